What follows belongs to an exercise in optimizing a design on an open flow for a short achievable clock period and few clock cycles per item; a production flow would make more cautious choices. RTL that was checked went through simulation tests only; none was proved equivalent to the original. Order is by start time. A run may have started before the one above it ended, and the first run may already hold edits. Some runs may be left out. An edit can pass the tests and still lose a function that they never use. Function not checked in runs 1, 2, 4 and 6 to 11: the RTL went through the layout flow alone. No activity file was given, so power comes from the tool's default toggle rates.

**flow/run.sh**
```bash
#!/bin/bash
# synth_recipe.tcl (not shown) runs the flow's synth.tcl, then flattens the netlist and writes it again
# the make line also repeats each setting of config.mk as NAME=value (left out here)
make -C /OpenROAD-flow-scripts/flow DESIGN_CONFIG=/design/flow/config.mk WORK_HOME=/design/flow/orfs CLKGATE_MAP_FILE= SYNTH_SCRIPT=/design/flow/synth_recipe.tcl finish
```
**flow/config.mk**
```make
export PLATFORM = sky130hd
export DESIGN_NAME = pulse_peak_rate_detector_core
export DESIGN_NICKNAME = pulse_peak_rate_detector_core
export VERILOG_FILES = /design/flow/design.v
export SDC_FILE = /design/flow/constraint.sdc
export NUM_CORES = 4
export LEC_CHECK = 0
export ABC_CLOCK_PERIOD_IN_PS = 2000
export CAP_MARGIN = 20
export CORE_MARGIN = 2
export CORE_UTILIZATION = 40
export SETUP_SLACK_MARGIN = 5
export SLEW_MARGIN = 20
export TNS_END_PERCENT = 100
```
**flow/constraint.sdc**
```tcl
create_clock -name core_clock -period 7.5 [get_ports {aclk}]
set_input_delay 1.5000 -clock core_clock [delete_from_list [all_inputs] [get_ports {aclk}]]
set_output_delay 1.5000 -clock core_clock [all_outputs]
set_load 0.01 [all_outputs]
```
**flow/design.v**
```verilog
package pprd_pkg;
    localparam int SAMPLE_W   = 18;
    localparam int RATE_W     = 21;
    localparam int POS_W      = 32;
    localparam int HYST_W     = 18;
    localparam int SPM_W      = 16;
    localparam int CFG_IDX_W  = 2;
    localparam int CFG_DATA_W = 18;
    localparam int STEP_W     = $clog2(RATE_W);
    localparam logic [HYST_W-1:0] HYST_RESET = HYST_W'(300);
    localparam logic [SPM_W-1:0]  SPM_RESET  = SPM_W'(6000);
    localparam int QUICK_COUNT = 5;
    localparam int QUICK_SPANS = 3;
    localparam int QUICK_ENTRY = 1;
    typedef enum logic [CFG_IDX_W-1:0] {
        REG_HYSTERESIS = 2'd0,
        REG_SPM        = 2'd1
    } cfg_reg_t;
    typedef enum logic [1:0] {
        EV_NONE = 2'd0,
        EV_MAX  = 2'd1,
        EV_MIN  = 2'd2
    } event_t;
    typedef enum logic [2:0] {
        ST_IDLE,
        ST_RING_OLD,
        ST_RING_ONE,
        ST_DIV,
        ST_OUT
    } state_t;
    typedef struct packed {
        logic              start;
        logic [RATE_W-1:0] dividend;
        logic [POS_W-1:0]  divisor;
    } div_req_t;
    typedef struct packed {
        logic              done;
        logic [RATE_W-1:0] quotient;
    } div_rsp_t;
endpackage
module pprd_ring_mem #(
    parameter int DEPTH  = 10,
    parameter int ADDR_W = $clog2(DEPTH)
) (
    input  logic                         aclk,
    input  logic                         wr_en,
    input  logic [ADDR_W-1:0]            wr_addr,
    input  logic [pprd_pkg::POS_W-1:0]   wr_data,
    output logic [DEPTH*pprd_pkg::POS_W-1:0] entries
);
    logic [pprd_pkg::POS_W-1:0] mem [DEPTH];
    always_ff @(posedge aclk) begin
        if (wr_en) begin
            mem[wr_addr] <= wr_data;
        end
    end
    for (genvar i = 0; i < DEPTH; i++) begin : g_out
        assign entries[i*pprd_pkg::POS_W +: pprd_pkg::POS_W] = mem[i];
    end
endmodule
module pprd_divider #(
    parameter int N = 21
) (
    input  logic          aclk,
    input  logic          aresetn,
    input  logic          start,
    input  logic [N-1:0]  num,
    input  logic [31:0]   den,
    output logic          busy,
    output logic          fin,
    output logic [N-1:0]  quo
);
    localparam int STEPS = (N + 1) / 2;
    localparam int M     = 2 * STEPS;        
    localparam int CW    = $clog2(STEPS + 1);
    logic          busy_reg, zero_reg;
    logic [CW-1:0] cnt_reg;
    logic [N-1:0]  d1_reg;
    logic [N:0]    d2_reg;
    logic [N+1:0]  d3_reg;
    logic [N-1:0]  rem_reg;
    logic [M-1:0]  nq_reg;                   
    logic [N+2:0]  trial, t1, t2, t3;    
    logic          ge1, ge2, ge3;
    logic [N-1:0]  rem_next;
    logic [1:0]    digit;
    logic          first;
    assign first = (cnt_reg == '0);
    always_comb begin
        trial = {1'b0, rem_reg, nq_reg[M-1 -: 2]};
        t1    = trial - {3'b000, d1_reg};
        t2    = trial - {2'b00, d2_reg};
        t3    = trial - {1'b0, d3_reg};
        ge1   = !t1[N+2];
        ge2   = !t2[N+2] && !first;
        ge3   = !t3[N+2] && !first;
        if (ge3) begin
            digit    = 2'd3;
            rem_next = t3[N-1:0];
        end else if (ge2) begin
            digit    = 2'd2;
            rem_next = t2[N-1:0];
        end else if (ge1) begin
            digit    = 2'd1;
            rem_next = t1[N-1:0];
        end else begin
            digit    = 2'd0;
            rem_next = trial[N-1:0];
        end
    end
    always_ff @(posedge aclk) begin
        if (!aresetn) begin
            busy_reg <= 1'b0;
        end else begin
            if (start) busy_reg <= 1'b1;
            else if (fin) busy_reg <= 1'b0;
        end
    end
    always_ff @(posedge aclk) begin
        if (start) begin
            cnt_reg  <= '0;
            zero_reg <= (den[31:N] != '0) || (den[N-1:0] == '0);
            d1_reg   <= den[N-1:0];
            d2_reg   <= {den[N-1:0], 1'b0};
            rem_reg  <= '0;
            nq_reg   <= M'(num);
        end else if (busy_reg) begin
            cnt_reg  <= cnt_reg + CW'(1);
            if (first) d3_reg <= {1'b0, d1_reg, 1'b0} + {2'b00, d1_reg};
            rem_reg  <= rem_next;
            nq_reg   <= {nq_reg[M-3:0], digit};
        end
    end
    logic [M-1:0] nq_last;
    assign nq_last = {nq_reg[M-3:0], digit};
    assign busy = busy_reg;
    assign fin  = busy_reg && (cnt_reg == CW'(STEPS - 1));
    assign quo  = zero_reg ? '0 : nq_last[N-1:0];
endmodule
module pulse_peak_rate_detector_core #(
    parameter int RING_DEPTH = 10
) (
    input  logic                               aclk,
    input  logic                               aresetn,
    input  logic                               s_valid,
    output logic                               s_ready,
    input  logic [pprd_pkg::SAMPLE_W-1:0]      s_sample,
    output logic                               m_valid,
    input  logic                               m_ready,
    output logic [pprd_pkg::RATE_W-1:0]        m_rate,
    output logic [1:0]                         m_event_res,
    output logic [pprd_pkg::SAMPLE_W-1:0]      m_extreme_value,
    output logic                               m_falling_phase,
    input  logic                               cfg_wr_en,
    input  logic [pprd_pkg::CFG_IDX_W-1:0]     cfg_index,
    input  logic [pprd_pkg::CFG_DATA_W-1:0]    cfg_wdata
);
    localparam int SW        = pprd_pkg::SAMPLE_W;
    localparam int PW        = pprd_pkg::POS_W;
    localparam int RW        = pprd_pkg::RATE_W;
    localparam int ADDR_W    = $clog2(RING_DEPTH);
    localparam int COUNT_MAX = RING_DEPTH + 2;
    localparam int CNT_W     = $clog2(RING_DEPTH + 3);
    localparam int Q_W       = 5;                
    localparam int Q_N       = 1 << Q_W;
    localparam int E_W       = 3;                
    localparam int E_N       = 1 << E_W;
    localparam int R_W       = 2;                
    localparam int R_N       = 1 << R_W;
    localparam int UNTRACKED = 5;
    localparam int UNTRACKED_MAX = 3;
    logic [pprd_pkg::HYST_W-1:0] hyst_reg;
    logic [pprd_pkg::SPM_W-1:0]  spm_reg;
    logic [RW-1:0]               num3_reg, num10_reg;
    always_ff @(posedge aclk) begin
        if (!aresetn) begin
            hyst_reg <= pprd_pkg::HYST_RESET;
            spm_reg  <= pprd_pkg::SPM_RESET;
        end else if (cfg_wr_en) begin
            if (cfg_index == pprd_pkg::REG_HYSTERESIS) hyst_reg <= cfg_wdata[pprd_pkg::HYST_W-1:0];
            if (cfg_index == pprd_pkg::REG_SPM)        spm_reg  <= cfg_wdata[pprd_pkg::SPM_W-1:0];
        end
    end
    always_ff @(posedge aclk) begin
        num3_reg  <= RW'(spm_reg) * RW'(pprd_pkg::QUICK_SPANS);
        num10_reg <= RW'(spm_reg) * RW'(RING_DEPTH);
    end
    logic          s_ready_reg;
    logic          a_v;
    logic [SW-1:0] a_x;
    logic          acc;
    assign acc = s_valid && s_ready_reg;
    always_ff @(posedge aclk) begin
        if (!aresetn) a_v <= 1'b0;
        else          a_v <= acc;
        a_x <= s_sample;
    end
    logic              rising_reg;
    logic [SW-1:0]     max_reg, min_reg;
    logic [SW:0]       max_ph, max_mh, min_ph, min_mh;   
    logic [PW-1:0]     index_reg, max_pos_reg;
    logic [ADDR_W-1:0] ptr_reg;
    logic [CNT_W-1:0]  count_reg;
    logic          b_v;
    logic [SW-1:0] b_x;
    logic [SW:0]   b_xph;     
    logic [SW:0]   b_xmh;     
    logic [2:0]    c_gt_max, c_lt_mmh, c_lt_min, c_gt_mph;
    function automatic logic below(input logic [SW-1:0] y, input logic [SW:0] t);
        below = !t[SW] && (y < t[SW-1:0]);
    endfunction
    function automatic logic above(input logic [SW-1:0] y, input logic [SW:0] t);
        above = !t[SW] && (y > t[SW-1:0]);
    endfunction
    always_ff @(posedge aclk) begin
        if (!aresetn) b_v <= 1'b0;
        else          b_v <= a_v;
        b_x   <= a_x;
        b_xph <= {1'b0, a_x} + {1'b0, hyst_reg};
        b_xmh <= {1'b0, a_x} - {1'b0, hyst_reg};
        c_gt_max <= {a_x > min_reg, a_x > b_x, a_x > max_reg};
        c_lt_min <= {a_x < max_reg, a_x < b_x, a_x < min_reg};
        c_lt_mmh <= {below(a_x, min_mh), below(a_x, b_xmh), below(a_x, max_mh)};
        c_gt_mph <= {above(a_x, max_ph), above(a_x, b_xph), above(a_x, min_ph)};
    end
    logic [1:0]        max_sel, min_sel;    
    logic [PW-1:0]     index_inc;
    logic              new_max, peak_hit, new_min, valley_hit;
    logic              is_peak, is_valley, is_event;
    logic              quick_next, full_next, rated;
    logic [1:0]        ev;
    logic              fall;
    always_comb begin
        index_inc  = index_reg + PW'(1);
        new_max    = c_gt_max[max_sel];
        peak_hit   = c_lt_mmh[max_sel];
        new_min    = c_lt_min[min_sel];
        valley_hit = c_gt_mph[min_sel];
        is_peak    = rising_reg && peak_hit;
        is_valley  = !rising_reg && valley_hit;
        is_event   = is_peak || is_valley;
        quick_next = (count_reg == CNT_W'(pprd_pkg::QUICK_COUNT - 1));
        full_next  = (count_reg >= CNT_W'(COUNT_MAX - 1));
        rated      = is_peak && (quick_next || full_next);
        ev         = is_peak ? pprd_pkg::EV_MAX : is_valley ? pprd_pkg::EV_MIN : pprd_pkg::EV_NONE;
        fall       = rising_reg ? peak_hit : !valley_hit;
    end
    always_ff @(posedge aclk) begin
        if (!aresetn) begin
            rising_reg  <= 1'b1;
            max_reg     <= '0;
            min_reg     <= '1;
            index_reg   <= '0;
            max_pos_reg <= '0;
            ptr_reg     <= '0;
            count_reg   <= '0;
        end else if (b_v) begin
            index_reg <= index_inc;
            if (rising_reg) begin
                if (new_max) begin
                    max_reg     <= b_x;
                    max_pos_reg <= index_inc;
                end else if (peak_hit) begin
                    rising_reg <= 1'b0;
                    min_reg    <= max_reg;
                    ptr_reg    <= (ptr_reg == ADDR_W'(RING_DEPTH - 1)) ? '0 : ptr_reg + ADDR_W'(1);
                    if (count_reg != CNT_W'(COUNT_MAX)) count_reg <= count_reg + CNT_W'(1);
                end
            end else begin
                if (new_min) begin
                    min_reg <= b_x;
                end else if (valley_hit) begin
                    rising_reg <= 1'b1;
                    max_reg    <= min_reg;
                end
            end
        end
    end
    always_ff @(posedge aclk) begin
        max_sel <= 2'd0;
        min_sel <= 2'd0;
        if (b_v) begin
            if (rising_reg) begin
                if (new_max)       max_sel <= 2'd1;
                else if (peak_hit) min_sel <= 2'd2;
            end else begin
                if (new_min)         min_sel <= 2'd1;
                else if (valley_hit) max_sel <= 2'd2;
            end
        end
    end
    always_ff @(posedge aclk) begin
        if (b_v) begin
            if (rising_reg) begin
                if (new_max) begin
                    max_ph <= b_xph;
                    max_mh <= b_xmh;
                end else if (peak_hit) begin
                    min_ph <= max_ph;
                    min_mh <= max_mh;
                end
            end else begin
                if (new_min) begin
                    min_ph <= b_xph;
                    min_mh <= b_xmh;
                end else if (valley_hit) begin
                    max_ph <= min_ph;
                    max_mh <= min_mh;
                end
            end
        end else begin
            max_ph <= {1'b0, max_reg} + {1'b0, hyst_reg};
            max_mh <= {1'b0, max_reg} - {1'b0, hyst_reg};
            min_ph <= {1'b0, min_reg} + {1'b0, hyst_reg};
            min_mh <= {1'b0, min_reg} - {1'b0, hyst_reg};
        end
    end
    logic          t_v;
    logic [1:0]    t_ev;
    logic          t_event;
    logic          t_fall;
    logic          t_rated;
    logic [SW-1:0] t_ext;
    logic          t_quick;
    logic [PW-1:0] t_pos;
    logic [ADDR_W-1:0] t_ptr;
    always_ff @(posedge aclk) begin
        if (!aresetn) t_v <= 1'b0;
        else          t_v <= b_v;
        t_ev    <= ev;
        t_event <= is_event;
        t_fall  <= fall;
        t_rated <= rated;
        t_ext   <= is_peak ? max_reg : min_reg;
        t_quick <= quick_next;
        t_pos   <= max_pos_reg;
        t_ptr   <= ptr_reg;
    end
    logic [RING_DEPTH*PW-1:0] ring;
    logic [PW-1:0]            src_reg;    
    pprd_ring_mem #(
        .DEPTH   (RING_DEPTH),
        .ADDR_W  (ADDR_W)
    ) u_ring (
        .aclk    (aclk),
        .wr_en   (t_v && t_ev == pprd_pkg::EV_MAX),
        .wr_addr (t_ptr),
        .wr_data (t_pos),
        .entries (ring)
    );
    always_ff @(posedge aclk) begin
        src_reg <= quick_next ? ring[pprd_pkg::QUICK_ENTRY*PW +: PW] : ring[ptr_reg*PW +: PW];
    end
    logic [1:0]     q_ev    [Q_N];
    logic           q_fall  [Q_N];
    logic           q_rated [Q_N];
    logic [Q_W-1:0] q_wr, q_rd;
    logic [Q_W:0]   q_cnt;
    always_ff @(posedge aclk) begin
        if (t_v) begin
            q_ev[q_wr]    <= t_ev;
            q_fall[q_wr]  <= t_fall;
            q_rated[q_wr] <= t_rated;
        end
    end
    logic [SW-1:0]  e_val [E_N];
    logic [E_W-1:0] e_wr, e_rd;
    logic [E_W:0]   e_cnt;
    always_ff @(posedge aclk) begin
        if (t_v && t_event) begin
            e_val[e_wr] <= t_ext;
        end
    end
    logic t_req;
    assign t_req = t_v && t_rated;
    logic [PW-1:0]  r_span  [R_N];
    logic           r_quick [R_N];
    logic [RW-1:0]  r_rate  [R_N];
    logic [R_N-1:0] r_req;       
    logic [R_N-1:0] r_done;      
    logic [R_W-1:0] r_wr, r_div, r_cur, r_rd;
    logic [R_W:0]   r_cnt;       
    logic           div_start, div_busy, div_fin;
    logic [RW-1:0]  div_quo;
    assign div_start = !div_busy && r_req[r_div];
    always_ff @(posedge aclk) begin
        if (t_req) begin
            r_span[r_wr]  <= t_pos - src_reg;
            r_quick[r_wr] <= t_quick;
        end
        if (div_fin) begin
            r_rate[r_cur] <= div_quo;
        end
        if (div_start) begin
            r_cur <= r_div;
        end
    end
    pprd_divider #(
        .N       (RW)
    ) u_div (
        .aclk    (aclk),
        .aresetn (aresetn),
        .start   (div_start),
        .num     (r_quick[r_div] ? num3_reg : num10_reg),
        .den     (r_span[r_div]),
        .busy    (div_busy),
        .fin     (div_fin),
        .quo     (div_quo)
    );
    logic          m_valid_reg;
    logic          h_v;
    logic [1:0]    h_ev;
    logic          h_event;
    logic          h_fall;
    logic          h_rated;
    logic          q_any, h_load, load_out, pop;
    assign q_any    = (q_cnt != '0);
    assign load_out = h_v && (!h_rated || r_done[r_rd]) && (!m_valid_reg || m_ready);
    assign h_load   = !h_v || load_out;
    assign pop      = m_valid_reg && m_ready;
    always_ff @(posedge aclk) begin
        if (!aresetn) h_v <= 1'b0;
        else if (h_load) h_v <= q_any;
        if (h_load) begin
            h_ev    <= q_ev[q_rd];
            h_event <= (q_ev[q_rd] != pprd_pkg::EV_NONE);
            h_fall  <= q_fall[q_rd];
            h_rated <= q_rated[q_rd];
        end
    end
    logic [RW-1:0] m_rate_reg;
    logic [1:0]    m_event_reg;
    logic [SW-1:0] m_extreme_reg;
    logic          m_falling_reg;
    logic [RW-1:0] o_rate;
    logic [SW-1:0] o_ext;
    assign o_rate = h_rated ? r_rate[r_rd] : '0;
    assign o_ext  = h_event ? e_val[e_rd] : '0;
    always_ff @(posedge aclk) begin
        m_rate_reg    <= ({RW{load_out}} & o_rate) | ({RW{!load_out}} & m_rate_reg);
        m_event_reg   <= ({2{load_out}} & h_ev)    | ({2{!load_out}} & m_event_reg);
        m_extreme_reg <= ({SW{load_out}} & o_ext)  | ({SW{!load_out}} & m_extreme_reg);
        m_falling_reg <= (load_out & h_fall)       | (!load_out & m_falling_reg);
    end
    logic [Q_W:0] total_reg;      
    always_ff @(posedge aclk) begin
        if (!aresetn) begin
            q_wr        <= '0;
            q_rd        <= '0;
            q_cnt       <= '0;
            e_wr        <= '0;
            e_rd        <= '0;
            e_cnt       <= '0;
            r_wr        <= '0;
            r_div       <= '0;
            r_rd        <= '0;
            r_cnt       <= '0;
            r_req       <= '0;
            r_done      <= '0;
            total_reg   <= '0;
            m_valid_reg <= 1'b0;
            s_ready_reg <= 1'b1;
        end else begin
            if (t_v) q_wr <= q_wr + Q_W'(1);
            if (h_load && q_any) q_rd <= q_rd + Q_W'(1);
            q_cnt <= q_cnt + (Q_W+1)'(t_v) - (Q_W+1)'(h_load && q_any);
            if (t_v && t_event) e_wr <= e_wr + E_W'(1);
            if (load_out && h_event) e_rd <= e_rd + E_W'(1);
            e_cnt <= e_cnt + (E_W+1)'(t_v && t_event) - (E_W+1)'(load_out && h_event);
            if (t_req) r_wr <= r_wr + R_W'(1);
            if (div_start) r_div <= r_div + R_W'(1);
            if (load_out && h_rated) r_rd <= r_rd + R_W'(1);
            r_cnt <= r_cnt + (R_W+1)'(t_req) - (R_W+1)'(load_out && h_rated);
            for (int i = 0; i < R_N; i++) begin
                if (t_req && r_wr == R_W'(i)) r_req[i] <= 1'b1;
                else if (div_start && r_div == R_W'(i)) r_req[i] <= 1'b0;
                if (div_fin && r_cur == R_W'(i)) r_done[i] <= 1'b1;
                else if (load_out && h_rated && r_rd == R_W'(i)) r_done[i] <= 1'b0;
            end
            total_reg <= total_reg + (Q_W+1)'(acc) - (Q_W+1)'(pop);
            if (load_out)     m_valid_reg <= 1'b1;
            else if (m_ready) m_valid_reg <= 1'b0;
            s_ready_reg <= (total_reg <= (Q_W+1)'(Q_N - 2))
                        && (e_cnt <= (E_W+1)'(E_N - UNTRACKED))
                        && (r_cnt <= (R_W+1)'(R_N - UNTRACKED_MAX));
        end
    end
    assign s_ready         = s_ready_reg;
    assign m_valid         = m_valid_reg;
    assign m_rate          = m_rate_reg;
    assign m_event_res     = m_event_reg;
    assign m_extreme_value = m_extreme_reg;
    assign m_falling_phase = m_falling_reg;
endmodule
```
==> run_results.csv, run 1 <==
group,metric,value,unit
clock_network,clock_latency,0.80,ns
synthesis,synth_top_cell_area_share,43.0,%
clock_network,clk_path_buf_depth,3,
synthesis,async_reset_ff_share,0,%
clock_network,postCtsHoldBufs,0,
critical_path,crit_arrival,4.05,ns
drt,wl_met2,84.8,mm
timing,fmax,297,MHz
clock_network,cts.sinks,1453,
power,switching_share,28.0,%
critical_path,crit_required,8.18,ns
floorplan,die_w,422,µm
timing,tns,0,ns
critical_path,path_class,"flip-flop to flip-flop",
clock_network,cts_buffers,157,
critical_path,crit_family,"compound AO/OA/AOI/OAI gates",
drt,drtIter0Drc,3417,
run_status,status,"timing/DRC/antenna clean",
placed_design,hpwl,113,mm
timing,rsz0062_at_grt,"yes",
critical_path,cp_cell_sequence,"buf_4, buf_6, fa_2, nor2b_4, o31a_1, o31a_1, o311a_4, a21oi_4, o31ai_4, a31oi_4, buf_6, buf_12, buf_16, a211o_1, a32o_1",
placed_design,port_buffers,86,
power,p_seq_share,44.3,%
run,cap_violations,0,
timing,holdWs,0.343,ns
critical_path,worst_setup_path_end_kind,"flip-flop",
global_routing,grt_pass1_vias,44500,
critical_path,critical_path_buf_inv_count,5,
synthesis,syn-num-nets,6122,
power,p_switching,6.21,mW
finish,top_regs,"u_ring.mem (320), e_val (144), r_span (128)",
finish,fillers,14900,
synthesis,synthAdderAreaFrac,9.12,%
critical_path,max_stage_delay,0.45,ns
finish,seq_area,39300,µm²
finish,area_delta_synth_final,22.7,%
drt,drtAntennaViolNets,0,
floorplan,coreArea,174000,µm²
finish,largest_reg_flops,320,
timing,setup_viol,0,
drt,wl_met1,79.5,mm
drt,first_pass_iters,6,
timing,finalHoldViolCount,0,
power,fin_total_pwr,22.2,mW
power,p_clk_share,35.2,%
synthesis,synth_seq_cells,1453,
synthesis,yosysTopAreaCell,"edfxtp_1",
synthesis,synth.area.top_cells,"edfxtp_1, dfxtp_1, ha_1",
min_path,hold_class,"flip-flop to flip-flop",
drt,viasPerCell,5.34,
floorplan,die_height,422,µm
finish,largest_register,"u_ring.mem",
global_routing,antenna_found_initial,8,
finish,final_layout_size_suffix_gt1_share,24.6,%
clock_network,tritoncts,"built",
synthesis,ys_seq_area_share,56.1,%
drt,vias,45200,
synthesis,postSynthAreaPerCell,12.5,µm²
power,p_comb_share,20.5,%
synthesis,synth_comb_area_leader,"compound AO/OA/AOI/OAI gates",
clock_network,clock-root-buffer,"clkbuf_16",
floorplan,dieArea,178000,µm²
floorplan,initial_core_util,40.2,%
global_routing,grt_overflow,0,
global_routing,grt_pass1_wl,269,mm
drt,routed.top_layer,"met4",
finish,multi_input_area,32000,µm²
synthesis,synth.distinct_cells,89,
placed_design,post_dp_cell_area,74200,µm²
power,p_per_area,260,nW/µm²
floorplan,rows,153,
clock_network,clk_pin_slew,0.06,ns
timing,timing.final.crit_period,3.37,ns
finish,final_cell_mix,"edfxtp_1, nand2_1, ha_1, inv_1, dfxtp_1",
synthesis,synth_flop_cell,"edfxtp_1",
finish,final_common_cell,"edfxtp_1",
placed_design,place.gp.congestion,0.866,
synthesis,yosys.area_share.simple,9.04,%
synthesis,synth_edf_count,999,
synthesis,muxShareOfSynthArea,8.66,%
critical_path,crit_path_start_kind,"flip-flop",
finish,fin_area,85500,µm²
global_routing,grtUsageTotal,19.6,%
critical_path,worstPathMaxFanout,4,
critical_path,crit_slowest_cell,"edfxtp_1",
power,p_int,16.0,mW
global_routing,grt_max_degree,93,
synthesis,synth-xor-area-share,3.53,%
drt,finalWirelength,179,mm
synthesis,synth-compound-area-share,10.2,%
synthesis,synth_warnings,3,
drt,route.met3.wl,10.1,mm
synthesis,syn_inst,5581,
power,ir_drop,0.000219,V
timing,post-route-period-util,44.9,%
timing,worst_pin_slew,1.13,ns
drt,drcViolationCount,0,
clock_network,htree_levels,4,
synthesis,syn_area,69700,µm²
floorplan,boundaryPins,87,
timing,maxSlewHeadroom,23.9,%
timing,fin_skew,0.0311,ns
drt,wl_per_cell,21.2,µm
timing,drv_slew,0,
finish,fin_nets,6549,
power,power.leakage,32.7,nW
==> metrics by stage <==
step	cells	util, %	worst slack, ns
final	8470	49.3	4.13
after global routing	8469	49.3	3.98
after CTS	8376	48.1	4.15
after detailed placement	7841	42.7	3.09
after global placement	7841	42.7	3.11
after floorplan	5581	-	3.30
==> worst paths after layout <==
path / from / to / slack, ns / depth (start not counted)
max reg2reg: u_div.d1_reg[1]$_DFFE_PP_ / u_div.rem_reg[3]$_SDFFE_PP0P_ / 4.13 / 15
min reg2reg: max_pos_reg[2]$_SDFFE_PN0P_ / t_pos[2]$_DFF_P_ / 0.34 / 0
max: u_div.d1_reg[1]$_DFFE_PP_ / u_div.rem_reg[3]$_SDFFE_PP0P_ / 4.13 / 15
min: max_pos_reg[2]$_SDFFE_PN0P_ / t_pos[2]$_DFF_P_ / 0.34 / 0
==> cells by family after synthesis <==
kind of cell / count (synthesis)
flip-flops: 1453
AND/OR/NAND/NOR: 1286
AO/OA/AOI/OAI: 1063
buffers and inverters: 629
adder cells (fa/ha/maj): 498
multiplexers: 371
XOR/XNOR: 281
==> power groups by stage <==
stage,sequential (mW),combinational (mW),clock [mW]
finish,9.84,4.56,7.82
global placement,10.0,3.58,0
detailed placement,10.0,3.63,0
floorplan,9.74,2.71,0
CTS,9.84,4.30,7.97
global route,9.91,4.99,8.29
==> cell usage after synthesis, drive strengths merged, types with 39 or more instances <==
cell	count
a21o	88
clkbuf	185
nor2	225
xor2	74
a21oi	255
dfxtp	454
xnor2	207
a21boi	39
o21ai	257
nand4	47
o21a	46
ha	481
nor2b	108
nor3	67
and2	116
nand2	436
nand2b	48
edfxtp	999
o211ai	70
inv	408
mux2i	173
mux4	184
nand3	85
o211a	54
==> cell type report <==
| class | count | share of cell area (%) |
|---|---|---|
| sequential | 1453 | 46.0 |
| multi-input combinational | 3502 | 37.4 |
| timing repair buffer | 485 | 5.31 |
| clock buffer | 223 | 5.19 |
| tap | 2325 | 3.40 |
| inverter | 409 | 1.83 |
| clock inverter | 71 | 0.911 |
| antenna | 2 | 0.00585 |
==> repair_timing <==
action | CTS | global route
setup endpoints to repair | 650 | 408
endpoints found under the hold margin | 0 | 0
setup buffers | 232 | 92
gates cloned | 9 | 0
pin swaps | 306 | 229
resized for setup | 756 | 281
==> worst register-to-register path, stage by stage, from the launching register on <==
cell,delay [ns]
edfxtp_1,0.45
buf_4,0.17
buf_6,0.10
fa_2,0.35
nor2b_4,0.13
o31a_1,0.17
o31a_1,0.21
o311a_4,0.23
a21oi_4,0.07
o31ai_4,0.27
a31oi_4,0.15
buf_6,0.15
buf_12,0.14
buf_16,0.14
a211o_1,0.28
a32o_1,0.25
==> routing by layer <==
metal  GRT usage [%]  vias up
met4            5.13        0
li1                -    21400
met5               0        -
met2            32.2     1160
met1            26.9    22400
met3            3.07      287
==> run 2: changes to the inputs <==
--- a/flow/design.v
+++ b/flow/design.v
@@ -59,55 +59,42 @@
     end
 endmodule
 module pprd_divider #(
-    parameter int N = 21
+    parameter int N  = 21,
+    parameter int LW = $clog2(N + 1)
 ) (
     input  logic          aclk,
     input  logic          aresetn,
     input  logic          start,
-    input  logic [N-1:0]  num,
+    input  logic [N-1:0]  num_norm,
+    input  logic [LW-1:0] nlen,
     input  logic [31:0]   den,
     output logic          busy,
     output logic          fin,
     output logic [N-1:0]  quo
 );
-    localparam int STEPS = (N + 1) / 2;
-    localparam int M     = 2 * STEPS;        
-    localparam int CW    = $clog2(STEPS + 1);
-    logic          busy_reg, zero_reg;
-    logic [CW-1:0] cnt_reg;
-    logic [N-1:0]  d1_reg;
-    logic [N:0]    d2_reg;
-    logic [N+1:0]  d3_reg;
-    logic [N-1:0]  rem_reg;
-    logic [M-1:0]  nq_reg;                   
-    logic [N+2:0]  trial, t1, t2, t3;    
-    logic          ge1, ge2, ge3;
-    logic [N-1:0]  rem_next;
-    logic [1:0]    digit;
-    logic          first;
-    assign first = (cnt_reg == '0);
-    always_comb begin
-        trial = {1'b0, rem_reg, nq_reg[M-1 -: 2]};
-        t1    = trial - {3'b000, d1_reg};
-        t2    = trial - {2'b00, d2_reg};
-        t3    = trial - {1'b0, d3_reg};
-        ge1   = !t1[N+2];
-        ge2   = !t2[N+2] && !first;
-        ge3   = !t3[N+2] && !first;
-        if (ge3) begin
-            digit    = 2'd3;
-            rem_next = t3[N-1:0];
-        end else if (ge2) begin
-            digit    = 2'd2;
-            rem_next = t2[N-1:0];
-        end else if (ge1) begin
-            digit    = 2'd1;
-            rem_next = t1[N-1:0];
-        end else begin
-            digit    = 2'd0;
-            rem_next = trial[N-1:0];
+    logic          busy_reg, setup_reg, zero_reg;
+    logic [LW-1:0] cnt_reg;
+    logic [LW-1:0] dlen_reg, nlen_reg;
+    logic [N-1:0]  d_reg, num_reg, rem_reg, nq_reg, q_reg;
+    function automatic logic [LW-1:0] bitlen(input logic [N-1:0] v);
+        bitlen = '0;
+        for (int i = 0; i < N; i++) begin
+            if (v[i]) bitlen = LW'(i + 1);
         end
-    end
+    endfunction
+    logic signed [LW+1:0] steps;
+    logic                 none;
+    logic [2*N-1:0]       cat;
+    always_comb begin
+        steps = $signed({2'b00, nlen_reg}) - $signed({2'b00, dlen_reg}) + (LW+2)'(1);
+        none  = zero_reg || (steps <= 0);
+        cat   = {num_reg, {N{1'b0}}} >> (N + 1 - dlen_reg);
+    end
+    logic [N:0]   trial, diff;
+    logic         ge;
+    assign trial = {rem_reg, nq_reg[N-1]};
+    assign diff  = trial - {1'b0, d_reg};
+    assign ge    = !diff[N];
     always_ff @(posedge aclk) begin
         if (!aresetn) begin
             busy_reg <= 1'b0;
@@ -118,24 +105,30 @@
     end
     always_ff @(posedge aclk) begin
         if (start) begin
-            cnt_reg  <= '0;
-            zero_reg <= (den[31:N] != '0) || (den[N-1:0] == '0);
-            d1_reg   <= den[N-1:0];
-            d2_reg   <= {den[N-1:0], 1'b0};
-            rem_reg  <= '0;
-            nq_reg   <= M'(num);
+            setup_reg <= 1'b1;
+            zero_reg  <= (den[31:N] != '0) || (den[N-1:0] == '0);
+            d_reg     <= den[N-1:0];
+            dlen_reg  <= bitlen(den[N-1:0]);
+            num_reg   <= num_norm;
+            nlen_reg  <= nlen;
         end else if (busy_reg) begin
-            cnt_reg  <= cnt_reg + CW'(1);
-            if (first) d3_reg <= {1'b0, d1_reg, 1'b0} + {2'b00, d1_reg};
-            rem_reg  <= rem_next;
-            nq_reg   <= {nq_reg[M-3:0], digit};
+            setup_reg <= 1'b0;
+            if (setup_reg) begin
+                cnt_reg <= LW'(steps - 1);
+                rem_reg <= cat[2*N-1:N];
+                nq_reg  <= cat[N-1:0];
+                q_reg   <= '0;
+            end else begin
+                cnt_reg <= cnt_reg - LW'(1);
+                rem_reg <= ge ? diff[N-1:0] : trial[N-1:0];
+                nq_reg  <= {nq_reg[N-2:0], 1'b0};
+                q_reg   <= {q_reg[N-2:0], ge};
+            end
         end
     end
-    logic [M-1:0] nq_last;
-    assign nq_last = {nq_reg[M-3:0], digit};
     assign busy = busy_reg;
-    assign fin  = busy_reg && (cnt_reg == CW'(STEPS - 1));
-    assign quo  = zero_reg ? '0 : nq_last[N-1:0];
+    assign fin  = busy_reg && (setup_reg ? none : (cnt_reg == '0));
+    assign quo  = setup_reg ? '0 : {q_reg[N-2:0], ge};
 endmodule
 module pulse_peak_rate_detector_core #(
     parameter int RING_DEPTH = 10
@@ -181,9 +174,22 @@
             if (cfg_index == pprd_pkg::REG_SPM)        spm_reg  <= cfg_wdata[pprd_pkg::SPM_W-1:0];
         end
     end
+    localparam int LW = $clog2(RW + 1);
+    logic [LW-1:0] len3_reg, len10_reg;
+    logic [RW-1:0] norm3_reg, norm10_reg;
+    function automatic logic [LW-1:0] bitlen(input logic [RW-1:0] v);
+        bitlen = '0;
+        for (int i = 0; i < RW; i++) begin
+            if (v[i]) bitlen = LW'(i + 1);
+        end
+    endfunction
     always_ff @(posedge aclk) begin
-        num3_reg  <= RW'(spm_reg) * RW'(pprd_pkg::QUICK_SPANS);
-        num10_reg <= RW'(spm_reg) * RW'(RING_DEPTH);
+        num3_reg   <= RW'(spm_reg) * RW'(pprd_pkg::QUICK_SPANS);
+        num10_reg  <= RW'(spm_reg) * RW'(RING_DEPTH);
+        len3_reg   <= bitlen(num3_reg);
+        len10_reg  <= bitlen(num10_reg);
+        norm3_reg  <= num3_reg << (LW'(RW) - len3_reg);
+        norm10_reg <= num10_reg << (LW'(RW) - len10_reg);
     end
     logic          s_ready_reg;
     logic          a_v;
@@ -401,7 +407,8 @@
         .aclk    (aclk),
         .aresetn (aresetn),
         .start   (div_start),
-        .num     (r_quick[r_div] ? num3_reg : num10_reg),
+        .num_norm (r_quick[r_div] ? norm3_reg : norm10_reg),
+        .nlen    (r_quick[r_div] ? len3_reg : len10_reg),
         .den     (r_span[r_div]),
         .busy    (div_busy),
         .fin     (div_fin),
@@ -434,13 +441,23 @@
     logic          m_falling_reg;
     logic [RW-1:0] o_rate;
     logic [SW-1:0] o_ext;
+    logic [RW-1:0] c_rate_n;
+    logic [1:0]    c_event_n;
+    logic [SW-1:0] c_ext_n;
+    logic          c_fall_n;
     assign o_rate = h_rated ? r_rate[r_rd] : '0;
     assign o_ext  = h_event ? e_val[e_rd] : '0;
     always_ff @(posedge aclk) begin
-        m_rate_reg    <= ({RW{load_out}} & o_rate) | ({RW{!load_out}} & m_rate_reg);
-        m_event_reg   <= ({2{load_out}} & h_ev)    | ({2{!load_out}} & m_event_reg);
-        m_extreme_reg <= ({SW{load_out}} & o_ext)  | ({SW{!load_out}} & m_extreme_reg);
-        m_falling_reg <= (load_out & h_fall)       | (!load_out & m_falling_reg);
+        if (load_out) begin
+            c_rate_n  <= ~o_rate;
+            c_event_n <= ~h_ev;
+            c_ext_n   <= ~o_ext;
+            c_fall_n  <= ~h_fall;
+        end
+        m_rate_reg    <= load_out ? o_rate : ~c_rate_n;
+        m_event_reg   <= load_out ? h_ev   : ~c_event_n;
+        m_extreme_reg <= load_out ? o_ext  : ~c_ext_n;
+        m_falling_reg <= load_out ? h_fall : ~c_fall_n;
     end
     logic [Q_W:0] total_reg;      
     always_ff @(posedge aclk) begin
--- a/flow/config.mk
+++ b/flow/config.mk
@@ -9,6 +9,9 @@
 export CAP_MARGIN = 20
 export CORE_MARGIN = 2
 export CORE_UTILIZATION = 40
+export CTS_BUF_LIST = sky130_fd_sc_hd__clkbuf_16
+export CTS_CLUSTER_DIAMETER = 80
+export CTS_CLUSTER_SIZE = 25
 export SETUP_SLACK_MARGIN = 5
 export SLEW_MARGIN = 20
 export TNS_END_PERCENT = 100
==> run 2 against run 1 <==
Against the previous run:
- sequential power rose by 11%
- critical endpoint is now max_ph[18]$_DFFE_PP_
- clock power fell by 25%
- count of clock-buffer cells in the layout fell by 121
- setup slack gained 0.27 ns
- register-to-register slack gained 0.27 ns
- largest cell class unchanged
- sequential share of layout area rose by 2.4 points
- non-clock buffer count decreased by 38
- synthesized area rose by 5.7%
- highest routed layer unchanged
- via count increased by 4.5%
- still clean on timing, DRC and antenna
- die area is 5.6% higher
- global-route usage down 0.32 points
- combinational power rose by 2%
==> run_results.csv, run 2 <==
group,metric,value,unit
run_status,status,"timing/DRC/antenna clean",
timing,fin_skew,0.0486,ns
critical_path,crit_arrival,3.60,ns
synthesis,synth_top_cell_area_share,42.9,%
global_routing,grt_max_degree,91,
power,ir_drop,0.000210,V
finish,fillers,16000,
finish,seq_area,42300,µm²
critical_path,path_class,"flip-flop to flip-flop",
synthesis,yosysTopAreaCell,"edfxtp_1",
synthesis,async_reset_ff_share,0,%
synthesis,postSynthAreaPerCell,12.4,µm²
min_path,min_from,"max_pos_reg[17]$_SDFFE_PN0P_",
timing,setup_viol,0,
power,p_per_area,244,nW/µm²
synthesis,synth_seq_cells,1575,
synthesis,syn-num-nets,6422,
timing,worst_pin_slew,1.07,ns
floorplan,boundaryPins,87,
clock_network,clk_pin_slew,0.09,ns
critical_path,crit_required,8.00,ns
synthesis,synth_most_common_cell,"edfxtp_1",
finish,largest_reg_flops,320,
finish,area_delta_synth_final,18.8,%
finish,fin_nets,6717,
placed_design,hpwl,120,mm
clock_network,clk_path_buf_depth,3,
drt,drcViolationCount,0,
floorplan,die_w,433,µm
drt,viasPerCell,5.38,
finish,final_common_cell,"edfxtp_1",
global_routing,grt_overflow,0,
floorplan,initial_core_util,40.3,%
power,power.leakage,32.4,nW
timing,rsz0062_at_grt,"yes",
global_routing,grt_pass1_wl,279,mm
synthesis,synth_flop_cell,"edfxtp_1",
critical_path,r2r-start,"hyst_reg[0]$_SDFFE_PN0P_",
timing,post-route-period-util,41.3,%
synthesis,synth.distinct_cells,98,
finish,multi_input_area,32800,µm²
synthesis,syn_inst,5941,
critical_path,worst_setup_path_end_kind,"flip-flop",
timing,holdWs,0.329,ns
critical_path,worstPathMaxFanout,4,
synthesis,syn_area,73700,µm²
placed_design,port_buffers,86,
floorplan,die_height,433,µm
synthesis,synth_edf_count,1053,
timing,timing.final.crit_period,3.10,ns
finish,top_regs,"u_ring.mem (320), e_val (144), r_span (128)",
clock_network,clock_latency,0.76,ns
clock_network,htree_levels,3,
timing,drv_slew,0,
drt,finalWirelength,184,mm
critical_path,startpoint,"hyst_reg[0]$_SDFFE_PN0P_",
drt,first_pass_iters,5,
drt,drtIter0Drc,3753,
timing,fmax,323,MHz
placed_design,place.gp.congestion,0.881,
critical_path,crit_path_start_kind,"flip-flop",
global_routing,grt_pass1_vias,46900,
finish,n_antenna_cell,0,
floorplan,rows,157,
floorplan,dieArea,188000,µm²
finish,final_layout_size_suffix_gt1_share,24.1,%
synthesis,synth.area.top_cells,"edfxtp_1, dfxtp_1, ha_1",
clock_network,postCtsHoldBufs,0,
clock_network,clock-root-buffer,"clkbuf_16",
clock_network,tritoncts,"built",
global_routing,antenna_found_initial,5,
finish,largest_register,"u_ring.mem",
clock_network,cts.sinks,1575,
drt,vias,47200,
min_path,hold_class,"flip-flop to flip-flop",
drt,wl_per_cell,20.9,µm
synthesis,synth_common_cells,"edfxtp_1, dfxtp_1, nand2_1",
floorplan,coreArea,183000,µm²
drt,drtAntennaViolNets,0,
run,cap_violations,0,
synthesis,synth_warnings,3,
clock_network,cts_buffers,95,
finish,final_cell_mix,"edfxtp_1, nand2_1, nor2_1, dfxtp_1, inv_1",
timing,tns,0,ns
global_routing,grtUsageTotal,19.2,%
timing,finalHoldViolCount,0,
timing,maxSlewHeadroom,28.9,%
synthesis,ys_seq_area_share,57.1,%
## run 2: cell count changes in the layout (fill, tap and decap cells not counted), moves of 46 or more
cell,before,now
nor2_1,192,405
mux2_2,5,57
xnor2_1,184,120
dfxtp_1,356,402
ha_1,402,354
mux2i_1,169,221
clkbuf_16,161,104
and2_1,112,23
edfxtp_1,999,1053
a21oi_1,163,235
## run 2: power breakdown
group	switching (mW)	internal (mW)	total [mW]	leakage [nW]
logic	2.55	2.10	4.65	16.7
registers	0.662	10.2	10.9	14.0
clock network	3.20	2.66	5.87	1.70
## run 2: stage by stage
stage	power, mW	cell area (µm²)	cells	utilization [%]	setup slack, ns
finish	21.4	87500	8783	47.8	4.40
global placement	15.1	78000	8309	42.6	2.94
CTS	21.3	85600	8705	46.7	4.36
global route	22.4	87500	8783	47.8	4.31
floorplan	13.7	74400	5941	-	4.15
detailed placement	15.1	78100	8315	42.6	2.96
## run 2: final timing paths
path	to	slack (ns)	cells after the start
setup / recovery	max_ph[18]$_DFFE_PP_	4.40	13
hold / removal	t_pos[17]$_DFF_P_	0.33	0
setup reg to reg	max_ph[18]$_DFFE_PP_	4.40	13
hold reg to reg	t_pos[17]$_DFF_P_	0.33	0
## run 2: area by class of cell
cell class                 count  share of cell area (%)
timing repair buffer         447                    5.00
tap                         2464                    3.52
clock buffer                 102                    2.92
sequential                  1575                    48.4
clock inverter                78                   0.920
multi-input combinational   3710                    37.5
timing repair inverter         1                  0.0100
inverter                     406                    1.82
## run 2: repair_timing
action,4_1_cts,5_1_grt
pin swaps,224,218
gates resized for setup,802,282
setup endpoints to repair,825,580
cloned,9,1
setup buffers,201,76
## run 2: metal layers
layer | global-route usage [%] | wire length [µm] | vias up
li1 | - | - | 22400
met1 | 25.8 | 80400 | 23500
met2 | 33.1 | 90700 | 1114
met3 | 2.35 | 8400 | 255
met4 | 4.58 | 4320 | 0
met5 | 0 | 0 | -
## run 2: kinds of logic (layout without fill, tap and decap cells)
group	after synthesis	after routing	synth area share, %
DFF	1575	1575	57.1
and+or+nand+nor	1404	1405	8.64
AOI/OAI and AO/OA	1106	1106	9.74
buffers and inverters	658	1034	3.42
muxes	508	508	10.5
adders and majority gates	438	438	7.59
xor gates and xnor gates	252	253	3.02
## run 2: critical path: stages, from the launching register on
cell	delay, ns
dfxtp_4	0.39
buf_6	0.13
ha_4	0.16
inv_2	0.06
fa_2	0.23
o21bai_4	0.06
a21oi_2	0.17
o21ai_2	0.12
a2111oi_4	0.41
o41ai_4	0.12
a311o_2	0.39
a211oi_2	0.21
nor3_1	0.08
o41a_1	0.32
==> run 3: changes to the inputs <==
--- a/flow/design.v
+++ b/flow/design.v
@@ -82,12 +82,10 @@
             if (v[i]) bitlen = LW'(i + 1);
         end
     endfunction
-    logic signed [LW+1:0] steps;
-    logic                 none;
-    logic [2*N-1:0]       cat;
+    logic           none;
+    logic [2*N-1:0] cat;
     always_comb begin
-        steps = $signed({2'b00, nlen_reg}) - $signed({2'b00, dlen_reg}) + (LW+2)'(1);
-        none  = zero_reg || (steps <= 0);
+        none  = zero_reg || (nlen_reg < dlen_reg);
         cat   = {num_reg, {N{1'b0}}} >> (N + 1 - dlen_reg);
     end
     logic [N:0]   trial, diff;
@@ -114,7 +112,7 @@
         end else if (busy_reg) begin
             setup_reg <= 1'b0;
             if (setup_reg) begin
-                cnt_reg <= LW'(steps - 1);
+                cnt_reg <= nlen_reg - dlen_reg;
                 rem_reg <= cat[2*N-1:N];
                 nq_reg  <= cat[N-1:0];
                 q_reg   <= '0;
==> run 3 against run 2 <==
Against the previous run:
- global-route usage shrank 0.20 points
- sequential cell count is the same
- hold slack gained 0.00072 ns
- design area grew 1.0%
- non-clock buffer count grew 47
- critical path depth is the same
- final cell count shrank 0.24%
- sequential share of layout area shrank 0.44 points
- critical path type unchanged
- largest cell class unchanged
- largest power group unchanged
==> run_results.csv, run 3 <==
group,metric,value,unit
synthesis,synth.area.top_cells,"edfxtp_1, dfxtp_1, ha_1",
run,cap_violations,0,
clock_network,cts.sinks,1575,
critical_path,crit_slowest_cell,"edfxtp_1",
power,ir_drop,0.000194,V
global_routing,grt_pass1_wl,278,mm
power,switching_share,30.2,%
timing,maxSlewHeadroom,29.8,%
power,p_per_area,244,nW/µm²
drt,wl_met2,89.0,mm
finish,fin_nets,6693,
critical_path,startpoint,"u_div.rem_reg[2]$_DFFE_PP_",
synthesis,synth_most_common_cell,"edfxtp_1",
min_path,min_from,"max_pos_reg[17]$_SDFFE_PN0P_",
synthesis,synth_top_cell_area_share,42.9,%
synthesis,async_reset_ff_share,0,%
synthesis,synth.distinct_cells,103,
synthesis,muxShareOfSynthArea,10.5,%
placed_design,dp.cells,8237,
power,fin_total_pwr,21.6,mW
synthesis,ys_seq_area_share,57.1,%
critical_path,r2r-start,"u_div.rem_reg[2]$_DFFE_PP_",
critical_path,path_class,"flip-flop to flip-flop",
floorplan,coreArea,183000,µm²
clock_network,clock-root-buffer,"clkbuf_16",
critical_path,r2r_slack,4.44,ns
timing,fin_skew,0.0724,ns
power,p_clk_share,27.8,%
clock_network,clk_pin_slew,0.10,ns
critical_path,worstPathMaxFanout,6,
drt,drtIter0Drc,3595,
finish,largest_reg_flops,320,
timing,setup_viol,0,
timing,fmax,327,MHz
synthesis,synth_common_cells,"edfxtp_1, dfxtp_1, nand2_1",
finish,area_delta_synth_final,20.0,%
synthesis,synth_seq_cells,1575,
timing,timing.final.crit_period,3.06,ns
finish,final_common_cell,"edfxtp_1",
finish,seq_area,42400,µm²
synthesis,synthAdderAreaFrac,7.57,%
synthesis,synth_comb_area_leader,"multiplexers",
drt,finalWirelength,183,mm
floorplan,die_w,433,µm
clock_network,tritoncts,"built",
finish,final_cell_mix,"edfxtp_1, nand2_1, dfxtp_1, inv_1, ha_1",
synthesis,yosysTopAreaCell,"edfxtp_1",
floorplan,die_height,433,µm
finish,fin_cells,8762,
drt,vias,47200,
global_routing,grtUsageTotal,19.0,%
synthesis,postSynthAreaPerCell,12.6,µm²
synthesis,syn_inst,5866,
synthesis,synth-compound-area-share,9.60,%
synthesis,syn_area,73700,µm²
finish,fillers,15900,
synthesis,synth-xor-area-share,3.02,%
critical_path,crit_path_start_kind,"flip-flop",
critical_path,cp_cell_sequence,"ha_4, o21a_1, o31a_1, a21oi_2, a211o_1, o21a_1, a21oi_4, mux2i_4, buf_12, nor2_4, buf_12, mux2i_2, o22ai_1",
synthesis,syn-num-nets,6346,
global_routing,grt_overflow,0,
global_routing,grt_pass1_vias,47000,
placed_design,place.gp.congestion,0.879,
floorplan,dieArea,188000,µm²
finish,top_regs,"u_ring.mem (320), e_val (144), r_span (128)",
power,p_switching,6.52,mW
synthesis,synth_warnings,3,
timing,worst_pin_slew,1.05,ns
floorplan,initial_core_util,40.2,%
critical_path,crit_arrival,3.49,ns
global_routing,antenna_found_initial,1,
finish,final_layout_size_suffix_gt1_share,25.3,%
critical_path,worst_setup_path_end_kind,"flip-flop",
drt,drcViolationCount,0,
critical_path,r2r-end,"u_div.rem_reg[5]$_DFFE_PP_",
global_routing,grt_max_degree,88,
drt,viasPerCell,5.38,
placed_design,hpwl,116,mm
critical_path,crit_required,7.93,ns
finish,final_core_util,48.3,%
drt,drtAntennaViolNets,0,
clock_network,clk_path_buf_depth,3,
drt,routed.top_layer,"met4",
timing,finalHoldViolCount,0,
placed_design,port_buffers,86,
critical_path,max_stage_delay,0.46,ns
synthesis,yosys.area_share.simple,8.75,%
clock_network,htree_levels,3,
floorplan,boundaryPins,87,
drt,route.met3.wl,7.92,mm
synthesis,synth_edf_count,1053,
power,power.leakage,33.2,nW
drt,wl_met1,81.7,mm
drt,wl_per_cell,20.9,µm
finish,largest_register,"u_ring.mem",
timing,tns,0,ns
critical_path,critical_path_buf_inv_count,2,
power,p_comb_share,22.0,%
clock_network,clock_latency,0.78,ns
critical_path,crit_family,"compound AO/OA/AOI/OAI gates",
power,p_int,15.0,mW
timing,rsz0062_at_grt,"yes",
clock_network,cts_buffers,95,
floorplan,rows,157,
min_path,hold_class,"flip-flop to flip-flop",
timing,drv_slew,0,
critical_path,reg2reg_depth,13,
critical_path,path_depth,13,
critical_path,endpoint,"u_div.rem_reg[5]$_DFFE_PP_",
power,p_seq_share,50.2,%
synthesis,synth_flop_cell,"edfxtp_1",
drt,first_pass_iters,6,
timing,post-route-period-util,40.8,%
finish,multi_input_area,33000,µm²
run_status,status,"timing/DRC/antenna clean",
==> run 3: changes by cell type in the layout (fill, tap and decap cells not counted), moves of 25 or more <==
cell      previous run  this run
buf_6              111       136
nor2_1             405       235
and2_1              23        75
a21boi_0             1        35
xor2_1              84        47
o211a_1             13        61
xnor2_1            120       158
a21oi_1            235       186
a211oi_1            54        23
==> run 3: worst min path at each step <==
stage	to	slack [ns]	cells past startpoint
after floorplan	t_pos[1]$_DFF_P_	0.33	0
after global placement	t_pos[18]$_DFF_P_	0.34	0
after detailed placement	t_pos[8]$_DFF_P_	0.34	0
after CTS	t_pos[17]$_DFF_P_	0.35	0
after global routing	t_pos[17]$_DFF_P_	0.35	0
final	t_pos[17]$_DFF_P_	0.33	0
==> run 3: per-stage QoR <==
stage | hold slack [ns] | cell area [µm²] | worst slack [ns]
global route | 0.346 | 88400 | 4.29
finish | 0.330 | 88400 | 4.44
CTS | 0.346 | 86100 | 4.38
detailed placement | 0.340 | 78000 | 2.81
global placement | 0.339 | 78000 | 2.82
floorplan | 0.328 | 74500 | 4.13
==> run 3: final cells by class <==
type	instances	area share, %
well taps	2464	3.49
diodes	2	0.00566
multi-input cells	3634	37.3
repair buffers	494	5.58
flip-flops and latches	1575	47.9
repair inverters	2	0.0198
clock buffers	97	2.74
clock inverters	83	1.11
inverters	411	1.82
==> run 3: kinds of logic after synthesis <==
| family | count (synthesis) |
|---|---|
| xor+xnor | 254 |
| fa+ha+maj | 437 |
| buf+inv | 664 |
| flops | 1575 |
| mux | 509 |
| simple gates | 1346 |
| compound gates | 1081 |
==> run 3: timing repair <==
item / in CTS / in global routing
cloned: 18 / 3
setup buffers: 214 / 108
resized for setup: 854 / 315
setup endpoints to repair: 815 / 582
endpoints found under the hold margin: 0 / 0
hold buffers: 0 / 0
pin swaps: 263 / 263
==> run 3: power by group through the flow <==
stage	sequential (mW)	clock, mW	combinational (mW)
floorplan	10.7	0	2.98
global placement	11.0	0	4.03
detailed placement	11.0	0	4.09
CTS	10.8	6.17	4.56
global route	10.9	6.45	5.22
finish	10.8	6.00	4.75
==> run 3: per-layer routing <==
metal | up-vias | GRT usage [%]
met5 | - | 0
met4 | 0 | 5.28
met3 | 259 | 1.87
met2 | 1022 | 32.2
met1 | 23600 | 26.0
li1 | 22200 | -
Testbench counts for the RTL of run 3, summed over its fixed seeds: cycles 32,495, items 32,000.
==> run 4: changes to the inputs <==
--- a/flow/design.v
+++ b/flow/design.v
@@ -72,27 +72,45 @@
     output logic          fin,
     output logic [N-1:0]  quo
 );
-    logic          busy_reg, setup_reg, zero_reg;
+    localparam int W = N + 4;      
+    typedef enum logic [1:0] {
+        PH_SETUP,
+        PH_STEP,
+        PH_SIGN,
+        PH_PICK
+    } phase_t;
+    logic          busy_reg, zero_reg, neg_reg;
+    phase_t        ph_reg;
     logic [LW-1:0] cnt_reg;
     logic [LW-1:0] dlen_reg, nlen_reg;
-    logic [N-1:0]  d_reg, num_reg, rem_reg, nq_reg, q_reg;
+    logic [N-1:0]  d_reg;          
+    logic [N-1:0]  f_reg;          
+    logic [W-1:0]  ws_reg, wc_reg;
+    logic [N-1:0]  q_reg, qm_reg;  
     function automatic logic [LW-1:0] bitlen(input logic [N-1:0] v);
         bitlen = '0;
         for (int i = 0; i < N; i++) begin
             if (v[i]) bitlen = LW'(i + 1);
         end
     endfunction
-    logic           none;
-    logic [2*N-1:0] cat;
+    logic [W-1:0] ys, yc, a, s_new, c_new;
+    logic [4:0]   est;
+    logic         q_pos, q_neg;
     always_comb begin
-        none  = zero_reg || (nlen_reg < dlen_reg);
-        cat   = {num_reg, {N{1'b0}}} >> (N + 1 - dlen_reg);
+        ys    = {ws_reg[W-2:0], f_reg[N-1]};
+        yc    = {wc_reg[W-2:0], 1'b0};
+        est   = ys[W-1 -: 5] + yc[W-1 -: 5];
+        q_pos = !est[4];
+        q_neg = est[4] && (est != 5'b11111);
+        a     = q_pos ? ~{{(W-N){1'b0}}, d_reg} : q_neg ? {{(W-N){1'b0}}, d_reg} : '0;
+        s_new = ys ^ yc ^ a;
+        c_new = {((ys & yc) | (ys & a) | (yc & a)), 1'b0};
+        c_new[0] = q_pos;                       
     end
-    logic [N:0]   trial, diff;
-    logic         ge;
-    assign trial = {rem_reg, nq_reg[N-1]};
-    assign diff  = trial - {1'b0, d_reg};
-    assign ge    = !diff[N];
+    assign busy = busy_reg;
+    assign fin  = busy_reg && ((ph_reg == PH_SETUP) ? (zero_reg || (nlen_reg < dlen_reg))
+                                                     : (ph_reg == PH_PICK));
+    assign quo  = (ph_reg == PH_SETUP) ? '0 : (neg_reg ? qm_reg : q_reg);
     always_ff @(posedge aclk) begin
         if (!aresetn) begin
             busy_reg <= 1'b0;
@@ -103,30 +121,43 @@
     end
     always_ff @(posedge aclk) begin
         if (start) begin
-            setup_reg <= 1'b1;
-            zero_reg  <= (den[31:N] != '0) || (den[N-1:0] == '0);
-            d_reg     <= den[N-1:0];
-            dlen_reg  <= bitlen(den[N-1:0]);
-            num_reg   <= num_norm;
-            nlen_reg  <= nlen;
+            ph_reg   <= PH_SETUP;
+            zero_reg <= (den[31:N] != '0) || (den[N-1:0] == '0);
+            d_reg    <= den[N-1:0];
+            dlen_reg <= bitlen(den[N-1:0]);
+            f_reg    <= num_norm;
+            nlen_reg <= nlen;
         end else if (busy_reg) begin
-            setup_reg <= 1'b0;
-            if (setup_reg) begin
-                cnt_reg <= nlen_reg - dlen_reg;
-                rem_reg <= cat[2*N-1:N];
-                nq_reg  <= cat[N-1:0];
-                q_reg   <= '0;
-            end else begin
-                cnt_reg <= cnt_reg - LW'(1);
-                rem_reg <= ge ? diff[N-1:0] : trial[N-1:0];
-                nq_reg  <= {nq_reg[N-2:0], 1'b0};
-                q_reg   <= {q_reg[N-2:0], ge};
-            end
+            unique case (ph_reg)
+                PH_SETUP: begin
+                    ph_reg  <= PH_STEP;
+                    cnt_reg <= nlen_reg - dlen_reg;
+                    d_reg   <= d_reg << (LW'(N) - dlen_reg);
+                    ws_reg  <= W'(f_reg[N-1:1]);
+                    wc_reg  <= '0;
+                    f_reg   <= {f_reg[0], {(N-1){1'b0}}};
+                    q_reg   <= '0;
+                    qm_reg  <= '1;
+                end
+                PH_STEP: begin
+                    if (cnt_reg == '0) ph_reg <= PH_SIGN;
+                    cnt_reg <= cnt_reg - LW'(1);
+                    ws_reg  <= s_new;
+                    wc_reg  <= c_new;
+                    f_reg   <= {f_reg[N-2:0], 1'b0};
+                    q_reg   <= q_pos ? {q_reg[N-2:0], 1'b1}  : q_neg ? {qm_reg[N-2:0], 1'b1}
+                                                             : {q_reg[N-2:0], 1'b0};
+                    qm_reg  <= q_pos ? {q_reg[N-2:0], 1'b0}  : q_neg ? {qm_reg[N-2:0], 1'b0}
+                                                             : {qm_reg[N-2:0], 1'b1};
+                end
+                PH_SIGN: begin
+                    ph_reg  <= PH_PICK;
+                    neg_reg <= (ws_reg + wc_reg) >> (W - 1);
+                end
+                default: ;
+            endcase
         end
     end
-    assign busy = busy_reg;
-    assign fin  = busy_reg && (setup_reg ? none : (cnt_reg == '0));
-    assign quo  = setup_reg ? '0 : {q_reg[N-2:0], ge};
 endmodule
 module pulse_peak_rate_detector_core #(
     parameter int RING_DEPTH = 10
@@ -201,31 +232,34 @@
     end
     logic              rising_reg;
     logic [SW-1:0]     max_reg, min_reg;
-    logic [SW:0]       max_ph, max_mh, min_ph, min_mh;   
     logic [PW-1:0]     index_reg, max_pos_reg;
     logic [ADDR_W-1:0] ptr_reg;
     logic [CNT_W-1:0]  count_reg;
+    logic          p_v;
+    logic [SW-1:0] p_x;
+    logic [SW:0]   p_ph;      
+    logic [SW:0]   p_mh;      
+    always_ff @(posedge aclk) begin
+        if (!aresetn) p_v <= 1'b0;
+        else          p_v <= a_v;
+        p_x  <= a_x;
+        p_ph <= {1'b0, a_x} + {1'b0, hyst_reg};
+        p_mh <= {1'b0, a_x} - {1'b0, hyst_reg};
+    end
     logic          b_v;
     logic [SW-1:0] b_x;
-    logic [SW:0]   b_xph;     
-    logic [SW:0]   b_xmh;     
-    logic [2:0]    c_gt_max, c_lt_mmh, c_lt_min, c_gt_mph;
-    function automatic logic below(input logic [SW-1:0] y, input logic [SW:0] t);
-        below = !t[SW] && (y < t[SW-1:0]);
-    endfunction
-    function automatic logic above(input logic [SW-1:0] y, input logic [SW:0] t);
-        above = !t[SW] && (y > t[SW-1:0]);
+    logic [2:0]    c_gt_max, c_peak, c_lt_min, c_valley;
+    function automatic logic above_mh(input logic [SW:0] mh, input logic [SW-1:0] v);
+        above_mh = !mh[SW] && (mh[SW-1:0] > v);
     endfunction
     always_ff @(posedge aclk) begin
         if (!aresetn) b_v <= 1'b0;
-        else          b_v <= a_v;
-        b_x   <= a_x;
-        b_xph <= {1'b0, a_x} + {1'b0, hyst_reg};
-        b_xmh <= {1'b0, a_x} - {1'b0, hyst_reg};
-        c_gt_max <= {a_x > min_reg, a_x > b_x, a_x > max_reg};
-        c_lt_min <= {a_x < max_reg, a_x < b_x, a_x < min_reg};
-        c_lt_mmh <= {below(a_x, min_mh), below(a_x, b_xmh), below(a_x, max_mh)};
-        c_gt_mph <= {above(a_x, max_ph), above(a_x, b_xph), above(a_x, min_ph)};
+        else          b_v <= p_v;
+        b_x      <= p_x;
+        c_gt_max <= {p_x > min_reg, p_x > b_x, p_x > max_reg};
+        c_peak   <= {p_ph < {1'b0, min_reg}, p_ph < {1'b0, b_x}, p_ph < {1'b0, max_reg}};
+        c_lt_min <= {p_x < max_reg, p_x < b_x, p_x < min_reg};
+        c_valley <= {above_mh(p_mh, max_reg), above_mh(p_mh, b_x), above_mh(p_mh, min_reg)};
     end
     logic [1:0]        max_sel, min_sel;    
     logic [PW-1:0]     index_inc;
@@ -237,9 +271,9 @@
     always_comb begin
         index_inc  = index_reg + PW'(1);
         new_max    = c_gt_max[max_sel];
-        peak_hit   = c_lt_mmh[max_sel];
+        peak_hit   = c_peak[max_sel];
         new_min    = c_lt_min[min_sel];
-        valley_hit = c_gt_mph[min_sel];
+        valley_hit = c_valley[min_sel];
         is_peak    = rising_reg && peak_hit;
         is_valley  = !rising_reg && valley_hit;
         is_event   = is_peak || is_valley;
@@ -293,40 +327,12 @@
             end
         end
     end
-    always_ff @(posedge aclk) begin
-        if (b_v) begin
-            if (rising_reg) begin
-                if (new_max) begin
-                    max_ph <= b_xph;
-                    max_mh <= b_xmh;
-                end else if (peak_hit) begin
-                    min_ph <= max_ph;
-                    min_mh <= max_mh;
-                end
-            end else begin
-                if (new_min) begin
-                    min_ph <= b_xph;
-                    min_mh <= b_xmh;
-                end else if (valley_hit) begin
-                    max_ph <= min_ph;
-                    max_mh <= min_mh;
-                end
-            end
-        end else begin
-            max_ph <= {1'b0, max_reg} + {1'b0, hyst_reg};
-            max_mh <= {1'b0, max_reg} - {1'b0, hyst_reg};
-            min_ph <= {1'b0, min_reg} + {1'b0, hyst_reg};
-            min_mh <= {1'b0, min_reg} - {1'b0, hyst_reg};
-        end
-    end
     logic          t_v;
     logic [1:0]    t_ev;
     logic          t_event;
     logic          t_fall;
     logic          t_rated;
-    logic [SW-1:0] t_ext;
     logic          t_quick;
-    logic [PW-1:0] t_pos;
     logic [ADDR_W-1:0] t_ptr;
     always_ff @(posedge aclk) begin
         if (!aresetn) t_v <= 1'b0;
@@ -335,9 +341,7 @@
         t_event <= is_event;
         t_fall  <= fall;
         t_rated <= rated;
-        t_ext   <= is_peak ? max_reg : min_reg;
         t_quick <= quick_next;
-        t_pos   <= max_pos_reg;
         t_ptr   <= ptr_reg;
     end
     logic [RING_DEPTH*PW-1:0] ring;
@@ -349,11 +353,13 @@
         .aclk    (aclk),
         .wr_en   (t_v && t_ev == pprd_pkg::EV_MAX),
         .wr_addr (t_ptr),
-        .wr_data (t_pos),
+        .wr_data (max_pos_reg),
         .entries (ring)
     );
+    logic [PW-1:0] span_reg;
     always_ff @(posedge aclk) begin
-        src_reg <= quick_next ? ring[pprd_pkg::QUICK_ENTRY*PW +: PW] : ring[ptr_reg*PW +: PW];
+        src_reg  <= quick_next ? ring[pprd_pkg::QUICK_ENTRY*PW +: PW] : ring[ptr_reg*PW +: PW];
+        span_reg <= max_pos_reg - src_reg;
     end
     logic [1:0]     q_ev    [Q_N];
     logic           q_fall  [Q_N];
@@ -372,7 +378,7 @@
     logic [E_W:0]   e_cnt;
     always_ff @(posedge aclk) begin
         if (t_v && t_event) begin
-            e_val[e_wr] <= t_ext;
+            e_val[e_wr] <= (t_ev == pprd_pkg::EV_MAX) ? min_reg : max_reg;
         end
     end
     logic t_req;
@@ -385,11 +391,16 @@
     logic [R_W-1:0] r_wr, r_div, r_cur, r_rd;
     logic [R_W:0]   r_cnt;       
     logic           div_start, div_busy, div_fin;
+    logic           d_quick;
     logic [RW-1:0]  div_quo;
-    assign div_start = !div_busy && r_req[r_div];
+    assign d_quick = div_slot ? r_quick[r_div] : t_quick;
+    logic div_slot, div_direct;
+    assign div_slot   = r_req[r_div];
+    assign div_direct = !div_slot && t_req;
+    assign div_start  = !div_busy && (div_slot || div_direct);
     always_ff @(posedge aclk) begin
         if (t_req) begin
-            r_span[r_wr]  <= t_pos - src_reg;
+            r_span[r_wr]  <= span_reg;
             r_quick[r_wr] <= t_quick;
         end
         if (div_fin) begin
@@ -405,9 +416,9 @@
         .aclk    (aclk),
         .aresetn (aresetn),
         .start   (div_start),
-        .num_norm (r_quick[r_div] ? norm3_reg : norm10_reg),
-        .nlen    (r_quick[r_div] ? len3_reg : len10_reg),
-        .den     (r_span[r_div]),
+        .num_norm (d_quick ? norm3_reg : norm10_reg),
+        .nlen    (d_quick ? len3_reg : len10_reg),
+        .den     (div_slot ? r_span[r_div] : span_reg),
         .busy    (div_busy),
         .fin     (div_fin),
         .quo     (div_quo)
@@ -481,13 +492,13 @@
             q_cnt <= q_cnt + (Q_W+1)'(t_v) - (Q_W+1)'(h_load && q_any);
             if (t_v && t_event) e_wr <= e_wr + E_W'(1);
             if (load_out && h_event) e_rd <= e_rd + E_W'(1);
-            e_cnt <= e_cnt + (E_W+1)'(t_v && t_event) - (E_W+1)'(load_out && h_event);
+            e_cnt <= e_cnt + (E_W+1)'(b_v && is_event) - (E_W+1)'(load_out && h_event);
             if (t_req) r_wr <= r_wr + R_W'(1);
             if (div_start) r_div <= r_div + R_W'(1);
             if (load_out && h_rated) r_rd <= r_rd + R_W'(1);
-            r_cnt <= r_cnt + (R_W+1)'(t_req) - (R_W+1)'(load_out && h_rated);
+            r_cnt <= r_cnt + (R_W+1)'(b_v && rated) - (R_W+1)'(load_out && h_rated);
             for (int i = 0; i < R_N; i++) begin
-                if (t_req && r_wr == R_W'(i)) r_req[i] <= 1'b1;
+                if (t_req && r_wr == R_W'(i) && !(div_direct && !div_busy)) r_req[i] <= 1'b1;
                 else if (div_start && r_div == R_W'(i)) r_req[i] <= 1'b0;
                 if (div_fin && r_cur == R_W'(i)) r_done[i] <= 1'b1;
                 else if (load_out && h_rated && r_rd == R_W'(i)) r_done[i] <= 1'b0;
--- a/flow/config.mk
+++ b/flow/config.mk
@@ -9,9 +9,6 @@
 export CAP_MARGIN = 20
 export CORE_MARGIN = 2
 export CORE_UTILIZATION = 40
-export CTS_BUF_LIST = sky130_fd_sc_hd__clkbuf_16
-export CTS_CLUSTER_DIAMETER = 80
-export CTS_CLUSTER_SIZE = 25
 export SETUP_SLACK_MARGIN = 5
 export SLEW_MARGIN = 20
 export TNS_END_PERCENT = 100
==> run 4 against run 3 <==
Against the previous run:
- still clean on timing, DRC and antenna
- synthesized area fell by 6.9%
- count of clock-buffer cells in the layout up 144
- sequential power is 6% lower
- combinational power fell by 23%
- wire length shrank 8.3%
- fmax grew 3.2%
- design area down 7.2%
- critical path type unchanged
==> run_results.csv, run 4 <==
group,metric,value,unit
finish,final_cell_mix,"edfxtp_1, dfxtp_1, nand2_1, nor2_1, ha_1",
synthesis,syn_inst,5373,
finish,final_common_cell,"edfxtp_1",
critical_path,startpoint,"spm_reg[1]$_SDFFE_PN0P_",
drt,drcViolationCount,0,
critical_path,worst_setup_path_end_kind,"flip-flop",
finish,top_regs,"u_ring.mem (320), e_val (144), r_span (128)",
power,ir_drop,0.000158,V
finish,n_antenna_cell,0,
critical_path,r2r-start,"spm_reg[1]$_SDFFE_PN0P_",
drt,first_pass_iters,5,
timing,fmax,338,MHz
clock_network,clk_path_buf_depth,3,
drt,finalWirelength,168,mm
min_path,min_to,"b_x[0]$_DFF_P_",
finish,final_core_util,48.0,%
synthesis,synth_most_common_cell,"edfxtp_1",
timing,finalHoldViolCount,0,
synthesis,synth_flop_cell,"edfxtp_1",
global_routing,grt_overflow,0,
critical_path,path_class,"flip-flop to flip-flop",
finish,largest_register,"u_ring.mem",
synthesis,synth_seq_cells,1532,
synthesis,synth.area.top_cells,"edfxtp_1, dfxtp_1, ha_1",
placed_design,port_buffers,86,
global_routing,antenna_found_initial,1,
power,p_per_area,264,nW/µm²
clock_network,cts.sinks,1532,
clock_network,clock_latency,0.81,ns
timing,drv_slew,0,
timing,post-route-period-util,39.5,%
global_routing,busiest_layer,"met2",
floorplan,die_w,418,µm
timing,setup_viol,0,
min_path,hold_class,"flip-flop to flip-flop",
drt,vias,42800,
finish,largest_reg_flops,320,
synthesis,synth_common_cells,"edfxtp_1, dfxtp_1, nor2_1",
timing,timing.final.crit_period,2.96,ns
synthesis,synth_edf_count,1008,
synthesis,synth_warnings,3,
drt,drtAntennaViolNets,0,
floorplan,die_height,418,µm
finish,fin_nets,6106,
critical_path,r2r-end,"num10_reg[18]$_DFF_P_",
min_path,hold_depth,0,
timing,fin_skew,0.0267,ns
floorplan,coreArea,171000,µm²
global_routing,grt_use_met2,32.0,%
timing,rsz0062_at_grt,"yes",
critical_path,crit_required,8.16,ns
critical_path,worstPathMaxFanout,2,
clock_network,htree_levels,4,
synthesis,async_reset_ff_share,0,%
min_path,min_from,"p_x[0]$_DFF_P_",
floorplan,dieArea,175000,µm²
run,cap_violations,0,
critical_path,r2r_slack,4.54,ns
synthesis,ys_seq_area_share,59.4,%
power,power.leakage,30.2,nW
run_status,status,"timing/DRC/antenna clean",
placed_design,hpwl,104,mm
clock_network,clk_pin_slew,0.06,ns
synthesis,synth_top_cell_area_share,44.1,%
clock_network,cts_buffers,163,
placed_design,place.gp.congestion,0.848,
synthesis,synth.distinct_cells,84,
timing,maxSlewHeadroom,30.8,%
global_routing,grtUsageTotal,18.7,%
finish,area_delta_synth_final,19.5,%
synthesis,syn_area,68600,µm²
drt,drtIter0Drc,3131,
synthesis,syn-num-nets,5812,
global_routing,use_met3,2.70,%
clock_network,tritoncts,"built",
critical_path,reg2reg_depth,12,
synthesis,postSynthAreaPerCell,12.8,µm²
clock_network,clock-root-buffer,"clkbuf_16",
floorplan,boundaryPins,87,
floorplan,initial_core_util,40.1,%
drt,wl_per_cell,20.9,µm
global_routing,grt_pass1_wl,253,mm
timing,worst_pin_slew,1.04,ns
floorplan,rows,152,
critical_path,crit_path_start_kind,"flip-flop",
global_routing,grt_max_degree,95,
synthesis,yosysTopAreaCell,"edfxtp_1",
global_routing,grt_pass1_vias,42200,
critical_path,crit_arrival,3.63,ns
timing,tns,0,ns
drt,viasPerCell,5.32,
global_routing,met1_usage,24.9,%
finish,final_layout_size_suffix_gt1_share,22.7,%
## run 4: worst max-delay path, stage by stage (launching register included)
cell      delay [ns]
dfxtp_4         0.36
ha_4            0.24
ha_4            0.16
fa_2            0.33
a21o_1          0.20
a21oi_2         0.14
o21bai_1        0.12
a211oi_2        0.27
o31ai_2         0.11
or4_4           0.45
a31o_4          0.24
a21oi_2         0.13
xnor2_1         0.07
## run 4: kinds of logic after synthesis
| kind of cell | count (synthesis) | share of synthesized area (%) |
|---|---|---|
| AOI/OAI and AO/OA | 888 | 8.01 |
| xor gates and xnor gates | 186 | 2.37 |
| adders and majority gates | 396 | 7.59 |
| buffers and inverters | 538 | 2.99 |
| DFF | 1532 | 59.4 |
| muxes | 473 | 10.7 |
| and+or+nand+nor | 1360 | 8.96 |
## run 4: worst max path at each step
stage | endpoint | depth (start not counted)
floorplan | q_cnt[5]$_SDFF_PN0_ | 13
global placement | e_cnt[1]$_SDFF_PN0_ | 12
detailed placement | e_cnt[1]$_SDFF_PN0_ | 12
CTS | u_div.ws_reg[5]$_DFFE_PP_ | 10
global route | num10_reg[18]$_DFF_P_ | 12
finish | num10_reg[18]$_DFF_P_ | 12
## run 4: final cells by class
type                            count  area [µm²]
Fill cell                       14700       88900
Clock buffer                      241        4740
Multi-Input combinational cell   3322       28200
Timing Repair inverter              2        17.5
Sequential cell                  1532       41000
Clock inverter                     63         593
Inverter                          296        1200
Tap cell                         2233        2790
Timing Repair Buffer              350        3530
## run 4: timing repair
action,CTS,global route
pin swaps,83,95
setup endpoints to repair,1037,453
resized for setup,561,302
endpoints found under the hold margin,0,0
hold buffers,0,0
cloned,23,14
setup buffers,119,67
## run 4: per-stage QoR
step / std cells / hold WS [ns] / area, µm² / worst slack [ns] / total power [mW]
after global routing: 8039 / 0.377 / 82000 / 4.44 / 22.6
after detailed placement: 7512 / 0.347 / 72400 / 2.85 / 13.5
after floorplan: 5373 / 0.329 / 69300 / 4.16 / 12.5
after CTS: 7958 / 0.365 / 80200 / 4.55 / 21.7
after global placement: 7512 / 0.342 / 72400 / 2.88 / 13.5
final: 8039 / 0.372 / 82000 / 4.54 / 21.7
## run 4: power by group
part / switching (mW) / internal [mW] / total (mW)
Sequential: 0.480 / 9.61 / 10.1
Clock: 3.39 / 4.56 / 7.95
Combinational: 1.97 / 1.67 / 3.64
## run 4: layer usage
metal  part of all wire (%)  wire (µm)
met4                    2.3       3930
met1                     44      74300
met3                    3.8       6370
met2                     50      83600
met5                      0          0
==> run 5: changes to the inputs <==
--- a/flow/design.v
+++ b/flow/design.v
@@ -80,6 +80,8 @@
         PH_PICK
     } phase_t;
     logic          busy_reg, zero_reg, neg_reg;
+    logic          half_reg;       
+    logic          qp_reg, qn_reg;
     phase_t        ph_reg;
     logic [LW-1:0] cnt_reg;
     logic [LW-1:0] dlen_reg, nlen_reg;
@@ -102,10 +104,10 @@
         est   = ys[W-1 -: 5] + yc[W-1 -: 5];
         q_pos = !est[4];
         q_neg = est[4] && (est != 5'b11111);
-        a     = q_pos ? ~{{(W-N){1'b0}}, d_reg} : q_neg ? {{(W-N){1'b0}}, d_reg} : '0;
+        a     = qp_reg ? ~{{(W-N){1'b0}}, d_reg} : qn_reg ? {{(W-N){1'b0}}, d_reg} : '0;
         s_new = ys ^ yc ^ a;
         c_new = {((ys & yc) | (ys & a) | (yc & a)), 1'b0};
-        c_new[0] = q_pos;                       
+        c_new[0] = qp_reg;                      
     end
     assign busy = busy_reg;
     assign fin  = busy_reg && ((ph_reg == PH_SETUP) ? (zero_reg || (nlen_reg < dlen_reg))
@@ -138,17 +140,24 @@
                     f_reg   <= {f_reg[0], {(N-1){1'b0}}};
                     q_reg   <= '0;
                     qm_reg  <= '1;
+                    half_reg <= 1'b0;
                 end
                 PH_STEP: begin
-                    if (cnt_reg == '0) ph_reg <= PH_SIGN;
-                    cnt_reg <= cnt_reg - LW'(1);
-                    ws_reg  <= s_new;
-                    wc_reg  <= c_new;
-                    f_reg   <= {f_reg[N-2:0], 1'b0};
-                    q_reg   <= q_pos ? {q_reg[N-2:0], 1'b1}  : q_neg ? {qm_reg[N-2:0], 1'b1}
-                                                             : {q_reg[N-2:0], 1'b0};
-                    qm_reg  <= q_pos ? {q_reg[N-2:0], 1'b0}  : q_neg ? {qm_reg[N-2:0], 1'b0}
-                                                             : {qm_reg[N-2:0], 1'b1};
+                    half_reg <= !half_reg;
+                    if (!half_reg) begin
+                        qp_reg <= q_pos;
+                        qn_reg <= q_neg;
+                    end else begin
+                        if (cnt_reg == '0) ph_reg <= PH_SIGN;
+                        cnt_reg <= cnt_reg - LW'(1);
+                        ws_reg  <= s_new;
+                        wc_reg  <= c_new;
+                        f_reg   <= {f_reg[N-2:0], 1'b0};
+                        q_reg   <= qp_reg ? {q_reg[N-2:0], 1'b1}  : qn_reg ? {qm_reg[N-2:0], 1'b1}
+                                                                  : {q_reg[N-2:0], 1'b0};
+                        qm_reg  <= qp_reg ? {q_reg[N-2:0], 1'b0}  : qn_reg ? {qm_reg[N-2:0], 1'b0}
+                                                                  : {qm_reg[N-2:0], 1'b1};
+                    end
                 end
                 PH_SIGN: begin
                     ph_reg  <= PH_PICK;
@@ -212,9 +221,24 @@
             if (v[i]) bitlen = LW'(i + 1);
         end
     endfunction
+    localparam int LO_W = RW / 2;
+    logic [RW-1:0]   spm2_reg, spm8_reg;
+    logic [LO_W:0]   lo3_reg, lo10_reg;
+    logic [RW-1:0]   spm_ext;
+    assign spm_ext = RW'(spm_reg);
     always_ff @(posedge aclk) begin
-        num3_reg   <= RW'(spm_reg) * RW'(pprd_pkg::QUICK_SPANS);
-        num10_reg  <= RW'(spm_reg) * RW'(RING_DEPTH);
+        lo3_reg    <= {1'b0, spm_ext[LO_W-2:0], 1'b0} + {1'b0, spm_ext[LO_W-1:0]};
+        lo10_reg   <= {1'b0, spm_ext[LO_W-4:0], 3'b000} + {1'b0, spm_ext[LO_W-2:0], 1'b0};
+        spm2_reg   <= spm_ext << 1;
+        spm8_reg   <= spm_ext << 3;
+    end
+    logic [RW-1:0] spm1_reg;
+    always_ff @(posedge aclk) begin
+        spm1_reg   <= spm_ext;
+        num3_reg   <= {spm2_reg[RW-1:LO_W] + spm1_reg[RW-1:LO_W] + (RW-LO_W)'(lo3_reg[LO_W]),
+                       lo3_reg[LO_W-1:0]};
+        num10_reg  <= {spm8_reg[RW-1:LO_W] + spm2_reg[RW-1:LO_W] + (RW-LO_W)'(lo10_reg[LO_W]),
+                       lo10_reg[LO_W-1:0]};
         len3_reg   <= bitlen(num3_reg);
         len10_reg  <= bitlen(num10_reg);
         norm3_reg  <= num3_reg << (LW'(RW) - len3_reg);
==> run 5 against run 4 <==
Against the previous run:
- synthesized cell count shrank 0.60%
- count of clock-buffer cells in the layout shrank 19
- core utilization shrank 0.83 points
- fmax grew 6.6%
- hold slack lost 0.045 ns
- via count shrank 2.7%
- setup slack gained 0.18 ns
- global-route usage shrank 1.1 points
- sequential cell count grew 32
- total power grew 0.97%
- wire length shrank 5.4%
- clock power grew 3.5%
- still clean on timing, DRC and antenna
- largest power group unchanged
==> run_results.csv, run 5 <==
group,metric,value,unit
clock_network,clk_pin_slew,0.06,ns
synthesis,synth.distinct_cells,95,
timing,tns,0,ns
finish,top_regs,"u_ring.mem (320), e_val (144), r_span (128)",
synthesis,ys_seq_area_share,59.8,%
drt,vias,41600,
clock_network,clk_path_buf_depth,3,
global_routing,grtUsageTotal,17.7,%
power,power.leakage,30.3,nW
drt,wl_per_cell,19.9,µm
drt,drcViolationCount,0,
critical_path,max_stage_delay,0.36,ns
critical_path,critical_path_buf_inv_count,1,
power,p_switching,5.72,mW
power,p_seq_share,46.9,%
timing,timing.final.crit_period,2.78,ns
critical_path,worst_setup_path_end_kind,"output port",
finish,fin_nets,5982,
finish,area_delta_synth_final,16.9,%
drt,drtIter0Drc,2758,
clock_network,htree_levels,4,
timing,holdWs,0.327,ns
clock_network,tritoncts,"built",
synthesis,synth_common_cells,"edfxtp_1, dfxtp_1, nand2_1",
drt,finalWirelength,159,mm
finish,final_cell_mix,"edfxtp_1, dfxtp_1, nand2_1, nor2_1, ha_1",
power,p_comb_share,15.6,%
floorplan,initial_core_util,40.3,%
synthesis,syn-num-nets,5767,
floorplan,coreArea,172000,µm²
floorplan,die_height,420,µm
critical_path,crit_required,6.00,ns
placed_design,place.gp.congestion,0.864,
synthesis,syn_inst,5341,
synthesis,async_reset_ff_share,0,%
global_routing,antenna_found_initial,1,
drt,viasPerCell,5.20,
floorplan,rows,152,
timing,maxSlewHeadroom,28.8,%
clock_network,cts.sinks,1564,
finish,final_layout_size_suffix_gt1_share,18.5,%
placed_design,port_buffers,86,
clock_network,postCtsHoldBufs,0,
timing,post-route-period-util,37.1,%
global_routing,grt_pass1_wl,242,mm
synthesis,syn_area,69300,µm²
timing,worst_pin_slew,1.07,ns
critical_path,r2r-end,"r_cnt[1]$_SDFF_PN0_",
power,p_clk_share,37.6,%
synthesis,yosysTopAreaCell,"edfxtp_1",
synthesis,synth_most_common_cell,"edfxtp_1",
critical_path,crit_family,"flip-flops",
timing,fin_skew,0.0310,ns
critical_path,r2r-start,"r_rd[0]$_SDFFE_PN0P_",
synthesis,synth_warnings,3,
synthesis,postSynthAreaPerCell,13.0,µm²
drt,first_pass_iters,8,
floorplan,die_w,420,µm
run_status,status,"timing/DRC/antenna clean",
power,p_int,16.2,mW
clock_network,clock-root-buffer,"clkbuf_16",
critical_path,cp_cell_sequence,"buf_6",
min_path,hold_class,"flip-flop to flip-flop",
synthesis,synth_seq_cells,1564,
finish,largest_reg_flops,320,
critical_path,endpoint,"m_valid",
timing,drv_slew,0,
clock_network,cts_buffers,161,
finish,final_common_cell,"edfxtp_1",
timing,finalHoldViolCount,0,
timing,fmax,360,MHz
power,p_per_area,270,nW/µm²
global_routing,grt_max_degree,83,
synthesis,synth_top_cell_area_share,43.8,%
floorplan,dieArea,177000,µm²
power,switching_share,26.1,%
finish,largest_register,"u_ring.mem",
critical_path,path_depth,1,
critical_path,crit_path_start_kind,"flip-flop",
floorplan,boundaryPins,87,
critical_path,path_class,"flip-flop to output port",
critical_path,worstPathMaxFanout,3,
run,cap_violations,0,
synthesis,synth_flop_cell,"edfxtp_1",
placed_design,hpwl,102,mm
critical_path,crit_arrival,1.28,ns
synthesis,synth.area.top_cells,"edfxtp_1, dfxtp_1, mux4_2",
clock_network,clock_latency,0.81,ns
critical_path,startpoint,"m_valid_reg$_SDFFE_PN0P_",
global_routing,grt_overflow,0,
drt,drtAntennaViolNets,0,
global_routing,grt_pass1_vias,41000,
critical_path,crit_slowest_cell,"dfxtp_4",
critical_path,reg2reg_depth,13,
synthesis,synth_edf_count,1011,
finish,final_core_util,47.2,%
timing,setup_viol,0,
critical_path,r2r_slack,4.82,ns
timing,rsz0062_at_grt,"yes",
power,ir_drop,0.000214,V
[run 5: cell count changes in the layout (fill, tap and decap cells not counted), sizes merged, moves of 29 or more]
cell | before | now
mux2i | 222 | 273
nor2 | 445 | 413
nand3 | 111 | 77
buf | 296 | 224
dfxtp | 524 | 553
[run 5: power groups by stage]
stage          Combinational [mW]  Clock, mW  Sequential [mW]
5_1_grt                      3.78       8.76             10.3
3_3_place_gp                 3.12          0             10.4
3_5_place_dp                 3.17          0             10.4
4_1_cts                      3.33       8.42             10.3
6_report                     3.40       8.23             10.3
2_1_floorplan                2.35          0             10.2
[run 5: how the worst min path moves through the flow]
stage                              startpoint                    to  slack, ns  cells past startpoint
after global placement     lo3_reg[0]$_DFF_P_   num3_reg[0]$_DFF_P_       0.31                      0
after global routing      lo10_reg[4]$_DFF_P_  num10_reg[4]$_DFF_P_       0.34                      0
after floorplan           spm1_reg[1]$_DFF_P_  num10_reg[2]$_DFF_P_       0.31                      0
after detailed placement   lo3_reg[3]$_DFF_P_   num3_reg[3]$_DFF_P_       0.31                      0
final                     lo10_reg[4]$_DFF_P_  num10_reg[4]$_DFF_P_       0.33                      0
after CTS                  lo3_reg[8]$_DFF_P_   num3_reg[8]$_DFF_P_       0.33                      0
[run 5: area by class of cell]
| cell class | count | area [µm²] |
|---|---|---|
| antenna | 1 | 2.50 |
| clock buffer | 222 | 4590 |
| clock inverter | 81 | 983 |
| fill | 15100 | 90900 |
| inverter | 321 | 1260 |
| multi-input combinational | 3232 | 27100 |
| sequential | 1564 | 41600 |
| tap | 2310 | 2890 |
| timing repair buffer | 275 | 2700 |
| timing repair inverter | 1 | 8.76 |
[run 5: kinds of logic after synthesis]
group                      after synthesis  share of synthesized area (%)
AOI/OAI and AO/OA                      870                           7.92
xor gates and xnor gates               183                           2.31
adders and majority gates              383                           7.32
buffers and inverters                  556                           3.18
DFF                                   1564                           59.8
muxes                                  512                           11.1
and+or+nand+nor                       1273                           8.46
[run 5: timing repair]
| item | 4_1_cts | 5_1_grt |
|---|---|---|
| endpoints found under the setup margin | 943 | 404 |
| setup buffers | 47 | 68 |
| gates resized for setup | 399 | 159 |
| cloned | 11 | 10 |
| pin swaps | 45 | 70 |
[run 5: layer usage]
layer  track usage (%)  vias to the layer above  wire (µm)
li1                  -                    20000          -
met1              24.2                    20600      72200
met2              29.4                      830      77300
met3              2.80                      193       6620
met4              4.30                        2       2910
met5                 0                        -         12
[run 5: stage by stage]
| step | setup WS [ns] | instance area, µm² | total power, mW | cells |
|---|---|---|---|---|
| after floorplan | 4.20 | 69700 | 12.6 | 5341 |
| after global placement | 3.06 | 72900 | 13.6 | 7566 |
| after detailed placement | 3.01 | 73000 | 13.6 | 7567 |
| after CTS | 4.63 | 79700 | 22.0 | 7928 |
| after global routing | 4.66 | 81100 | 22.9 | 8006 |
| final | 4.72 | 81100 | 21.9 | 8007 |
Testbench counts for the RTL of run 5, summed over its fixed seeds: cycles 32,830, items 32,000.
==> run 6: changes to the inputs <==
--- a/flow/design.v
+++ b/flow/design.v
@@ -80,8 +80,7 @@
         PH_PICK
     } phase_t;
     logic          busy_reg, zero_reg, neg_reg;
-    logic          half_reg;       
-    logic          qp_reg, qn_reg;
+    logic          qp_reg, qn_reg;  
     phase_t        ph_reg;
     logic [LW-1:0] cnt_reg;
     logic [LW-1:0] dlen_reg, nlen_reg;
@@ -96,19 +95,34 @@
         end
     endfunction
     logic [W-1:0] ys, yc, a, s_new, c_new;
-    logic [4:0]   est;
-    logic         q_pos, q_neg;
     always_comb begin
         ys    = {ws_reg[W-2:0], f_reg[N-1]};
         yc    = {wc_reg[W-2:0], 1'b0};
-        est   = ys[W-1 -: 5] + yc[W-1 -: 5];
-        q_pos = !est[4];
-        q_neg = est[4] && (est != 5'b11111);
         a     = qp_reg ? ~{{(W-N){1'b0}}, d_reg} : qn_reg ? {{(W-N){1'b0}}, d_reg} : '0;
         s_new = ys ^ yc ^ a;
         c_new = {((ys & yc) | (ys & a) | (yc & a)), 1'b0};
         c_new[0] = qp_reg;                      
     end
+    function automatic logic [1:0] pick(input logic [5:0] s6, input logic [5:0] c6,
+                                        input logic [5:0] a6);
+        logic [4:0] s5, c5, e;
+        s5 = s6[5:1] ^ c6[5:1] ^ a6[5:1];
+        c5 = (s6[4:0] & c6[4:0]) | (s6[4:0] & a6[4:0]) | (c6[4:0] & a6[4:0]);
+        e  = s5 + c5;
+        pick = {e[4] && (e != 5'b11111), !e[4]};    
+    endfunction
+    logic [5:0] ys6, yc6, dn6, dp6;
+    logic [1:0] nx_pos, nx_zero, nx_neg, nx;
+    always_comb begin
+        ys6     = ys[W-2 -: 6];
+        yc6     = yc[W-2 -: 6];
+        dp6     = {{(W-N){1'b0}}, d_reg} >> (W - 7);
+        dn6     = ~dp6;
+        nx_pos  = pick(ys6, yc6, dn6);
+        nx_zero = pick(ys6, yc6, 6'd0);
+        nx_neg  = pick(ys6, yc6, dp6);
+        nx      = qp_reg ? nx_pos : qn_reg ? nx_neg : nx_zero;
+    end
     assign busy = busy_reg;
     assign fin  = busy_reg && ((ph_reg == PH_SETUP) ? (zero_reg || (nlen_reg < dlen_reg))
                                                      : (ph_reg == PH_PICK));
@@ -140,24 +154,21 @@
                     f_reg   <= {f_reg[0], {(N-1){1'b0}}};
                     q_reg   <= '0;
                     qm_reg  <= '1;
-                    half_reg <= 1'b0;
+                    qp_reg  <= 1'b1;
+                    qn_reg  <= 1'b0;
                 end
                 PH_STEP: begin
-                    half_reg <= !half_reg;
-                    if (!half_reg) begin
-                        qp_reg <= q_pos;
-                        qn_reg <= q_neg;
-                    end else begin
-                        if (cnt_reg == '0) ph_reg <= PH_SIGN;
-                        cnt_reg <= cnt_reg - LW'(1);
-                        ws_reg  <= s_new;
-                        wc_reg  <= c_new;
-                        f_reg   <= {f_reg[N-2:0], 1'b0};
-                        q_reg   <= qp_reg ? {q_reg[N-2:0], 1'b1}  : qn_reg ? {qm_reg[N-2:0], 1'b1}
-                                                                  : {q_reg[N-2:0], 1'b0};
-                        qm_reg  <= qp_reg ? {q_reg[N-2:0], 1'b0}  : qn_reg ? {qm_reg[N-2:0], 1'b0}
-                                                                  : {qm_reg[N-2:0], 1'b1};
-                    end
+                    if (cnt_reg == '0) ph_reg <= PH_SIGN;
+                    cnt_reg <= cnt_reg - LW'(1);
+                    ws_reg  <= s_new;
+                    wc_reg  <= c_new;
+                    f_reg   <= {f_reg[N-2:0], 1'b0};
+                    q_reg   <= qp_reg ? {q_reg[N-2:0], 1'b1}  : qn_reg ? {qm_reg[N-2:0], 1'b1}
+                                                              : {q_reg[N-2:0], 1'b0};
+                    qm_reg  <= qp_reg ? {q_reg[N-2:0], 1'b0}  : qn_reg ? {qm_reg[N-2:0], 1'b0}
+                                                              : {qm_reg[N-2:0], 1'b1};
+                    qp_reg  <= nx[0];
+                    qn_reg  <= nx[1];
                 end
                 PH_SIGN: begin
                     ph_reg  <= PH_PICK;
@@ -245,10 +256,11 @@
         norm10_reg <= num10_reg << (LW'(RW) - len10_reg);
     end
     logic          s_ready_reg;
+    logic          s_busy_reg;       
     logic          a_v;
     logic [SW-1:0] a_x;
     logic          acc;
-    assign acc = s_valid && s_ready_reg;
+    assign acc = s_valid && !s_busy_reg;
     always_ff @(posedge aclk) begin
         if (!aresetn) a_v <= 1'b0;
         else          a_v <= acc;
@@ -448,6 +460,7 @@
         .quo     (div_quo)
     );
     logic          m_valid_reg;
+    logic          m_idle_reg;       
     logic          h_v;
     logic [1:0]    h_ev;
     logic          h_event;
@@ -455,9 +468,9 @@
     logic          h_rated;
     logic          q_any, h_load, load_out, pop;
     assign q_any    = (q_cnt != '0);
-    assign load_out = h_v && (!h_rated || r_done[r_rd]) && (!m_valid_reg || m_ready);
+    assign load_out = h_v && (!h_rated || r_done[r_rd]) && (m_idle_reg || m_ready);
     assign h_load   = !h_v || load_out;
-    assign pop      = m_valid_reg && m_ready;
+    assign pop      = !m_idle_reg && m_ready;
     always_ff @(posedge aclk) begin
         if (!aresetn) h_v <= 1'b0;
         else if (h_load) h_v <= q_any;
@@ -509,7 +522,9 @@
             r_done      <= '0;
             total_reg   <= '0;
             m_valid_reg <= 1'b0;
+            m_idle_reg  <= 1'b1;
             s_ready_reg <= 1'b1;
+            s_busy_reg  <= 1'b0;
         end else begin
             if (t_v) q_wr <= q_wr + Q_W'(1);
             if (h_load && q_any) q_rd <= q_rd + Q_W'(1);
@@ -528,11 +543,19 @@
                 else if (load_out && h_rated && r_rd == R_W'(i)) r_done[i] <= 1'b0;
             end
             total_reg <= total_reg + (Q_W+1)'(acc) - (Q_W+1)'(pop);
-            if (load_out)     m_valid_reg <= 1'b1;
-            else if (m_ready) m_valid_reg <= 1'b0;
+            if (load_out) begin
+                m_valid_reg <= 1'b1;
+                m_idle_reg  <= 1'b0;
+            end else if (m_ready) begin
+                m_valid_reg <= 1'b0;
+                m_idle_reg  <= 1'b1;
+            end
             s_ready_reg <= (total_reg <= (Q_W+1)'(Q_N - 2))
                         && (e_cnt <= (E_W+1)'(E_N - UNTRACKED))
                         && (r_cnt <= (R_W+1)'(R_N - UNTRACKED_MAX));
+            s_busy_reg  <= !((total_reg <= (Q_W+1)'(Q_N - 2))
+                        && (e_cnt <= (E_W+1)'(E_N - UNTRACKED))
+                        && (r_cnt <= (R_W+1)'(R_N - UNTRACKED_MAX)));
         end
     end
     assign s_ready         = s_ready_reg;
--- a/flow/config.mk
+++ b/flow/config.mk
@@ -8,7 +8,8 @@
 export ABC_CLOCK_PERIOD_IN_PS = 2000
 export CAP_MARGIN = 20
 export CORE_MARGIN = 2
-export CORE_UTILIZATION = 40
+export CORE_UTILIZATION = 60
+export PLACE_DENSITY = 0.7
 export SETUP_SLACK_MARGIN = 5
 export SLEW_MARGIN = 20
 export TNS_END_PERCENT = 100
==> run 6 against run 5 <==
Against the previous run:
- critical path depth increased by 10
- fmax decreased by 0.98%
- design area decreased by 1.1%
- clock power decreased by 3.4%
- sequential share of layout area increased by 0.60 points
- first-iteration DRC count increased by 37%
- synthesized area increased by 0.59%
- sequential power about the same
- synthesized cell count increased by 1.9%
==> run_results.csv, run 6 <==
group,metric,value,unit
drt,viasPerCell,5.89,
run,cap_violations,0,
drt,finalWirelength,156,mm
floorplan,coreArea,116000,µm²
synthesis,synth.area.top_cells,"edfxtp_1, dfxtp_1, ha_1",
clock_network,clk_pin_slew,0.07,ns
global_routing,grt_max_degree,86,
synthesis,syn_inst,5440,
clock_network,htree_levels,4,
drt,wl_per_cell,21.4,µm
synthesis,synth_edf_count,1010,
timing,setup_viol,0,
timing,holdWs,0.327,ns
timing,post-route-period-util,37.4,%
finish,fin_nets,6071,
global_routing,grt_overflow,0,
floorplan,die_height,345,µm
floorplan,dieArea,119000,µm²
critical_path,worst_setup_path_end_kind,"flip-flop",
floorplan,boundaryPins,87,
global_routing,antenna_found_initial,1,
power,p_per_area,272,nW/µm²
synthesis,synth_seq_cells,1565,
drt,drtIter0Drc,3767,
drt,vias,42900,
synthesis,synth.distinct_cells,81,
floorplan,rows,125,
synthesis,postSynthAreaPerCell,12.8,µm²
global_routing,grt_pass1_wl,239,mm
power,ir_drop,0.000207,V
critical_path,reg2reg_depth,11,
synthesis,synth_flop_cell,"edfxtp_1",
finish,top_regs,"u_ring.mem (320), e_val (144), r_span (128)",
finish,largest_reg_flops,320,
clock_network,tritoncts,"built",
clock_network,clock-root-buffer,"clkbuf_16",
floorplan,initial_core_util,60.3,%
finish,area_delta_synth_final,14.9,%
timing,drv_slew,0,
drt,drcViolationCount,0,
synthesis,syn_area,69700,µm²
placed_design,place.gp.congestion,0.889,
drt,first_pass_iters,7,
synthesis,synth_common_cells,"edfxtp_1, dfxtp_1, nor2_1",
global_routing,grtUsageTotal,26.1,%
critical_path,crit_path_start_kind,"flip-flop",
timing,maxSlewHeadroom,21.0,%
synthesis,syn-num-nets,5887,
floorplan,die_w,345,µm
drt,drtAntennaViolNets,0,
global_routing,busiest_layer,"met2",
finish,final_layout_size_suffix_gt1_share,16.8,%
synthesis,yosysTopAreaCell,"edfxtp_1",
critical_path,crit_required,8.02,ns
synthesis,synth_most_common_cell,"edfxtp_1",
power,fin_total_pwr,21.8,mW
clock_network,clock_latency,0.77,ns
clock_network,cts_buffers,159,
timing,tns,0,ns
finish,fin_area,80100,µm²
timing,setup_slack,4.69,ns
placed_design,dp_slack,2.94,ns
placed_design,hpwl,98.1,mm
clock_network,clk_path_buf_depth,3,
clock_network,cts.sinks,1565,
min_path,hold_class,"flip-flop to flip-flop",
finish,final_common_cell,"edfxtp_1",
timing,fin_skew,0.0260,ns
global_routing,use_met3,4.18,%
critical_path,worstPathMaxFanout,2,
timing,timing.final.crit_period,2.81,ns
critical_path,path_class,"flip-flop to flip-flop",
timing,worst_pin_slew,1.18,ns
finish,final_cell_mix,"edfxtp_1, dfxtp_1, nor2_1, nand2_1, ha_1",
timing,finalHoldViolCount,0,
clock_network,postCtsHoldBufs,0,
min_path,hold_depth,0,
finish,largest_register,"u_ring.mem",
global_routing,grt_pass1_vias,41900,
timing,fmax,356,MHz
placed_design,post_dp_cell_area,72400,µm²
critical_path,crit_arrival,3.33,ns
global_routing,grt_use_met2,41.3,%
synthesis,ys_seq_area_share,59.4,%
synthesis,synth_top_cell_area_share,43.5,%
run_status,status,"timing/DRC/antenna clean",
placed_design,port_buffers,86,
synthesis,synth_warnings,3,
synthesis,async_reset_ff_share,0,%
timing,rsz0062_at_grt,"yes",
power,power.leakage,30.2,nW
global_routing,met1_usage,37.7,%
## run 6: report_power, final
group	internal, mW	switching, mW	total, mW
Sequential	9.88	0.456	10.3
Combinational	1.52	1.96	3.49
Clock	4.64	3.31	7.95
Total	16.0	5.73	21.8
## run 6: repair_timing
| item | CTS | global route |
|---|---|---|
| resized for setup | 402 | 175 |
| endpoints found under the setup margin | 881 | 615 |
| setup buffers | 70 | 27 |
| pin swaps | 54 | 48 |
| cloned | 22 | 2 |
## run 6: cell families after synthesis
family | share of synthesized area, %
simple gates | 8.30
compound gates | 8.23
xor+xnor | 2.40
fa+ha+maj | 7.74
buf+inv | 3.18
flops | 59.4
mux | 10.7
## run 6: worst paths after layout
check	startpoint	end	slack (ns)
worst min register to register	lo3_reg[1]$_DFF_P_	num3_reg[1]$_DFF_P_	0.33
worst min-delay path	lo3_reg[1]$_DFF_P_	num3_reg[1]$_DFF_P_	0.33
worst max register to register	u_div.wc_reg[18]$_SDFFCE_PN0P_	u_div.qn_reg$_DFFE_PP_	4.69
worst max-delay path	u_div.wc_reg[18]$_SDFFCE_PN0P_	u_div.qn_reg$_DFFE_PP_	4.69
## run 6: layer usage
layer	vias to the layer above	part of all wire (%)
met1	21000	45
met2	1292	47
met4	0	2.2
met5	-	0
li1	20300	-
met3	219	5.9
## run 6: area by class of cell
cell class | count | area (µm²)
Inverter | 321 | 1270
Fill cell | 7988 | 35600
Timing Repair inverter | 1 | 8.76
Antenna cell | 1 | 2.50
Clock inverter | 82 | 851
Tap cell | 1524 | 1910
Multi-Input combinational cell | 3320 | 27400
Clock buffer | 216 | 4420
Timing Repair Buffer | 256 | 2750
Sequential cell | 1565 | 41600
## run 6: through the flow
stage	std cells	utilization, %
after floorplan	5440	-
after global placement	6866	62.5
after detailed placement	6866	62.5
after CTS	7256	68.4
after global routing	7285	69.2
final	7286	69.2
## run 6: critical path: stages (launching register included)
cell and delay [ns]:
edfxtp_1 0.37, inv_2 0.06, fa_1 0.58, inv_2 0.06, ha_4 0.16, fa_2 0.52, nand4_1 0.13, a211o_1 0.27
a21oi_2 0.15, a21oi_2 0.04, o22ai_2 0.16, nor3b_2 0.06
==> run 7: changes to the inputs <==
--- a/flow/design.v
+++ b/flow/design.v
@@ -80,7 +80,8 @@
         PH_PICK
     } phase_t;
     logic          busy_reg, zero_reg, neg_reg;
-    logic          qp_reg, qn_reg;  
+    logic          half_reg;       
+    logic          qp_reg, qn_reg;
     phase_t        ph_reg;
     logic [LW-1:0] cnt_reg;
     logic [LW-1:0] dlen_reg, nlen_reg;
@@ -95,34 +96,19 @@
         end
     endfunction
     logic [W-1:0] ys, yc, a, s_new, c_new;
+    logic [4:0]   est;
+    logic         q_pos, q_neg;
     always_comb begin
         ys    = {ws_reg[W-2:0], f_reg[N-1]};
         yc    = {wc_reg[W-2:0], 1'b0};
+        est   = ys[W-1 -: 5] + yc[W-1 -: 5];
+        q_pos = !est[4];
+        q_neg = est[4] && (est != 5'b11111);
         a     = qp_reg ? ~{{(W-N){1'b0}}, d_reg} : qn_reg ? {{(W-N){1'b0}}, d_reg} : '0;
         s_new = ys ^ yc ^ a;
         c_new = {((ys & yc) | (ys & a) | (yc & a)), 1'b0};
         c_new[0] = qp_reg;                      
     end
-    function automatic logic [1:0] pick(input logic [5:0] s6, input logic [5:0] c6,
-                                        input logic [5:0] a6);
-        logic [4:0] s5, c5, e;
-        s5 = s6[5:1] ^ c6[5:1] ^ a6[5:1];
-        c5 = (s6[4:0] & c6[4:0]) | (s6[4:0] & a6[4:0]) | (c6[4:0] & a6[4:0]);
-        e  = s5 + c5;
-        pick = {e[4] && (e != 5'b11111), !e[4]};    
-    endfunction
-    logic [5:0] ys6, yc6, dn6, dp6;
-    logic [1:0] nx_pos, nx_zero, nx_neg, nx;
-    always_comb begin
-        ys6     = ys[W-2 -: 6];
-        yc6     = yc[W-2 -: 6];
-        dp6     = {{(W-N){1'b0}}, d_reg} >> (W - 7);
-        dn6     = ~dp6;
-        nx_pos  = pick(ys6, yc6, dn6);
-        nx_zero = pick(ys6, yc6, 6'd0);
-        nx_neg  = pick(ys6, yc6, dp6);
-        nx      = qp_reg ? nx_pos : qn_reg ? nx_neg : nx_zero;
-    end
     assign busy = busy_reg;
     assign fin  = busy_reg && ((ph_reg == PH_SETUP) ? (zero_reg || (nlen_reg < dlen_reg))
                                                      : (ph_reg == PH_PICK));
@@ -154,21 +140,24 @@
                     f_reg   <= {f_reg[0], {(N-1){1'b0}}};
                     q_reg   <= '0;
                     qm_reg  <= '1;
-                    qp_reg  <= 1'b1;
-                    qn_reg  <= 1'b0;
+                    half_reg <= 1'b0;
                 end
                 PH_STEP: begin
-                    if (cnt_reg == '0) ph_reg <= PH_SIGN;
-                    cnt_reg <= cnt_reg - LW'(1);
-                    ws_reg  <= s_new;
-                    wc_reg  <= c_new;
-                    f_reg   <= {f_reg[N-2:0], 1'b0};
-                    q_reg   <= qp_reg ? {q_reg[N-2:0], 1'b1}  : qn_reg ? {qm_reg[N-2:0], 1'b1}
-                                                              : {q_reg[N-2:0], 1'b0};
-                    qm_reg  <= qp_reg ? {q_reg[N-2:0], 1'b0}  : qn_reg ? {qm_reg[N-2:0], 1'b0}
-                                                              : {qm_reg[N-2:0], 1'b1};
-                    qp_reg  <= nx[0];
-                    qn_reg  <= nx[1];
+                    half_reg <= !half_reg;
+                    if (!half_reg) begin
+                        qp_reg <= q_pos;
+                        qn_reg <= q_neg;
+                    end else begin
+                        if (cnt_reg == '0) ph_reg <= PH_SIGN;
+                        cnt_reg <= cnt_reg - LW'(1);
+                        ws_reg  <= s_new;
+                        wc_reg  <= c_new;
+                        f_reg   <= {f_reg[N-2:0], 1'b0};
+                        q_reg   <= qp_reg ? {q_reg[N-2:0], 1'b1}  : qn_reg ? {qm_reg[N-2:0], 1'b1}
+                                                                  : {q_reg[N-2:0], 1'b0};
+                        qm_reg  <= qp_reg ? {q_reg[N-2:0], 1'b0}  : qn_reg ? {qm_reg[N-2:0], 1'b0}
+                                                                  : {qm_reg[N-2:0], 1'b1};
+                    end
                 end
                 PH_SIGN: begin
                     ph_reg  <= PH_PICK;
==> run 7 against run 6 <==
Against the previous run:
- still clean on timing, DRC and antenna
- wire length is essentially flat
- fmax grew 1.7%
- clock power grew 2%
- design area shrank 0.76%
- critical endpoint is now r_cnt[1]$_SDFF_PN0_
- highest routed layer is now met5
==> run_results.csv, run 7 <==
group,metric,value,unit
timing,post-route-period-util,36.8,%
power,power.leakage,29.8,nW
drt,finalWirelength,156,mm
synthesis,postSynthAreaPerCell,13.0,µm²
finish,fillers,7911,
synthesis,yosys.area_share.simple,8.20,%
clock_network,clock-root-buffer,"clkbuf_16",
synthesis,synth_warnings,3,
synthesis,muxShareOfSynthArea,11.1,%
critical_path,crit_path_start_kind,"flip-flop",
drt,vias,42400,
finish,largest_reg_flops,320,
finish,final_core_util,69.7,%
drt,drcViolationCount,0,
finish,seq_area,41600,µm²
global_routing,grt_pass1_wl,239,mm
finish,final_common_cell,"edfxtp_1",
synthesis,synth-compound-area-share,7.72,%
power,p_comb_share,16.1,%
synthesis,synth_common_cells,"edfxtp_1, dfxtp_1, nor2_1",
global_routing,grtUsageTotal,26.4,%
global_routing,antenna_found_initial,2,
synthesis,async_reset_ff_share,0,%
synthesis,synth.distinct_cells,76,
synthesis,synth_most_common_cell,"edfxtp_1",
finish,fin_area,79500,µm²
synthesis,synth_flop_cell,"edfxtp_1",
critical_path,max_stage_delay,0.52,ns
power,ir_drop,0.000222,V
synthesis,syn-num-nets,5749,
floorplan,die_height,343,µm
synthesis,synth_comb_area_leader,"multiplexers",
synthesis,synth_edf_count,1011,
global_routing,grt_pass1_vias,41600,
timing,rsz0062_at_grt,"yes",
placed_design,place.gp.congestion,0.886,
critical_path,critical_path_buf_inv_count,6,
placed_design,post_dp_cell_area,71800,µm²
timing,tns,0,ns
floorplan,dieArea,118000,µm²
clock_network,clk_pin_slew,0.06,ns
critical_path,crit_family,"adder cells",
run_status,status,"timing/DRC/antenna clean",
critical_path,crit_required,8.12,ns
clock_network,cts_buffers,158,
floorplan,initial_core_util,60.5,%
drt,wl_per_cell,21.8,µm
critical_path,crit_slowest_cell,"fa_2",
finish,multi_input_area,26800,µm²
run,cap_violations,0,
finish,top_regs,"u_ring.mem (320), e_val (144), r_span (128)",
synthesis,synth_top_cell_area_share,44.0,%
clock_network,htree_levels,4,
power,p_switching,5.74,mW
timing,fin_skew,0.0303,ns
power,p_seq_share,47.1,%
global_routing,met1_usage,36.9,%
critical_path,r2r_slack,4.74,ns
placed_design,hpwl,98.4,mm
finish,final_layout_size_suffix_gt1_share,17.9,%
timing,maxSlewHeadroom,26.2,%
synthesis,syn_inst,5323,
clock_network,clk_path_buf_depth,3,
clock_network,cts.sinks,1566,
clock_network,tritoncts,"built",
timing,worst_pin_slew,1.10,ns
min_path,hold_class,"flip-flop to flip-flop",
critical_path,worstPathMaxFanout,3,
finish,final_cell_mix,"edfxtp_1, dfxtp_1, nor2_1, nand2_1, ha_1",
drt,drtAntennaViolNets,0,
drt,first_pass_iters,5,
floorplan,boundaryPins,87,
drt,drtIter0Drc,3308,
timing,setup_viol,0,
global_routing,grt_max_degree,96,
timing,fmax,362,MHz
timing,drv_slew,0,
critical_path,crit_arrival,3.38,ns
synthesis,synthAdderAreaFrac,7.35,%
critical_path,worst_setup_path_end_kind,"flip-flop",
global_routing,use_met3,3.84,%
floorplan,coreArea,114000,µm²
power,p_per_area,276,nW/µm²
synthesis,synth.area.top_cells,"edfxtp_1, dfxtp_1, mux4_2",
critical_path,cp_cell_sequence,"mux4_2, o21a_1, o21ai_4, buf_4, buf_6, buf_6, buf_6, nor2_4, ha_4, inv_4, ha_4, inv_2, fa_2, nor2_2",
floorplan,rows,124,
clock_network,clock_latency,0.78,ns
synthesis,syn_area,69100,µm²
global_routing,busiest_layer,"met2",
drt,viasPerCell,5.92,
finish,largest_register,"u_ring.mem",
finish,area_delta_synth_final,15.2,%
clock_network,postCtsHoldBufs,0,
synthesis,yosysTopAreaCell,"edfxtp_1",
power,p_clk_share,36.8,%
critical_path,cpMostUsedCell,"buf_6",
floorplan,die_w,343,µm
global_routing,grt_use_met2,43.4,%
global_routing,grt_overflow,0,
power,p_int,16.2,mW
timing,timing.final.crit_period,2.76,ns
power,switching_share,26.2,%
finish,fin_nets,5932,
finish,n_antenna_cell,0,
critical_path,path_class,"flip-flop to flip-flop",
synthesis,ys_seq_area_share,60.1,%
timing,finalHoldViolCount,0,
placed_design,port_buffers,86,
synthesis,synth_seq_cells,1566,
synthesis,synth-xor-area-share,2.41,%
==> run 7: cell count changes after synthesis, moves of 18 or more <==
cell,change
a21boi_0,+20
a21oi_1,-18
nand2_1,-30
nor2_1,-22
nor2b_1,+18
o211a_1,-19
==> run 7: power by group through the flow <==
stage	clock (mW)	combinational, mW	sequential [mW]
after floorplan	0	2.41	10.3
after CTS	8.20	3.39	10.3
final	8.08	3.52	10.3
after global placement	0	3.16	10.5
after global routing	8.55	3.89	10.4
after detailed placement	0	3.23	10.5
==> run 7: cells by family after synthesis <==
family,Yosys count
flops,1566
simple gates,1248
compound gates,869
buf+inv,553
mux,514
fa+ha+maj,383
xor+xnor,190
==> run 7: final timing paths <==
| kind | startpoint | end | cells past startpoint |
|---|---|---|---|
| min | lo3_reg[9]$_DFF_P_ | num3_reg[9]$_DFF_P_ | 0 |
| min reg2reg | lo3_reg[9]$_DFF_P_ | num3_reg[9]$_DFF_P_ | 0 |
| max | r_rd[0]$_SDFFE_PN0P_ | r_cnt[1]$_SDFF_PN0_ | 14 |
| max reg2reg | r_rd[0]$_SDFFE_PN0P_ | r_cnt[1]$_SDFF_PN0_ | 14 |
==> run 7: area by class of cell <==
cell class	count	share of cell area, %
clock inverter	79	1.28
clock buffer	219	5.50
inverter	317	1.55
multi-input combinational	3215	33.8
timing repair buffer	247	3.18
tap	1512	2.38
sequential	1566	52.3
timing repair inverter	1	0.0110
==> run 7: timing repair <==
action,in CTS,in global routing
setup endpoints to repair,794,564
endpoints found under the hold margin,0,0
cloned,11,10
setup buffers,61,29
gates resized for setup,410,162
pin swaps,52,45
==> run 7: routing by layer <==
metal / part of all wire (%) / wire [µm] / up-vias
met3: 6.1 / 9520 / 277
met1: 43 / 67100 / 20900
met5: 0.0077 / 12 / -
li1: - / - / 19900
met4: 2.6 / 4010 / 2
met2: 48 / 75500 / 1346
==> run 7: worst reg2reg max path, stage by stage, from the launching register on <==
cell	delay (ns)
dfxtp_4	0.35
mux4_2	0.51
o21a_1	0.24
o21ai_4	0.10
buf_4	0.15
buf_6	0.09
buf_6	0.08
buf_6	0.09
nor2_4	0.05
ha_4	0.22
inv_4	0.05
ha_4	0.12
inv_2	0.03
fa_2	0.52
nor2_2	0.03
==> run 7: stage by stage <==
step           power [mW]  hold WS, ns  std cells  worst slack (ns)
6_report             21.9        0.326       7156              4.74
2_1_floorplan        12.7        0.310       5323              4.32
3_3_place_gp         13.6        0.312       6746              3.34
3_5_place_dp         13.7        0.312       6747              3.30
4_1_cts              21.9        0.326       7117              4.71
5_1_grt              22.8        0.329       7156              4.62
==> run 8: changes to the inputs <==
--- a/flow/design.v
+++ b/flow/design.v
@@ -80,8 +80,7 @@
         PH_PICK
     } phase_t;
     logic          busy_reg, zero_reg, neg_reg;
-    logic          half_reg;       
-    logic          qp_reg, qn_reg;
+    logic          qp_reg, qn_reg;  
     phase_t        ph_reg;
     logic [LW-1:0] cnt_reg;
     logic [LW-1:0] dlen_reg, nlen_reg;
@@ -96,19 +95,33 @@
         end
     endfunction
     logic [W-1:0] ys, yc, a, s_new, c_new;
-    logic [4:0]   est;
-    logic         q_pos, q_neg;
     always_comb begin
         ys    = {ws_reg[W-2:0], f_reg[N-1]};
         yc    = {wc_reg[W-2:0], 1'b0};
-        est   = ys[W-1 -: 5] + yc[W-1 -: 5];
-        q_pos = !est[4];
-        q_neg = est[4] && (est != 5'b11111);
         a     = qp_reg ? ~{{(W-N){1'b0}}, d_reg} : qn_reg ? {{(W-N){1'b0}}, d_reg} : '0;
         s_new = ys ^ yc ^ a;
         c_new = {((ys & yc) | (ys & a) | (yc & a)), 1'b0};
         c_new[0] = qp_reg;                      
     end
+    function automatic logic [1:0] pick(input logic [4:0] s5, input logic [4:0] c5,
+                                        input logic [4:0] a5);
+        logic [3:0] sx, cx, e;
+        sx = s5[4:1] ^ c5[4:1] ^ a5[4:1];
+        cx = (s5[3:0] & c5[3:0]) | (s5[3:0] & a5[3:0]) | (c5[3:0] & a5[3:0]);
+        e  = sx + cx;
+        pick = {e[3] && (e != 4'b1111), !e[3]};    
+    endfunction
+    logic [4:0] ys5, yc5, dp5;
+    logic [1:0] nx_pos, nx_zero, nx_neg, nx;
+    always_comb begin
+        ys5     = ys[W-3 -: 5];
+        yc5     = yc[W-3 -: 5];
+        dp5     = {2'b00, 1'b1, d_reg[N-2 -: 2]};
+        nx_pos  = pick(ys5, yc5, ~dp5);
+        nx_zero = pick(ys5, yc5, 5'd0);
+        nx_neg  = pick(ys5, yc5, dp5);
+        nx      = qp_reg ? nx_pos : qn_reg ? nx_neg : nx_zero;
+    end
     assign busy = busy_reg;
     assign fin  = busy_reg && ((ph_reg == PH_SETUP) ? (zero_reg || (nlen_reg < dlen_reg))
                                                      : (ph_reg == PH_PICK));
@@ -140,24 +153,21 @@
                     f_reg   <= {f_reg[0], {(N-1){1'b0}}};
                     q_reg   <= '0;
                     qm_reg  <= '1;
-                    half_reg <= 1'b0;
+                    qp_reg  <= 1'b1;
+                    qn_reg  <= 1'b0;
                 end
                 PH_STEP: begin
-                    half_reg <= !half_reg;
-                    if (!half_reg) begin
-                        qp_reg <= q_pos;
-                        qn_reg <= q_neg;
-                    end else begin
-                        if (cnt_reg == '0) ph_reg <= PH_SIGN;
-                        cnt_reg <= cnt_reg - LW'(1);
-                        ws_reg  <= s_new;
-                        wc_reg  <= c_new;
-                        f_reg   <= {f_reg[N-2:0], 1'b0};
-                        q_reg   <= qp_reg ? {q_reg[N-2:0], 1'b1}  : qn_reg ? {qm_reg[N-2:0], 1'b1}
-                                                                  : {q_reg[N-2:0], 1'b0};
-                        qm_reg  <= qp_reg ? {q_reg[N-2:0], 1'b0}  : qn_reg ? {qm_reg[N-2:0], 1'b0}
-                                                                  : {qm_reg[N-2:0], 1'b1};
-                    end
+                    if (cnt_reg == '0) ph_reg <= PH_SIGN;
+                    cnt_reg <= cnt_reg - LW'(1);
+                    ws_reg  <= s_new;
+                    wc_reg  <= c_new;
+                    f_reg   <= {f_reg[N-2:0], 1'b0};
+                    q_reg   <= qp_reg ? {q_reg[N-2:0], 1'b1}  : qn_reg ? {qm_reg[N-2:0], 1'b1}
+                                                              : {q_reg[N-2:0], 1'b0};
+                    qm_reg  <= qp_reg ? {q_reg[N-2:0], 1'b0}  : qn_reg ? {qm_reg[N-2:0], 1'b0}
+                                                              : {qm_reg[N-2:0], 1'b1};
+                    qp_reg  <= nx[0];
+                    qn_reg  <= nx[1];
                 end
                 PH_SIGN: begin
                     ph_reg  <= PH_PICK;
==> run 8 against run 7 <==
Against the previous run:
- design area up 1.8%
- first-iteration DRC count increased by 4.3%
- global-route usage grew 1.2 points
- core utilization grew 0.30 points
- clock power rose by 1%
- die area is 0.97% higher
- critical path depth fell by 4
- total power up 0.45%
- critical endpoint is now span_reg[31]$_DFF_P_
==> run_results.csv, run 8 <==
group,metric,value,unit
finish,largest_reg_flops,320,
critical_path,crit_slowest_cell,"a2111oi_4",
timing,fmax,362,MHz
power,p_switching,5.80,mW
timing,drv_slew,0,
timing,timing.final.crit_period,2.76,ns
global_routing,use_met3,3.96,%
synthesis,syn_inst,5380,
finish,final_common_cell,"edfxtp_1",
timing,post-route-period-util,36.8,%
floorplan,coreArea,116000,µm²
drt,vias,43200,
floorplan,boundaryPins,87,
critical_path,worstPathMaxFanout,3,
drt,drtIter0Drc,3449,
finish,fin_nets,6058,
timing,finalHoldViolCount,0,
floorplan,die_w,345,µm
global_routing,grt_use_met2,46.6,%
synthesis,synth_edf_count,1010,
drt,first_pass_iters,6,
synthesis,syn_area,69700,µm²
synthesis,yosysTopAreaCell,"edfxtp_1",
clock_network,tritoncts,"built",
floorplan,rows,125,
critical_path,critical_path_buf_inv_count,1,
synthesis,synth_flop_cell,"edfxtp_1",
run,cap_violations,0,
power,p_clk_share,37.2,%
floorplan,die_height,345,µm
timing,tns,0,ns
global_routing,antenna_found_initial,2,
synthesis,synth.area.top_cells,"edfxtp_1, dfxtp_1, ha_1",
timing,maxSlewHeadroom,28.7,%
drt,viasPerCell,5.93,
finish,final_core_util,70.0,%
drt,drcViolationCount,0,
finish,final_layout_size_suffix_gt1_share,19.2,%
run_status,status,"timing/DRC/antenna clean",
critical_path,crit_required,8.14,ns
timing,worst_pin_slew,1.07,ns
finish,fin_area,81000,µm²
synthesis,synth_top_cell_area_share,43.5,%
critical_path,cp_cell_sequence,"inv_2, ha_4, o211ai_1, a2111oi_4, o21ai_2, a2111oi_4, o2111ai_2, a31oi_2, nor4_2, a311o_1",
synthesis,synth.distinct_cells,90,
clock_network,clock-root-buffer,"clkbuf_16",
finish,largest_register,"u_ring.mem",
global_routing,grt_pass1_wl,250,mm
min_path,hold_class,"flip-flop to flip-flop",
power,p_int,16.2,mW
clock_network,cts_buffers,159,
finish,fin_cells,7277,
power,power.leakage,30.6,nW
placed_design,dp_slack,3.50,ns
synthesis,ys_seq_area_share,59.4,%
critical_path,crit_arrival,3.40,ns
global_routing,busiest_layer,"met2",
critical_path,cpMostUsedCell,"a2111oi_4",
synthesis,synth_most_common_cell,"edfxtp_1",
drt,finalWirelength,165,mm
timing,setup_viol,0,
global_routing,grt_max_degree,78,
finish,area_delta_synth_final,16.1,%
floorplan,initial_core_util,60.2,%
power,switching_share,26.3,%
critical_path,crit_family,"compound AO/OA/AOI/OAI gates",
drt,wl_per_cell,22.7,µm
synthesis,postSynthAreaPerCell,13.0,µm²
placed_design,place.gp.congestion,0.890,
power,p_per_area,272,nW/µm²
timing,fin_skew,0.0281,ns
global_routing,met1_usage,36.9,%
finish,final_cell_mix,"edfxtp_1, dfxtp_1, nand2_1, nor2_1, ha_1",
global_routing,grtUsageTotal,27.6,%
synthesis,synth_seq_cells,1565,
timing,rsz0062_at_grt,"yes",
critical_path,worst_setup_path_end_kind,"flip-flop",
placed_design,port_buffers,86,
synthesis,synth_warnings,3,
power,ir_drop,0.000256,V
clock_network,clock_latency,0.79,ns
clock_network,cts.sinks,1565,
synthesis,syn-num-nets,5823,
critical_path,max_stage_delay,0.40,ns
power,p_comb_share,16.0,%
floorplan,dieArea,119000,µm²
power,p_seq_share,46.9,%
placed_design,hpwl,104,mm
power,fin_total_pwr,22.0,mW
placed_design,post_dp_cell_area,72400,µm²
finish,n_antenna_cell,0,
clock_network,clk_path_buf_depth,3,
synthesis,synth_common_cells,"edfxtp_1, dfxtp_1, nand2_1",
global_routing,grt_overflow,0,
timing,setup_slack,4.74,ns
clock_network,htree_levels,4,
clock_network,postCtsHoldBufs,0,
critical_path,crit_path_start_kind,"flip-flop",
synthesis,async_reset_ff_share,0,%
clock_network,clk_pin_slew,0.06,ns
finish,top_regs,"u_ring.mem (320), e_val (144), r_span (128)",
global_routing,grt_pass1_vias,42500,
placed_design,dp.cells,6818,
drt,drtAntennaViolNets,0,
timing,holdWs,0.318,ns
critical_path,path_class,"flip-flop to flip-flop",
-- run 8: cell types whose count changed in the layout (fill, tap and decap cells not counted), sizes merged, moves of 13 or more --
| cell | change |
|---|---|
| a21oi | -14 |
| o21ai | -13 |
| buf | +52 |
| nand2 | +28 |
| nor2 | -14 |
| o211a | +18 |
| inv | +18 |
-- run 8: power groups by stage --
stage	clock network, mW	registers (mW)	logic, mW
floorplan	0	10.3	2.36
global placement	0	10.5	3.19
detailed placement	0	10.5	3.25
CTS	8.30	10.3	3.41
global route	8.65	10.4	3.89
finish	8.19	10.3	3.52
-- run 8: path summary, 6_finish.rpt --
kind                           start  slack (ns)  depth (start not counted)                   end
hold / removal    lo3_reg[0]$_DFF_P_        0.32                          0   num3_reg[0]$_DFF_P_
setup reg to reg  src_reg[6]$_DFF_P_        4.74                         10  span_reg[31]$_DFF_P_
hold reg to reg   lo3_reg[0]$_DFF_P_        0.32                          0   num3_reg[0]$_DFF_P_
setup / recovery  src_reg[6]$_DFF_P_        4.74                         10  span_reg[31]$_DFF_P_
-- run 8: timing repair --
action,CTS,global route
setup endpoints to repair,990,463
setup buffers,83,52
gates resized for setup,451,176
pin swaps,54,89
endpoints found under the hold margin,0,0
cloned,19,6
-- run 8: routing by layer --
layer  share of wire (%)  vias up
met5               0.016        -
li1                    -    20200
met3                 5.4      308
met1                  42    21300
met4                 3.1        4
met2                  49     1319
-- run 8: area by class of cell --
cell class,count,area [µm²]
sequential,1565,41600
fill,7915,34800
multi-input combinational,3256,27600
clock buffer,220,4540
timing repair buffer,299,2990
tap,1524,1910
inverter,332,1320
clock inverter,79,963
timing repair inverter,2,20.0
-- run 8: worst register-to-register path: cells and delay by family (launching register included) --
family / cells / cell delay, ns
AOI/OAI and AO/OA: 7 / 1.95
and+or+nand+nor: 1 / 0.06
adders and majority gates: 1 / 0.26
buffers and inverters: 1 / 0.05
DFF: 1 / 0.32
-- run 8: kinds of logic (layout without fill, tap and decap cells) --
logic type	Yosys count	count (layout)	share of synthesized area, %
DFF	1565	1565	59.4
AOI/OAI and AO/OA	894	895	8.22
buffers and inverters	572	932	3.22
xor gates and xnor gates	179	179	2.25
adders and majority gates	400	400	7.65
and+or+nand+nor	1256	1268	8.20
muxes	514	514	11.0
==> run 9: changes to the inputs <==
--- a/flow/design.v
+++ b/flow/design.v
@@ -391,10 +391,16 @@
         .wr_data (max_pos_reg),
         .entries (ring)
     );
-    logic [PW-1:0] span_reg;
+    logic [RW:0]   span_reg;
+    logic [RW:0]   span_lo;
+    logic [PW-RW-1:0] mp_hi, src_hi;
+    assign span_lo = {1'b0, max_pos_reg[RW-1:0]} - {1'b0, src_reg[RW-1:0]};
+    assign mp_hi   = max_pos_reg[PW-1:RW];
+    assign src_hi  = src_reg[PW-1:RW];
     always_ff @(posedge aclk) begin
         src_reg  <= quick_next ? ring[pprd_pkg::QUICK_ENTRY*PW +: PW] : ring[ptr_reg*PW +: PW];
-        span_reg <= max_pos_reg - src_reg;
+        span_reg <= {span_lo[RW] ? (mp_hi != src_hi + (PW-RW)'(1)) : (mp_hi != src_hi),
+                     span_lo[RW-1:0]};
     end
     logic [1:0]     q_ev    [Q_N];
     logic           q_fall  [Q_N];
@@ -418,7 +424,7 @@
     end
     logic t_req;
     assign t_req = t_v && t_rated;
-    logic [PW-1:0]  r_span  [R_N];
+    logic [RW:0]    r_span  [R_N];
     logic           r_quick [R_N];
     logic [RW-1:0]  r_rate  [R_N];
     logic [R_N-1:0] r_req;       
@@ -453,7 +459,7 @@
         .start   (div_start),
         .num_norm (d_quick ? norm3_reg : norm10_reg),
         .nlen    (d_quick ? len3_reg : len10_reg),
-        .den     (div_slot ? r_span[r_div] : span_reg),
+        .den     (PW'(div_slot ? r_span[r_div] : span_reg)),
         .busy    (div_busy),
         .fin     (div_fin),
         .quo     (div_quo)
@@ -527,21 +533,37 @@
         end else begin
             if (t_v) q_wr <= q_wr + Q_W'(1);
             if (h_load && q_any) q_rd <= q_rd + Q_W'(1);
-            q_cnt <= q_cnt + (Q_W+1)'(t_v) - (Q_W+1)'(h_load && q_any);
+            unique case ({t_v, h_load && q_any})
+                2'b10:   q_cnt <= q_cnt + (Q_W+1)'(1);
+                2'b01:   q_cnt <= q_cnt - (Q_W+1)'(1);
+                default: ;
+            endcase
             if (t_v && t_event) e_wr <= e_wr + E_W'(1);
             if (load_out && h_event) e_rd <= e_rd + E_W'(1);
-            e_cnt <= e_cnt + (E_W+1)'(b_v && is_event) - (E_W+1)'(load_out && h_event);
+            unique case ({b_v && is_event, load_out && h_event})
+                2'b10:   e_cnt <= e_cnt + (E_W+1)'(1);
+                2'b01:   e_cnt <= e_cnt - (E_W+1)'(1);
+                default: ;
+            endcase
             if (t_req) r_wr <= r_wr + R_W'(1);
             if (div_start) r_div <= r_div + R_W'(1);
             if (load_out && h_rated) r_rd <= r_rd + R_W'(1);
-            r_cnt <= r_cnt + (R_W+1)'(b_v && rated) - (R_W+1)'(load_out && h_rated);
+            unique case ({b_v && rated, load_out && h_rated})
+                2'b10:   r_cnt <= r_cnt + (R_W+1)'(1);
+                2'b01:   r_cnt <= r_cnt - (R_W+1)'(1);
+                default: ;
+            endcase
             for (int i = 0; i < R_N; i++) begin
                 if (t_req && r_wr == R_W'(i) && !(div_direct && !div_busy)) r_req[i] <= 1'b1;
                 else if (div_start && r_div == R_W'(i)) r_req[i] <= 1'b0;
                 if (div_fin && r_cur == R_W'(i)) r_done[i] <= 1'b1;
                 else if (load_out && h_rated && r_rd == R_W'(i)) r_done[i] <= 1'b0;
             end
-            total_reg <= total_reg + (Q_W+1)'(acc) - (Q_W+1)'(pop);
+            unique case ({acc, pop})
+                2'b10:   total_reg <= total_reg + (Q_W+1)'(1);
+                2'b01:   total_reg <= total_reg - (Q_W+1)'(1);
+                default: ;
+            endcase
             if (load_out) begin
                 m_valid_reg <= 1'b1;
                 m_idle_reg  <= 1'b0;
==> run 9 against run 8 <==
Against the previous run:
- clock skew up 0.00083 ns
- sequential share of layout area down 0.46 points
- count of clock-buffer cells in the layout down 9
- combinational power down 5.7%
- sequential cell count down 50
- fmax down 7.6%
- synthesized area down 2.8%
- hold slack better by 0.0055 ns
- critical path depth down 1
- highest routed layer is now met4
==> run_results.csv, run 9 <==
group,metric,value,unit
floorplan,die_height,340,µm
finish,final_common_cell,"edfxtp_1",
global_routing,grt_overflow,0,
global_routing,antenna_found_initial,0,
critical_path,crit_path_start_kind,"flip-flop",
critical_path,worstPathMaxFanout,3,
finish,final_core_util,70.3,%
placed_design,dp_slack,3.13,ns
timing,maxSlewHeadroom,25.6,%
global_routing,grtUsageTotal,27.2,%
critical_path,crit_arrival,3.59,ns
clock_network,postCtsHoldBufs,0,
timing,setup_viol,0,
synthesis,synth.area.top_cells,"edfxtp_1, dfxtp_1, mux4_2",
drt,finalWirelength,159,mm
timing,tns,0,ns
placed_design,hpwl,98.3,mm
power,p_per_area,269,nW/µm²
critical_path,worst_setup_path_end_kind,"flip-flop",
finish,final_layout_size_suffix_gt1_share,19.8,%
timing,fmax,335,MHz
critical_path,cp_cell_sequence,"ha_4, a21o_1, o41ai_4, a21bo_4, o211ai_4, a211o_1, a221oi_2, o32ai_2, a2111o_1",
drt,drtAntennaViolNets,0,
floorplan,boundaryPins,87,
synthesis,synth_top_cell_area_share,43.0,%
finish,final_cell_mix,"edfxtp_1, dfxtp_1, nor2_1, nand2_1, ha_1",
finish,top_regs,"u_ring.mem (320), e_val (144), r_span (88)",
power,ir_drop,0.000237,V
drt,drcViolationCount,0,
clock_network,clk_pin_slew,0.06,ns
finish,area_delta_synth_final,16.6,%
synthesis,synth_edf_count,970,
clock_network,cts_buffers,156,
synthesis,synth.distinct_cells,83,
critical_path,max_stage_delay,0.48,ns
timing,holdWs,0.324,ns
run_status,status,"timing/DRC/antenna clean",
timing,drv_slew,0,
finish,fillers,7709,
synthesis,synth_most_common_cell,"edfxtp_1",
floorplan,dieArea,116000,µm²
synthesis,synth_seq_cells,1515,
floorplan,initial_core_util,60.4,%
synthesis,syn_inst,5293,
clock_network,clock_latency,0.77,ns
finish,fin_nets,5955,
run,cap_violations,0,
placed_design,place.gp.congestion,0.937,
global_routing,grt_pass1_vias,42100,
drt,first_pass_iters,6,
clock_network,tritoncts,"built",
critical_path,crit_required,8.10,ns
finish,fin_cells,7164,
placed_design,port_buffers,86,
critical_path,path_class,"flip-flop to flip-flop",
finish,largest_reg_flops,320,
placed_design,post_dp_cell_area,70700,µm²
synthesis,syn-num-nets,5719,
timing,post-route-period-util,39.8,%
timing,fin_skew,0.0290,ns
synthesis,synth_flop_cell,"edfxtp_1",
timing,timing.final.crit_period,2.99,ns
drt,wl_per_cell,22.2,µm
synthesis,synth_common_cells,"edfxtp_1, dfxtp_1, nor2_1",
global_routing,grt_max_degree,82,
clock_network,clock-root-buffer,"clkbuf_16",
critical_path,crit_slowest_cell,"a2111o_1",
clock_network,htree_levels,4,
min_path,hold_class,"flip-flop to flip-flop",
drt,vias,42500,
floorplan,die_w,340,µm
timing,worst_pin_slew,1.11,ns
clock_network,clk_path_buf_depth,3,
synthesis,ys_seq_area_share,59.1,%
synthesis,synth_warnings,3,
synthesis,syn_area,67800,µm²
synthesis,yosysTopAreaCell,"edfxtp_1",
placed_design,dp.cells,6712,
power,power.leakage,29.4,nW
synthesis,postSynthAreaPerCell,12.8,µm²
timing,rsz0062_at_grt,"yes",
finish,largest_register,"u_ring.mem",
floorplan,coreArea,112000,µm²
finish,fin_area,79000,µm²
timing,finalHoldViolCount,0,
global_routing,grt_pass1_wl,244,mm
finish,n_antenna_cell,0,
drt,viasPerCell,5.94,
timing,setup_slack,4.51,ns
floorplan,rows,123,
clock_network,cts.sinks,1515,
power,fin_total_pwr,21.3,mW
drt,drtIter0Drc,3200,
synthesis,async_reset_ff_share,0,%
critical_path,r2r_slack,4.51,ns
## run 9: changes by cell type after synthesis, sizes merged, moves of 12 or more
cell | before | now
edfxtp | 1010 | 970
ha | 356 | 340
a21o | 72 | 57
inv | 331 | 301
a211oi | 63 | 77
o21a | 46 | 31
xor2 | 78 | 95
o211a | 21 | 3
buf | 67 | 55
nor2 | 417 | 451
o21ai | 161 | 188
o211ai | 58 | 41
## run 9: worst max-delay path, delay by kind of cell (launching register included)
kind / cells / cell delay, ns
compound gates: 8 / 2.21
flops: 1 / 0.36
fa+ha+maj: 1 / 0.25
## run 9: logic make-up after synthesis
logic type | synth area share, %
buffers and inverters | 3.02
DFF | 59.1
xor gates and xnor gates | 2.56
adders and majority gates | 7.54
muxes | 11.5
AOI/OAI and AO/OA | 7.84
and+or+nand+nor | 8.52
## run 9: power breakdown
part,leakage (nW),switching [mW],total [mW],internal (mW)
clock,2.64,3.25,8.02,4.77
sequential,13.4,0.452,9.94,9.49
combinational,13.3,1.80,3.32,1.52
## run 9: worst paths after layout
check,startpoint,end,cells after the start
setup / recovery,max_pos_reg[4]$_SDFFE_PN0P_,span_reg[21]$_DFF_P_,9
hold / removal,spm1_reg[1]$_DFF_P_,num10_reg[2]$_DFF_P_,0
setup reg to reg,max_pos_reg[4]$_SDFFE_PN0P_,span_reg[21]$_DFF_P_,9
hold reg to reg,spm1_reg[1]$_DFF_P_,num10_reg[2]$_DFF_P_,0
## run 9: layer usage
| metal | global-route usage [%] | wire length, µm | vias up |
|---|---|---|---|
| met2 | 45.8 | 78200 | 1301 |
| li1 | - | - | 19900 |
| met3 | 3.55 | 8220 | 279 |
| met1 | 36.9 | 67700 | 21100 |
| met5 | 0 | 0 | - |
| met4 | 8.80 | 4790 | 0 |
## run 9: layout make-up
| type | instances | area [µm²] | share of cell area, % |
|---|---|---|---|
| Clock buffer | 211 | 4390 | 5.55 |
| Clock inverter | 82 | 1000 | 1.27 |
| Inverter | 302 | 1180 | 1.50 |
| Multi-Input combinational cell | 3253 | 27300 | 34.6 |
| Sequential cell | 1515 | 40200 | 50.9 |
| Tap cell | 1500 | 1880 | 2.37 |
| Timing Repair Buffer | 299 | 3010 | 3.81 |
| Timing Repair inverter | 2 | 17.5 | 0.0222 |
## run 9: timing repair
item                                    in CTS  in global routing
endpoints found under the setup margin     593                481
pin swaps                                   80                105
gates resized for setup                    498                177
setup buffers                               85                 50
cloned                                      18                  6
==> run 10: changes to the inputs <==
--- a/flow/design.v
+++ b/flow/design.v
@@ -80,7 +80,8 @@
         PH_PICK
     } phase_t;
     logic          busy_reg, zero_reg, neg_reg;
-    logic          qp_reg, qn_reg;  
+    logic          half_reg;       
+    logic          qp_reg, qn_reg;
     phase_t        ph_reg;
     logic [LW-1:0] cnt_reg;
     logic [LW-1:0] dlen_reg, nlen_reg;
@@ -95,33 +96,19 @@
         end
     endfunction
     logic [W-1:0] ys, yc, a, s_new, c_new;
+    logic [4:0]   est;
+    logic         q_pos, q_neg;
     always_comb begin
         ys    = {ws_reg[W-2:0], f_reg[N-1]};
         yc    = {wc_reg[W-2:0], 1'b0};
+        est   = ys[W-1 -: 5] + yc[W-1 -: 5];
+        q_pos = !est[4];
+        q_neg = est[4] && (est != 5'b11111);
         a     = qp_reg ? ~{{(W-N){1'b0}}, d_reg} : qn_reg ? {{(W-N){1'b0}}, d_reg} : '0;
         s_new = ys ^ yc ^ a;
         c_new = {((ys & yc) | (ys & a) | (yc & a)), 1'b0};
         c_new[0] = qp_reg;                      
     end
-    function automatic logic [1:0] pick(input logic [4:0] s5, input logic [4:0] c5,
-                                        input logic [4:0] a5);
-        logic [3:0] sx, cx, e;
-        sx = s5[4:1] ^ c5[4:1] ^ a5[4:1];
-        cx = (s5[3:0] & c5[3:0]) | (s5[3:0] & a5[3:0]) | (c5[3:0] & a5[3:0]);
-        e  = sx + cx;
-        pick = {e[3] && (e != 4'b1111), !e[3]};    
-    endfunction
-    logic [4:0] ys5, yc5, dp5;
-    logic [1:0] nx_pos, nx_zero, nx_neg, nx;
-    always_comb begin
-        ys5     = ys[W-3 -: 5];
-        yc5     = yc[W-3 -: 5];
-        dp5     = {2'b00, 1'b1, d_reg[N-2 -: 2]};
-        nx_pos  = pick(ys5, yc5, ~dp5);
-        nx_zero = pick(ys5, yc5, 5'd0);
-        nx_neg  = pick(ys5, yc5, dp5);
-        nx      = qp_reg ? nx_pos : qn_reg ? nx_neg : nx_zero;
-    end
     assign busy = busy_reg;
     assign fin  = busy_reg && ((ph_reg == PH_SETUP) ? (zero_reg || (nlen_reg < dlen_reg))
                                                      : (ph_reg == PH_PICK));
@@ -153,21 +140,24 @@
                     f_reg   <= {f_reg[0], {(N-1){1'b0}}};
                     q_reg   <= '0;
                     qm_reg  <= '1;
-                    qp_reg  <= 1'b1;
-                    qn_reg  <= 1'b0;
+                    half_reg <= 1'b0;
                 end
                 PH_STEP: begin
-                    if (cnt_reg == '0) ph_reg <= PH_SIGN;
-                    cnt_reg <= cnt_reg - LW'(1);
-                    ws_reg  <= s_new;
-                    wc_reg  <= c_new;
-                    f_reg   <= {f_reg[N-2:0], 1'b0};
-                    q_reg   <= qp_reg ? {q_reg[N-2:0], 1'b1}  : qn_reg ? {qm_reg[N-2:0], 1'b1}
-                                                              : {q_reg[N-2:0], 1'b0};
-                    qm_reg  <= qp_reg ? {q_reg[N-2:0], 1'b0}  : qn_reg ? {qm_reg[N-2:0], 1'b0}
-                                                              : {qm_reg[N-2:0], 1'b1};
-                    qp_reg  <= nx[0];
-                    qn_reg  <= nx[1];
+                    half_reg <= !half_reg;
+                    if (!half_reg) begin
+                        qp_reg <= q_pos;
+                        qn_reg <= q_neg;
+                    end else begin
+                        if (cnt_reg == '0) ph_reg <= PH_SIGN;
+                        cnt_reg <= cnt_reg - LW'(1);
+                        ws_reg  <= s_new;
+                        wc_reg  <= c_new;
+                        f_reg   <= {f_reg[N-2:0], 1'b0};
+                        q_reg   <= qp_reg ? {q_reg[N-2:0], 1'b1}  : qn_reg ? {qm_reg[N-2:0], 1'b1}
+                                                                  : {q_reg[N-2:0], 1'b0};
+                        qm_reg  <= qp_reg ? {q_reg[N-2:0], 1'b0}  : qn_reg ? {qm_reg[N-2:0], 1'b0}
+                                                                  : {qm_reg[N-2:0], 1'b1};
+                    end
                 end
                 PH_SIGN: begin
                     ph_reg  <= PH_PICK;
@@ -391,7 +381,7 @@
         .wr_data (max_pos_reg),
         .entries (ring)
     );
-    logic [RW:0]   span_reg;
+    logic [RW+2:0] span_reg;        
     logic [RW:0]   span_lo;
     logic [PW-RW-1:0] mp_hi, src_hi;
     assign span_lo = {1'b0, max_pos_reg[RW-1:0]} - {1'b0, src_reg[RW-1:0]};
@@ -399,14 +389,13 @@
     assign src_hi  = src_reg[PW-1:RW];
     always_ff @(posedge aclk) begin
         src_reg  <= quick_next ? ring[pprd_pkg::QUICK_ENTRY*PW +: PW] : ring[ptr_reg*PW +: PW];
-        span_reg <= {span_lo[RW] ? (mp_hi != src_hi + (PW-RW)'(1)) : (mp_hi != src_hi),
-                     span_lo[RW-1:0]};
+        span_reg <= {mp_hi == src_hi + (PW-RW)'(1), mp_hi == src_hi, span_lo};
     end
     logic [1:0]     q_ev    [Q_N];
     logic           q_fall  [Q_N];
     logic           q_rated [Q_N];
     logic [Q_W-1:0] q_wr, q_rd;
-    logic [Q_W:0]   q_cnt;
+    logic [Q_N-1:0] q_cnt;       
     always_ff @(posedge aclk) begin
         if (t_v) begin
             q_ev[q_wr]    <= t_ev;
@@ -416,7 +405,7 @@
     end
     logic [SW-1:0]  e_val [E_N];
     logic [E_W-1:0] e_wr, e_rd;
-    logic [E_W:0]   e_cnt;
+    logic [E_N-1:0] e_cnt;       
     always_ff @(posedge aclk) begin
         if (t_v && t_event) begin
             e_val[e_wr] <= (t_ev == pprd_pkg::EV_MAX) ? min_reg : max_reg;
@@ -424,17 +413,21 @@
     end
     logic t_req;
     assign t_req = t_v && t_rated;
-    logic [RW:0]    r_span  [R_N];
+    logic [RW+2:0]  r_span  [R_N];
+    logic [RW+2:0]  d_span;
+    logic           d_big;
     logic           r_quick [R_N];
     logic [RW-1:0]  r_rate  [R_N];
     logic [R_N-1:0] r_req;       
     logic [R_N-1:0] r_done;      
     logic [R_W-1:0] r_wr, r_div, r_cur, r_rd;
-    logic [R_W:0]   r_cnt;       
+    logic [R_N-1:0] r_cnt;       
     logic           div_start, div_busy, div_fin;
     logic           d_quick;
     logic [RW-1:0]  div_quo;
     assign d_quick = div_slot ? r_quick[r_div] : t_quick;
+    assign d_span  = div_slot ? r_span[r_div] : span_reg;
+    assign d_big   = d_span[RW] ? !d_span[RW+2] : !d_span[RW+1];
     logic div_slot, div_direct;
     assign div_slot   = r_req[r_div];
     assign div_direct = !div_slot && t_req;
@@ -459,7 +452,7 @@
         .start   (div_start),
         .num_norm (d_quick ? norm3_reg : norm10_reg),
         .nlen    (d_quick ? len3_reg : len10_reg),
-        .den     (PW'(div_slot ? r_span[r_div] : span_reg)),
+        .den     ({{(PW-RW-1){1'b0}}, d_big, d_span[RW-1:0]}),
         .busy    (div_busy),
         .fin     (div_fin),
         .quo     (div_quo)
@@ -472,7 +465,7 @@
     logic          h_fall;
     logic          h_rated;
     logic          q_any, h_load, load_out, pop;
-    assign q_any    = (q_cnt != '0);
+    assign q_any    = q_cnt[0];
     assign load_out = h_v && (!h_rated || r_done[r_rd]) && (m_idle_reg || m_ready);
     assign h_load   = !h_v || load_out;
     assign pop      = !m_idle_reg && m_ready;
@@ -510,7 +503,7 @@
         m_extreme_reg <= load_out ? o_ext  : ~c_ext_n;
         m_falling_reg <= load_out ? h_fall : ~c_fall_n;
     end
-    logic [Q_W:0] total_reg;      
+    logic [Q_N-1:0] total_reg;    
     always_ff @(posedge aclk) begin
         if (!aresetn) begin
             q_wr        <= '0;
@@ -534,23 +527,23 @@
             if (t_v) q_wr <= q_wr + Q_W'(1);
             if (h_load && q_any) q_rd <= q_rd + Q_W'(1);
             unique case ({t_v, h_load && q_any})
-                2'b10:   q_cnt <= q_cnt + (Q_W+1)'(1);
-                2'b01:   q_cnt <= q_cnt - (Q_W+1)'(1);
+                2'b10:   q_cnt <= {q_cnt[$bits(q_cnt)-2:0], 1'b1};
+                2'b01:   q_cnt <= {1'b0, q_cnt[$bits(q_cnt)-1:1]};
                 default: ;
             endcase
             if (t_v && t_event) e_wr <= e_wr + E_W'(1);
             if (load_out && h_event) e_rd <= e_rd + E_W'(1);
             unique case ({b_v && is_event, load_out && h_event})
-                2'b10:   e_cnt <= e_cnt + (E_W+1)'(1);
-                2'b01:   e_cnt <= e_cnt - (E_W+1)'(1);
+                2'b10:   e_cnt <= {e_cnt[$bits(e_cnt)-2:0], 1'b1};
+                2'b01:   e_cnt <= {1'b0, e_cnt[$bits(e_cnt)-1:1]};
                 default: ;
             endcase
             if (t_req) r_wr <= r_wr + R_W'(1);
             if (div_start) r_div <= r_div + R_W'(1);
             if (load_out && h_rated) r_rd <= r_rd + R_W'(1);
             unique case ({b_v && rated, load_out && h_rated})
-                2'b10:   r_cnt <= r_cnt + (R_W+1)'(1);
-                2'b01:   r_cnt <= r_cnt - (R_W+1)'(1);
+                2'b10:   r_cnt <= {r_cnt[$bits(r_cnt)-2:0], 1'b1};
+                2'b01:   r_cnt <= {1'b0, r_cnt[$bits(r_cnt)-1:1]};
                 default: ;
             endcase
             for (int i = 0; i < R_N; i++) begin
@@ -560,8 +553,8 @@
                 else if (load_out && h_rated && r_rd == R_W'(i)) r_done[i] <= 1'b0;
             end
             unique case ({acc, pop})
-                2'b10:   total_reg <= total_reg + (Q_W+1)'(1);
-                2'b01:   total_reg <= total_reg - (Q_W+1)'(1);
+                2'b10:   total_reg <= {total_reg[$bits(total_reg)-2:0], 1'b1};
+                2'b01:   total_reg <= {1'b0, total_reg[$bits(total_reg)-1:1]};
                 default: ;
             endcase
             if (load_out) begin
@@ -571,12 +564,8 @@
                 m_valid_reg <= 1'b0;
                 m_idle_reg  <= 1'b1;
             end
-            s_ready_reg <= (total_reg <= (Q_W+1)'(Q_N - 2))
-                        && (e_cnt <= (E_W+1)'(E_N - UNTRACKED))
-                        && (r_cnt <= (R_W+1)'(R_N - UNTRACKED_MAX));
-            s_busy_reg  <= !((total_reg <= (Q_W+1)'(Q_N - 2))
-                        && (e_cnt <= (E_W+1)'(E_N - UNTRACKED))
-                        && (r_cnt <= (R_W+1)'(R_N - UNTRACKED_MAX)));
+            s_ready_reg <= !total_reg[Q_N-2] && !e_cnt[E_N-UNTRACKED] && !r_cnt[R_N-UNTRACKED_MAX];
+            s_busy_reg  <= !(!total_reg[Q_N-2] && !e_cnt[E_N-UNTRACKED] && !r_cnt[R_N-UNTRACKED_MAX]);
         end
     end
     assign s_ready         = s_ready_reg;
==> run 10 against run 9 <==
Against the previous run:
- core utilization is 1.7 points lower
- still clean on timing, DRC and antenna
- largest power group unchanged
- clock skew fell by 0.0019 ns
- via count is 3.6% higher
- critical path type is now flip-flop to output port
- sequential share of layout area grew 1.1 points
==> run_results.csv, run 10 <==
group,metric,value,unit
placed_design,post_dp_cell_area,73000,µm²
clock_network,tritoncts,"built",
synthesis,syn_inst,5605,
floorplan,die_height,347,µm
power,power.leakage,29.7,nW
floorplan,die_w,347,µm
synthesis,syn_area,70500,µm²
timing,maxSlewHeadroom,23.7,%
drt,viasPerCell,5.97,
clock_network,clk_pin_slew,0.06,ns
finish,final_cell_mix,"edfxtp_1, nor2_1, dfxtp_1, nand2_1, a21oi_1",
drt,drtIter0Drc,4149,
clock_network,clock-root-buffer,"clkbuf_16",
run,cap_violations,0,
floorplan,rows,125,
placed_design,hpwl,102,mm
timing,fin_skew,0.0270,ns
timing,fmax,364,MHz
global_routing,grt_overflow,0,
finish,area_delta_synth_final,13.3,%
global_routing,grt_max_degree,99,
critical_path,worstPathMaxFanout,1,
synthesis,synth_flop_cell,"edfxtp_1",
placed_design,dp.cells,6995,
drt,wl_met1,71.9,mm
synthesis,synth_warnings,3,
power,p_per_area,256,nW/µm²
critical_path,critical_path_buf_inv_count,1,
critical_path,crit_path_start_kind,"flip-flop",
drt,route.met3.wl,9.20,mm
floorplan,boundaryPins,87,
critical_path,crit_arrival,1.25,ns
critical_path,path_class,"flip-flop to output port",
synthesis,postSynthAreaPerCell,12.6,µm²
finish,final_layout_size_suffix_gt1_share,14.8,%
synthesis,synth.distinct_cells,83,
global_routing,grt_pass1_vias,43100,
placed_design,place.gp.congestion,0.868,
timing,finalHoldViolCount,0,
critical_path,crit_slowest_cell,"dfxtp_2",
drt,wl_met2,75.7,mm
global_routing,antenna_found_initial,1,
clock_network,clock_latency,0.78,ns
finish,largest_register,"u_ring.mem",
synthesis,synth_top_cell_area_share,41.7,%
placed_design,port_buffers,86,
drt,drcViolationCount,0,
drt,finalWirelength,161,mm
timing,worst_pin_slew,1.14,ns
timing,rsz0062_at_grt,"yes",
finish,largest_reg_flops,320,
global_routing,grtUsageTotal,26.4,%
synthesis,synth_seq_cells,1583,
critical_path,path_depth,1,
global_routing,grt_pass1_wl,248,mm
finish,fin_nets,6104,
critical_path,worst_setup_path_end_kind,"output port",
min_path,hold_depth,0,
drt,wl_per_cell,21.8,µm
synthesis,ys_seq_area_share,58.9,%
timing,post-route-period-util,36.7,%
floorplan,initial_core_util,60.6,%
synthesis,yosysTopAreaCell,"edfxtp_1",
synthesis,syn-num-nets,5998,
drt,vias,44000,
clock_network,cts_buffers,161,
critical_path,max_stage_delay,0.36,ns
synthesis,async_reset_ff_share,0,%
drt,first_pass_iters,6,
run_status,status,"timing/DRC/antenna clean",
synthesis,synth_common_cells,"edfxtp_1, dfxtp_1, nor2_1",
floorplan,coreArea,116000,µm²
critical_path,reg2reg_depth,10,
timing,tns,0,ns
floorplan,dieArea,120000,µm²
finish,final_common_cell,"edfxtp_1",
timing,drv_slew,0,
min_path,hold_class,"flip-flop to flip-flop",
synthesis,synth.area.top_cells,"edfxtp_1, dfxtp_1, mux4_2",
critical_path,cp_cell_sequence,"buf_6",
finish,top_regs,"u_ring.mem (320), e_val (144), r_span (96)",
drt,routed.top_layer,"met4",
timing,timing.final.crit_period,2.75,ns
synthesis,synth_most_common_cell,"edfxtp_1",
clock_network,postCtsHoldBufs,0,
power,ir_drop,0.000261,V
finish,fillers,8076,
critical_path,crit_required,6.00,ns
finish,fin_area,79900,µm²
synthesis,synth_edf_count,979,
clock_network,cts.sinks,1583,
finish,fin_cells,7375,
clock_network,htree_levels,4,
clock_network,clk_path_buf_depth,3,
critical_path,crit_family,"flip-flops",
timing,setup_viol,0,
drt,drtAntennaViolNets,0,
run 10: cell count changes after synthesis, moves of 19 or more:
cell      before  now
xnor2_1      103   79
clkbuf_1     181  205
buf_2         13   34
nor2_1       451  585
o21ai_0      187  148
ha_1         340  316
dfxtp_1      545  604
a21oi_1      312  376
mux2i_1      269  337
a211oi_1      77   57
o21a_1        31   50
inv_1        298  263
nand3_1       73   98
run 10: final timing paths:
path | from | end | slack (ns)
max | m_extreme_reg[5]$_DFF_P_ | m_extreme_value[5] | 4.75
min | lo3_reg[7]$_DFF_P_ | num3_reg[7]$_DFF_P_ | 0.32
min reg2reg | lo3_reg[7]$_DFF_P_ | num3_reg[7]$_DFF_P_ | 0.32
max reg2reg | max_pos_reg[0]$_SDFFE_PN0P_ | span_reg[18]$_DFF_P_ | 4.96
run 10: per-stage QoR:
step	hold slack [ns]	total power, mW	setup slack, ns	utilization (%)
finish	0.324	20.4	4.75	68.6
global route	0.329	21.1	4.72	68.6
detailed placement	0.312	12.4	3.41	62.7
global placement	0.313	12.4	3.43	62.7
floorplan	0.310	11.8	4.58	-
CTS	0.320	20.5	4.70	68.0
run 10: cell type report:
cell class	count	area, µm²	share of cell area, %
inverter	269	1070	1.34
multi-input combinational	3472	27600	34.6
timing repair inverter	3	26.3	0.0329
clock buffer	222	4450	5.57
sequential	1583	41600	52.1
clock inverter	80	928	1.16
antenna	1	2.50	0.00313
tap	1524	1910	2.39
timing repair buffer	221	2280	2.85
run 10: metal layers:
layer	track usage, %	vias to the layer above
met5	0	-
met4	7.83	0
met3	3.24	230
li1	-	20700
met2	42.4	1314
met1	38.1	21800
run 10: timing repair:
action,CTS,global route
setup buffers,30,36
cloned,7,4
gates resized for setup,309,108
pin swaps,15,33
endpoints found under the setup margin,942,475
run 10: cell families after synthesis:
logic type               after synthesis  share of synthesized area [%]
AND/OR/NAND/NOR                     1420                           8.98
AO/OA/AOI/OAI                        935                           8.29
multiplexers                         587                           12.0
buffers and inverters                552                           3.07
XOR/XNOR                             178                           2.21
adder cells (fa/ha/maj)              350                           6.57
flip-flops                          1583                           58.9
run 10: report_power, final:
part | internal (mW) | switching (mW) | total [mW]
Clock | 4.57 | 3.43 | 8.00
Combinational | 0.961 | 1.40 | 2.37
Sequential | 9.71 | 0.329 | 10.0
Total | 15.2 | 5.17 | 20.4
==> run 11: changes to the inputs <==
--- a/flow/design.v
+++ b/flow/design.v
@@ -80,8 +80,7 @@
         PH_PICK
     } phase_t;
     logic          busy_reg, zero_reg, neg_reg;
-    logic          half_reg;       
-    logic          qp_reg, qn_reg;
+    logic          qp_reg, qn_reg;  
     phase_t        ph_reg;
     logic [LW-1:0] cnt_reg;
     logic [LW-1:0] dlen_reg, nlen_reg;
@@ -96,19 +95,33 @@
         end
     endfunction
     logic [W-1:0] ys, yc, a, s_new, c_new;
-    logic [4:0]   est;
-    logic         q_pos, q_neg;
     always_comb begin
         ys    = {ws_reg[W-2:0], f_reg[N-1]};
         yc    = {wc_reg[W-2:0], 1'b0};
-        est   = ys[W-1 -: 5] + yc[W-1 -: 5];
-        q_pos = !est[4];
-        q_neg = est[4] && (est != 5'b11111);
         a     = qp_reg ? ~{{(W-N){1'b0}}, d_reg} : qn_reg ? {{(W-N){1'b0}}, d_reg} : '0;
         s_new = ys ^ yc ^ a;
         c_new = {((ys & yc) | (ys & a) | (yc & a)), 1'b0};
         c_new[0] = qp_reg;                      
     end
+    function automatic logic [1:0] pick(input logic [4:0] s5, input logic [4:0] c5,
+                                        input logic [4:0] a5);
+        logic [3:0] sx, cx, e;
+        sx = s5[4:1] ^ c5[4:1] ^ a5[4:1];
+        cx = (s5[3:0] & c5[3:0]) | (s5[3:0] & a5[3:0]) | (c5[3:0] & a5[3:0]);
+        e  = sx + cx;
+        pick = {e[3] && (e != 4'b1111), !e[3]};    
+    endfunction
+    logic [4:0] ys5, yc5, dp5;
+    logic [1:0] nx_pos, nx_zero, nx_neg, nx;
+    always_comb begin
+        ys5     = ys[W-3 -: 5];
+        yc5     = yc[W-3 -: 5];
+        dp5     = {2'b00, 1'b1, d_reg[N-2 -: 2]};
+        nx_pos  = pick(ys5, yc5, ~dp5);
+        nx_zero = pick(ys5, yc5, 5'd0);
+        nx_neg  = pick(ys5, yc5, dp5);
+        nx      = qp_reg ? nx_pos : qn_reg ? nx_neg : nx_zero;
+    end
     assign busy = busy_reg;
     assign fin  = busy_reg && ((ph_reg == PH_SETUP) ? (zero_reg || (nlen_reg < dlen_reg))
                                                      : (ph_reg == PH_PICK));
@@ -140,24 +153,21 @@
                     f_reg   <= {f_reg[0], {(N-1){1'b0}}};
                     q_reg   <= '0;
                     qm_reg  <= '1;
-                    half_reg <= 1'b0;
+                    qp_reg  <= 1'b1;
+                    qn_reg  <= 1'b0;
                 end
                 PH_STEP: begin
-                    half_reg <= !half_reg;
-                    if (!half_reg) begin
-                        qp_reg <= q_pos;
-                        qn_reg <= q_neg;
-                    end else begin
-                        if (cnt_reg == '0) ph_reg <= PH_SIGN;
-                        cnt_reg <= cnt_reg - LW'(1);
-                        ws_reg  <= s_new;
-                        wc_reg  <= c_new;
-                        f_reg   <= {f_reg[N-2:0], 1'b0};
-                        q_reg   <= qp_reg ? {q_reg[N-2:0], 1'b1}  : qn_reg ? {qm_reg[N-2:0], 1'b1}
-                                                                  : {q_reg[N-2:0], 1'b0};
-                        qm_reg  <= qp_reg ? {q_reg[N-2:0], 1'b0}  : qn_reg ? {qm_reg[N-2:0], 1'b0}
-                                                                  : {qm_reg[N-2:0], 1'b1};
-                    end
+                    if (cnt_reg == '0) ph_reg <= PH_SIGN;
+                    cnt_reg <= cnt_reg - LW'(1);
+                    ws_reg  <= s_new;
+                    wc_reg  <= c_new;
+                    f_reg   <= {f_reg[N-2:0], 1'b0};
+                    q_reg   <= qp_reg ? {q_reg[N-2:0], 1'b1}  : qn_reg ? {qm_reg[N-2:0], 1'b1}
+                                                              : {q_reg[N-2:0], 1'b0};
+                    qm_reg  <= qp_reg ? {q_reg[N-2:0], 1'b0}  : qn_reg ? {qm_reg[N-2:0], 1'b0}
+                                                              : {qm_reg[N-2:0], 1'b1};
+                    qp_reg  <= nx[0];
+                    qn_reg  <= nx[1];
                 end
                 PH_SIGN: begin
                     ph_reg  <= PH_PICK;
==> run 11 against run 10 <==
Against the previous run:
- core utilization is 0.54 points higher
- clock skew is 0.0019 ns lower
- synthesized cell count is 0.43% lower
- register-to-register slack hardly changed
- total power is 0.34% lower
- largest power group unchanged
- die area is 0.27% higher
==> run_results.csv, run 11 <==
group,metric,value,unit
timing,worst_pin_slew,1.10,ns
power,p_per_area,252,nW/µm²
critical_path,crit_slowest_cell,"dfxtp_2",
floorplan,coreArea,117000,µm²
synthesis,async_reset_ff_share,0,%
drt,drtAntennaViolNets,0,
critical_path,cp_cell_sequence,"buf_6",
synthesis,synth.distinct_cells,87,
drt,vias,44100,
critical_path,crit_path_start_kind,"flip-flop",
power,power.leakage,30.1,nW
timing,maxSlewHeadroom,26.7,%
critical_path,path_class,"flip-flop to output port",
floorplan,rows,125,
timing,fmax,365,MHz
finish,fin_cells,7381,
clock_network,clock_latency,0.78,ns
synthesis,synth_flop_cell,"edfxtp_1",
timing,setup_slack,4.76,ns
finish,fin_area,80600,µm²
finish,largest_reg_flops,320,
synthesis,synth_common_cells,"edfxtp_1, dfxtp_1, nor2_1",
synthesis,synth_warnings,3,
drt,drtIter0Drc,3957,
placed_design,port_buffers,86,
floorplan,die_w,347,µm
critical_path,worstPathMaxFanout,1,
synthesis,syn-num-nets,5991,
timing,drv_slew,0,
critical_path,crit_required,6.00,ns
finish,final_layout_size_suffix_gt1_share,15.7,%
timing,setup_viol,0,
run,cap_violations,0,
synthesis,syn_area,70700,µm²
global_routing,grtUsageTotal,26.5,%
clock_network,htree_levels,4,
clock_network,clock-root-buffer,"clkbuf_16",
drt,wl_per_cell,22.0,µm
critical_path,worst_setup_path_end_kind,"output port",
critical_path,r2r-start,"u_div.dlen_reg[1]$_SDFFCE_PP0P_",
synthesis,yosysTopAreaCell,"edfxtp_1",
placed_design,place.gp.congestion,0.904,
finish,top_regs,"u_ring.mem (320), e_val (144), r_span (96)",
placed_design,hpwl,101,mm
critical_path,crit_family,"flip-flops",
timing,finalHoldViolCount,0,
timing,tns,0,ns
synthesis,synth_most_common_cell,"edfxtp_1",
timing,timing.final.crit_period,2.74,ns
timing,fin_skew,0.0252,ns
critical_path,max_stage_delay,0.36,ns
power,ir_drop,0.000239,V
drt,finalWirelength,162,mm
global_routing,grt_pass1_vias,43100,
synthesis,syn_inst,5581,
placed_design,dp_slack,3.09,ns
placed_design,post_dp_cell_area,73100,µm²
global_routing,grt_pass1_wl,248,mm
synthesis,synth.area.top_cells,"edfxtp_1, dfxtp_1, ha_1",
floorplan,die_height,347,µm
critical_path,crit_arrival,1.24,ns
clock_network,cts_buffers,160,
global_routing,grt_overflow,0,
synthesis,synth_edf_count,978,
synthesis,postSynthAreaPerCell,12.7,µm²
min_path,min_from,"lo3_reg[9]$_DFF_P_",
global_routing,antenna_found_initial,1,
min_path,hold_class,"flip-flop to flip-flop",
critical_path,critical_path_buf_inv_count,1,
global_routing,grt_max_degree,131,
finish,final_cell_mix,"edfxtp_1, nor2_1, dfxtp_1, nand2_1, a21oi_1",
finish,fillers,8012,
run_status,status,"timing/DRC/antenna clean",
finish,area_delta_synth_final,14.1,%
clock_network,clk_path_buf_depth,3,
synthesis,synth_top_cell_area_share,41.6,%
drt,drcViolationCount,0,
finish,largest_register,"u_ring.mem",
floorplan,initial_core_util,60.7,%
drt,first_pass_iters,6,
drt,viasPerCell,5.97,
floorplan,dieArea,121000,µm²
placed_design,dp.cells,6985,
timing,post-route-period-util,36.6,%
critical_path,r2r_slack,4.97,ns
finish,fin_nets,6128,
timing,rsz0062_at_grt,"yes",
finish,final_common_cell,"edfxtp_1",
synthesis,ys_seq_area_share,58.7,%
clock_network,clk_pin_slew,0.06,ns
power,fin_total_pwr,20.3,mW
synthesis,synth_seq_cells,1582,
clock_network,cts.sinks,1582,
critical_path,startpoint,"m_extreme_reg[3]$_DFF_P_",
floorplan,boundaryPins,87,
clock_network,tritoncts,"built",
-- run 11: changes by cell type after synthesis, sizes merged, moves of 7 or more --
cell,before,now
xor2,99,77
nand2,404,396
ha,316,327
buf,78,85
nor2,586,565
nor2b,75,68
clkbuf,205,182
xnor2,79,113
nand3,98,77
inv,266,291
o21a,50,33
-- run 11: worst register-to-register path: cells and delay by family, from the launching register on --
family | cells | cell delay [ns]
buf+inv | 5 | 0.68
simple gates | 3 | 0.44
compound gates | 3 | 0.53
fa+ha+maj | 1 | 0.18
flops | 1 | 0.44
-- run 11: final timing paths --
kind	endpoint	cells past startpoint
worst max register to register	r_rate[0][3]$_DFFE_PP_	12
worst min register to register	num3_reg[9]$_DFF_P_	0
worst max-delay path	m_extreme_value[3]	1
worst min-delay path	num3_reg[9]$_DFF_P_	0
-- run 11: what timing repair did --
action,CTS,global route
cloned,14,7
setup buffers,47,26
resized for setup,354,153
endpoints found under the setup margin,851,507
pin swaps,25,41
hold buffers,0,0
-- run 11: area by class of cell --
| type | count | area, µm² | share of cell area (%) |
|---|---|---|---|
| Antenna cell | 1 | 2.50 | 0.00310 |
| Clock buffer | 227 | 4530 | 5.62 |
| Clock inverter | 73 | 965 | 1.20 |
| Inverter | 293 | 1160 | 1.44 |
| Multi-Input combinational cell | 3445 | 27900 | 34.6 |
| Sequential cell | 1582 | 41600 | 51.6 |
| Tap cell | 1524 | 1910 | 2.37 |
| Timing Repair Buffer | 230 | 2490 | 3.09 |
| Timing Repair inverter | 6 | 48.8 | 0.0605 |
-- run 11: kinds of logic (layout without fill, tap and decap cells) --
kind of cell | after synthesis | after routing | share of synthesized area (%)
adders and majority gates | 367 | 367 | 6.92
AOI/OAI and AO/OA | 926 | 927 | 8.15
and+or+nand+nor | 1363 | 1368 | 8.58
buffers and inverters | 560 | 829 | 3.22
DFF | 1582 | 1582 | 58.7
other | 0 | 1 | 0
xor gates and xnor gates | 190 | 190 | 2.35
muxes | 593 | 593 | 12.1
-- run 11: stage by stage --
stage | utilization [%] | hold WS, ns
2_1_floorplan | - | 0.310
3_3_place_gp | 62.7 | 0.314
3_5_place_dp | 62.7 | 0.312
4_1_cts | 68.4 | 0.323
5_1_grt | 69.2 | 0.330
6_report | 69.2 | 0.324
-- run 11: metal layers --
layer | wire [µm] | track usage, % | vias up
li1 | - | - | 20700
met1 | 71800 | 37.9 | 21800
met2 | 77100 | 42.9 | 1376
met3 | 9690 | 3.86 | 228
met4 | 3500 | 6.75 | 0
met5 | 0 | 0 | -
-- run 11: power breakdown --
part	internal, mW	switching [mW]
logic	0.913	1.30
registers	9.62	0.293
clock network	4.81	3.41
==> run 12: changes to the inputs <==
--- a/flow/design.v
+++ b/flow/design.v
@@ -537,23 +537,23 @@
             if (t_v) q_wr <= q_wr + Q_W'(1);
             if (h_load && q_any) q_rd <= q_rd + Q_W'(1);
             unique case ({t_v, h_load && q_any})
-                2'b10:   q_cnt <= {q_cnt[$bits(q_cnt)-2:0], 1'b1};
-                2'b01:   q_cnt <= {1'b0, q_cnt[$bits(q_cnt)-1:1]};
+                2'b10:   q_cnt <= {q_cnt[Q_N-2:0], 1'b1};
+                2'b01:   q_cnt <= {1'b0, q_cnt[Q_N-1:1]};
                 default: ;
             endcase
             if (t_v && t_event) e_wr <= e_wr + E_W'(1);
             if (load_out && h_event) e_rd <= e_rd + E_W'(1);
             unique case ({b_v && is_event, load_out && h_event})
-                2'b10:   e_cnt <= {e_cnt[$bits(e_cnt)-2:0], 1'b1};
-                2'b01:   e_cnt <= {1'b0, e_cnt[$bits(e_cnt)-1:1]};
+                2'b10:   e_cnt <= {e_cnt[E_N-2:0], 1'b1};
+                2'b01:   e_cnt <= {1'b0, e_cnt[E_N-1:1]};
                 default: ;
             endcase
             if (t_req) r_wr <= r_wr + R_W'(1);
             if (div_start) r_div <= r_div + R_W'(1);
             if (load_out && h_rated) r_rd <= r_rd + R_W'(1);
             unique case ({b_v && rated, load_out && h_rated})
-                2'b10:   r_cnt <= {r_cnt[$bits(r_cnt)-2:0], 1'b1};
-                2'b01:   r_cnt <= {1'b0, r_cnt[$bits(r_cnt)-1:1]};
+                2'b10:   r_cnt <= {r_cnt[R_N-2:0], 1'b1};
+                2'b01:   r_cnt <= {1'b0, r_cnt[R_N-1:1]};
                 default: ;
             endcase
             for (int i = 0; i < R_N; i++) begin
@@ -563,8 +563,8 @@
                 else if (load_out && h_rated && r_rd == R_W'(i)) r_done[i] <= 1'b0;
             end
             unique case ({acc, pop})
-                2'b10:   total_reg <= {total_reg[$bits(total_reg)-2:0], 1'b1};
-                2'b01:   total_reg <= {1'b0, total_reg[$bits(total_reg)-1:1]};
+                2'b10:   total_reg <= {total_reg[Q_N-2:0], 1'b1};
+                2'b01:   total_reg <= {1'b0, total_reg[Q_N-1:1]};
                 default: ;
             endcase
             if (load_out) begin
==> run 12 against run 11 <==
Against the previous run:
- still clean
- total power unchanged
- synthesized area unchanged
- count of clock-buffer cells in the layout stayed put
- clock power barely moved
- critical path type unchanged
- largest cell class unchanged
- largest power group unchanged
- highest routed layer unchanged
==> run_results.csv, run 12 <==
group,metric,value,unit
synthesis,syn-num-nets,5991,
timing,timing.final.crit_period,2.74,ns
drt,drtIter0Drc,3957,
min_path,hold_class,"flip-flop to flip-flop",
run_status,status,"timing/DRC/antenna clean",
finish,largest_reg_flops,320,
timing,rsz0062_at_grt,"yes",
floorplan,dieArea,121000,µm²
timing,fin_skew,0.0252,ns
finish,final_cell_mix,"edfxtp_1, nor2_1, dfxtp_1, nand2_1, a21oi_1",
floorplan,rows,125,
placed_design,port_buffers,86,
synthesis,synth_warnings,3,
placed_design,place.gp.congestion,0.904,
clock_network,clock_latency,0.78,ns
critical_path,max_stage_delay,0.36,ns
finish,final_layout_size_suffix_gt1_share,15.7,%
global_routing,antenna_found_initial,1,
synthesis,synth_flop_cell,"edfxtp_1",
floorplan,initial_core_util,60.7,%
finish,area_delta_synth_final,14.1,%
timing,maxSlewHeadroom,26.7,%
clock_network,clk_pin_slew,0.06,ns
global_routing,grt_overflow,0,
drt,drtAntennaViolNets,0,
placed_design,hpwl,101,mm
critical_path,crit_path_start_kind,"flip-flop",
critical_path,path_class,"flip-flop to output port",
synthesis,synth_edf_count,978,
clock_network,cts.sinks,1582,
timing,tns,0,ns
synthesis,synth_common_cells,"edfxtp_1, dfxtp_1, nor2_1",
finish,largest_register,"u_ring.mem",
power,p_per_area,252,nW/µm²
critical_path,crit_slowest_cell,"dfxtp_2",
power,power.leakage,30.1,nW
clock_network,tritoncts,"built",
critical_path,worst_setup_path_end_kind,"output port",
synthesis,synth_top_cell_area_share,41.6,%
drt,viasPerCell,5.97,
synthesis,synth.area.top_cells,"edfxtp_1, dfxtp_1, ha_1",
timing,setup_viol,0,
global_routing,grtUsageTotal,26.5,%
placed_design,dp.cells,6985,
power,ir_drop,0.000239,V
floorplan,die_w,347,µm
clock_network,cts_buffers,160,
clock_network,clk_path_buf_depth,3,
timing,fmax,365,MHz
synthesis,syn_area,70700,µm²
synthesis,syn_inst,5581,
finish,fin_cells,7381,
critical_path,worstPathMaxFanout,1,
drt,wl_per_cell,22.0,µm
synthesis,synth_seq_cells,1582,
global_routing,grt_pass1_vias,43100,
finish,fin_nets,6128,
finish,final_common_cell,"edfxtp_1",
synthesis,ys_seq_area_share,58.7,%
global_routing,grt_pass1_wl,248,mm
critical_path,startpoint,"m_extreme_reg[3]$_DFF_P_",
timing,drv_slew,0,
synthesis,yosysTopAreaCell,"edfxtp_1",
synthesis,synth.distinct_cells,87,
finish,fillers,8012,
clock_network,htree_levels,4,
drt,drcViolationCount,0,
clock_network,clock-root-buffer,"clkbuf_16",
clock_network,postCtsHoldBufs,0,
global_routing,grt_max_degree,131,
timing,worst_pin_slew,1.10,ns
synthesis,postSynthAreaPerCell,12.7,µm²
synthesis,synth_most_common_cell,"edfxtp_1",
synthesis,async_reset_ff_share,0,%
drt,first_pass_iters,6,
min_path,min_from,"lo3_reg[9]$_DFF_P_",
drt,finalWirelength,162,mm
critical_path,r2r-start,"u_div.dlen_reg[1]$_SDFFCE_PP0P_",
floorplan,coreArea,117000,µm²
finish,top_regs,"u_ring.mem (320), e_val (144), r_span (96)",
critical_path,crit_required,6.00,ns
critical_path,crit_arrival,1.24,ns
timing,post-route-period-util,36.6,%
critical_path,crit_family,"flip-flops",
run,cap_violations,0,
timing,finalHoldViolCount,0,
floorplan,die_height,347,µm
drt,vias,44100,
critical_path,critical_path_buf_inv_count,1,
critical_path,cp_cell_sequence,"buf_6",
floorplan,boundaryPins,87,
[run 12: cell counts after synthesis]
No cell type changed its count.
[run 12: logic make-up after synthesis]
kind of cell,after synthesis,synth area share [%]
buffers and inverters,560,3.22
adder cells (fa/ha/maj),367,6.92
multiplexers,593,12.1
XOR/XNOR,190,2.35
flip-flops,1582,58.7
AND/OR/NAND/NOR,1363,8.58
AO/OA/AOI/OAI,926,8.15
[run 12: what timing repair did]
item,in CTS,in global routing
pin swaps,25,41
gates cloned,14,7
resized for setup,354,153
setup buffers,47,26
endpoints found under the setup margin,851,507
[run 12: routing by layer]
layer	routed length, µm	vias to the layer above	global-route usage [%]
li1	-	20700	-
met2	77100	1376	42.9
met4	3500	0	6.75
met5	0	-	0
met3	9690	228	3.86
met1	71800	21800	37.9
[run 12: cell type report]
cell class / count / area (µm²) / share of cell area (%)
well taps: 1524 / 1910 / 2.37
inverters: 293 / 1160 / 1.44
clock inverters: 73 / 965 / 1.20
diodes: 1 / 2.50 / 0.00310
clock buffers: 227 / 4530 / 5.62
flip-flops and latches: 1582 / 41600 / 51.6
repair buffers: 230 / 2490 / 3.09
repair inverters: 6 / 48.8 / 0.0605
multi-input cells: 3445 / 27900 / 34.6
[run 12: stage by stage]
step	hold slack [ns]	cell area [µm²]	power, mW	utilization [%]	setup WS, ns
global placement	0.314	73100	12.1	62.7	3.11
floorplan	0.310	71300	11.5	-	4.59
detailed placement	0.312	73100	12.1	62.7	3.09
global route	0.330	80600	21.1	69.2	4.72
finish	0.324	80600	20.3	69.2	4.76
CTS	0.323	79700	20.4	68.4	4.71
[run 12: power by group]
group          internal [mW]  switching (mW)  leakage, nW
Clock                   4.81            3.41         2.67
Combinational          0.913            1.30         13.5
Sequential              9.62           0.293         13.9
Total                   15.3            5.00         30.1
[run 12: worst paths after layout]
path | to | slack [ns] | cells past startpoint
hold reg to reg | num3_reg[9]$_DFF_P_ | 0.32 | 0
hold / removal | num3_reg[9]$_DFF_P_ | 0.32 | 0
setup / recovery | m_extreme_value[3] | 4.76 | 1
setup reg to reg | r_rate[0][3]$_DFFE_PP_ | 4.97 | 12
Testbench counts for the RTL of run 12, summed over its fixed seeds: cycles 32,559, items 32,000.
==> run 13: changes to the inputs <==
--- a/flow/config.mk
+++ b/flow/config.mk
@@ -9,6 +9,7 @@
 export CAP_MARGIN = 20
 export CORE_MARGIN = 2
 export CORE_UTILIZATION = 60
+export CTS_BUF_LIST = sky130_fd_sc_hd__clkbuf_8 sky130_fd_sc_hd__clkbuf_16
 export PLACE_DENSITY = 0.7
 export SETUP_SLACK_MARGIN = 5
 export SLEW_MARGIN = 20
==> run 13 against run 12 <==
Against the previous run:
- critical endpoint unchanged
- fmax is essentially flat
- critical path type unchanged
- still clean on timing, DRC and antenna
- synthesized area is the same
- first-iteration DRC count shrank 0.45%
- clock power shrank 0.6%
- final cell count is essentially flat
- clock skew grew 0.00064 ns
- via count is essentially flat
- critical path depth is the same
==> run_results.csv, run 13 <==
group,metric,value,unit
run_status,status,"timing/DRC/antenna clean",
timing,fin_skew,0.0258,ns
critical_path,path_class,"flip-flop to output port",
synthesis,synth_flop_cell,"edfxtp_1",
finish,fin_nets,6131,
power,ir_drop,0.000238,V
synthesis,synth.area.top_cells,"edfxtp_1, dfxtp_1, ha_1",
power,p_per_area,251,nW/µm²
synthesis,synth_warnings,3,
clock_network,clock-root-buffer,"clkbuf_16",
critical_path,startpoint,"m_extreme_reg[3]$_DFF_P_",
placed_design,place.gp.congestion,0.904,
critical_path,worstPathMaxFanout,1,
critical_path,worst_setup_path_end_kind,"output port",
critical_path,reg2reg_depth,13,
drt,drtIter0Drc,3939,
timing,drv_slew,0,
finish,fin_area,80700,µm²
finish,final_common_cell,"edfxtp_1",
global_routing,grt_pass1_vias,43100,
finish,area_delta_synth_final,14.2,%
timing,setup_viol,0,
floorplan,die_height,347,µm
synthesis,synth_seq_cells,1582,
synthesis,synth_common_cells,"edfxtp_1, dfxtp_1, nor2_1",
timing,holdWs,0.323,ns
min_path,min_from,"lo3_reg[4]$_DFF_P_",
synthesis,ys_seq_area_share,58.7,%
drt,wl_per_cell,22.0,µm
clock_network,clock_latency,0.78,ns
critical_path,crit_required,6.00,ns
floorplan,initial_core_util,60.7,%
timing,finalHoldViolCount,0,
power,fin_total_pwr,20.3,mW
timing,setup_slack,4.76,ns
timing,timing.final.crit_period,2.74,ns
finish,fillers,7999,
drt,drtAntennaViolNets,0,
critical_path,crit_arrival,1.24,ns
clock_network,clk_path_buf_depth,3,
finish,largest_reg_flops,320,
timing,worst_pin_slew,1.11,ns
critical_path,path_depth,1,
critical_path,critical_path_buf_inv_count,1,
critical_path,crit_family,"flip-flops",
timing,maxSlewHeadroom,26.1,%
run,cap_violations,0,
placed_design,post_dp_cell_area,73100,µm²
clock_network,tritoncts,"built",
global_routing,grt_pass1_wl,249,mm
min_path,hold_class,"flip-flop to flip-flop",
critical_path,crit_slowest_cell,"dfxtp_2",
synthesis,synth_edf_count,978,
timing,fmax,365,MHz
synthesis,synth.distinct_cells,87,
finish,final_cell_mix,"edfxtp_1, nor2_1, dfxtp_1, nand2_1, a21oi_1",
finish,largest_register,"u_ring.mem",
floorplan,boundaryPins,87,
floorplan,rows,125,
drt,viasPerCell,5.96,
floorplan,coreArea,117000,µm²
critical_path,r2r_slack,4.96,ns
clock_network,postCtsHoldBufs,0,
clock_network,cts.sinks,1582,
synthesis,async_reset_ff_share,0,%
clock_network,cts_buffers,160,
critical_path,r2r-start,"u_div.dlen_reg[1]$_SDFFCE_PP0P_",
global_routing,grt_max_degree,131,
critical_path,r2r-end,"r_rate[2][3]$_DFFE_PP_",
placed_design,port_buffers,86,
critical_path,max_stage_delay,0.36,ns
global_routing,grtUsageTotal,26.5,%
synthesis,syn_area,70700,µm²
power,power.leakage,30.3,nW
placed_design,dp_slack,3.09,ns
global_routing,grt_overflow,0,
timing,tns,0,ns
synthesis,synth_top_cell_area_share,41.6,%
timing,rsz0062_at_grt,"yes",
drt,first_pass_iters,6,
synthesis,yosysTopAreaCell,"edfxtp_1",
critical_path,endpoint,"m_extreme_value[3]",
synthesis,postSynthAreaPerCell,12.7,µm²
clock_network,htree_levels,4,
clock_network,clk_pin_slew,0.06,ns
synthesis,synth_most_common_cell,"edfxtp_1",
global_routing,antenna_found_initial,1,
drt,finalWirelength,162,mm
finish,n_antenna_cell,0,
timing,post-route-period-util,36.5,%
finish,top_regs,"u_ring.mem (320), e_val (144), r_span (96)",
finish,final_layout_size_suffix_gt1_share,15.8,%
drt,vias,44000,
synthesis,syn-num-nets,5991,
drt,drcViolationCount,0,
critical_path,crit_path_start_kind,"flip-flop",
critical_path,cp_cell_sequence,"buf_6",
floorplan,die_w,347,µm
synthesis,syn_inst,5581,
floorplan,dieArea,121000,µm²
placed_design,hpwl,101,mm
==> run 13: cell counts after synthesis <==
No cell type changed its count.
==> run 13: stage by stage <==
step                instances  utilization [%]
CTS                      7348             68.4
detailed placement       6985             62.7
global route             7383             69.3
global placement         6985             62.7
finish                   7383             69.3
floorplan                5581                -
==> run 13: power breakdown <==
part | switching, mW | total, mW | leakage, nW | internal (mW)
Clock | 3.41 | 8.16 | 2.85 | 4.75
Sequential | 0.291 | 9.91 | 13.9 | 9.62
Combinational | 1.30 | 2.23 | 13.5 | 0.923
==> run 13: layout make-up <==
type	count	area, µm²	share of cell area, %
sequential	1582	41600	51.5
multi-input combinational	3445	28000	34.6
clock buffer	184	4370	5.41
timing repair buffer	234	2570	3.19
tap	1524	1910	2.36
inverter	293	1170	1.45
clock inverter	116	1130	1.40
timing repair inverter	5	43.8	0.0543
==> run 13: how the worst min path moves through the flow <==
stage,end,slack (ns),cells after the start
floorplan,num10_reg[2]$_DFF_P_,0.31,0
global placement,num10_reg[5]$_DFF_P_,0.31,0
detailed placement,num10_reg[3]$_DFF_P_,0.31,0
CTS,num3_reg[9]$_DFF_P_,0.32,0
global route,num3_reg[1]$_DFF_P_,0.33,0
finish,num3_reg[4]$_DFF_P_,0.32,0
==> run 13: cell families after synthesis <==
logic type / synth area share (%)
DFF: 58.7
and+or+nand+nor: 8.58
AOI/OAI and AO/OA: 8.15
muxes: 12.1
buffers and inverters: 3.22
adders and majority gates: 6.92
xor gates and xnor gates: 2.35
==> run 13: repair_timing <==
item,in CTS,in global routing
setup buffers,48,28
setup endpoints to repair,851,489
pin swaps,24,47
gates resized for setup,355,157
gates cloned,15,6
==> run 13: per-layer routing <==
layer	global-route usage, %	routed length, µm
met3	3.87	9690
met4	6.81	3580
met5	0	0
met1	37.9	71900
met2	43.0	77100
==> run 14: changes to the inputs <==
--- a/flow/config.mk
+++ b/flow/config.mk
@@ -9,7 +9,9 @@
 export CAP_MARGIN = 20
 export CORE_MARGIN = 2
 export CORE_UTILIZATION = 60
-export CTS_BUF_LIST = sky130_fd_sc_hd__clkbuf_8 sky130_fd_sc_hd__clkbuf_16
+export CTS_BUF_LIST = sky130_fd_sc_hd__clkbuf_16
+export CTS_CLUSTER_DIAMETER = 60
+export CTS_CLUSTER_SIZE = 40
 export PLACE_DENSITY = 0.7
 export SETUP_SLACK_MARGIN = 5
 export SLEW_MARGIN = 20
==> run 14 against run 13 <==
Against the previous run:
- wire length shrank 2.0%
- synthesized area is the same
- critical path type unchanged
- die area is the same
==> run_results.csv, run 14 <==
group,metric,value,unit
drt,first_pass_iters,6,
run_status,status,"timing/DRC/antenna clean",
drt,vias,43600,
power,ir_drop,0.000218,V
critical_path,crit_slowest_cell,"dfxtp_2",
synthesis,synth_top_cell_area_share,41.6,%
drt,drtAntennaViolNets,0,
timing,timing.final.crit_period,2.72,ns
critical_path,path_depth,1,
synthesis,synth.area.top_cells,"edfxtp_1, dfxtp_1, ha_1",
global_routing,antenna_found_initial,1,
critical_path,r2r-start,"q_rd[1]$_SDFFE_PN0P_",
critical_path,worstPathMaxFanout,1,
critical_path,critical_path_buf_inv_count,1,
synthesis,synth_flop_cell,"edfxtp_1",
critical_path,crit_path_start_kind,"flip-flop",
placed_design,dp_slack,3.09,ns
synthesis,synth.distinct_cells,87,
critical_path,r2r-end,"h_rated$_DFFE_PN_",
synthesis,postSynthAreaPerCell,12.7,µm²
synthesis,synth_most_common_cell,"edfxtp_1",
timing,tns,0,ns
floorplan,die_w,347,µm
global_routing,met1_usage,37.9,%
finish,final_cell_mix,"edfxtp_1, nor2_1, dfxtp_1, nand2_1, a21oi_1",
global_routing,use_met3,2.72,%
global_routing,grt_use_met2,42.2,%
timing,fin_skew,0.0259,ns
min_path,hold_class,"flip-flop to flip-flop",
global_routing,grtUsageTotal,25.9,%
synthesis,yosysTopAreaCell,"edfxtp_1",
drt,finalWirelength,159,mm
synthesis,syn_area,70700,µm²
run,cap_violations,0,
synthesis,synth_edf_count,978,
clock_network,tritoncts,"built",
critical_path,startpoint,"m_extreme_reg[3]$_DFF_P_",
critical_path,path_class,"flip-flop to output port",
synthesis,ys_seq_area_share,58.7,%
floorplan,die_height,347,µm
power,p_per_area,241,nW/µm²
finish,final_core_util,68.3,%
critical_path,endpoint,"m_extreme_value[3]",
drt,wl_per_cell,21.7,µm
power,fin_total_pwr,19.2,mW
finish,area_delta_synth_final,12.6,%
critical_path,worst_setup_path_end_kind,"output port",
timing,fmax,368,MHz
timing,maxSlewHeadroom,26.8,%
finish,largest_register,"u_ring.mem",
clock_network,htree_levels,3,
critical_path,crit_arrival,1.22,ns
placed_design,port_buffers,86,
clock_network,cts.sinks,1582,
critical_path,crit_required,6.00,ns
power,power.leakage,29.7,nW
timing,drv_slew,0,
timing,post-route-period-util,36.3,%
floorplan,dieArea,121000,µm²
clock_network,cts_buffers,119,
clock_network,clk_pin_slew,0.10,ns
finish,fin_nets,6100,
critical_path,cp_cell_sequence,"buf_6",
clock_network,clk_path_buf_depth,3,
placed_design,place.gp.congestion,0.904,
timing,rsz0062_at_grt,"yes",
timing,finalHoldViolCount,0,
global_routing,grt_pass1_wl,244,mm
synthesis,synth_warnings,3,
clock_network,clock_latency,0.73,ns
global_routing,busiest_layer,"met2",
global_routing,grt_pass1_vias,42100,
finish,n_antenna_cell,0,
global_routing,grt_max_degree,131,
finish,top_regs,"u_ring.mem (320), e_val (144), r_span (96)",
global_routing,grt_overflow,0,
timing,setup_slack,4.78,ns
synthesis,synth_seq_cells,1582,
drt,drcViolationCount,0,
drt,viasPerCell,5.96,
critical_path,r2r_slack,5.04,ns
finish,final_layout_size_suffix_gt1_share,15.5,%
floorplan,initial_core_util,60.7,%
synthesis,syn-num-nets,5991,
critical_path,max_stage_delay,0.38,ns
critical_path,crit_family,"flip-flops",
finish,final_common_cell,"edfxtp_1",
finish,largest_reg_flops,320,
synthesis,syn_inst,5581,
placed_design,hpwl,101,mm
floorplan,rows,125,
floorplan,coreArea,117000,µm²
clock_network,clock-root-buffer,"clkbuf_16",
critical_path,reg2reg_depth,3,
floorplan,boundaryPins,87,
timing,setup_viol,0,
drt,drtIter0Drc,3997,
timing,worst_pin_slew,1.10,ns
synthesis,synth_common_cells,"edfxtp_1, dfxtp_1, nor2_1",
synthesis,async_reset_ff_share,0,%
-- run 14: cell counts after synthesis --
No cell type changed its count.
-- run 14: logic make-up after synthesis --
kind of cell | count (synthesis) | synth area share (%)
xor gates and xnor gates | 190 | 2.35
DFF | 1582 | 58.7
AOI/OAI and AO/OA | 926 | 8.15
buffers and inverters | 560 | 3.22
and+or+nand+nor | 1363 | 8.58
muxes | 593 | 12.1
adders and majority gates | 367 | 6.92
-- run 14: layer usage --
| metal | wire (µm) | up-vias |
|---|---|---|
| li1 | - | 20600 |
| met1 | 71200 | 21500 |
| met2 | 75500 | 1272 |
| met3 | 9210 | 197 |
| met4 | 3130 | 0 |
| met5 | 0 | - |
-- run 14: what timing repair did --
action,CTS,global route
resized for setup,355,142
cloned,14,4
setup buffers,49,40
hold buffers,0,0
endpoints found under the setup margin,884,591
pin swaps,22,35
-- run 14: through the flow --
stage               cells  area, µm²  hold slack, ns
detailed placement   6985      73100           0.312
global route         7321      79600           0.328
CTS                  7276      78600           0.324
floorplan            5581      71300           0.310
global placement     6985      73100           0.314
finish               7321      79600           0.322
-- run 14: layout make-up --
class                           instances  area, µm²
Tap cell                             1524       1910
Clock buffer                          121       3030
Timing Repair Buffer                  244       2560
Fill cell                            8170      36900
Clock inverter                        107       1430
Multi-Input combinational cell       3444      27800
Sequential cell                      1582      41600
Inverter                              293       1180
Timing Repair inverter                  6       53.8
-- run 14: worst min-delay path by stage --
stage	startpoint	endpoint	slack, ns	cells past startpoint
final	lo10_reg[3]$_DFF_P_	num10_reg[3]$_DFF_P_	0.32	0
after global routing	lo10_reg[3]$_DFF_P_	num10_reg[3]$_DFF_P_	0.33	0
after CTS	lo10_reg[3]$_DFF_P_	num10_reg[3]$_DFF_P_	0.32	0
after detailed placement	lo10_reg[3]$_DFF_P_	num10_reg[3]$_DFF_P_	0.31	0
after global placement	lo10_reg[5]$_DFF_P_	num10_reg[5]$_DFF_P_	0.31	0
after floorplan	spm1_reg[1]$_DFF_P_	num10_reg[2]$_DFF_P_	0.31	0
-- run 14: where the power goes --
group	internal (mW)	total (mW)	leakage, nW	switching [mW]
Combinational	0.929	2.23	13.5	1.30
Clock	3.43	7.05	2.17	3.61
Sequential	9.61	9.90	13.9	0.292
Total	14.0	19.2	29.7	5.21
==> run 15: changes to the inputs <==
--- a/flow/config.mk
+++ b/flow/config.mk
@@ -8,11 +8,11 @@
 export ABC_CLOCK_PERIOD_IN_PS = 2000
 export CAP_MARGIN = 20
 export CORE_MARGIN = 2
-export CORE_UTILIZATION = 60
+export CORE_UTILIZATION = 65
 export CTS_BUF_LIST = sky130_fd_sc_hd__clkbuf_16
 export CTS_CLUSTER_DIAMETER = 60
 export CTS_CLUSTER_SIZE = 40
-export PLACE_DENSITY = 0.7
+export PLACE_DENSITY = 0.75
 export SETUP_SLACK_MARGIN = 5
 export SLEW_MARGIN = 20
 export TNS_END_PERCENT = 100
==> run 15 against run 14 <==
Against the previous run:
- clock skew increased by 0.016 ns
- critical path depth is the same
- final cell count shrank 2.0%
- design area fell by 0.66%
- global-route usage increased by 1.7 points
- wire length fell by 1.6%
- fmax up 1.0%
- total power is 1.2% lower
- register-to-register slack got worse by 0.02 ns
- critical path type unchanged
- largest cell class unchanged
==> run_results.csv, run 15 <==
group,metric,value,unit
run_status,status,"timing/DRC/antenna clean",
drt,drcViolationCount,0,
floorplan,rows,120,
synthesis,synth_flop_cell,"edfxtp_1",
clock_network,tritoncts,"built",
drt,drtIter0Drc,3843,
finish,fin_nets,6077,
timing,timing.final.crit_period,2.69,ns
finish,largest_reg_flops,320,
drt,finalWirelength,157,mm
drt,route.met3.wl,11.0,mm
timing,setup_slack,4.81,ns
critical_path,max_stage_delay,0.36,ns
global_routing,grt_max_degree,115,
clock_network,cts_buffers,117,
floorplan,dieArea,111000,µm²
finish,largest_register,"u_ring.mem",
synthesis,ys_seq_area_share,58.7,%
critical_path,crit_slowest_cell,"dfxtp_2",
floorplan,initial_core_util,65.7,%
floorplan,boundaryPins,87,
finish,final_common_cell,"edfxtp_1",
timing,finalHoldViolCount,0,
synthesis,synth_warnings,3,
placed_design,place.gp.congestion,0.889,
finish,top_regs,"u_ring.mem (320), e_val (144), r_span (96)",
placed_design,port_buffers,86,
timing,post-route-period-util,35.9,%
drt,wl_met2,74.8,mm
power,ir_drop,0.000232,V
critical_path,crit_family,"flip-flops",
synthesis,synth_top_cell_area_share,41.6,%
drt,wl_per_cell,21.8,µm
clock_network,clock_latency,0.74,ns
global_routing,grt_overflow,0,
placed_design,dp_slack,3.11,ns
finish,final_cell_mix,"edfxtp_1, nor2_1, dfxtp_1, nand2_1, a21oi_1",
critical_path,crit_required,6.00,ns
critical_path,critical_path_buf_inv_count,1,
synthesis,synth_common_cells,"edfxtp_1, dfxtp_1, nor2_1",
critical_path,crit_arrival,1.19,ns
min_path,hold_class,"flip-flop to flip-flop",
clock_network,clk_pin_slew,0.08,ns
run,cap_violations,0,
synthesis,synth_seq_cells,1582,
floorplan,die_height,334,µm
timing,tns,0,ns
global_routing,grt_pass1_wl,240,mm
finish,area_delta_synth_final,11.8,%
synthesis,synth_most_common_cell,"edfxtp_1",
clock_network,cts.sinks,1582,
placed_design,hpwl,98.7,mm
finish,fin_area,79000,µm²
drt,first_pass_iters,6,
timing,fin_skew,0.0422,ns
timing,maxSlewHeadroom,27.3,%
synthesis,yosysTopAreaCell,"edfxtp_1",
timing,rsz0062_at_grt,"yes",
power,power.leakage,29.5,nW
timing,worst_pin_slew,1.09,ns
clock_network,clk_path_buf_depth,3,
placed_design,post_dp_cell_area,72900,µm²
global_routing,grtUsageTotal,27.6,%
drt,viasPerCell,6.11,
drt,routed.top_layer,"met4",
synthesis,async_reset_ff_share,0,%
finish,fillers,6926,
synthesis,synth_edf_count,978,
synthesis,syn_inst,5581,
timing,drv_slew,0,
finish,multi_input_area,27800,µm²
synthesis,postSynthAreaPerCell,12.7,µm²
clock_network,clock-root-buffer,"clkbuf_16",
timing,fmax,372,MHz
timing,setup_viol,0,
critical_path,worstPathMaxFanout,1,
synthesis,synth.area.top_cells,"edfxtp_1, dfxtp_1, ha_1",
drt,vias,43800,
critical_path,path_class,"flip-flop to output port",
finish,seq_area,41600,µm²
global_routing,antenna_found_initial,1,
synthesis,syn-num-nets,5991,
critical_path,crit_path_start_kind,"flip-flop",
floorplan,coreArea,108000,µm²
floorplan,die_w,334,µm
drt,drtAntennaViolNets,0,
critical_path,cp_cell_sequence,"buf_6",
critical_path,worst_setup_path_end_kind,"output port",
power,p_per_area,240,nW/µm²
synthesis,syn_area,70700,µm²
synthesis,synth.distinct_cells,87,
drt,wl_met1,67.6,mm
clock_network,htree_levels,3,
global_routing,grt_pass1_vias,42200,
finish,final_layout_size_suffix_gt1_share,14.8,%
[run 15: changes by cell type in the layout (fill, tap and decap cells not counted), sizes merged]
cell,previous run,this run
buf,197,177
bufbuf,2,3
bufinv,5,3
clkbuf,126,129
clkinv,34,40
clkinvlp,10,13
diode,0,1
inv,357,342
o21a,34,35
or2,14,11
[run 15: through the flow]
stage                     power, mW  std cells  hold slack, ns  utilization, %
after global placement         12.1       6861           0.313            67.8
after floorplan                11.5       5581           0.310               -
after CTS                      18.9       7142           0.321            72.8
after detailed placement       12.1       6861           0.312            67.8
final                          18.9       7175           0.327            73.5
after global routing           19.6       7174           0.319            73.5
[run 15: kinds of logic after synthesis]
logic type | Yosys count | share of synthesized area (%)
AO/OA/AOI/OAI | 926 | 8.15
XOR/XNOR | 190 | 2.35
adder cells (fa/ha/maj) | 367 | 6.92
buffers and inverters | 560 | 3.22
flip-flops | 1582 | 58.7
multiplexers | 593 | 12.1
AND/OR/NAND/NOR | 1363 | 8.58
[run 15: metal layers]
metal	GRT usage, %	up-vias
li1	-	20600
met1	39.8	21600
met2	45.0	1455
met3	3.87	210
met4	6.48	0
met5	0	-
[run 15: path summary, 6_finish.rpt]
kind | startpoint | end | slack [ns] | cells after the start
worst max register to register | src_reg[21]$_DFF_P_ | span_reg[23]$_DFF_P_ | 5.02 | 8
worst min-delay path | lo3_reg[6]$_DFF_P_ | num3_reg[6]$_DFF_P_ | 0.33 | 0
worst max-delay path | m_extreme_reg[6]$_DFF_P_ | m_extreme_value[6] | 4.81 | 1
worst min register to register | lo3_reg[6]$_DFF_P_ | num3_reg[6]$_DFF_P_ | 0.33 | 0
[run 15: area by class of cell]
type                       count  area share (%)
sequential                  1582            52.6
antenna                        1         0.00317
clock buffer                 123            3.89
clock inverter               100            1.54
inverter                     293            1.49
multi-input combinational   3442            35.2
timing repair inverter         5          0.0522
tap                         1403            2.22
timing repair buffer         226            3.06
[run 15: where the power goes]
| part | switching (mW) | internal [mW] |
|---|---|---|
| Sequential | 0.285 | 9.61 |
| Clock | 3.49 | 3.33 |
| Combinational | 1.30 | 0.927 |
| Total | 5.08 | 13.9 |
[run 15: what timing repair did]
action | in CTS | in global routing
endpoints found under the setup margin | 901 | 515
gates cloned | 12 | 4
pin swaps | 18 | 22
hold buffers | 0 | 0
setup buffers | 46 | 27
resized for setup | 340 | 127
==> run 16: changes to the inputs <==
--- a/flow/design.v
+++ b/flow/design.v
@@ -258,29 +258,24 @@
     logic          s_busy_reg;       
     logic          a_v;
     logic [SW-1:0] a_x;
+    logic [SW:0]   a_ph;      
+    logic [SW:0]   a_mh;      
     logic          acc;
+    logic          spm_wr;
+    assign spm_wr = cfg_wr_en && (cfg_index == pprd_pkg::REG_SPM);
     assign acc = s_valid && !s_busy_reg;
     always_ff @(posedge aclk) begin
         if (!aresetn) a_v <= 1'b0;
         else          a_v <= acc;
-        a_x <= s_sample;
+        a_x  <= s_sample;
+        a_ph <= {1'b0, s_sample} + {1'b0, hyst_reg};
+        a_mh <= {1'b0, s_sample} - {1'b0, hyst_reg};
     end
     logic              rising_reg;
     logic [SW-1:0]     max_reg, min_reg;
     logic [PW-1:0]     index_reg, max_pos_reg;
     logic [ADDR_W-1:0] ptr_reg;
     logic [CNT_W-1:0]  count_reg;
-    logic          p_v;
-    logic [SW-1:0] p_x;
-    logic [SW:0]   p_ph;      
-    logic [SW:0]   p_mh;      
-    always_ff @(posedge aclk) begin
-        if (!aresetn) p_v <= 1'b0;
-        else          p_v <= a_v;
-        p_x  <= a_x;
-        p_ph <= {1'b0, a_x} + {1'b0, hyst_reg};
-        p_mh <= {1'b0, a_x} - {1'b0, hyst_reg};
-    end
     logic          b_v;
     logic [SW-1:0] b_x;
     logic [2:0]    c_gt_max, c_peak, c_lt_min, c_valley;
@@ -289,12 +284,12 @@
     endfunction
     always_ff @(posedge aclk) begin
         if (!aresetn) b_v <= 1'b0;
-        else          b_v <= p_v;
-        b_x      <= p_x;
-        c_gt_max <= {p_x > min_reg, p_x > b_x, p_x > max_reg};
-        c_peak   <= {p_ph < {1'b0, min_reg}, p_ph < {1'b0, b_x}, p_ph < {1'b0, max_reg}};
-        c_lt_min <= {p_x < max_reg, p_x < b_x, p_x < min_reg};
-        c_valley <= {above_mh(p_mh, max_reg), above_mh(p_mh, b_x), above_mh(p_mh, min_reg)};
+        else          b_v <= a_v;
+        b_x      <= a_x;
+        c_gt_max <= {a_x > min_reg, a_x > b_x, a_x > max_reg};
+        c_peak   <= {a_ph < {1'b0, min_reg}, a_ph < {1'b0, b_x}, a_ph < {1'b0, max_reg}};
+        c_lt_min <= {a_x < max_reg, a_x < b_x, a_x < min_reg};
+        c_valley <= {above_mh(a_mh, max_reg), above_mh(a_mh, b_x), above_mh(a_mh, min_reg)};
     end
     logic [1:0]        max_sel, min_sel;    
     logic [PW-1:0]     index_inc;
@@ -574,8 +569,10 @@
                 m_valid_reg <= 1'b0;
                 m_idle_reg  <= 1'b1;
             end
-            s_ready_reg <= !total_reg[Q_N-2] && !e_cnt[E_N-UNTRACKED] && !r_cnt[R_N-UNTRACKED_MAX];
-            s_busy_reg  <= !(!total_reg[Q_N-2] && !e_cnt[E_N-UNTRACKED] && !r_cnt[R_N-UNTRACKED_MAX]);
+            s_ready_reg <= !total_reg[Q_N-2] && !e_cnt[E_N-UNTRACKED] && !r_cnt[R_N-UNTRACKED_MAX]
+                        && !spm_wr;
+            s_busy_reg  <= !(!total_reg[Q_N-2] && !e_cnt[E_N-UNTRACKED] && !r_cnt[R_N-UNTRACKED_MAX]
+                        && !spm_wr);
         end
     end
     assign s_ready         = s_ready_reg;
==> run 16 against run 15 <==
Against the previous run:
- still clean
- sequential power increased by 0.7%
- hold slack improved by 0.00070 ns
- sequential share of layout area fell by 1.4 points
- register-to-register slack worse by 0.24 ns
- final cell count is 1.4% higher
- design area up 1.8%
- synthesized cell count barely moved
- global-route usage is 1.2 points higher
- die area decreased by 1.2%
- first-iteration DRC count rose by 0.99%
- critical path type is now input port to flip-flop
- highest routed layer unchanged
==> run_results.csv, run 16 <==
group,metric,value,unit
critical_path,path_class,"input port to flip-flop",
finish,fin_nets,6184,
finish,final_layout_size_suffix_gt1_share,19.3,%
synthesis,synth_seq_cells,1563,
run_status,status,"timing/DRC/antenna clean",
min_path,hold_class,"flip-flop to flip-flop",
synthesis,synth.area.top_cells,"edfxtp_1, dfxtp_1, mux4_2",
drt,first_pass_iters,7,
clock_network,cts.sinks,1563,
critical_path,crit_path_start_kind,"input port",
critical_path,r2r-start,"hyst_reg[0]$_SDFFE_PN0P_",
synthesis,synth_edf_count,978,
placed_design,port_buffers,86,
timing,setup_viol,0,
clock_network,clk_pin_slew,0.08,ns
critical_path,worstPathMaxFanout,2,
clock_network,clock-root-buffer,"clkbuf_16",
floorplan,dieArea,110000,µm²
synthesis,synth-compound-area-share,8.02,%
synthesis,postSynthAreaPerCell,12.5,µm²
synthesis,synth_most_common_cell,"edfxtp_1",
timing,worst_pin_slew,1.09,ns
drt,route.met3.wl,10.2,mm
placed_design,place.gp.congestion,0.905,
synthesis,async_reset_ff_share,0,%
run,cap_violations,0,
global_routing,grt_pass1_wl,248,mm
synthesis,syn-num-nets,5986,
finish,area_delta_synth_final,15.2,%
finish,multi_input_area,28500,µm²
min_path,hold_depth,0,
global_routing,grt_max_degree,104,
synthesis,synthAdderAreaFrac,7.00,%
floorplan,boundaryPins,87,
synthesis,yosys.area_share.simple,8.85,%
timing,finalHoldViolCount,0,
drt,finalWirelength,165,mm
drt,routed.top_layer,"met4",
power,fin_total_pwr,19.3,mW
power,p_per_area,240,nW/µm²
clock_network,clk_path_buf_depth,3,
timing,fin_skew,0.0324,ns
critical_path,r2r_slack,4.78,ns
clock_network,clock_latency,0.75,ns
floorplan,die_w,332,µm
timing,maxSlewHeadroom,27.5,%
clock_network,htree_levels,3,
synthesis,synth-xor-area-share,2.22,%
clock_network,tritoncts,"built",
synthesis,syn_inst,5576,
global_routing,grt_overflow,0,
finish,fin_cells,7275,
global_routing,antenna_found_initial,5,
critical_path,r2r-end,"a_ph[14]$_DFF_P_",
timing,rsz0062_at_grt,"yes",
timing,fmax,319,MHz
finish,top_regs,"u_ring.mem (320), e_val (144), r_span (96)",
critical_path,crit_arrival,3.79,ns
synthesis,muxShareOfSynthArea,12.0,%
synthesis,synth_flop_cell,"edfxtp_1",
drt,wl_per_cell,22.7,µm
clock_network,postCtsHoldBufs,0,
timing,setup_slack,4.36,ns
critical_path,crit_required,8.15,ns
finish,largest_reg_flops,320,
min_path,min_to,"num3_reg[3]$_DFF_P_",
synthesis,synth_comb_area_leader,"multiplexers",
drt,viasPerCell,6.15,
synthesis,synth_common_cells,"edfxtp_1, dfxtp_1, nor2_1",
finish,final_common_cell,"edfxtp_1",
synthesis,synth_warnings,3,
floorplan,coreArea,107000,µm²
drt,wl_met1,67.7,mm
power,power.leakage,29.7,nW
timing,timing.final.crit_period,3.14,ns
drt,drtAntennaViolNets,0,
drt,drtIter0Drc,3881,
finish,largest_register,"u_ring.mem",
synthesis,yosysTopAreaCell,"edfxtp_1",
global_routing,grt_pass1_vias,43400,
clock_network,cts_buffers,110,
critical_path,worst_setup_path_end_kind,"flip-flop",
finish,final_cell_mix,"edfxtp_1, nor2_1, dfxtp_1, nand2_1, a21oi_1",
floorplan,die_height,332,µm
critical_path,reg2reg_depth,14,
timing,post-route-period-util,41.8,%
global_routing,grtUsageTotal,28.8,%
drt,wl_met2,82.3,mm
finish,seq_area,41200,µm²
timing,drv_slew,0,
synthesis,synth.distinct_cells,80,
drt,vias,44700,
finish,fillers,6581,
min_path,min_from,"lo3_reg[3]$_DFF_P_",
placed_design,dp.cells,6867,
drt,drcViolationCount,0,
synthesis,synth_top_cell_area_share,42.0,%
synthesis,syn_area,69800,µm²
floorplan,initial_core_util,65.4,%
placed_design,dp_slack,3.08,ns
placed_design,hpwl,100,mm
synthesis,ys_seq_area_share,58.8,%
power,ir_drop,0.000226,V
floorplan,rows,120,
timing,tns,0,ns
-- run 16: cell count changes after synthesis, sizes merged, moves of 12 or more --
cell / change
o21ai: +53
nor3: +12
buf: -16
dfxtp: -19
a21oi: +13
nand2: +13
o211a: -17
xnor2: -21
clkbuf: +20
-- run 16: what timing repair did --
| item | 4_1_cts | 5_1_grt |
|---|---|---|
| endpoints found under the setup margin | 1000 | 573 |
| cloned | 16 | 14 |
| resized for setup | 475 | 265 |
| pin swaps | 76 | 77 |
| setup buffers | 92 | 75 |
-- run 16: worst max path at each step --
stage                      from                         end  slack, ns  cells past startpoint
CTS                 s_sample[0]            a_ph[16]$_DFF_P_       4.37                     13
floorplan           s_sample[0]            a_ph[16]$_DFF_P_       3.89                     12
global route        s_sample[0]            a_ph[16]$_DFF_P_       4.27                     13
finish              s_sample[0]            a_ph[16]$_DFF_P_       4.36                     13
detailed placement      m_ready  total_reg[11]$_SDFFE_PN0P_       3.08                      7
global placement        m_ready  total_reg[10]$_SDFFE_PN0P_       3.13                      7
-- run 16: report_power, final --
part,internal [mW],switching [mW],leakage (nW),total (mW)
Combinational,1.14,1.57,13.9,2.71
Sequential,9.61,0.351,13.8,9.96
Clock,3.09,3.51,1.98,6.61
-- run 16: through the flow --
step / util, % / instance area [µm²] / hold slack, ns
3_3_place_gp: 67.9 / 72500 / 0.311
2_1_floorplan: - / 70600 / 0.310
4_1_cts: 73.6 / 78500 / 0.324
3_5_place_dp: 68.0 / 72600 / 0.312
5_1_grt: 75.4 / 80500 / 0.330
6_report: 75.4 / 80500 / 0.328
-- run 16: cell type report --
type                       instances  area share [%]
sequential                      1563            51.2
multi-input combinational       3459            35.4
timing repair buffer             349            4.69
clock buffer                     110            3.42
tap                             1403            2.18
clock inverter                    98            1.64
inverter                         289            1.45
timing repair inverter             2          0.0249
antenna                            2         0.00622
-- run 16: kinds of logic after synthesis --
logic type / Yosys count
multiplexers: 584
AO/OA/AOI/OAI: 932
flip-flops: 1563
XOR/XNOR: 177
AND/OR/NAND/NOR: 1393
adder cells (fa/ha/maj): 367
buffers and inverters: 560
-- run 16: worst max-delay path, cell delays in order --
cell	delay [ns]
buf_8	0.10
ha_4	0.16
inv_2	0.06
fa_2	0.22
o21ba_4	0.15
o211ai_2	0.09
a211o_1	0.31
a31oi_4	0.18
o221a_4	0.23
nor2_4	0.04
or4_4	0.43
a31oi_4	0.17
xor2_1	0.15
-- run 16: per-layer routing --
layer | GRT usage (%) | vias up
met5 | 0 | -
met4 | 8.83 | 0
met3 | 3.71 | 315
met2 | 49.1 | 1628
met1 | 39.0 | 22100
li1 | - | 20700
Testbench counts for the RTL of run 16, summed over its fixed seeds: cycles 32,527, items 32,000.
==> run 17: changes to the inputs <==
--- a/flow/design.v
+++ b/flow/design.v
@@ -76,10 +76,13 @@
     typedef enum logic [1:0] {
         PH_SETUP,
         PH_STEP,
-        PH_SIGN,
-        PH_PICK
+        PH_SIGN
     } phase_t;
-    logic          busy_reg, zero_reg, neg_reg;
+    logic          busy_reg, zero_reg;
+    logic [W-1:0]  rem_sum;
+    logic          neg;
+    assign rem_sum = ws_reg + wc_reg;
+    assign neg     = rem_sum[W-1];
     logic          qp_reg, qn_reg;  
     phase_t        ph_reg;
     logic [LW-1:0] cnt_reg;
@@ -124,8 +127,8 @@
     end
     assign busy = busy_reg;
     assign fin  = busy_reg && ((ph_reg == PH_SETUP) ? (zero_reg || (nlen_reg < dlen_reg))
-                                                     : (ph_reg == PH_PICK));
-    assign quo  = (ph_reg == PH_SETUP) ? '0 : (neg_reg ? qm_reg : q_reg);
+                                                     : (ph_reg == PH_SIGN));
+    assign quo  = (ph_reg == PH_SETUP) ? '0 : (neg ? qm_reg : q_reg);
     always_ff @(posedge aclk) begin
         if (!aresetn) begin
             busy_reg <= 1'b0;
@@ -169,10 +172,6 @@
                     qp_reg  <= nx[0];
                     qn_reg  <= nx[1];
                 end
-                PH_SIGN: begin
-                    ph_reg  <= PH_PICK;
-                    neg_reg <= (ws_reg + wc_reg) >> (W - 1);
-                end
                 default: ;
             endcase
         end
@@ -258,24 +257,29 @@
     logic          s_busy_reg;       
     logic          a_v;
     logic [SW-1:0] a_x;
-    logic [SW:0]   a_ph;      
-    logic [SW:0]   a_mh;      
     logic          acc;
-    logic          spm_wr;
-    assign spm_wr = cfg_wr_en && (cfg_index == pprd_pkg::REG_SPM);
     assign acc = s_valid && !s_busy_reg;
     always_ff @(posedge aclk) begin
         if (!aresetn) a_v <= 1'b0;
         else          a_v <= acc;
-        a_x  <= s_sample;
-        a_ph <= {1'b0, s_sample} + {1'b0, hyst_reg};
-        a_mh <= {1'b0, s_sample} - {1'b0, hyst_reg};
+        a_x <= s_sample;
     end
     logic              rising_reg;
     logic [SW-1:0]     max_reg, min_reg;
     logic [PW-1:0]     index_reg, max_pos_reg;
     logic [ADDR_W-1:0] ptr_reg;
     logic [CNT_W-1:0]  count_reg;
+    logic          p_v;
+    logic [SW-1:0] p_x;
+    logic [SW:0]   p_ph;      
+    logic [SW:0]   p_mh;      
+    always_ff @(posedge aclk) begin
+        if (!aresetn) p_v <= 1'b0;
+        else          p_v <= a_v;
+        p_x  <= a_x;
+        p_ph <= {1'b0, a_x} + {1'b0, hyst_reg};
+        p_mh <= {1'b0, a_x} - {1'b0, hyst_reg};
+    end
     logic          b_v;
     logic [SW-1:0] b_x;
     logic [2:0]    c_gt_max, c_peak, c_lt_min, c_valley;
@@ -284,12 +288,12 @@
     endfunction
     always_ff @(posedge aclk) begin
         if (!aresetn) b_v <= 1'b0;
-        else          b_v <= a_v;
-        b_x      <= a_x;
-        c_gt_max <= {a_x > min_reg, a_x > b_x, a_x > max_reg};
-        c_peak   <= {a_ph < {1'b0, min_reg}, a_ph < {1'b0, b_x}, a_ph < {1'b0, max_reg}};
-        c_lt_min <= {a_x < max_reg, a_x < b_x, a_x < min_reg};
-        c_valley <= {above_mh(a_mh, max_reg), above_mh(a_mh, b_x), above_mh(a_mh, min_reg)};
+        else          b_v <= p_v;
+        b_x      <= p_x;
+        c_gt_max <= {p_x > min_reg, p_x > b_x, p_x > max_reg};
+        c_peak   <= {p_ph < {1'b0, min_reg}, p_ph < {1'b0, b_x}, p_ph < {1'b0, max_reg}};
+        c_lt_min <= {p_x < max_reg, p_x < b_x, p_x < min_reg};
+        c_valley <= {above_mh(p_mh, max_reg), above_mh(p_mh, b_x), above_mh(p_mh, min_reg)};
     end
     logic [1:0]        max_sel, min_sel;    
     logic [PW-1:0]     index_inc;
@@ -471,7 +475,9 @@
     logic          h_rated;
     logic          q_any, h_load, load_out, pop;
     assign q_any    = q_cnt[0];
-    assign load_out = h_v && (!h_rated || r_done[r_rd]) && (m_idle_reg || m_ready);
+    logic fin_head;
+    assign fin_head = div_fin && (r_cur == r_rd);
+    assign load_out = h_v && (!h_rated || r_done[r_rd] || fin_head) && (m_idle_reg || m_ready);
     assign h_load   = !h_v || load_out;
     assign pop      = !m_idle_reg && m_ready;
     always_ff @(posedge aclk) begin
@@ -494,7 +500,7 @@
     logic [1:0]    c_event_n;
     logic [SW-1:0] c_ext_n;
     logic          c_fall_n;
-    assign o_rate = h_rated ? r_rate[r_rd] : '0;
+    assign o_rate = h_rated ? (r_done[r_rd] ? r_rate[r_rd] : div_quo) : '0;
     assign o_ext  = h_event ? e_val[e_rd] : '0;
     always_ff @(posedge aclk) begin
         if (load_out) begin
@@ -554,8 +560,8 @@
             for (int i = 0; i < R_N; i++) begin
                 if (t_req && r_wr == R_W'(i) && !(div_direct && !div_busy)) r_req[i] <= 1'b1;
                 else if (div_start && r_div == R_W'(i)) r_req[i] <= 1'b0;
-                if (div_fin && r_cur == R_W'(i)) r_done[i] <= 1'b1;
-                else if (load_out && h_rated && r_rd == R_W'(i)) r_done[i] <= 1'b0;
+                if (load_out && h_rated && r_rd == R_W'(i)) r_done[i] <= 1'b0;
+                else if (div_fin && r_cur == R_W'(i)) r_done[i] <= 1'b1;
             end
             unique case ({acc, pop})
                 2'b10:   total_reg <= {total_reg[Q_N-2:0], 1'b1};
@@ -569,10 +575,8 @@
                 m_valid_reg <= 1'b0;
                 m_idle_reg  <= 1'b1;
             end
-            s_ready_reg <= !total_reg[Q_N-2] && !e_cnt[E_N-UNTRACKED] && !r_cnt[R_N-UNTRACKED_MAX]
-                        && !spm_wr;
-            s_busy_reg  <= !(!total_reg[Q_N-2] && !e_cnt[E_N-UNTRACKED] && !r_cnt[R_N-UNTRACKED_MAX]
-                        && !spm_wr);
+            s_ready_reg <= !total_reg[Q_N-2] && !e_cnt[E_N-UNTRACKED] && !r_cnt[R_N-UNTRACKED_MAX];
+            s_busy_reg  <= !(!total_reg[Q_N-2] && !e_cnt[E_N-UNTRACKED] && !r_cnt[R_N-UNTRACKED_MAX]);
         end
     end
     assign s_ready         = s_ready_reg;
--- a/flow/config.mk
+++ b/flow/config.mk
@@ -8,11 +8,11 @@
 export ABC_CLOCK_PERIOD_IN_PS = 2000
 export CAP_MARGIN = 20
 export CORE_MARGIN = 2
-export CORE_UTILIZATION = 65
+export CORE_UTILIZATION = 60
 export CTS_BUF_LIST = sky130_fd_sc_hd__clkbuf_16
 export CTS_CLUSTER_DIAMETER = 60
 export CTS_CLUSTER_SIZE = 40
-export PLACE_DENSITY = 0.75
+export PLACE_DENSITY = 0.7
 export SETUP_SLACK_MARGIN = 5
 export SLEW_MARGIN = 20
 export TNS_END_PERCENT = 100
==> run 17 against run 16 <==
Against the previous run:
- the layout now fails its checks (max-capacitance violations, max-slew violations)
- sequential share of layout area is 1.2 points lower
- count of clock-buffer cells in the layout is 4 higher
- wire length is 7.2% higher
- global-route usage is 1.0 points lower
- first-iteration DRC count is 12% higher
- setup slack better by 0.067 ns
- register-to-register slack worse by 0.35 ns
- clock skew is 0.00071 ns higher
- critical path depth is 8 lower
- critical path type is now flip-flop to flip-flop
- critical endpoint is now c_rate_n[18]$_DFFE_PP_
==> run_results.csv, run 17 <==
group,metric,value,unit
timing,rsz0062_at_grt,"yes",
timing,fin_skew,0.0332,ns
synthesis,yosys.area_share.simple,9.35,%
global_routing,grt_overflow,0,
clock_network,clk_path_buf_depth,3,
synthesis,muxShareOfSynthArea,11.0,%
floorplan,die_height,349,µm
synthesis,synth_top_cell_area_share,41.2,%
floorplan,die_w,349,µm
finish,final_layout_size_suffix_gt1_share,19.4,%
timing,worst_pin_slew,1.61,ns
run,cap_violations,1,
drt,first_pass_iters,6,
min_path,hold_depth,0,
placed_design,post_dp_cell_area,73700,µm²
synthesis,synth_seq_cells,1581,
synthesis,async_reset_ff_share,0,%
finish,area_delta_synth_final,16.7,%
drt,vias,46900,
run_status,violations,"max-capacitance violations, max-slew violations",
drt,wl_per_cell,23.3,µm
critical_path,crit_arrival,3.55,ns
critical_path,r2r_slack,4.43,ns
critical_path,reg2reg_depth,5,
drt,finalWirelength,177,mm
finish,final_core_util,70.5,%
timing,setup_viol,0,
timing,post-route-period-util,40.9,%
finish,fillers,7897,
synthesis,synth_flop_cell,"edfxtp_1",
finish,fin_cells,7600,
synthesis,synth_most_common_cell,"edfxtp_1",
clock_network,cts_buffers,112,
timing,timing.final.crit_period,3.07,ns
synthesis,synthAdderAreaFrac,6.76,%
floorplan,rows,126,
drt,drcViolationCount,0,
drt,viasPerCell,6.17,
placed_design,port_buffers,86,
min_path,hold_class,"flip-flop to flip-flop",
power,ir_drop,0.000201,V
timing,tns,0,ns
finish,fin_area,83100,µm²
power,power.leakage,30.7,nW
clock_network,clk_pin_slew,0.09,ns
synthesis,synth-compound-area-share,9.42,%
min_path,min_to,"num3_reg[1]$_DFF_P_",
min_path,min_from,"lo3_reg[1]$_DFF_P_",
finish,top_regs,"u_ring.mem (320), e_val (144), r_span (96)",
global_routing,antenna_found_initial,4,
synthesis,yosysTopAreaCell,"edfxtp_1",
synthesis,syn-num-nets,6178,
synthesis,synth.area.top_cells,"edfxtp_1, dfxtp_1, mux4_2",
global_routing,grtUsageTotal,27.8,%
critical_path,crit_required,7.98,ns
global_routing,grt_max_degree,132,
critical_path,crit_path_start_kind,"flip-flop",
timing,maxSlewHeadroom,-8.35,%
critical_path,r2r-start,"u_div.wc_reg[24]$_SDFFCE_PN0P_",
global_routing,grt_pass1_wl,263,mm
critical_path,worstPathMaxFanout,8,
critical_path,path_class,"flip-flop to flip-flop",
floorplan,dieArea,121000,µm²
global_routing,grt_pass1_vias,45300,
floorplan,initial_core_util,60.4,%
finish,largest_reg_flops,320,
timing,drv_slew,7,
finish,final_common_cell,"edfxtp_1",
placed_design,place.gp.congestion,0.901,
timing,fmax,326,MHz
clock_network,tritoncts,"built",
critical_path,r2r-end,"c_rate_n[18]$_DFFE_PP_",
synthesis,synth_edf_count,977,
clock_network,clock_latency,0.75,ns
drt,drtIter0Drc,4343,
synthesis,synth_warnings,3,
placed_design,dp.cells,7166,
synthesis,synth_common_cells,"edfxtp_1, dfxtp_1, nor2_1",
run_status,status,"complete, but fails checks",
timing,holdWs,0.333,ns
drt,drtAntennaViolNets,0,
synthesis,synth-xor-area-share,2.16,%
critical_path,worst_setup_path_end_kind,"flip-flop",
clock_network,postCtsHoldBufs,0,
synthesis,postSynthAreaPerCell,12.3,µm²
finish,final_cell_mix,"edfxtp_1, nor2_1, dfxtp_1, nand2_1, a21oi_1",
finish,fin_nets,6366,
power,p_per_area,229,nW/µm²
synthesis,syn_area,71200,µm²
floorplan,boundaryPins,87,
synthesis,ys_seq_area_share,58.2,%
synthesis,synth_comb_area_leader,"multiplexers",
clock_network,cts.sinks,1581,
synthesis,syn_inst,5774,
synthesis,synth.distinct_cells,96,
finish,largest_register,"u_ring.mem",
floorplan,coreArea,118000,µm²
clock_network,clock-root-buffer,"clkbuf_16",
timing,finalHoldViolCount,0,
clock_network,htree_levels,3,
placed_design,hpwl,106,mm
## run 17: power breakdown
group          internal (mW)  switching (mW)
registers               9.57           0.313
logic                  0.901            1.31
clock network           3.27            3.72
total                   13.7            5.34
## run 17: worst max path at each step
stage,start,endpoint,slack (ns),cells past startpoint
after floorplan,u_div.dlen_reg[1]$_SDFFCE_PP0P_,e_cnt[5]$_SDFFE_PN0P_,4.61,17
after CTS,u_div.wc_reg[1]$_SDFFCE_PN0P_,m_rate_reg[19]$_DFF_P_,4.61,12
final,u_div.wc_reg[24]$_SDFFCE_PN0P_,c_rate_n[18]$_DFFE_PP_,4.43,5
after global routing,u_div.ws_reg[24]$_SDFFCE_PN0P_,c_rate_n[17]$_DFFE_PP_,4.42,5
after global placement,m_ready,e_cnt[5]$_SDFFE_PN0P_,3.31,10
after detailed placement,m_ready,e_cnt[5]$_SDFFE_PN0P_,3.27,10
## run 17: repair_timing
item                                    4_1_cts  5_1_grt
pin swaps                                    76      103
endpoints found under the setup margin     1013      620
resized for setup                           561      294
cloned                                       32       15
setup buffers                                95       76
hold endpoints to repair                      0        0
## run 17: metal layers
metal	part of all wire, %	up-vias	track usage (%)
li1	-	21600	-
met4	3.9	2	8.29
met2	47	1745	45.2
met5	0.0068	-	0
met1	43	23100	39.7
met3	6.4	416	3.17
## run 17: layout make-up
type,instances,area (µm²),area share (%)
antenna,2,5.00,0.00602
clock inverter,100,1570,1.89
tap,1536,1920,2.31
timing repair inverter,14,248,0.298
sequential,1581,41600,50.0
clock buffer,114,2850,3.43
inverter,266,1080,1.30
multi-input combinational,3636,29900,35.9
timing repair buffer,351,4030,4.85
## run 17: kinds of logic (layout without fill, tap and decap cells)
logic type                 Yosys count  after routing
muxes                              525            526
AOI/OAI and AO/OA                 1082           1083
other                                0              2
and+or+nand+nor                   1484           1490
DFF                               1581           1581
adders and majority gates          361            361
xor gates and xnor gates           176            176
buffers and inverters              565            845
## run 17: stage by stage
step	setup slack [ns]	total power [mW]
floorplan	4.61	11.4
global placement	3.31	11.9
detailed placement	3.27	12.0
CTS	4.61	19.0
global route	4.42	19.7
finish	4.43	19.1
## run 17: critical path: stages (launching register included)
cell,delay [ns]
edfxtp_1,0.43
xnor2_1,1.25
nand3_4,0.36
a21oi_4,0.44
clkbuf_16,0.26
a221oi_2,0.07
Testbench counts for the RTL of run 17, summed over its fixed seeds: cycles 32,495, items 32,000.
==> run 18: changes to the inputs <==
--- a/flow/config.mk
+++ b/flow/config.mk
@@ -8,11 +8,11 @@
 export ABC_CLOCK_PERIOD_IN_PS = 2000
 export CAP_MARGIN = 20
 export CORE_MARGIN = 2
-export CORE_UTILIZATION = 60
+export CORE_UTILIZATION = 65
 export CTS_BUF_LIST = sky130_fd_sc_hd__clkbuf_16
-export CTS_CLUSTER_DIAMETER = 60
-export CTS_CLUSTER_SIZE = 40
-export PLACE_DENSITY = 0.7
+export CTS_CLUSTER_DIAMETER = 55
+export CTS_CLUSTER_SIZE = 36
+export PLACE_DENSITY = 0.75
 export SETUP_SLACK_MARGIN = 5
 export SLEW_MARGIN = 20
 export TNS_END_PERCENT = 100
==> run 18 against run 17 <==
Against the previous run:
- now clean on timing, DRC and antenna
- sequential power barely moved
- synthesized area did not move
- register-to-register slack got worse by 0.11 ns
- die area fell by 7.6%
- total power fell by 0.26%
- synthesized cell count did not move
- clock skew rose by 0.024 ns
- fmax fell by 3.4%
- count of clock-buffer cells in the layout rose by 4
- final cell count fell by 1.7%
- setup slack got worse by 0.11 ns
- combinational power barely moved
- critical path type unchanged
- largest cell class unchanged
- highest routed layer unchanged
==> run_results.csv, run 18 <==
group,metric,value,unit
finish,largest_reg_flops,320,
timing,setup_viol,0,
synthesis,yosysTopAreaCell,"edfxtp_1",
drt,drcViolationCount,0,
run_status,status,"timing/DRC/antenna clean",
placed_design,post_dp_cell_area,73600,µm²
floorplan,dieArea,112000,µm²
global_routing,grt_pass1_wl,267,mm
floorplan,rows,121,
placed_design,dp_slack,3.22,ns
critical_path,startpoint,"u_div.wc_reg[19]$_SDFFCE_PN0P_",
synthesis,yosys.area_share.simple,9.35,%
clock_network,clk_path_buf_depth,3,
placed_design,hpwl,104,mm
clock_network,cts_buffers,116,
clock_network,clock_latency,0.78,ns
synthesis,synth_top_cell_area_share,41.2,%
drt,drtAntennaViolNets,0,
drt,wl_per_cell,24.2,µm
global_routing,grt_max_degree,103,
critical_path,critical_path_buf_inv_count,6,
timing,maxSlewHeadroom,24.1,%
global_routing,antenna_found_initial,3,
synthesis,synthAdderAreaFrac,6.76,%
global_routing,grt_overflow,0,
finish,fin_area,82600,µm²
synthesis,synth_warnings,3,
critical_path,r2r-start,"u_div.wc_reg[19]$_SDFFCE_PN0P_",
run,cap_violations,0,
critical_path,max_stage_delay,0.55,ns
timing,setup_slack,4.32,ns
critical_path,worstPathMaxFanout,5,
placed_design,port_buffers,86,
critical_path,crit_path_start_kind,"flip-flop",
power,p_per_area,230,nW/µm²
power,power.leakage,30.5,nW
critical_path,cp_cell_sequence,"inv_2, ha_4, nand4_1, nor2_4, nand3_2, or4_4, a21oi_4, buf_12, buf_8, buf_16, nor3_4, buf_12, buf_16, a221o_1",
min_path,min_from,"lo3_reg[4]$_DFF_P_",
drt,drtIter0Drc,5005,
synthesis,synth-compound-area-share,9.42,%
floorplan,die_w,335,µm
drt,vias,48100,
critical_path,crit_slowest_cell,"or4_4",
clock_network,clk_pin_slew,0.09,ns
placed_design,place.gp.congestion,0.918,
synthesis,synth_comb_area_leader,"multiplexers",
drt,viasPerCell,6.43,
finish,area_delta_synth_final,16.0,%
min_path,hold_class,"flip-flop to flip-flop",
drt,first_pass_iters,6,
timing,fmax,315,MHz
synthesis,ys_seq_area_share,58.2,%
clock_network,cts.sinks,1581,
synthesis,muxShareOfSynthArea,11.0,%
global_routing,grtUsageTotal,30.7,%
finish,final_layout_size_suffix_gt1_share,18.6,%
finish,top_regs,"u_ring.mem (320), e_val (144), r_span (96)",
timing,fin_skew,0.0568,ns
synthesis,synth-xor-area-share,2.16,%
synthesis,syn_area,71200,µm²
drt,finalWirelength,181,mm
synthesis,synth.distinct_cells,96,
critical_path,crit_family,"simple AND/OR/NAND/NOR gates",
synthesis,syn_inst,5774,
synthesis,synth_seq_cells,1581,
finish,fin_nets,6355,
finish,largest_register,"u_ring.mem",
synthesis,postSynthAreaPerCell,12.3,µm²
floorplan,boundaryPins,87,
synthesis,syn-num-nets,6178,
finish,final_common_cell,"edfxtp_1",
timing,drv_slew,0,
synthesis,synth_edf_count,977,
timing,worst_pin_slew,1.14,ns
clock_network,tritoncts,"built",
finish,fillers,6560,
critical_path,crit_arrival,3.79,ns
floorplan,coreArea,109000,µm²
synthesis,synth_common_cells,"edfxtp_1, dfxtp_1, nor2_1",
synthesis,synth.area.top_cells,"edfxtp_1, dfxtp_1, mux4_2",
synthesis,async_reset_ff_share,0,%
timing,rsz0062_at_grt,"yes",
clock_network,clock-root-buffer,"clkbuf_16",
global_routing,grt_pass1_vias,46200,
critical_path,worst_setup_path_end_kind,"flip-flop",
critical_path,crit_required,8.11,ns
timing,post-route-period-util,42.3,%
clock_network,htree_levels,3,
floorplan,initial_core_util,65.4,%
synthesis,synth_flop_cell,"edfxtp_1",
power,ir_drop,0.000253,V
floorplan,die_height,335,µm
finish,final_cell_mix,"edfxtp_1, nor2_1, dfxtp_1, nand2_1, a21oi_1",
synthesis,synth_most_common_cell,"edfxtp_1",
critical_path,path_class,"flip-flop to flip-flop",
timing,finalHoldViolCount,0,
timing,tns,0,ns
timing,timing.final.crit_period,3.18,ns
run 18: layer usage:
metal	track usage, %	up-vias	wire, µm
met2	50.2	2262	86000
met1	42.2	23600	73000
li1	-	21600	-
met4	10.9	2	8200
met5	0	-	11
met3	4.42	550	13900
run 18: final timing paths:
kind | end | slack (ns) | depth (start not counted)
setup / recovery | m_rate_reg[0]$_DFF_P_ | 4.32 | 14
hold / removal | num3_reg[4]$_DFF_P_ | 0.33 | 0
setup reg to reg | m_rate_reg[0]$_DFF_P_ | 4.32 | 14
hold reg to reg | num3_reg[4]$_DFF_P_ | 0.33 | 0
run 18: power breakdown:
group          leakage (nW)  total [mW]  switching (mW)  internal [mW]
logic                  14.5        2.24            1.34          0.907
registers              13.9        9.86           0.296           9.57
clock network          2.10        6.92            3.59           3.33
run 18: worst register-to-register path: stages, from the launching register on:
cell and delay, ns:
edfxtp_1 0.44, inv_2 0.08, ha_4 0.28, nand4_1 0.16
nor2_4 0.16, nand3_2 0.09, or4_4 0.55, a21oi_4 0.21
buf_12 0.14, buf_8 0.11, buf_16 0.12, nor3_4 0.06
buf_12 0.18, buf_16 0.13, a221o_1 0.36
run 18: layout make-up:
cell class | count | area (µm²) | share of cell area (%)
timing repair buffer | 338 | 3920 | 4.75
sequential | 1581 | 41600 | 50.3
clock buffer | 118 | 2950 | 3.58
inverter | 266 | 1080 | 1.31
clock inverter | 104 | 1410 | 1.71
antenna | 1 | 2.50 | 0.00303
timing repair inverter | 13 | 287 | 0.347
multi-input combinational | 3635 | 29600 | 35.8
tap | 1414 | 1770 | 2.14
run 18: cells by family after synthesis:
kind of cell               count (synthesis)
muxes                                    525
adders and majority gates                361
AOI/OAI and AO/OA                       1082
buffers and inverters                    565
and+or+nand+nor                         1484
xor gates and xnor gates                 176
DFF                                     1581
run 18: what timing repair did:
| item | 4_1_cts | 5_1_grt |
|---|---|---|
| hold buffers | 0 | 0 |
| resized for setup | 591 | 229 |
| endpoints found under the setup margin | 975 | 848 |
| pin swaps | 81 | 60 |
| gates cloned | 33 | 14 |
| setup buffers | 88 | 65 |
run 18: metrics by stage:
stage | util (%) | cells | power [mW] | hold slack (ns)
floorplan | - | 5774 | 11.4 | 0.310
global placement | 67.6 | 7047 | 11.9 | 0.311
detailed placement | 67.6 | 7047 | 12.0 | 0.312
CTS | 74.2 | 7390 | 18.9 | 0.332
global route | 75.9 | 7469 | 19.6 | 0.335
finish | 75.9 | 7470 | 19.0 | 0.328
==> run 19: changes to the inputs <==
--- a/flow/config.mk
+++ b/flow/config.mk
@@ -8,11 +8,8 @@
 export ABC_CLOCK_PERIOD_IN_PS = 2000
 export CAP_MARGIN = 20
 export CORE_MARGIN = 2
-export CORE_UTILIZATION = 65
-export CTS_BUF_LIST = sky130_fd_sc_hd__clkbuf_16
-export CTS_CLUSTER_DIAMETER = 55
-export CTS_CLUSTER_SIZE = 36
-export PLACE_DENSITY = 0.75
+export CORE_UTILIZATION = 60
+export PLACE_DENSITY = 0.7
 export SETUP_SLACK_MARGIN = 5
 export SLEW_MARGIN = 20
 export TNS_END_PERCENT = 100
==> run 19 against run 18 <==
Against the previous run:
- now fails the layout checks on antenna violations
- sequential cell count stayed put
- synthesized cell count stayed put
- design area increased by 1.2%
- setup slack gained 0.15 ns
- hold slack worse by 0.0024 ns
- clock power grew 22%
- total power increased by 7.6%
- first-iteration DRC count down 15%
- non-clock buffer count is 12 lower
- core utilization fell by 5.0 points
- via count is 1.8% lower
- synthesized area unchanged
- critical path type unchanged
- critical endpoint is now c_rate_n[17]$_DFFE_PP_
==> run_results.csv, run 19 <==
group,metric,value,unit
run_status,status,"complete, but fails checks",
run_status,violations,"antenna violations",
synthesis,synth.area.top_cells,"edfxtp_1, dfxtp_1, mux4_2",
clock_network,cts.sinks,1581,
clock_network,clk_path_buf_depth,3,
global_routing,grt_max_degree,132,
timing,timing.final.crit_period,3.02,ns
placed_design,hpwl,106,mm
run,cap_violations,0,
placed_design,port_buffers,86,
critical_path,r2r_slack,4.48,ns
clock_network,tritoncts,"built",
floorplan,coreArea,118000,µm²
clock_network,cts_buffers,161,
drt,drtAntennaViolNets,1,
critical_path,endpoint,"c_rate_n[17]$_DFFE_PP_",
global_routing,grt_pass1_vias,46000,
clock_network,clk_pin_slew,0.06,ns
timing,fin_skew,0.0324,ns
synthesis,synth-xor-area-share,2.16,%
drt,wl_per_cell,23.0,µm
critical_path,r2r-start,"u_div.ws_reg[1]$_DFFE_PP_",
synthesis,async_reset_ff_share,0,%
critical_path,r2r-end,"c_rate_n[17]$_DFFE_PP_",
finish,final_common_cell,"edfxtp_1",
timing,drv_slew,0,
critical_path,startpoint,"u_div.ws_reg[1]$_DFFE_PP_",
timing,maxSlewHeadroom,27.3,%
finish,final_cell_mix,"edfxtp_1, nor2_1, dfxtp_1, nand2_1, a21oi_1",
drt,drcViolationCount,0,
floorplan,boundaryPins,87,
timing,setup_viol,0,
floorplan,rows,126,
synthesis,synthAdderAreaFrac,6.76,%
synthesis,syn_inst,5774,
critical_path,reg2reg_depth,14,
synthesis,synth_warnings,3,
timing,rsz0062_at_grt,"yes",
clock_network,clock-root-buffer,"clkbuf_16",
timing,worst_pin_slew,1.09,ns
global_routing,grt_pass1_wl,267,mm
floorplan,die_height,349,µm
finish,final_layout_size_suffix_gt1_share,18.8,%
global_routing,grtUsageTotal,28.4,%
critical_path,worst_setup_path_end_kind,"flip-flop",
synthesis,postSynthAreaPerCell,12.3,µm²
synthesis,synth_edf_count,977,
power,fin_total_pwr,20.5,mW
global_routing,grt_overflow,0,
drt,vias,47200,
clock_network,htree_levels,4,
synthesis,synth_flop_cell,"edfxtp_1",
finish,area_delta_synth_final,17.3,%
synthesis,synth-compound-area-share,9.42,%
timing,fmax,331,MHz
timing,finalHoldViolCount,0,
critical_path,worstPathMaxFanout,11,
synthesis,muxShareOfSynthArea,11.0,%
placed_design,dp_slack,3.27,ns
finish,fin_nets,6389,
synthesis,synth_comb_area_leader,"multiplexers",
finish,fin_cells,7667,
critical_path,crit_arrival,3.62,ns
floorplan,initial_core_util,60.4,%
drt,viasPerCell,6.15,
critical_path,path_class,"flip-flop to flip-flop",
synthesis,yosys.area_share.simple,9.35,%
power,power.leakage,31.1,nW
timing,post-route-period-util,40.3,%
synthesis,yosysTopAreaCell,"edfxtp_1",
finish,final_core_util,70.9,%
synthesis,synth_seq_cells,1581,
synthesis,ys_seq_area_share,58.2,%
min_path,hold_class,"flip-flop to flip-flop",
synthesis,synth_common_cells,"edfxtp_1, dfxtp_1, nor2_1",
clock_network,postCtsHoldBufs,0,
critical_path,crit_required,8.10,ns
finish,top_regs,"u_ring.mem (320), e_val (144), r_span (96)",
synthesis,syn_area,71200,µm²
clock_network,clock_latency,0.81,ns
synthesis,synth_most_common_cell,"edfxtp_1",
placed_design,place.gp.congestion,0.901,
critical_path,crit_path_start_kind,"flip-flop",
synthesis,synth_top_cell_area_share,41.2,%
floorplan,dieArea,121000,µm²
synthesis,syn-num-nets,6178,
drt,first_pass_iters,5,
synthesis,synth.distinct_cells,96,
floorplan,die_w,349,µm
timing,setup_slack,4.48,ns
placed_design,dp.cells,7166,
drt,drtIter0Drc,4270,
drt,finalWirelength,177,mm
power,ir_drop,0.000259,V
finish,largest_reg_flops,320,
timing,tns,0,ns
global_routing,antenna_found_initial,1,
power,p_per_area,245,nW/µm²
finish,largest_register,"u_ring.mem",
[run 19: cell type report]
cell class | count | area (µm²)
flip-flops and latches | 1581 | 41600
fillers | 7914 | 34400
multi-input cells | 3636 | 29500
clock buffers | 229 | 4560
repair buffers | 326 | 3560
well taps | 1536 | 1920
clock inverters | 75 | 1110
inverters | 266 | 1070
repair inverters | 13 | 244
diodes | 5 | 12.5
[run 19: how the worst min path moves through the flow]
stage	startpoint	endpoint	slack, ns	cells past startpoint
after floorplan	spm1_reg[1]$_DFF_P_	num10_reg[2]$_DFF_P_	0.31	0
after global placement	lo3_reg[2]$_DFF_P_	num3_reg[2]$_DFF_P_	0.31	0
after detailed placement	lo3_reg[1]$_DFF_P_	num3_reg[1]$_DFF_P_	0.31	0
after CTS	lo3_reg[2]$_DFF_P_	num3_reg[2]$_DFF_P_	0.32	0
after global routing	lo3_reg[5]$_DFF_P_	num3_reg[5]$_DFF_P_	0.33	0
final	lo3_reg[3]$_DFF_P_	num3_reg[3]$_DFF_P_	0.33	0
[run 19: what timing repair did]
action                                   CTS  global route
endpoints found under the setup margin  1017           661
setup buffers                            101            55
gates cloned                              29             6
pin swaps                                 61            93
resized for setup                        548           239
[run 19: stage by stage]
step	cell area [µm²]	hold WS (ns)
2_1_floorplan	71900	0.310
3_5_place_dp	73700	0.313
6_report	83600	0.325
5_1_grt	83600	0.335
4_1_cts	81900	0.323
3_3_place_gp	73700	0.312
[run 19: worst max-delay path, cell delays in order (launching register included)]
cell and delay (ns):
edfxtp_1 0.40, ha_1 0.32, a211oi_2 0.22, o21ai_2 0.11, a221oi_2 0.23, buf_4 0.17, buf_6 0.10, nor4_4 0.03
buf_4 0.16, nor3_4 0.21, buf_6 0.19, buf_12 0.16, nor3_4 0.05, buf_12 0.17, a221oi_1 0.28
[run 19: cell families (layout without fill, tap and decap cells)]
family | count (synthesis) | count (layout)
flops | 1581 | 1581
compound gates | 1082 | 1083
mux | 525 | 526
fa+ha+maj | 361 | 361
simple gates | 1484 | 1490
buf+inv | 565 | 909
xor+xnor | 176 | 176
other cells | 0 | 5
[run 19: layer usage]
layer | global-route usage, % | wire length (µm) | share of wire [%]
met5 | 0 | 13 | 0.0074
met4 | 9.76 | 5710 | 3.2
met3 | 3.76 | 11600 | 6.6
met2 | 46.0 | 83800 | 47
met1 | 39.9 | 75500 | 43
[run 19: power breakdown]
part | switching (mW) | internal [mW] | leakage [nW]
sequential | 0.309 | 9.58 | 13.9
combinational | 1.29 | 0.868 | 14.4
clock | 3.48 | 4.95 | 2.76
==> run 20: changes to the inputs <==
--- a/flow/design.v
+++ b/flow/design.v
@@ -76,13 +76,10 @@
     typedef enum logic [1:0] {
         PH_SETUP,
         PH_STEP,
-        PH_SIGN
+        PH_SIGN,
+        PH_PICK
     } phase_t;
-    logic          busy_reg, zero_reg;
-    logic [W-1:0]  rem_sum;
-    logic          neg;
-    assign rem_sum = ws_reg + wc_reg;
-    assign neg     = rem_sum[W-1];
+    logic          busy_reg, zero_reg, neg_reg;
     logic          qp_reg, qn_reg;  
     phase_t        ph_reg;
     logic [LW-1:0] cnt_reg;
@@ -127,8 +124,8 @@
     end
     assign busy = busy_reg;
     assign fin  = busy_reg && ((ph_reg == PH_SETUP) ? (zero_reg || (nlen_reg < dlen_reg))
-                                                     : (ph_reg == PH_SIGN));
-    assign quo  = (ph_reg == PH_SETUP) ? '0 : (neg ? qm_reg : q_reg);
+                                                     : (ph_reg == PH_PICK));
+    assign quo  = (ph_reg == PH_SETUP) ? '0 : (neg_reg ? qm_reg : q_reg);
     always_ff @(posedge aclk) begin
         if (!aresetn) begin
             busy_reg <= 1'b0;
@@ -172,6 +169,10 @@
                     qp_reg  <= nx[0];
                     qn_reg  <= nx[1];
                 end
+                PH_SIGN: begin
+                    ph_reg  <= PH_PICK;
+                    neg_reg <= (ws_reg + wc_reg) >> (W - 1);
+                end
                 default: ;
             endcase
         end
--- a/flow/config.mk
+++ b/flow/config.mk
@@ -8,8 +8,11 @@
 export ABC_CLOCK_PERIOD_IN_PS = 2000
 export CAP_MARGIN = 20
 export CORE_MARGIN = 2
-export CORE_UTILIZATION = 60
-export PLACE_DENSITY = 0.7
+export CORE_UTILIZATION = 65
+export CTS_BUF_LIST = sky130_fd_sc_hd__clkbuf_16
+export CTS_CLUSTER_DIAMETER = 60
+export CTS_CLUSTER_SIZE = 40
+export PLACE_DENSITY = 0.75
 export SETUP_SLACK_MARGIN = 5
 export SLEW_MARGIN = 20
 export TNS_END_PERCENT = 100
==> run 20 against run 19 <==
Against the previous run:
- core utilization up 3.2 points
- sequential share of layout area increased by 1.9 points
- first-iteration DRC count increased by 7.7%
- sequential cell count is 1 higher
- design area shrank 3.7%
- die area is 7.7% lower
- via count fell by 4.0%
- now clean on timing, DRC and antenna
- largest cell class unchanged
==> run_results.csv, run 20 <==
group,metric,value,unit
synthesis,synth_edf_count,978,
finish,final_common_cell,"edfxtp_1",
synthesis,synth_flop_cell,"edfxtp_1",
floorplan,rows,121,
clock_network,clk_pin_slew,0.09,ns
global_routing,grt_overflow,0,
timing,tns,0,ns
critical_path,crit_slowest_cell,"edfxtp_1",
finish,area_delta_synth_final,13.2,%
synthesis,synth_common_cells,"edfxtp_1, dfxtp_1, nor2_1",
clock_network,clock-root-buffer,"clkbuf_16",
synthesis,postSynthAreaPerCell,12.6,µm²
synthesis,synth_top_cell_area_share,41.3,%
drt,viasPerCell,6.20,
critical_path,cp_cell_sequence,"buf_12, clkinv_8, ha_4, nor2b_4, o21ai_4, a21oi_4, or2_4, o41ai_4, ha_4, buf_6, buf_4, mux2i_1, nor2_1, a21oi_1, nor2_1",
clock_network,cts.sinks,1582,
finish,fin_cells,7306,
power,p_switching,5.82,mW
run,cap_violations,0,
clock_network,cts_buffers,112,
critical_path,path_class,"flip-flop to flip-flop",
timing,timing.final.crit_period,2.94,ns
clock_network,clk_path_buf_depth,3,
run_status,status,"timing/DRC/antenna clean",
synthesis,synth_warnings,3,
synthesis,synth_seq_cells,1582,
synthesis,yosysTopAreaCell,"edfxtp_1",
drt,wl_per_cell,22.5,µm
min_path,hold_class,"flip-flop to flip-flop",
global_routing,grt_pass1_wl,248,mm
timing,rsz0062_at_grt,"yes",
critical_path,crit_required,8.13,ns
timing,fin_skew,0.0331,ns
timing,maxSlewHeadroom,23.6,%
timing,drv_slew,0,
critical_path,crit_arrival,3.56,ns
power,p_int,14.3,mW
power,p_clk_share,34.0,%
synthesis,async_reset_ff_share,0,%
synthesis,syn_inst,5659,
floorplan,boundaryPins,87,
finish,final_layout_size_suffix_gt1_share,16.4,%
synthesis,synth.distinct_cells,88,
critical_path,max_stage_delay,0.44,ns
floorplan,initial_core_util,65.4,%
drt,drtIter0Drc,4600,
synthesis,synth.area.top_cells,"edfxtp_1, dfxtp_1, mux4_2",
synthesis,synth_most_common_cell,"edfxtp_1",
placed_design,dp.cells,6941,
floorplan,dieArea,112000,µm²
finish,largest_reg_flops,320,
timing,setup_viol,0,
floorplan,coreArea,109000,µm²
timing,worst_pin_slew,1.14,ns
synthesis,syn-num-nets,6069,
timing,finalHoldViolCount,0,
power,p_comb_share,16.0,%
drt,first_pass_iters,6,
global_routing,antenna_found_initial,2,
placed_design,port_buffers,86,
placed_design,hpwl,101,mm
finish,largest_register,"u_ring.mem",
clock_network,htree_levels,3,
drt,vias,45300,
drt,drcViolationCount,0,
power,power.leakage,30.2,nW
synthesis,ys_seq_area_share,58.3,%
global_routing,grt_pass1_vias,43600,
finish,top_regs,"u_ring.mem (320), e_val (144), r_span (96)",
finish,final_cell_mix,"edfxtp_1, nor2_1, dfxtp_1, nand2_1, a21oi_1",
floorplan,die_w,335,µm
floorplan,die_height,335,µm
placed_design,place.gp.congestion,0.915,
power,fin_total_pwr,20.2,mW
clock_network,postCtsHoldBufs,0,
power,switching_share,28.9,%
timing,fmax,340,MHz
synthesis,syn_area,71100,µm²
drt,finalWirelength,164,mm
timing,post-route-period-util,39.2,%
critical_path,crit_family,"compound AO/OA/AOI/OAI gates",
power,p_per_area,251,nW/µm²
global_routing,grtUsageTotal,28.3,%
critical_path,worst_setup_path_end_kind,"flip-flop",
critical_path,crit_path_start_kind,"flip-flop",
power,ir_drop,0.000229,V
critical_path,worstPathMaxFanout,4,
drt,drtAntennaViolNets,0,
clock_network,clock_latency,0.75,ns
finish,fin_nets,6203,
power,p_seq_share,50.0,%
critical_path,critical_path_buf_inv_count,4,
clock_network,tritoncts,"built",
global_routing,grt_max_degree,147,
run 20: cell count changes after synthesis, moves of 20 or more:
cell / before / now
o21ai_0: 238 / 139
mux2i_1: 285 / 348
nand2_1: 459 / 404
a21oi_1: 412 / 374
nor2b_1: 49 / 75
nand3_1: 110 / 86
clkbuf_1: 208 / 186
o21ai_1: 6 / 28
mux2_2: 43 / 64
a21boi_0: 3 / 23
run 20: what timing repair did:
item                                    CTS  global route
endpoints found under the hold margin     0             0
pin swaps                                28            61
setup buffers                            60            60
gates cloned                             19            13
resized for setup                       375           159
endpoints found under the setup margin  881           526
run 20: cell type report:
class                      instances  area, µm²
inverter                         285       1120
clock inverter                    98       1390
fill                            6851      28200
tap                             1414       1770
multi-input combinational       3519      28500
timing repair buffer             289       3180
timing repair inverter             4       71.3
sequential                      1582      41600
antenna                            1       2.50
clock buffer                     114       2850
run 20: layer usage:
layer	share of wire, %	up-vias	GRT usage [%]
met2	47	1649	45.6
met1	43	22400	41.6
li1	-	21000	-
met3	6.9	247	3.34
met4	2.2	2	6.74
met5	0.0073	-	0
run 20: cell families (layout without fill, tap and decap cells):
kind of cell	Yosys count	after routing	synth area share (%)
DFF	1582	1582	58.3
and+or+nand+nor	1412	1416	8.88
AOI/OAI and AO/OA	944	946	8.28
muxes	614	615	12.3
buffers and inverters	565	790	3.17
adders and majority gates	367	367	6.88
xor gates and xnor gates	175	175	2.16
other	0	1	0
run 20: power by group through the flow:
| stage | registers (mW) | logic, mW | clock network (mW) |
|---|---|---|---|
| after floorplan | 10.1 | 2.13 | 0 |
| after global placement | 10.3 | 2.57 | 0 |
| after detailed placement | 10.3 | 2.63 | 0 |
| after CTS | 10.1 | 2.93 | 6.92 |
| after global routing | 10.1 | 3.49 | 7.25 |
| final | 10.1 | 3.22 | 6.85 |
run 20: worst register-to-register path: cells and delay by family, from the launching register on:
family                   cells  cell delay [ns]
multiplexers                 1             0.23
buffers and inverters        4             0.48
adder cells (fa/ha/maj)      2             0.41
AND/OR/NAND/NOR              4             0.52
flip-flops                   1             0.44
AO/OA/AOI/OAI                4             0.76
run 20: path summary, 6_finish.rpt:
check                                                      from               endpoint  slack (ns)  cells past startpoint
worst min-delay path                        lo10_reg[6]$_DFF_P_   num10_reg[6]$_DFF_P_        0.34                      0
worst min register to register              lo10_reg[6]$_DFF_P_   num10_reg[6]$_DFF_P_        0.34                      0
worst max-delay path            u_div.dlen_reg[1]$_SDFFCE_PP0P_  q_cnt[4]$_SDFFE_PN0P_        4.56                     15
worst max register to register  u_div.dlen_reg[1]$_SDFFCE_PP0P_  q_cnt[4]$_SDFFE_PN0P_        4.56                     15
run 20: stage by stage:
stage	util (%)	cell area (µm²)	setup WS, ns	hold WS (ns)
floorplan	-	71700	4.39	0.310
global placement	67.5	73400	3.23	0.314
detailed placement	67.5	73400	3.15	0.312
CTS	72.8	79100	4.66	0.334
global route	74.1	80500	4.48	0.338
finish	74.1	80500	4.56	0.335
Testbench counts for the RTL of run 20, summed over its fixed seeds: cycles 32,527, items 32,000.

[separate check: timing with driven ports]
Ports are ideal in the flow. The routed layouts listed here were re-timed in OpenROAD. Step 1 sets driving cells, clkbuf_16 on the clock port and buf_2 on the other inputs (assumed; they add their load-dependent delay and slew). Step 2 times the ports against the registers' clock, not the clock port: input delays grow and output delays shrink by t, the midpoint of the rising clock arrivals with the driver on. Slacks: ideal ports / drivers / drivers and shift; pairs: ideal ports / drivers.
run | shift t [ns] | setup WS [ns] | worst setup path after step 2 | worst register clock-pin slew, ns | worst slew at a driven data input, ns
run 1 | 0.870 | 4.129 / 4.129 / 3.855 | input to register | 0.07 / 0.07 | 0.05
run 2 | 0.823 | 4.400 / 4.400 / 4.147 | input to register | 0.10 / 0.10 | 0.20
run 3 | 0.822 | 4.443 / 4.443 / 4.078 | input to register | 0.10 / 0.10 | 0.06
run 4 | 0.888 | 4.538 / 4.538 / 3.912 | input to register | 0.06 / 0.06 | 0.05
run 5 | 0.877 | 4.720 / 4.639 / 4.019 | input to register | 0.06 / 0.06 | 0.06
run 6 | 0.826 | 4.693 / 4.693 / 4.076 | input to register | 0.07 / 0.07 | 0.07
run 7 | 0.841 | 4.741 / 4.682 / 3.967 | input to register | 0.07 / 0.07 | 0.05
run 8 | 0.845 | 4.738 / 4.678 / 4.088 | input to register | 0.07 / 0.07 | 0.04
run 9 | 0.839 | 4.512 / 4.512 / 3.870 | input to register | 0.06 / 0.06 | 0.06
run 10 | 0.851 | 4.750 / 4.672 / 4.294 | input to register | 0.06 / 0.06 | 0.14
run 11 | 0.845 | 4.758 / 4.678 / 4.230 | input to register | 0.07 / 0.07 | 0.07
run 12 | 0.845 | 4.758 / 4.678 / 4.230 | input to register | 0.07 / 0.07 | 0.07
run 13 | 0.845 | 4.760 / 4.681 / 4.259 | input to register | 0.07 / 0.07 | 0.07
run 14 | 0.794 | 4.781 / 4.703 / 4.268 | input to register | 0.10 / 0.10 | 0.08
run 15 | 0.793 | 4.808 / 4.736 / 4.257 | input to register | 0.10 / 0.10 | 0.07
run 16 | 0.802 | 4.365 / 4.403 / 3.601 | input to register | 0.10 / 0.10 | 0.07
run 17 | 0.804 | 4.432 / 4.432 / 4.065 | input to register | 0.10 / 0.10 | 0.09
run 18 | 0.817 | 4.325 / 4.325 / 3.781 | input to register | 0.12 / 0.12 | 0.05
run 19 | 0.881 | 4.478 / 4.478 / 4.024 | input to register | 0.07 / 0.07 | 0.10
run 20 | 0.804 | 4.562 / 4.562 / 3.980 | input to register | 0.11 / 0.11 | 0.07
The setup slack of run 7, which loses most, moves by -0.059 ns with the drivers and by -0.774 ns with both steps.
